This design comes from an exercise in tuning for a short achievable clock period and few clock cycles on the open sky130 flow, not from production work. The RTL was checked by simulation tests, not by an equivalence proof against the original design. Order is by start time. A run may have started before the one above it ended, and the first run may already hold edits. Some runs may be left out. An edit can pass the tests and still lose a function that they never use.

<file path="flow/run.sh">
#!/bin/bash
# synth_recipe.tcl (not shown) runs the flow's synth.tcl, then flattens the netlist and writes it again
# the make line also repeats each setting of config.mk as NAME=value (left out here)
make -C /OpenROAD-flow-scripts/flow DESIGN_CONFIG=/design/flow/config.mk WORK_HOME=/design/flow/orfs CLKGATE_MAP_FILE= SYNTH_SCRIPT=/design/flow/synth_recipe.tcl finish
</file>
<file path="flow/design.v">
`timescale 1ns/1ps
package scalar_pkg;
    localparam int data_width    = 32;
    localparam int addr_width    = 12;
    localparam int reg_count     = 16;
    localparam int reg_idx_width = 4;
    localparam logic [data_width-1:0] halt_marker    = 32'hFFFF_FFFF;
    localparam logic [data_width-1:0] barrier_marker = 32'hAAAA_AAAA;
    typedef enum logic [3:0] {
        op_nop      = 4'd0,
        op_load_imm = 4'd1,
        op_jump     = 4'd2,
        op_branch   = 4'd3,
        op_alu      = 4'd4,
        op_load_pc  = 4'd5,
        op_halt     = 4'd6,
        op_sync     = 4'd7
    } op_t;
    typedef enum logic [2:0] {
        alu_add = 3'd0,
        alu_sub = 3'd1,
        alu_and = 3'd2,
        alu_or  = 3'd3,
        alu_xor = 3'd4,
        alu_cmp = 3'd7
    } alu_op_t;
    typedef enum logic [3:0] {
        cond_none   = 4'd0,
        cond_eq     = 4'd1,
        cond_ne     = 4'd2,
        cond_lt     = 4'd3,
        cond_ge     = 4'd4,
        cond_cs     = 4'd5,
        cond_cc     = 4'd6,
        cond_vs     = 4'd7,
        cond_vc     = 4'd8,
        cond_always = 4'd15
    } cond_t;
    typedef enum logic [1:0] {
        stage_fetch     = 2'd0,
        stage_decode    = 2'd1,
        stage_execute   = 2'd2,
        stage_writeback = 2'd3
    } stage_t;
    typedef struct packed {
        logic zero;
        logic negative;
        logic carry;
        logic overflow;
    } flags_t;
    typedef struct packed {
        logic [3:0]               op;
        logic [reg_idx_width-1:0] src;
        logic [reg_idx_width-1:0] dest;
        logic [2:0]               alu_op;
        logic [3:0]               cond;
        logic [3:0]               sync_sel;
        logic [addr_width-1:0]    addr;
        logic [data_width-1:0]    imm;    
        logic                     take_branch;
    } decoded_t;
endpackage
`timescale 1ns/1ps
module scalar_core (
    input  logic        clock,
    input  logic        reset,
    input  logic        enable,
    input  logic [31:0] instruction,
    output logic [31:0] data_out,
    output logic        data_valid,
    output logic [11:0] prog_mem_addr,
    output logic        prog_mem_read
);
    localparam logic [31:0] HALT_MARKER    = 32'hFFFF_FFFF;
    localparam logic [31:0] BARRIER_MARKER = 32'hAAAA_AAAA;
    logic        running;
    logic [31:0] regs [16];
    logic        zf, nf, cf, vf;
    logic [31:0] rr;             
    logic        e_wr;           
    logic        e_ldi;
    logic        e_flg;          
    logic        e_arith;        
    logic        e_sub;          
    logic        e_and, e_or;
    logic [3:0]  e_dest;
    logic [15:0] e_imm;
    logic [31:0] e_s, e_d;
    logic        e_fs, e_fd;     
    logic        e_chk;          
    logic        e_pred;
    logic [3:0]  e_cond;
    logic [11:0] e_alt;          
    logic        e_osrc, e_obar, e_ohalt;
    logic adv;
    assign adv           = enable & running;
    assign prog_mem_read = enable & running;
    function automatic logic cond_eval(input logic [3:0] c, input logic z, input logic n,
                                       input logic cy, input logic v);
        case (c)
            4'd1:    cond_eval = z;
            4'd2:    cond_eval = !z;
            4'd3:    cond_eval = n;
            4'd4:    cond_eval = !n;
            4'd5:    cond_eval = cy;
            4'd6:    cond_eval = !cy;
            4'd7:    cond_eval = v;
            4'd8:    cond_eval = !v;
            4'd15:   cond_eval = 1'b1;
            default: cond_eval = 1'b0;
        endcase
    endfunction
    logic [31:0] s_val, d_val, sb, lres, alu_res, res;
    logic [32:0] sum;
    logic        n_z, n_n, n_c, n_v;
    logic        mis;
    logic        e_out;
    always_comb begin
        s_val   = e_fs ? rr : e_s;
        d_val   = e_fd ? rr : e_d;
        sb      = s_val ^ {32{e_sub}};
        sum     = {1'b0, d_val} + {1'b0, sb} + {32'd0, e_sub};
        lres    = e_and ? (d_val & s_val) : e_or ? (d_val | s_val) : (d_val ^ s_val);
        alu_res = e_arith ? sum[31:0] : lres;
        res     = e_ldi ? {{16{e_imm[15]}}, e_imm} : alu_res;
        n_z     = (alu_res == 32'd0);
        n_n     = alu_res[31];
        n_c     = e_arith & sum[32];
        n_v     = e_arith & (d_val[31] == sb[31]) & (sum[31] != d_val[31]);
    end
    assign mis   = e_chk & (cond_eval(e_cond, zf, nf, cf, vf) != e_pred);
    assign e_out = e_osrc | e_obar | e_ohalt;
    logic [3:0]  f_op, f_src, f_dest, f_sel, f_cond;
    logic [2:0]  f_a;
    logic [11:0] f_addr, pa_inc, ldpc_tgt, pa_next;
    logic [31:0] rs, rd;
    logic        f_ldi, f_jmp, f_br, f_alu, f_ldpc, f_halt, f_sync;
    logic        f_alu_wr, f_alu_flg;
    logic        hz_s, hz_d;
    logic        c_dep, br_chk, br_take;
    logic        stall, f_go;
    logic        f_bar, f_sout;
    logic        f_oreq, f_ook, f_out;
    always_comb begin
        f_op   = instruction[31:28];
        f_src  = instruction[27:24];
        f_dest = instruction[23:20];
        f_sel  = instruction[19:16];
        f_a    = instruction[18:16];
        f_cond = instruction[15:12];
        f_addr = instruction[11:0];
        f_ldi  = (f_op == 4'd1);
        f_jmp  = (f_op == 4'd2);
        f_br   = (f_op == 4'd3);
        f_alu  = (f_op == 4'd4);
        f_ldpc = (f_op == 4'd5);
        f_halt = (f_op == 4'd6);
        f_sync = (f_op == 4'd7);
        f_bar  = f_sync & (f_sel == 4'd0);
        f_sout = f_sync & (f_sel == 4'd1);
        f_alu_wr  = f_alu & (f_a <= 3'd4);
        f_alu_flg = f_alu & ((f_a <= 3'd4) | (f_a == 3'd7));
        rs = regs[f_src];
        rd = regs[f_dest];
        hz_s = e_wr & (e_dest == f_src);
        hz_d = e_wr & (e_dest == f_dest);
        pa_inc = prog_mem_addr + 12'd1;
        c_dep   = (f_cond >= 4'd1) & (f_cond <= 4'd8);
        br_chk  = f_br & c_dep & e_flg;
        br_take = br_chk ? (f_addr <= prog_mem_addr)
                         : cond_eval(f_cond, zf, nf, cf, vf);
        ldpc_tgt = (hz_s & e_ldi) ? e_imm[11:0] : rs[11:0];
        stall    = f_ldpc & hz_s & !e_ldi;
        f_go = !mis & !stall;
        f_oreq = f_halt | f_bar | f_sout;
        f_ook  = !e_out & !(f_sout & hz_s);
        f_out  = f_oreq & f_ook & !mis;
        if (mis)                               pa_next = e_alt;
        else if (stall)                        pa_next = prog_mem_addr;
        else if (f_jmp | (f_br & br_take))     pa_next = f_addr;
        else if (f_ldpc)                       pa_next = ldpc_tgt;
        else                                   pa_next = pa_inc;
    end
    always_ff @(posedge clock or posedge reset) begin
        if (reset) begin
            for (int i = 0; i < 16; i++) regs[i] <= '0;
        end else if (adv & e_wr) begin
            regs[e_dest] <= res;
        end
    end
    always_ff @(posedge clock or posedge reset) begin
        if (reset) begin
            {zf, nf, cf, vf} <= 4'd0;
        end else if (adv & e_flg) begin
            {zf, nf, cf, vf} <= {n_z, n_n, n_c, n_v};
        end
    end
    always_ff @(posedge clock or posedge reset) begin
        if (reset) begin
            rr            <= '0;
            prog_mem_addr <= '0;
            running       <= 1'b1;
            data_valid    <= 1'b0;
            data_out      <= '0;
            e_wr    <= 1'b0;
            e_ldi   <= 1'b0;
            e_flg   <= 1'b0;
            e_arith <= 1'b0;
            e_sub   <= 1'b0;
            e_and   <= 1'b0;
            e_or    <= 1'b0;
            e_dest  <= '0;
            e_imm   <= '0;
            e_s     <= '0;
            e_d     <= '0;
            e_fs    <= 1'b0;
            e_fd    <= 1'b0;
            e_chk   <= 1'b0;
            e_pred  <= 1'b0;
            e_cond  <= '0;
            e_alt   <= '0;
            e_osrc  <= 1'b0;
            e_obar  <= 1'b0;
            e_ohalt <= 1'b0;
        end else begin
            data_valid <= adv & (e_out | f_out);
            if (adv) begin
                rr            <= res;
                prog_mem_addr <= pa_next;
                if (e_ohalt | (f_out & f_halt)) running <= 1'b0;
                if (e_out) begin
                    data_out <= e_obar ? BARRIER_MARKER : e_ohalt ? HALT_MARKER : s_val;
                end else begin
                    data_out <= f_halt ? HALT_MARKER : f_bar ? BARRIER_MARKER : rs;
                end
                e_wr    <= f_go & (f_ldi | f_alu_wr);
                e_ldi   <= f_go & f_ldi;
                e_flg   <= f_go & f_alu_flg;
                e_arith <= (f_a == 3'd0) | (f_a == 3'd1) | (f_a == 3'd7);
                e_sub   <= (f_a == 3'd1) | (f_a == 3'd7);
                e_and   <= (f_a == 3'd2);
                e_or    <= (f_a == 3'd3);
                e_dest  <= f_dest;
                e_imm   <= instruction[15:0];
                e_s     <= rs;
                e_d     <= rd;
                e_fs    <= hz_s;
                e_fd    <= hz_d;
                e_chk   <= f_go & br_chk;
                e_pred  <= br_take;
                e_cond  <= f_cond;
                e_alt   <= br_take ? pa_inc : f_addr;
                e_osrc  <= f_go & f_sout & !f_ook;
                e_obar  <= f_go & f_bar & !f_ook;
                e_ohalt <= f_go & f_halt & !f_ook;
            end
        end
    end
endmodule
</file>
<file path="flow/config.mk">
export PLATFORM = sky130hd
export DESIGN_NAME = scalar_core
export DESIGN_NICKNAME = scalar_core
export VERILOG_FILES = /design/flow/design.v
export SDC_FILE = /design/flow/constraint.sdc
export NUM_CORES = 4
export LEC_CHECK = 0
export CAP_MARGIN = 20
export CORE_MARGIN = 2
export CORE_UTILIZATION = 30
export SLEW_MARGIN = 20
</file>
<file path="flow/constraint.sdc">
create_clock -name core_clock -period 7.0 [get_ports {clock}]
set_input_delay 1.4000 -clock core_clock [delete_from_list [all_inputs] [get_ports {clock}]]
set_output_delay 1.4000 -clock core_clock [all_outputs]
set_load 0.01 [all_outputs]
</file>
==> results of run 1 <==
[metal layers]
| metal | up-vias | share of wire |
|---|---|---|
| met5 | - | 0 |
| met4 | 0 | 0.054 |
| met3 | 548 | 0.11 |
| met2 | 2253 | 0.44 |
| met1 | 17474 | 0.40 |
| li1 | 15649 | - |
[flip-flops by register name, indices dropped and copies added, names as in the netlist, 12 cells and up]
name           count
e_alt             12
regs             512
prog_mem_addr     12
rr                32
e_d               32
e_imm             12
e_s               32
data_out          32
[cells by family (layout without fill, tap and decap cells)]
logic type / Yosys count / after routing / share of synthesized area
flops: 704 / 704 / 0.456
simple gates: 1257 / 1257 / 0.142
fa+ha+maj: 107 / 107 / 0.0349
xor+xnor: 84 / 84 / 0.0190
mux: 142 / 142 / 0.0381
buf+inv: 485 / 464 / 0.0493
compound gates: 1585 / 1585 / 0.261
[cells in the mapped netlist, types with 17 or more instances]
master | count | area share
a211oi_1 | 45 | 0.0087
a21o_1 | 17 | 0.0033
a21oi_1 | 196 | 0.025
a221oi_1 | 39 | 0.0088
a22o_1 | 45 | 0.010
a22oi_1 | 383 | 0.074
and3_1 | 23 | 0.0037
buf_1 | 32 | 0.0031
clkbuf_1 | 317 | 0.031
dfrtp_1 | 703 | 0.46
ha_1 | 106 | 0.034
inv_1 | 116 | 0.011
mux2_2 | 32 | 0.0093
mux2i_1 | 107 | 0.028
nand2_1 | 790 | 0.077
nand2b_1 | 34 | 0.0055
nand3_1 | 65 | 0.0084
nand4_1 | 104 | 0.017
nor2_1 | 142 | 0.014
nor3_1 | 36 | 0.0047
o21a_1 | 25 | 0.0049
o21ai_0 | 613 | 0.079
o21ai_1 | 17 | 0.0022
o221ai_1 | 20 | 0.0045
o22a_1 | 31 | 0.0070
o22ai_1 | 46 | 0.0075
o31ai_1 | 25 | 0.0049
xnor2_1 | 61 | 0.014
xor2_1 | 23 | 0.0052
[worst max-delay path, stage by stage, from the launching register on]
cell	delay, ns
dfrtp_2	0.81
buf_12	0.31
mux2i_1	0.41
xnor2_1	0.12
ha_1	0.41
o211ai_1	0.12
a21o_1	0.22
a31oi_1	0.44
o21ai_1	0.26
a32oi_4	0.37
a21oi_2	0.13
o41ai_1	0.56
and4bb_1	0.34
nand4bb_1	0.15
a2111oi_2	0.44
a32o_1	0.22
[metrics by stage]
stage | setup WS [ns] | setup TNS [ns] | instance area (um2) | util
after detailed placement | 1.71 | 0 | 41400 | 0.325
after global placement | 1.71 | 0 | 41400 | 0.324
after CTS | 1.66 | 0 | 44000 | 0.344
final | 1.57 | 0 | 44000 | 0.345
after floorplan | -4.04 | -2839.40 | 38600 | -
after global routing | 1.28 | 0 | 44000 | 0.345
[cell type report]
| class | count | area [um2] | share of cell area |
|---|---|---|---|
| inverter | 119 | 453 | 0.0103 |
| multi-input combinational | 3175 | 19400 | 0.441 |
| tap | 1662 | 2080 | 0.0473 |
| clock buffer | 115 | 2260 | 0.0514 |
| timing repair buffer | 206 | 1890 | 0.0430 |
| sequential | 704 | 17600 | 0.401 |
| clock inverter | 24 | 277 | 0.00628 |
[worst paths after layout]
path	startpoint	endpoint	slack (ns)	depth (start not counted)
worst max-delay path	e_fs$_DFFE_PP0P_	zf$_DFFE_PP0P_	1.57	15
worst min-delay path	e_alt[11]$_DFFE_PP0P_	e_alt[11]$_DFFE_PP0P_	0.47	2
worst max register to register	e_fs$_DFFE_PP0P_	zf$_DFFE_PP0P_	1.57	15
worst min register to register	e_alt[11]$_DFFE_PP0P_	e_alt[11]$_DFFE_PP0P_	0.47	2
max in group asynchronous	reset	e_and$_DFFE_PP0P_	4.19	4
min in group asynchronous	reset	regs[6][15]$_DFFE_PP0P_	1.26	2
==> impl_results.md, run 1 <==
- Vias in the first global route: 34,261
- Final Max Tran Viols: 0
- Asr flop ratio synth: 1.00
- Via-per-instance ratio: roughly 6
- Die X: about 360 um
- Area Overhead vs Synth: 13.9%
- Site Rows: roughly 130
- Setup Skew: ~0.07 ns
- Fin cells: 6,005
- Hold-fix buffers at CTS: 0
- Final count of hold timing violations: 0
- Outcome: complete, no violations
- Worst-case clock buffer depth: 3
- Primary FF master, synth: dfrtp_1
- Seq cells post-synth: just over 700
- Most frequent cells in the layout: nand2_1, dfrtp_1, o21ai_0, a22oi_1, a21oi_1
- CTS buffer count: 77
- CTS H-tree depth: 3
- Yosys Warn Count: 2
- Largest net degree at the start of global routing: between 150 and 200
- Met3 Use GR: 0.0608
- Worst skew pair latency: approximately 0.7 ns
- Setup Fix Bufs, Post-CTS: 0
- Placed insts: about 5,900
- Share of layout cells above drive strength 1: 0.0859
- Total grt overflow: 0
- Post-synth cell types: 89
- Syn_nets: 4,506
- CORE AREA: between 0.1 and 0.15 mm2
- Total iterations of the first detailed-routing run: 9
- Die H: ~360 um
- Commonest non-fill, non-tap cell in the layout: nand2_1
- RSZ-0062 raised after global routing: no
- # fillers: between 10,000 and 15,000
- Max Cap Viol: 0
- # IOs: 81
- CP Launch Type: flip-flop
- Routed wire length: approximately 160,000 um
- Setup CP Type: reg -> reg
- Die area: 0.132 mm2
- DR iter-0 viols: about 4,900
- Slew @ Worst Pin: roughly 1.2 ns
- Post-CTS Resized: 0
- Final setup fails: 0
- Relative slew slack: 0.193
- Clock slew at reported path FFs: ~0.06 ns
- Initial antenna violation count: 0
- CP Capture Type: flip-flop
- Tmin final: 5.43 ns
- Routed Antenna Nets: 0
- CTS tree: done
- Layer with the highest usage: met2
- Max frequency: ~0.18 GHz
- Hold Crit Class: reg -> reg
- Ant diodes: 0
- Worst EP required: approximately 7.6 ns
- DR vias: 35,924
- Hold Slack: ~0.47 ns
- Critical Path AT: around 6.0 ns
- Final period util: 0.775
- Cell area after synthesis: approximately 0.039 mm2
- CP Max Fanout: 37
- WL/cell: roughly 27 um
- Initial Util: 0.303
- GRT Util Overall: 0.238
- Number of enable flip-flop cells after synthesis: 0
- Root Buffer: clkbuf_16
- Met2 Usage GRT: 0.366
- GR Util met1: 0.314
- Sequential share of the synthesized area: 0.456
- DP HPWL: ~100,000 um
- First-pass GRT wire length: ~240,000 um
- Number of remaining DRC errors: 0
- CTS sink count: about 700
- Port bufs: 80
- Routability Congestion: 0.949
- Syn Area/Cell: 8.85 um2
- Cells after Synth: about 4,400
- Nets: about 4,400
Testbench counts, summed over its fixed seeds: cycles 78,021.
Power of run 1 is not shown: the default activity estimate is doubtful for this run.
==> run 2: changes to the inputs <==
--- a/flow/design.v
+++ b/flow/design.v
@@ -88,8 +88,4 @@
     logic [31:0] e_s, e_d;
     logic        e_fs, e_fd;     
-    logic        e_chk;          
-    logic        e_pred;
-    logic [3:0]  e_cond;
-    logic [11:0] e_alt;          
     logic        e_osrc, e_obar, e_ohalt;
     logic adv;
@@ -114,5 +110,5 @@
     logic [32:0] sum;
     logic        n_z, n_n, n_c, n_v;
-    logic        mis;
+    logic        b_z, b_n, b_c, b_v;    
     logic        e_out;
     always_comb begin
@@ -124,10 +120,13 @@
         alu_res = e_arith ? sum[31:0] : lres;
         res     = e_ldi ? {{16{e_imm[15]}}, e_imm} : alu_res;
-        n_z     = (alu_res == 32'd0);
+        if (e_arith & !e_sub) n_z = ~|(d_val ^ s_val ^ {d_val[30:0] | s_val[30:0], 1'b0});
+        else if (e_and)       n_z = ~|(d_val & s_val);
+        else if (e_or)        n_z = ~|(d_val | s_val);
+        else                  n_z = ~|(d_val ^ s_val);
         n_n     = alu_res[31];
         n_c     = e_arith & sum[32];
         n_v     = e_arith & (d_val[31] == sb[31]) & (sum[31] != d_val[31]);
     end
-    assign mis   = e_chk & (cond_eval(e_cond, zf, nf, cf, vf) != e_pred);
+    assign {b_z, b_n, b_c, b_v} = e_flg ? {n_z, n_n, n_c, n_v} : {zf, nf, cf, vf};
     assign e_out = e_osrc | e_obar | e_ohalt;
     logic [3:0]  f_op, f_src, f_dest, f_sel, f_cond;
@@ -138,5 +137,5 @@
     logic        f_alu_wr, f_alu_flg;
     logic        hz_s, hz_d;
-    logic        c_dep, br_chk, br_take;
+    logic        br_take;
     logic        stall, f_go;
     logic        f_bar, f_sout;
@@ -166,16 +165,12 @@
         hz_d = e_wr & (e_dest == f_dest);
         pa_inc = prog_mem_addr + 12'd1;
-        c_dep   = (f_cond >= 4'd1) & (f_cond <= 4'd8);
-        br_chk  = f_br & c_dep & e_flg;
-        br_take = br_chk ? (f_addr <= prog_mem_addr)
-                         : cond_eval(f_cond, zf, nf, cf, vf);
+        br_take = cond_eval(f_cond, b_z, b_n, b_c, b_v);
         ldpc_tgt = (hz_s & e_ldi) ? e_imm[11:0] : rs[11:0];
         stall    = f_ldpc & hz_s & !e_ldi;
-        f_go = !mis & !stall;
+        f_go = !stall;
         f_oreq = f_halt | f_bar | f_sout;
         f_ook  = !e_out & !(f_sout & hz_s);
-        f_out  = f_oreq & f_ook & !mis;
-        if (mis)                               pa_next = e_alt;
-        else if (stall)                        pa_next = prog_mem_addr;
+        f_out  = f_oreq & f_ook;
+        if (stall)                        pa_next = prog_mem_addr;
         else if (f_jmp | (f_br & br_take))     pa_next = f_addr;
         else if (f_ldpc)                       pa_next = ldpc_tgt;
@@ -216,8 +211,4 @@
             e_fs    <= 1'b0;
             e_fd    <= 1'b0;
-            e_chk   <= 1'b0;
-            e_pred  <= 1'b0;
-            e_cond  <= '0;
-            e_alt   <= '0;
             e_osrc  <= 1'b0;
             e_obar  <= 1'b0;
@@ -247,8 +238,4 @@
                 e_fs    <= hz_s;
                 e_fd    <= hz_d;
-                e_chk   <= f_go & br_chk;
-                e_pred  <= br_take;
-                e_cond  <= f_cond;
-                e_alt   <= br_take ? pa_inc : f_addr;
                 e_osrc  <= f_go & f_sout & !f_ook;
                 e_obar  <= f_go & f_bar & !f_ook;
==> run 2 against run 1 <==
Against the previous run:
- still clean
- non-clock buffer count shrank 4
- setup slack gained 0.092 ns
- cell area shrank 2.6%
- count of clock-buffer cells in the layout shrank 4
- synthesized cell count shrank 5.3%
- core utilization grew 0.22 points
- sequential cell count shrank 14
- first-iteration DRC count grew 1.7%
- cell count shrank 3.9%
- wire length shrank 1.5%
- critical path type unchanged
- critical endpoint is now regs[0][28]$_DFFE_PP0P_
- highest routed layer is now met5
==> impl_results.md, run 2 <==
- Site Rows: 129 (-1.5%)
- DP HPWL: 104,000 um (+2.2%)
- Port bufs: 80 (unchanged)
- Yosys Warn Count: 2 (unchanged)
- Worst stage delay on the critical path: 0.93 ns (+0.12 ns)
- Hold Crit Class: reg -> reg
- DR iter-0 viols: 5,023 (+1.7%)
- Yosys top cell area share: 0.462 (+0.00657)
- Total iterations of the first detailed-routing run: 8 (-1)
- Placed insts: 5,628 (-4.0%)
- Cell area after synthesis: 0.0373 mm2 (-3.4%)
- Setup CP Type: reg -> reg
- Met2 Usage GRT: 0.366 (+0.000881)
- Routed wire length: 159,000 um (-1.5%)
- CP bufs+invs: 0 (-1)
- # IOs: 81 (unchanged)
- Final Max Tran Viols: 0 (unchanged)
- Layer with the highest usage: met2
- RSZ-0062 raised after global routing: no
- Most flops, register: regs
- Final setup fails: 0 (unchanged)
- GRT Util Overall: 0.245 (+0.00653)
- Fin cells: 5,771 (-3.9%)
- Routed Antenna Nets: 0 (unchanged)
- CTS H-tree depth: 3 (unchanged)
- CORE AREA: 0.124 mm2 (-3.2%)
- First-pass GRT wire length: 232,000 um (-1.9%)
- Number of remaining DRC errors: 0 (unchanged)
- Commonest non-fill, non-tap cell in the layout: nand2_1
- Slowest CP cell: o21ai_2
- Sequential share of the synthesized area: 0.463 (+0.00659)
- Worst EP required: 7.46 ns (-0.14 ns)
- Critical path cell sequence: mux2i_2 > a32oi_1 > and2_1 > fa_1 > nand2b_1 > a21o_1 > a31oi_1 > o31a_2 > a31oi_2 > o221ai_1 > xnor2_1 > a21oi_1 > o21ai_2 > o21ai_0
- Syn_nets: 4,266 (-5.3%)
- Area Overhead vs Synth: 14.9%
- Max Cap Viol: 0 (unchanged)
- Initial antenna violation count: 9 (+9)
- Synth area leaders: dfrtp_1, a22oi_1, nand2_1
- Tmin final: 5.33 ns (-0.0924 ns)
- Largest register FFs: 512 (unchanged)
- Max frequency: 0.187 GHz (+1.7%)
- Most common cell in the netlist: nand2_1
- Routability Congestion: 1.00 (+5.5%)
- Setup_tns: 0 ns (unchanged)
- Relative slew slack: 0.153 (-0.0395)
- Dominant cell type by area after synthesis: dfrtp_1
- Most frequent cells after synthesis: nand2_1, dfrtp_1, o21ai_0
- Seq cells post-synth: 690 (-2.0%)
- Final count of hold timing violations: 0 (unchanged)
- Most frequent cells in the layout: nand2_1, dfrtp_1, o21ai_0, a22oi_1, a21oi_1
- Setup Fix Bufs, Post-CTS: 0 (unchanged)
- DR vias: 34,321 (-4.5%)
- Cells after Synth: 4,134 (-5.3%)
- Met3 Use GR: 0.0734 (+0.0126)
- Syn Area/Cell: 9.03 um2 (+2.0%)
- Final period util: 0.762 (-0.0132)
- Initial Util: 0.302 (-0.000672)
- Hold-fix buffers at CTS: 0 (unchanged)
- CTS buffer count: 76 (-1.3%)
- Delay-heaviest family, CP: compound AO/OA/AOI/OAI gates
- Primary FF master, synth: dfrtp_1
- Vias in the first global route: 33,228 (-3.0%)
- Die area: 0.127 mm2 (-3.3%)
- CTS sink count: 690 (-2.0%)
- CP Launch Type: flip-flop
- Post-synth cell types: 79 (-11%)
- Worst-case clock buffer depth: 3 (unchanged)
- Number of enable flip-flop cells after synthesis: 0 (unchanged)
- Clock slew at reported path FFs: 0.06 ns (about the same)
- Die X: 357 um (-1.7%)
- Die H: 357 um (-1.7%)
- Asr flop ratio synth: 1.00 (unchanged)
- CP Capture Type: flip-flop
- CTS tree: done
- Root Buffer: clkbuf_16
- GR Util met1: 0.323 (+0.00896)
- WL/cell: 27.5 um (+2.5%)
- Outcome: complete, no violations
- Total grt overflow: 0 (unchanged)
- Share of layout cells above drive strength 1: 0.104 (+0.0177)
- Nets: 4,202 (-5.0%)
- Largest net degree at the start of global routing: 165 (-7.8%)
- Via-per-instance ratio: 5.95 (-0.59%)
- Post-CTS Resized: 0 (unchanged)
- Worst skew pair latency: 0.66 ns (-0.02 ns)
- CP Max Fanout: 36 (-2.7%)
- Slew @ Worst Pin: 1.27 ns (+0.0591 ns)
- Critical Path AT: 5.80 ns (-0.22 ns)
- Setup Skew: 0.0476 ns (-0.0227 ns)
## run 2: final timing paths
| path | startpoint | end | cells past startpoint | slack, ns |
|---|---|---|---|---|
| worst min register to register | cf$_DFFE_PP0P_ | cf$_DFFE_PP0P_ | 2 | 0.48 |
| worst max register to register | e_fs$_DFFE_PP0P_ | regs[0][28]$_DFFE_PP0P_ | 14 | 1.67 |
| max in group asynchronous | reset | regs[3][17]$_DFFE_PP0P_ | 3 | 4.27 |
| worst min-delay path | cf$_DFFE_PP0P_ | cf$_DFFE_PP0P_ | 2 | 0.48 |
| worst max-delay path | e_fs$_DFFE_PP0P_ | regs[0][28]$_DFFE_PP0P_ | 14 | 1.67 |
| min in group asynchronous | reset | regs[13][15]$_DFFE_PP0P_ | 2 | 1.30 |
## run 2: layer usage
metal | wire length, um | share of wire
met5 | 33 | 0.00021
met4 | 9490 | 0.060
met3 | 17700 | 0.11
met2 | 67700 | 0.43
met1 | 63600 | 0.40
## run 2: kinds of logic (layout without fill, tap and decap cells)
kind of cell / count (synthesis) / after routing / share of synthesized area
simple gates: 1153 / 1153 / 0.135
xor+xnor: 107 / 107 / 0.0251
fa+ha+maj: 97 / 97 / 0.0327
flops: 690 / 690 / 0.463
buf+inv: 445 / 443 / 0.0460
mux: 195 / 195 / 0.0553
other cells: 0 / 2 / 0
compound gates: 1447 / 1447 / 0.243
## run 2: tightest hold or removal path: stages (launching register included)
cell	delay, ns
dfrtp_1	0.33
nand2_1	0.04
o21ai_0	0.06
## run 2: cell type report
class	instances	area, um2
timing repair buffer	202	1820
inverter	101	384
sequential	690	17300
fill	12709	80800
clock buffer	111	2240
multi-input combinational	2999	18700
tap	1637	2050
antenna	2	5.00
clock inverter	29	440
## run 2: stage by stage
step	hold slack (ns)	util	instance area [um2]	setup slack, ns
after floorplan	0.442	-	37300	-3.84
after global placement	0.458	0.325	40100	1.70
after detailed placement	0.462	0.325	40200	1.57
after CTS	0.478	0.347	42900	1.57
after global routing	0.501	0.347	42900	1.46
final	0.478	0.347	42900	1.67
Testbench counts for the RTL of run 2, summed over its fixed seeds: cycles 76,372.
Power of run 2 is not shown: the default activity estimate is doubtful for this run.
==> run 3: changes to the inputs <==
--- a/flow/design.v
+++ b/flow/design.v
@@ -77,5 +77,4 @@
     logic [31:0] regs [16];
     logic        zf, nf, cf, vf;
-    logic [31:0] rr;             
     logic        e_wr;           
     logic        e_ldi;
@@ -86,6 +85,6 @@
     logic [3:0]  e_dest;
     logic [15:0] e_imm;
-    logic [31:0] e_s, e_d;
-    logic        e_fs, e_fd;     
+    logic [31:0] e_sb;           
+    logic [31:0] e_d;            
     logic        e_osrc, e_obar, e_ohalt;
     logic adv;
@@ -107,24 +106,40 @@
         endcase
     endfunction
-    logic [31:0] s_val, d_val, sb, lres, alu_res, res;
-    logic [32:0] sum;
+    logic [31:0] x, lres, alu_res, res, sum;
+    logic [31:0] pg_g [6];       
+    logic [31:0] pg_p [6];
+    logic [32:0] cy;             
     logic        n_z, n_n, n_c, n_v;
     logic        b_z, b_n, b_c, b_v;    
     logic        e_out;
     always_comb begin
-        s_val   = e_fs ? rr : e_s;
-        d_val   = e_fd ? rr : e_d;
-        sb      = s_val ^ {32{e_sub}};
-        sum     = {1'b0, d_val} + {1'b0, sb} + {32'd0, e_sub};
-        lres    = e_and ? (d_val & s_val) : e_or ? (d_val | s_val) : (d_val ^ s_val);
-        alu_res = e_arith ? sum[31:0] : lres;
+        x = e_d ^ e_sb;
+        pg_g[0]    = e_d;
+        pg_p[0]    = x;
+        pg_g[0][0] = x[0] ? e_sub : e_d[0];
+        pg_p[0][0] = 1'b0;
+        for (int l = 0; l < 5; l++) begin
+            for (int i = 0; i < 32; i++) begin
+                if (i >= (1 << l)) begin
+                    pg_g[l+1][i] = pg_p[l][i] ? pg_g[l][i - (1 << l)] : pg_g[l][i];
+                    pg_p[l+1][i] = pg_p[l][i] & pg_p[l][i - (1 << l)];
+                end else begin
+                    pg_g[l+1][i] = pg_g[l][i];
+                    pg_p[l+1][i] = pg_p[l][i];
+                end
+            end
+        end
+        cy  = {pg_g[5], e_sub};
+        sum = x ^ cy[31:0];
+        lres    = e_and ? (e_d & e_sb) : e_or ? (e_d | e_sb) : x;
+        alu_res = e_arith ? sum : lres;
         res     = e_ldi ? {{16{e_imm[15]}}, e_imm} : alu_res;
-        if (e_arith & !e_sub) n_z = ~|(d_val ^ s_val ^ {d_val[30:0] | s_val[30:0], 1'b0});
-        else if (e_and)       n_z = ~|(d_val & s_val);
-        else if (e_or)        n_z = ~|(d_val | s_val);
-        else                  n_z = ~|(d_val ^ s_val);
-        n_n     = alu_res[31];
-        n_c     = e_arith & sum[32];
-        n_v     = e_arith & (d_val[31] == sb[31]) & (sum[31] != d_val[31]);
+        if (e_arith)    n_z = ~|(x ^ {e_d[30:0] | e_sb[30:0], e_sub});
+        else if (e_and) n_z = ~|(e_d & e_sb);
+        else if (e_or)  n_z = ~|(e_d | e_sb);
+        else            n_z = ~|x;
+        n_n = alu_res[31];
+        n_c = e_arith & cy[32];
+        n_v = e_arith & (cy[32] ^ cy[31]);
     end
     assign {b_z, b_n, b_c, b_v} = e_flg ? {n_z, n_n, n_c, n_v} : {zf, nf, cf, vf};
@@ -133,7 +148,7 @@
     logic [2:0]  f_a;
     logic [11:0] f_addr, pa_inc, ldpc_tgt, pa_next;
-    logic [31:0] rs, rd;
+    logic [31:0] rs, rd, s_fwd, d_fwd;
     logic        f_ldi, f_jmp, f_br, f_alu, f_ldpc, f_halt, f_sync;
-    logic        f_alu_wr, f_alu_flg;
+    logic        f_alu_wr, f_alu_flg, f_sub;
     logic        hz_s, hz_d;
     logic        br_take;
@@ -160,8 +175,11 @@
         f_alu_wr  = f_alu & (f_a <= 3'd4);
         f_alu_flg = f_alu & ((f_a <= 3'd4) | (f_a == 3'd7));
+        f_sub     = f_alu & ((f_a == 3'd1) | (f_a == 3'd7));
         rs = regs[f_src];
         rd = regs[f_dest];
         hz_s = e_wr & (e_dest == f_src);
         hz_d = e_wr & (e_dest == f_dest);
+        s_fwd = hz_s ? res : rs;
+        d_fwd = hz_d ? res : rd;
         pa_inc = prog_mem_addr + 12'd1;
         br_take = cond_eval(f_cond, b_z, b_n, b_c, b_v);
@@ -172,5 +190,5 @@
         f_ook  = !e_out & !(f_sout & hz_s);
         f_out  = f_oreq & f_ook;
-        if (stall)                        pa_next = prog_mem_addr;
+        if (stall)                             pa_next = prog_mem_addr;
         else if (f_jmp | (f_br & br_take))     pa_next = f_addr;
         else if (f_ldpc)                       pa_next = ldpc_tgt;
@@ -193,5 +211,4 @@
     always_ff @(posedge clock or posedge reset) begin
         if (reset) begin
-            rr            <= '0;
             prog_mem_addr <= '0;
             running       <= 1'b1;
@@ -207,8 +224,6 @@
             e_dest  <= '0;
             e_imm   <= '0;
-            e_s     <= '0;
+            e_sb    <= '0;
             e_d     <= '0;
-            e_fs    <= 1'b0;
-            e_fd    <= 1'b0;
             e_osrc  <= 1'b0;
             e_obar  <= 1'b0;
@@ -217,9 +232,8 @@
             data_valid <= adv & (e_out | f_out);
             if (adv) begin
-                rr            <= res;
                 prog_mem_addr <= pa_next;
                 if (e_ohalt | (f_out & f_halt)) running <= 1'b0;
                 if (e_out) begin
-                    data_out <= e_obar ? BARRIER_MARKER : e_ohalt ? HALT_MARKER : s_val;
+                    data_out <= e_obar ? BARRIER_MARKER : e_ohalt ? HALT_MARKER : e_sb;
                 end else begin
                     data_out <= f_halt ? HALT_MARKER : f_bar ? BARRIER_MARKER : rs;
@@ -229,13 +243,11 @@
                 e_flg   <= f_go & f_alu_flg;
                 e_arith <= (f_a == 3'd0) | (f_a == 3'd1) | (f_a == 3'd7);
-                e_sub   <= (f_a == 3'd1) | (f_a == 3'd7);
+                e_sub   <= f_sub;
                 e_and   <= (f_a == 3'd2);
                 e_or    <= (f_a == 3'd3);
                 e_dest  <= f_dest;
                 e_imm   <= instruction[15:0];
-                e_s     <= rs;
-                e_d     <= rd;
-                e_fs    <= hz_s;
-                e_fd    <= hz_d;
+                e_sb    <= s_fwd ^ {32{f_sub}};
+                e_d     <= d_fwd;
                 e_osrc  <= f_go & f_sout & !f_ook;
                 e_obar  <= f_go & f_bar & !f_ook;
--- a/flow/config.mk
+++ b/flow/config.mk
@@ -9,3 +9,5 @@
 export CORE_MARGIN = 2
 export CORE_UTILIZATION = 30
+export SETUP_SLACK_MARGIN = 4.0
 export SLEW_MARGIN = 20
+export TNS_END_PERCENT = 100
==> run 3 against run 2 <==
Against the previous run:
- the layout now fails its checks (capacitance limit, slew limit)
- core utilization up 6.7 points
- worst hold slack hardly changed
- cell area is 17% higher
- first-iteration DRC count grew 33%
- synthesized area is 2.0% lower
- critical endpoint is now prog_mem_addr[11]$_DFFE_PP0P_
==> impl_results.md, run 3 <==
- Hold Slack: 0.478 ns (-0.000241 ns)
- Worst EP required: 7.55 ns (+0.09 ns)
- R2R Setup Slk: 3.44 ns (+1.77 ns)
- Commonest non-fill, non-tap cell in the layout: nand2_1
- Setup_tns: 0 ns (unchanged)
- Worst skew pair latency: 0.69 ns (+0.03 ns)
- DP HPWL: 103,000 um (-0.78%)
- Number of remaining DRC errors: 0 (unchanged)
- Synth area leaders: dfrtp_1, nand2_1, o21ai_0
- CP Launch Type: flip-flop
- Die X: 353 um (-1.0%)
- Outcome: failed layout checks
- Cells after Synth: 4,227 (+2.2%)
- Port bufs: 80 (unchanged)
- Share of layout cells above drive strength 1: 0.303 (+0.199)
- Largest register FFs: 512 (unchanged)
- Total grt overflow: 0 (unchanged)
- Setup CP Type: reg -> reg
- Vias in the first global route: 36,260 (+9.1%)
- Initial Util: 0.301 (-0.000595)
- CTS H-tree depth: 3 (unchanged)
- Final setup fails: 0 (unchanged)
- Initial antenna violation count: 6 (-3)
- Largest net degree at the start of global routing: 181 (+9.7%)
- Hold Crit Class: reg -> reg
- Total iterations of the first detailed-routing run: 8 (unchanged)
- DR iter-0 viols: 6,702 (+33%)
- Yosys top cell area share: 0.448 (-0.0138)
- Final period util: 0.509 (-0.253)
- Reg2Reg Depth: 16 (+2)
- Asr flop ratio synth: 1.00 (unchanged)
- Final setup margin: 3.44 ns (+1.77 ns)
- Worst stage delay on the critical path: 0.39 ns (-0.54 ns)
- Post-synth cell types: 82 (+3.8%)
- WL/cell: 29.2 um (+6.3%)
- Final Max Tran Viols: 1 (+1)
- Clock slew at reported path FFs: 0.06 ns (about the same)
- Seq cells post-synth: 656 (-4.9%)
- Routability Congestion: 0.935 (-6.6%)
- CTS buffer count: 77 (+1.3%)
- Most frequent cells after synthesis: nand2_1, dfrtp_1, o21ai_0
- # IOs: 81 (unchanged)
- Hold depth: 2 (unchanged)
- CORE AREA: 0.121 mm2 (-1.8%)
- Number of enable flip-flop cells after synthesis: 0 (unchanged)
- Nets: 4,603 (+9.5%)
- Most flops, register: regs
- Hold path startpoint: data_out[17]$_DFFE_PP0P_
- CP Max Fanout: 9 (-75%)
- RR Startpoint: e_d[20]$_DFFE_PP0P_
- Site Rows: 128 (-0.78%)
- Primary FF master, synth: dfrtp_1
- GRT Util Overall: 0.274 (+0.0293)
- Via-per-instance ratio: 6.29 (+5.7%)
- Slew @ Worst Pin: 1.49 ns (+0.223 ns)
- Most common cell in the netlist: nand2_1
- Yosys Warn Count: 4 (+2)
- Die H: 353 um (-1.0%)
- Most frequent cells in the layout: nand2_1, dfrtp_1, a22oi_1, buf_4, o21ai_0
- Max Cap Viol: 1 (+1)
- Routed wire length: 181,000 um (+14%)
- Cell area after synthesis: 0.0366 mm2 (-2.0%)
- RSZ-0062 raised after global routing: yes
- Syn Area/Cell: 8.65 um2 (-4.2%)
- Root Buffer: clkbuf_16
- Tmin final: 3.56 ns (-1.77 ns)
- Syn_nets: 4,327 (+1.4%)
- Fin cells: 6,193 (+7.3%)
- Sequential share of the synthesized area: 0.449 (-0.0138)
- Area Overhead vs Synth: 37.3%
- Relative slew slack: -0.00108 (-0.154)
- Final count of hold timing violations: 0 (unchanged)
- Post-placement setup slack: 1.83 ns (+0.265 ns)
- CTS sink count: 656 (-4.9%)
- Min-Delay Endpoint: data_out[17]$_DFFE_PP0P_
- Dominant cell type by area after synthesis: dfrtp_1
- Reg-to-Reg End: prog_mem_addr[11]$_DFFE_PP0P_
- Setup Skew: 0.0561 ns (+0.00848 ns)
- Routed Antenna Nets: 0 (unchanged)
- Blocking Checks: capacitance limit, slew limit
- CP Capture Type: flip-flop
- Die area: 0.125 mm2 (-2.0%)
- Crit path top cell by count: buf_12
- Max frequency: 0.281 GHz (+50%)
- Critical path cell sequence: inv_1 > ha_4 > buf_6 > nor3b_1 > o311a_1 > a311oi_4 > o32a_1 > o31ai_4 > nor3b_2 > buf_4 > o211a_1 > o21ai_4 > buf_12 > buf_12 > a21o_4 > a211oi_2
- CTS tree: done
- DR vias: 38,931 (+13%)
- First-pass GRT wire length: 255,000 um (+10%)
- Placed insts: 5,656 (+0.50%)
- Critical path launch point: e_d[20]$_DFFE_PP0P_
- Slowest CP cell: o311a_1
- Worst-case clock buffer depth: 3 (unchanged)
- Critical Path AT: 4.11 ns (-1.69 ns)
-- run 3: cell types whose count changed after synthesis, sizes merged, moves of 36 or more --
| cell | before | now |
|---|---|---|
| a211oi | 29 | 84 |
| clkbuf | 295 | 337 |
| nand2 | 732 | 822 |
| xnor2 | 76 | 23 |
| a22oi | 367 | 325 |
| a21oi | 210 | 167 |
| mux2 | 87 | 51 |
| mux2i | 108 | 69 |
-- run 3: layer usage --
metal / GRT usage / up-vias / routed length, um
li1: - / 16047 / -
met1: 0.355 / 18808 / 66900
met2: 0.406 / 3142 / 75900
met3: 0.0864 / 926 / 24600
met4: 0.148 / 8 / 13500
met5: 0 / - / 48
-- run 3: logic make-up (layout without fill, tap and decap cells) --
kind of cell	count (synthesis)	in the layout	share of synthesized area
buffers and inverters	461	780	0.0480
AO/OA/AOI/OAI	1483	1484	0.262
adder cells (fa/ha/maj)	65	65	0.0222
multiplexers	120	120	0.0347
AND/OR/NAND/NOR	1360	1378	0.164
other	0	3	0
XOR/XNOR	82	82	0.0196
flip-flops	656	656	0.449
-- run 3: what timing repair did --
| item | in CTS | in global routing |
|---|---|---|
| hold endpoints to repair | 0 | 0 |
| endpoints found under the setup margin | 668 | 513 |
| setup buffers | 245 | 101 |
| gates resized for setup | 860 | 417 |
| hold buffers | 0 | 0 |
| pin swaps | 251 | 183 |
| gates cloned | 37 | 9 |
-- run 3: layout make-up --
cell class              count  area [um2]
clock inverters            24         374
well taps                1625        2030
repair buffers            556        6230
multi-input cells        3129       22500
diodes                      3        7.51
clock buffers             117        2290
inverters                  81         334
fillers                 11687       71200
flip-flops and latches    656       16500
repair inverters            2        32.5
-- run 3: worst max-delay path by stage --
stage          cells past startpoint  slack [ns]                       endpoint
3_5_place_dp                      11        1.83   prog_mem_addr[3]$_DFFE_PP0P_
6_report                          16        3.44  prog_mem_addr[11]$_DFFE_PP0P_
3_3_place_gp                      12        1.89            e_sb[7]$_DFFE_PP0P_
5_1_grt                           17        3.30  prog_mem_addr[11]$_DFFE_PP0P_
2_1_floorplan                      1       -3.37                 cf$_DFFE_PP0P_
4_1_cts                           14        3.49   prog_mem_addr[5]$_DFFE_PP0P_
-- run 3: through the flow --
step	area [um2]	util
2_1_floorplan	37600	-
3_3_place_gp	39600	0.326
3_5_place_dp	39600	0.327
4_1_cts	47700	0.393
5_1_grt	50200	0.414
6_report	50200	0.414
-- run 3: critical path, delay by kind of cell, from the launching register on --
kind / cells / cell delay, ns
buffers and inverters: 5 / 0.70
DFF: 1 / 0.38
adders and majority gates: 1 / 0.23
AOI/OAI and AO/OA: 8 / 1.80
and+or+nand+nor: 2 / 0.33
Testbench counts for the RTL of run 3, summed over its fixed seeds: cycles 76,372.
Power of run 3 is not shown: the default activity estimate is doubtful for this run.
==> run 4: changes to the inputs <==
--- a/flow/design.v
+++ b/flow/design.v
@@ -88,4 +88,8 @@
     logic [31:0] e_d;            
     logic        e_osrc, e_obar, e_ohalt;
+    logic        e_chk;          
+    logic        e_pred;
+    logic [3:0]  e_cond;
+    logic [11:0] e_alt;          
     logic adv;
     assign adv           = enable & running;
@@ -112,5 +116,7 @@
     logic        n_z, n_n, n_c, n_v;
     logic        b_z, b_n, b_c, b_v;    
+    logic        l_n;                   
     logic        e_out;
+    logic        mis;
     always_comb begin
         x = e_d ^ e_sb;
@@ -143,5 +149,10 @@
         n_v = e_arith & (cy[32] ^ cy[31]);
     end
-    assign {b_z, b_n, b_c, b_v} = e_flg ? {n_z, n_n, n_c, n_v} : {zf, nf, cf, vf};
+    assign l_n   = e_and ? (e_d[31] & e_sb[31]) : e_or ? (e_d[31] | e_sb[31]) : x[31];
+    assign b_z   = e_flg ? n_z : zf;
+    assign b_n   = e_flg ? l_n : nf;
+    assign b_c   = e_flg ? 1'b0 : cf;
+    assign b_v   = e_flg ? 1'b0 : vf;
+    assign mis   = e_chk & (cond_eval(e_cond, zf, nf, cf, vf) != e_pred);
     assign e_out = e_osrc | e_obar | e_ohalt;
     logic [3:0]  f_op, f_src, f_dest, f_sel, f_cond;
@@ -152,5 +163,5 @@
     logic        f_alu_wr, f_alu_flg, f_sub;
     logic        hz_s, hz_d;
-    logic        br_take;
+    logic        br_chk, br_take;
     logic        stall, f_go;
     logic        f_bar, f_sout;
@@ -183,12 +194,15 @@
         d_fwd = hz_d ? res : rd;
         pa_inc = prog_mem_addr + 12'd1;
-        br_take = cond_eval(f_cond, b_z, b_n, b_c, b_v);
+        br_chk  = f_br & (f_cond >= 4'd3) & (f_cond <= 4'd8) & e_flg & e_arith;
+        br_take = br_chk ? (f_addr <= prog_mem_addr)
+                         : cond_eval(f_cond, b_z, b_n, b_c, b_v);
         ldpc_tgt = (hz_s & e_ldi) ? e_imm[11:0] : rs[11:0];
         stall    = f_ldpc & hz_s & !e_ldi;
-        f_go = !stall;
+        f_go = !mis & !stall;
         f_oreq = f_halt | f_bar | f_sout;
         f_ook  = !e_out & !(f_sout & hz_s);
-        f_out  = f_oreq & f_ook;
-        if (stall)                             pa_next = prog_mem_addr;
+        f_out  = f_oreq & f_ook & !mis;
+        if (mis)                               pa_next = e_alt;
+        else if (stall)                        pa_next = prog_mem_addr;
         else if (f_jmp | (f_br & br_take))     pa_next = f_addr;
         else if (f_ldpc)                       pa_next = ldpc_tgt;
@@ -229,4 +243,8 @@
             e_obar  <= 1'b0;
             e_ohalt <= 1'b0;
+            e_chk   <= 1'b0;
+            e_pred  <= 1'b0;
+            e_cond  <= '0;
+            e_alt   <= '0;
         end else begin
             data_valid <= adv & (e_out | f_out);
@@ -253,4 +271,8 @@
                 e_obar  <= f_go & f_bar & !f_ook;
                 e_ohalt <= f_go & f_halt & !f_ook;
+                e_chk   <= f_go & br_chk;
+                e_pred  <= br_take;
+                e_cond  <= f_cond;
+                e_alt   <= br_take ? pa_inc : f_addr;
             end
         end
--- a/flow/config.mk
+++ b/flow/config.mk
@@ -6,8 +6,8 @@
 export NUM_CORES = 4
 export LEC_CHECK = 0
-export CAP_MARGIN = 20
+export CAP_MARGIN = 40
 export CORE_MARGIN = 2
 export CORE_UTILIZATION = 30
 export SETUP_SLACK_MARGIN = 4.0
-export SLEW_MARGIN = 20
+export SLEW_MARGIN = 40
 export TNS_END_PERCENT = 100
==> run 4 against run 3 <==
Against the previous run:
- now clean on timing, DRC and antenna
- non-clock buffer count grew 8
- die area grew 3.5%
- wire length shrank 0.95%
- highest routed layer is now met4
==> impl_results.md, run 4 <==
- Setup Skew: 0.0591 ns (+0.00304 ns)
- Tmin final: 3.50 ns (-0.0609 ns)
- Die area: 0.129 mm2 (+3.5%)
- Routed Antenna Nets: 0 (unchanged)
- Critical Path AT: 4.05 ns (-0.06 ns)
- Seq cells post-synth: 670 (+2.1%)
- GRT Util Overall: 0.264 (-0.00998)
- Number of remaining DRC errors: 0 (unchanged)
- First-pass GRT wire length: 257,000 um (+0.63%)
- Initial antenna violation count: 0 (-6)
- Hold Slack: 0.473 ns (-0.00427 ns)
- Die X: 359 um (+1.7%)
- DP HPWL: 106,000 um (+2.7%)
- CTS tree: done
- Multi-input combinational cell area: 0.0230 mm2 (+2.3%)
- Routed wire length: 179,000 um (-0.95%)
- # fillers: 12,015 (+2.8%)
- Share of layout cells above drive strength 1: 0.290 (-0.0132)
- Sequential share of the synthesized area: 0.443 (-0.00609)
- Final setup fails: 0 (unchanged)
- R2R Setup Slk: 3.59 ns (+0.15 ns)
- Most flops, register: regs
- Number of enable flip-flop cells after synthesis: 0 (unchanged)
- WL/cell: 28.4 um (-3.0%)
- Most frequent cells after synthesis: nand2_1, dfrtp_1, o21ai_0
- Worst EP required: 7.54 ns (about the same)
- Routability Congestion: 0.967 (+3.5%)
- Site Rows: 130 (+1.6%)
- Vias in the first global route: 37,204 (+2.6%)
- Outcome: complete, no violations
- Total grt overflow: 0 (unchanged)
- Reg area: 0.0168 mm2 (+2.2%)
- Synth area leaders: dfrtp_1, o21ai_0, nand2_1
- Initial Util: 0.302 (+0.000681)
- CP Max Fanout: 6 (-3)
- DR vias: 39,308 (+0.97%)
- Final period util: 0.500 (-0.00870)
- Worst skew pair latency: 0.69 ns (about the same)
- RSZ-0062 raised after global routing: yes
- Slowest CP cell: or3b_4
- Final Max Tran Viols: 0 (-1)
- Slew @ Worst Pin: 0.880 ns (-0.610 ns)
- DR iter-0 viols: 6,062 (-9.5%)
- Relative slew slack: 0.411 (+0.412)
- Total iterations of the first detailed-routing run: 10 (+2)
- Nets: 4,722 (+2.6%)
- Critical path cell sequence: buf_8 > ha_4 > nor2b_1 > o211ai_1 > a211oi_2 > o41ai_4 > buf_4 > a22oi_2 > nor4b_4 > clkbuf_16 > and2_4 > or3b_4 > o221a_1
- Worst stage delay on the critical path: 0.44 ns (+0.05 ns)
- Final count of hold timing violations: 0 (unchanged)
- Yosys top cell area share: 0.442 (-0.00606)
- Largest net degree at the start of global routing: 147 (-19%)
- Commonest non-fill, non-tap cell in the layout: nand2_1
- Area Overhead vs Synth: 35.1%
- Asr flop ratio synth: 1.00 (unchanged)
- Dominant cell type by area after synthesis: dfrtp_1
- Yosys Warn Count: 4 (unchanged)
- CP bufs+invs: 3 (-2)
- Syn_nets: 4,458 (+3.0%)
- Cells after Synth: 4,346 (+2.8%)
- Die H: 359 um (+1.7%)
- Via-per-instance ratio: 6.22 (-1.1%)
- Most common cell in the netlist: nand2_1
- Max frequency: 0.286 GHz (+1.7%)
- Port bufs: 80 (unchanged)
- CTS sink count: 670 (+2.1%)
- Delay-heaviest family, CP: compound AO/OA/AOI/OAI gates
- Max Cap Viol: 0 (-1)
- CP Capture Type: flip-flop
- Largest register FFs: 512 (unchanged)
- Clock slew at reported path FFs: 0.06 ns (about the same)
- CTS H-tree depth: 3 (unchanged)
- Cell area after synthesis: 0.0379 mm2 (+3.5%)
- Core Util, Final: 0.408 (-0.00566)
- # IOs: 81 (unchanged)
- Syn Area/Cell: 8.71 um2 (+0.70%)
- Hold-fix buffers at CTS: 0 (unchanged)
- Hold Crit Class: reg -> reg
- Most frequent cells in the layout: nand2_1, dfrtp_1, o21ai_0, a22oi_1, buf_4
- Worst-case clock buffer depth: 3 (unchanged)
- CTS buffer count: 78 (+1.3%)
- Post-synth cell types: 107 (+30%)
- Setup CP Type: in -> reg
- CP Launch Type: primary input
- CORE AREA: 0.125 mm2 (+3.3%)
- Primary FF master, synth: dfrtp_1
- Root Buffer: clkbuf_16
==> run 4: timing repair <==
item	4_1_cts	5_1_grt
resized for setup	782	469
pin swaps	200	207
setup buffers	212	124
setup endpoints to repair	688	457
gates cloned	26	5
==> run 4: worst reg2reg max path: cells and delay by family, from the launching register on <==
kind	cells	cell delay (ns)
buf+inv	6	0.76
compound gates	2	0.38
flops	1	0.47
simple gates	5	1.08
fa+ha+maj	1	0.38
mux	1	0.21
==> run 4: worst paths after layout <==
path                                           from                      endpoint  cells after the start
max                                  instruction[1]  prog_mem_addr[9]$_DFFE_PP0P_                     13
min                        data_out[14]$_DFFE_PP0P_      data_out[14]$_DFFE_PP0P_                      2
min in group asynchronous                     reset           e_d[24]$_DFFE_PP0P_                      2
max in group asynchronous                     reset      regs[11][20]$_DFFE_PP0P_                      4
max reg2reg                    e_sb[19]$_DFFE_PP0P_          e_alt[1]$_DFFE_PP0P_                     15
min reg2reg                data_out[14]$_DFFE_PP0P_      data_out[14]$_DFFE_PP0P_                      2
==> run 4: final cells by class <==
class                      count  share of cell area
antenna                        1           0.0000489
clock buffer                 103              0.0421
clock inverter                37              0.0118
inverter                     104             0.00827
multi-input combinational   3190               0.449
sequential                   670               0.329
tap                         1650              0.0404
timing repair buffer         564               0.119
timing repair inverter         2            0.000636
==> run 4: cell families (layout without fill, tap and decap cells) <==
family / after synthesis / after routing / share of synthesized area
compound gates: 1569 / 1569 / 0.272
simple gates: 1365 / 1373 / 0.164
flops: 670 / 670 / 0.443
buf+inv: 494 / 810 / 0.0524
mux: 92 / 92 / 0.0259
xor+xnor: 79 / 79 / 0.0183
fa+ha+maj: 77 / 77 / 0.0254
other cells: 0 / 1 / 0
==> run 4: metrics by stage <==
step           cells  setup TNS [ns]  area, um2  setup WS, ns
3_3_place_gp    5796               0      40700          1.53
5_1_grt         6320               0      51200          3.46
6_report        6321               0      51200          3.50
4_1_cts         6190               0      48300          3.52
2_1_floorplan   4346        -2383.64      38800         -3.56
3_5_place_dp    5812               0      41000          1.87
==> run 4: per-layer routing <==
metal | up-vias | part of all wire | track usage
met5 | - | 0 | 0
li1 | 16518 | - | -
met4 | 0 | 0.060 | 0.129
met3 | 757 | 0.13 | 0.0820
met2 | 2788 | 0.43 | 0.396
met1 | 19245 | 0.38 | 0.344
Testbench counts for the RTL of run 4, summed over its fixed seeds: cycles 76,572.
Power of run 4 is not shown: the default activity estimate is doubtful for this run.
==> run 5: changes to the inputs <==
--- a/flow/config.mk
+++ b/flow/config.mk
@@ -8,5 +8,6 @@
 export CAP_MARGIN = 40
 export CORE_MARGIN = 2
-export CORE_UTILIZATION = 30
+export CORE_UTILIZATION = 45
+export PLACE_DENSITY = 0.75
 export SETUP_SLACK_MARGIN = 4.0
 export SLEW_MARGIN = 40
==> run 5 against run 4 <==
Against the previous run:
- clock skew down 0.018 ns
- synthesized area unchanged
- die area down 33%
- fmax down 1.9%
- critical path type unchanged
- largest cell class unchanged
==> impl_results.md, run 5 <==
- Setup Skew: 0.0413 ns (-0.0178 ns)
- Initial Util: 0.454 (+0.152)
- CP Capture Type: flip-flop
- CP Max Fanout: 6 (unchanged)
- Routed Antenna Nets: 0 (unchanged)
- Reg-to-Reg End: prog_mem_addr[1]$_DFFE_PP0P_
- Min-Delay Endpoint: data_out[9]$_DFFE_PP0P_
- Worst-case clock buffer depth: 3 (unchanged)
- Post-synth cell types: 107 (unchanged)
- Clock slew at reported path FFs: 0.06 ns (about the same)
- # IOs: 81 (unchanged)
- First-pass GRT wire length: 251,000 um (-2.5%)
- Compound-Gate Fraction of Synth Area: 0.272 (unchanged)
- Cell area after synthesis: 0.0379 mm2 (unchanged)
- Dominant cell type by area after synthesis: dfrtp_1
- Simple-gate share of the synthesized area: 0.164 (unchanged)
- Die X: 294 um (-18%)
- Asr flop ratio synth: 1.00 (unchanged)
- Primary FF master, synth: dfrtp_1
- CTS tree: done
- Relative slew slack: 0.359 (-0.0520)
- Total iterations of the first detailed-routing run: 13 (+3)
- DP HPWL: 98,100 um (-7.3%)
- Port bufs: 80 (unchanged)
- Worst skew pair latency: 0.68 ns (about the same)
- Mux contribution to synthesized area: 0.0259 (unchanged)
- Routability Congestion: 1.02 (+5.6%)
- Total grt overflow: 0 (unchanged)
- DR iter-0 viols: 8,762 (+45%)
- Reg2Reg Depth: 12 (-3)
- Final setup fails: 0 (unchanged)
- Yosys top cell area share: 0.442 (unchanged)
- GRT Util Overall: 0.386 (+0.121)
- Largest register FFs: 512 (unchanged)
- Final count of hold timing violations: 0 (unchanged)
- Max Cap Viol: 0 (unchanged)
- Final Max Tran Viols: 0 (unchanged)
- Hold path startpoint: data_out[9]$_DFFE_PP0P_
- Hold depth: 2 (unchanged)
- Initial antenna violation count: 13 (+13)
- Tmin final: 3.57 ns (+0.0663 ns)
- XOR/XNOR Fraction of Synth Area: 0.0183 (unchanged)
- Site Rows: 106 (-18%)
- Syn_nets: 4,458 (unchanged)
- Most flops, register: regs
- Synth area leaders: dfrtp_1, o21ai_0, nand2_1
- Most common cell in the netlist: nand2_1
- Die area: 0.0865 mm2 (-33%)
- Slew @ Worst Pin: 0.961 ns (+0.0813 ns)
- Commonest non-fill, non-tap cell in the layout: nand2_1
- Most frequent cells after synthesis: nand2_1, dfrtp_1, o21ai_0
- Syn Area/Cell: 8.71 um2 (unchanged)
- Outcome: complete, no violations
- RR Startpoint: e_d[28]$_DFFE_PP0P_
- Number of remaining DRC errors: 0 (unchanged)
- Max frequency: 0.280 GHz (-1.9%)
- WL/cell: 31.8 um (+12%)
- Final period util: 0.510 (+0.00947)
- Cells after Synth: 4,346 (unchanged)
- Adder-cell share of the synthesized area: 0.0254 (unchanged)
- DR vias: 42,844 (+9.0%)
- Hold Crit Class: reg -> reg
- Number of enable flip-flop cells after synthesis: 0 (unchanged)
- CTS sink count: 670 (unchanged)
- CP Launch Type: primary input
- RSZ-0062 raised after global routing: yes
- Sequential share of the synthesized area: 0.443 (unchanged)
- Via-per-instance ratio: 7.39 (+19%)
- CORE AREA: 0.0834 mm2 (-33%)
- Die H: 294 um (-18%)
- CTS buffer count: 73 (-6.4%)
- Share of layout cells above drive strength 1: 0.301 (+0.0119)
- Root Buffer: clkbuf_16
- Largest net degree at the start of global routing: 161 (+9.5%)
- Area Overhead vs Synth: 34.6%
- Largest family of logic cells by synthesized area: compound AO/OA/AOI/OAI gates
- Hold-fix buffers at CTS: 0 (unchanged)
- R2R Setup Slk: 3.44 ns (-0.15 ns)
- Critical Path AT: 4.09 ns (+0.04 ns)
- Vias in the first global route: 38,843 (+4.4%)
- Nets: 4,766 (+0.93%)
- Worst EP required: 7.53 ns (about the same)
- Routed wire length: 184,000 um (+2.9%)
- Seq cells post-synth: 670 (unchanged)
- CTS H-tree depth: 3 (unchanged)
- Hold Slack: 0.479 ns (+0.00570 ns)
- Setup CP Type: in -> reg
- Most frequent cells in the layout: nand2_1, dfrtp_1, o21ai_0, buf_4, a22oi_1
- Yosys Warn Count: 4 (unchanged)
## run 5: cell counts after synthesis
No cell type changed its count.
## run 5: cell type report
cell class | instances | area, um2
inverters | 104 | 424
repair inverters | 2 | 27.5
multi-input cells | 3196 | 23300
clock inverters | 31 | 413
repair buffers | 607 | 6480
fillers | 6165 | 32500
well taps | 1080 | 1350
diodes | 9 | 22.5
clock buffers | 101 | 2130
flip-flops and latches | 670 | 16800
## run 5: worst max-delay path by stage
stage,from,end,slack (ns),cells past startpoint
4_1_cts,instruction[1],prog_mem_addr[5]$_DFFE_PP0P_,3.58,12
5_1_grt,instruction[1],prog_mem_addr[1]$_DFFE_PP0P_,3.49,12
3_3_place_gp,instruction[24],prog_mem_addr[4]$_DFFE_PP0P_,1.69,12
3_5_place_dp,instruction[25],prog_mem_addr[4]$_DFFE_PP0P_,1.71,12
6_report,instruction[25],prog_mem_addr[9]$_DFFE_PP0P_,3.43,14
2_1_floorplan,reset,cf$_DFFE_PP0P_,-3.56,1
## run 5: metal layers
layer  vias up  track usage  wire length, um
met1     19966        0.471            59700
li1      16593            -                -
met5         -      0.00454              769
met4        30        0.258            19200
met2      4566        0.547            72900
met3      1689        0.170            31700
## run 5: metrics by stage
stage | setup slack [ns] | std cells | utilization | instance area [um2] | TNS, ns
3_3_place_gp | 1.69 | 5225 | 0.479 | 40000 | 0
5_1_grt | 3.49 | 5791 | 0.611 | 50900 | 0
3_5_place_dp | 1.71 | 5238 | 0.482 | 40200 | 0
2_1_floorplan | -3.56 | 4346 | - | 38800 | -2383.64
4_1_cts | 3.58 | 5622 | 0.566 | 47200 | 0
6_report | 3.43 | 5800 | 0.611 | 51000 | 0
## run 5: kinds of logic (layout without fill, tap and decap cells)
kind of cell    Yosys count  after routing
compound gates         1569           1569
simple gates           1365           1379
flops                   670            670
buf+inv                 494            845
mux                      92             92
xor+xnor                 79             79
fa+ha+maj                77             77
other cells               0              9
## run 5: timing repair
item / in CTS / in global routing
setup endpoints to repair: 676 / 452
cloned: 25 / 15
resized for setup: 622 / 652
setup buffers: 227 / 152
pin swaps: 160 / 279
## run 5: critical path: stages
cell and delay [ns]:
buf_16 0.12, buf_12 0.13, buf_4 0.14, nor4bb_4 0.16, buf_4 0.15, buf_8 0.14
a222oi_1 0.37, nand3_1 0.23, a21oi_2 0.21, a41o_4 0.33, nor2_1 0.07, a211oi_1 0.29
a21oi_1 0.10, o221a_1 0.25
Power of run 5 is not shown: the default activity estimate is doubtful for this run.
==> run 6: changes to the inputs <==
--- a/flow/design.v
+++ b/flow/design.v
@@ -89,5 +89,5 @@
     logic        e_osrc, e_obar, e_ohalt;
     logic        e_chk;          
-    logic        e_pred;
+    logic        e_jr;           
     logic [3:0]  e_cond;
     logic [11:0] e_alt;          
@@ -154,9 +154,9 @@
     assign b_c   = e_flg ? 1'b0 : cf;
     assign b_v   = e_flg ? 1'b0 : vf;
-    assign mis   = e_chk & (cond_eval(e_cond, zf, nf, cf, vf) != e_pred);
+    assign mis   = e_jr | (e_chk & cond_eval(e_cond, zf, nf, cf, vf));
     assign e_out = e_osrc | e_obar | e_ohalt;
     logic [3:0]  f_op, f_src, f_dest, f_sel, f_cond;
     logic [2:0]  f_a;
-    logic [11:0] f_addr, pa_inc, ldpc_tgt, pa_next;
+    logic [11:0] f_addr, pa_inc, pa_next;
     logic [31:0] rs, rd, s_fwd, d_fwd;
     logic        f_ldi, f_jmp, f_br, f_alu, f_ldpc, f_halt, f_sync;
@@ -164,5 +164,5 @@
     logic        hz_s, hz_d;
     logic        br_chk, br_take;
-    logic        stall, f_go;
+    logic        ldpc_fast, f_go;
     logic        f_bar, f_sout;
     logic        f_oreq, f_ook, f_out;
@@ -195,16 +195,13 @@
         pa_inc = prog_mem_addr + 12'd1;
         br_chk  = f_br & (f_cond >= 4'd3) & (f_cond <= 4'd8) & e_flg & e_arith;
-        br_take = br_chk ? (f_addr <= prog_mem_addr)
-                         : cond_eval(f_cond, b_z, b_n, b_c, b_v);
-        ldpc_tgt = (hz_s & e_ldi) ? e_imm[11:0] : rs[11:0];
-        stall    = f_ldpc & hz_s & !e_ldi;
-        f_go = !mis & !stall;
+        br_take = !br_chk & cond_eval(f_cond, b_z, b_n, b_c, b_v);
+        ldpc_fast = hz_s & e_ldi;
+        f_go = !mis;
         f_oreq = f_halt | f_bar | f_sout;
         f_ook  = !e_out & !(f_sout & hz_s);
         f_out  = f_oreq & f_ook & !mis;
-        if (mis)                               pa_next = e_alt;
-        else if (stall)                        pa_next = prog_mem_addr;
+        if (mis)                               pa_next = e_jr ? e_sb[11:0] : e_alt;
         else if (f_jmp | (f_br & br_take))     pa_next = f_addr;
-        else if (f_ldpc)                       pa_next = ldpc_tgt;
+        else if (f_ldpc & ldpc_fast)           pa_next = e_imm[11:0];
         else                                   pa_next = pa_inc;
     end
@@ -244,5 +241,5 @@
             e_ohalt <= 1'b0;
             e_chk   <= 1'b0;
-            e_pred  <= 1'b0;
+            e_jr    <= 1'b0;
             e_cond  <= '0;
             e_alt   <= '0;
@@ -272,7 +269,7 @@
                 e_ohalt <= f_go & f_halt & !f_ook;
                 e_chk   <= f_go & br_chk;
-                e_pred  <= br_take;
+                e_jr    <= f_go & f_ldpc & !ldpc_fast;
                 e_cond  <= f_cond;
-                e_alt   <= br_take ? pa_inc : f_addr;
+                e_alt   <= f_addr;
             end
         end
--- a/flow/config.mk
+++ b/flow/config.mk
@@ -8,6 +8,5 @@
 export CAP_MARGIN = 40
 export CORE_MARGIN = 2
-export CORE_UTILIZATION = 45
-export PLACE_DENSITY = 0.75
+export CORE_UTILIZATION = 30
 export SETUP_SLACK_MARGIN = 4.0
 export SLEW_MARGIN = 40
==> run 6 against run 5 <==
Against the previous run:
- fmax increased by 12%
- worst hold slack got worse by 0.0036 ns
- highest routed layer unchanged
- sequential cell count decreased by 12
- sequential share of layout area increased by 0.57 points
- die area increased by 47%
- critical path type is now reg -> reg
- setup slack improved by 0.38 ns
- critical path depth decreased by 1
==> impl_results.md, run 6 <==
- DP HPWL: 115,000 um (+17%)
- Most frequent cells after synthesis: nand2_1, dfrtp_1, o21ai_0
- Final Max Tran Viols: 0 (unchanged)
- Total iterations of the first detailed-routing run: 7 (-6)
- Slowest CP cell: dfrtp_2
- Routability Congestion: 0.996 (-2.4%)
- Setup CP Type: reg -> reg
- Area Overhead vs Synth: 32.5%
- Setup_tns: 0 ns (unchanged)
- CORE AREA: 0.123 mm2 (+48%)
- Most flops, register: regs
- Clock slew at reported path FFs: 0.06 ns (about the same)
- Nets: 4,724 (-0.88%)
- DR vias: 39,292 (-8.3%)
- Syn Area/Cell: 8.44 um2 (-3.1%)
- Number of enable flip-flop cells after synthesis: 0 (unchanged)
- Worst-case clock buffer depth: 3 (unchanged)
- GRT Util Overall: 0.282 (-0.103)
- Number of remaining DRC errors: 0 (unchanged)
- Asr flop ratio synth: 1.00 (unchanged)
- Die X: 356 um (+21%)
- Initial Util: 0.302 (-0.152)
- Slew @ Worst Pin: 0.958 ns (-0.00304 ns)
- Sequential share of the synthesized area: 0.443 (about the same)
- CTS tree: done
- Worst EP required: 7.56 ns (+0.03 ns)
- Die area: 0.127 mm2 (+47%)
- Delay-heaviest family, CP: simple AND/OR/NAND/NOR gates
- RSZ-0062 raised after global routing: yes
- Relative slew slack: 0.360 (+0.000480)
- Fin cells: 6,321 (+9.0%)
- Root Buffer: clkbuf_16
- Syn_nets: 4,507 (+1.1%)
- CP Max Fanout: 4 (-2)
- Commonest non-fill, non-tap cell in the layout: nand2_1
- First-pass GRT wire length: 265,000 um (+5.6%)
- Max frequency: 0.314 GHz (+12%)
- Post-synth cell types: 93 (-13%)
- Largest register FFs: 512 (unchanged)
- Synth area leaders: dfrtp_1, nand2_1, o21ai_0
- Vias in the first global route: 36,970 (-4.8%)
- CTS H-tree depth: 3 (unchanged)
- Largest net degree at the start of global routing: 144 (-11%)
- Die H: 356 um (+21%)
- Dominant cell type by area after synthesis: dfrtp_1
- CTS buffer count: 76 (+4.1%)
- Setup Skew: 0.0302 ns (-0.0110 ns)
- CP Launch Type: flip-flop
- Initial antenna violation count: 6 (-7)
- Routed wire length: 188,000 um (+2.0%)
- Primary FF master, synth: dfrtp_1
- Post-placement setup slack: 1.80 ns (+0.0895 ns)
- Final setup margin: 3.81 ns (+0.380 ns)
- Seq cells post-synth: 658 (-1.8%)
- Total grt overflow: 0 (unchanged)
- WL/cell: 29.8 um (-6.4%)
- Worst skew pair latency: 0.67 ns (about the same)
- Max Cap Viol: 0 (unchanged)
- Hold-fix buffers at CTS: 0 (unchanged)
- Worst stage delay on the critical path: 0.46 ns (+0.09 ns)
- Yosys Warn Count: 4 (unchanged)
- CP bufs+invs: 3 (-2)
- CTS sink count: 658 (-1.8%)
- Critical Path AT: 3.75 ns (-0.34 ns)
- Hold Slack: 0.476 ns (-0.00355 ns)
- Placed insts: 5,848 (+12%)
- Critical path cell sequence: inv_2 > ha_4 > nand3b_1 > buf_6 > o311ai_4 > nand3_2 > a211oi_4 > nor2_4 > o31ai_4 > buf_4 > mux2_4 > or3_1 > o221ai_2
- Final setup fails: 0 (unchanged)
- Yosys top cell area share: 0.442 (about the same)
- Final period util: 0.456 (-0.0543)
- Outcome: complete, no violations
- Port bufs: 80 (unchanged)
- Tmin final: 3.19 ns (-0.380 ns)
- Cells after Synth: 4,407 (+1.4%)
- Hold Crit Class: reg -> reg
- Cell area after synthesis: 0.0372 mm2 (-1.8%)
- Site Rows: 129 (+22%)
- # IOs: 81 (unchanged)
- Via-per-instance ratio: 6.22 (-16%)
- Most common cell in the netlist: nand2_1
- Final count of hold timing violations: 0 (unchanged)
- CP Capture Type: flip-flop
- Routed Antenna Nets: 0 (unchanged)
- DR iter-0 viols: 6,455 (-26%)
- Share of layout cells above drive strength 1: 0.245 (-0.0560)
- Most frequent cells in the layout: nand2_1, dfrtp_1, o21ai_0, buf_4, a22oi_1
run 6: cell types whose count changed after synthesis, moves of 18 or more:
cell,delta
clkbuf_1,+35
nand2_1,+174
a22o_1,+19
a22oi_1,-53
xor2_1,+26
o21ai_0,-51
xnor2_1,-28
buf_1,-19
nor2_1,+38
mux2_2,-19
o21ai_1,-22
inv_1,-18
a221oi_1,+19
run 6: worst register-to-register path, cell delays in order (launching register included):
cell and delay [ns]:
dfrtp_2 0.46, inv_2 0.11, ha_4 0.22, nand3b_1 0.31, buf_6 0.21, o311ai_4 0.07, nand3_2 0.13, a211oi_4 0.36
nor2_4 0.07, o31ai_4 0.24, buf_4 0.16, mux2_4 0.29, or3_1 0.37, o221ai_2 0.07
run 6: final timing paths:
check	startpoint	to	slack, ns	cells past startpoint
max	e_d[15]$_DFFE_PP0P_	e_sb[29]$_DFFE_PP0P_	3.81	13
min	data_out[30]$_DFFE_PP0P_	data_out[30]$_DFFE_PP0P_	0.48	2
max reg2reg	e_d[15]$_DFFE_PP0P_	e_sb[29]$_DFFE_PP0P_	3.81	13
min reg2reg	data_out[30]$_DFFE_PP0P_	data_out[30]$_DFFE_PP0P_	0.48	2
max in group asynchronous	reset	regs[11][2]$_DFFE_PP0P_	4.46	4
min in group asynchronous	reset	e_sb[23]$_DFFE_PP0P_	1.19	2
run 6: final cells by class:
type	count	area, um2
clock buffer	108	2210
sequential	658	16500
clock inverter	28	340
fill	12103	74000
tap	1637	2050
antenna	2	5.00
timing repair buffer	523	5710
multi-input combinational	3279	22100
inverter	86	365
run 6: kinds of logic (layout without fill, tap and decap cells):
kind of cell             Yosys count  in the layout  share of synthesized area
AO/OA/AOI/OAI                   1492           1492                      0.263
XOR/XNOR                          77             77                     0.0181
adder cells (fa/ha/maj)           65             65                     0.0219
buffers and inverters            477            745                     0.0501
flip-flops                       658            658                      0.443
multiplexers                      76             76                     0.0214
other                              0              2                          0
AND/OR/NAND/NOR                 1562           1569                      0.183
run 6: per-layer routing:
layer,GRT usage,part of all wire,routed length [um]
met4,0.161,0.070,13100
met1,0.363,0.38,71100
met5,0.00519,0.00098,185
met2,0.410,0.42,78100
met3,0.0971,0.14,25600
run 6: what timing repair did:
action                                  in CTS  in global routing
cloned                                      17                 16
endpoints found under the setup margin     670                400
pin swaps                                  114                130
gates resized for setup                    538                365
setup buffers                              208                 92
run 6: through the flow:
step | cell area, um2 | util
2_1_floorplan | 38100 | -
4_1_cts | 46900 | 0.380
3_3_place_gp | 40000 | 0.325
6_report | 49300 | 0.400
3_5_place_dp | 40400 | 0.327
5_1_grt | 49300 | 0.400
Testbench counts for the RTL of run 6, summed over its fixed seeds: cycles 76,572.
Power of run 6 is not shown: the default activity estimate is doubtful for this run.
==> run 7: changes to the inputs <==
--- a/flow/design.v
+++ b/flow/design.v
@@ -77,4 +77,7 @@
     logic [31:0] regs [16];
     logic        zf, nf, cf, vf;
+    logic        w_wr;           
+    logic [3:0]  w_dest;
+    logic [31:0] w_res;
     logic        e_wr;           
     logic        e_ldi;
@@ -90,4 +93,6 @@
     logic        e_chk;          
     logic        e_jr;           
+    logic        e_pred;         
+    logic [8:3]  hist;           
     logic [3:0]  e_cond;
     logic [11:0] e_alt;          
@@ -154,5 +159,7 @@
     assign b_c   = e_flg ? 1'b0 : cf;
     assign b_v   = e_flg ? 1'b0 : vf;
-    assign mis   = e_jr | (e_chk & cond_eval(e_cond, zf, nf, cf, vf));
+    logic        e_taken;
+    assign e_taken = cond_eval(e_cond, zf, nf, cf, vf);
+    assign mis   = e_jr | (e_chk & (e_taken != e_pred));
     assign e_out = e_osrc | e_obar | e_ohalt;
     logic [3:0]  f_op, f_src, f_dest, f_sel, f_cond;
@@ -163,5 +170,5 @@
     logic        f_alu_wr, f_alu_flg, f_sub;
     logic        hz_s, hz_d;
-    logic        br_chk, br_take;
+    logic        br_chk, br_take, f_pred;
     logic        ldpc_fast, f_go;
     logic        f_bar, f_sout;
@@ -187,6 +194,6 @@
         f_alu_flg = f_alu & ((f_a <= 3'd4) | (f_a == 3'd7));
         f_sub     = f_alu & ((f_a == 3'd1) | (f_a == 3'd7));
-        rs = regs[f_src];
-        rd = regs[f_dest];
+        rs = (w_wr & (w_dest == f_src))  ? w_res : regs[f_src];
+        rd = (w_wr & (w_dest == f_dest)) ? w_res : regs[f_dest];
         hz_s = e_wr & (e_dest == f_src);
         hz_d = e_wr & (e_dest == f_dest);
@@ -195,5 +202,13 @@
         pa_inc = prog_mem_addr + 12'd1;
         br_chk  = f_br & (f_cond >= 4'd3) & (f_cond <= 4'd8) & e_flg & e_arith;
-        br_take = !br_chk & cond_eval(f_cond, b_z, b_n, b_c, b_v);
+        case (f_cond)
+            4'd3:    f_pred = hist[3];
+            4'd4:    f_pred = hist[4];
+            4'd5:    f_pred = hist[5];
+            4'd6:    f_pred = hist[6];
+            4'd7:    f_pred = hist[7];
+            default: f_pred = hist[8];
+        endcase
+        br_take = br_chk ? f_pred : cond_eval(f_cond, b_z, b_n, b_c, b_v);
         ldpc_fast = hz_s & e_ldi;
         f_go = !mis;
@@ -201,5 +216,5 @@
         f_ook  = !e_out & !(f_sout & hz_s);
         f_out  = f_oreq & f_ook & !mis;
-        if (mis)                               pa_next = e_jr ? e_sb[11:0] : e_alt;
+        if (mis)                               pa_next = e_alt;
         else if (f_jmp | (f_br & br_take))     pa_next = f_addr;
         else if (f_ldpc & ldpc_fast)           pa_next = e_imm[11:0];
@@ -209,6 +224,6 @@
         if (reset) begin
             for (int i = 0; i < 16; i++) regs[i] <= '0;
-        end else if (adv & e_wr) begin
-            regs[e_dest] <= res;
+        end else if (w_wr) begin
+            regs[w_dest] <= w_res;    
         end
     end
@@ -224,4 +239,7 @@
             prog_mem_addr <= '0;
             running       <= 1'b1;
+            w_wr          <= 1'b0;
+            w_dest        <= '0;
+            w_res         <= '0;
             data_valid    <= 1'b0;
             data_out      <= '0;
@@ -242,4 +260,6 @@
             e_chk   <= 1'b0;
             e_jr    <= 1'b0;
+            e_pred  <= 1'b0;
+            hist    <= '0;
             e_cond  <= '0;
             e_alt   <= '0;
@@ -248,4 +268,7 @@
             if (adv) begin
                 prog_mem_addr <= pa_next;
+                w_wr          <= e_wr;
+                w_dest        <= e_dest;
+                w_res         <= res;
                 if (e_ohalt | (f_out & f_halt)) running <= 1'b0;
                 if (e_out) begin
@@ -271,5 +294,7 @@
                 e_jr    <= f_go & f_ldpc & !ldpc_fast;
                 e_cond  <= f_cond;
-                e_alt   <= f_addr;
+                e_pred  <= br_take;
+                e_alt   <= (f_br & br_take) ? pa_inc : f_ldpc ? s_fwd[11:0] : f_addr;
+                if (e_chk) hist[e_cond] <= e_taken;
             end
         end
==> run 7 against run 6 <==
Against the previous run:
- core utilization up 0.54 points
- clock skew increased by 0.018 ns
- worst hold slack better by 0.0068 ns
- first-iteration DRC count is 3.0% lower
- sequential cell count grew 56
- cell count fell by 0.62%
- setup slack got worse by 0.34 ns
- cell area rose by 13%
- still clean
- wire length is 5.2% higher
- synthesized area up 11%
==> impl_results.md, run 7 <==
- Outcome: complete, no violations
- Hold Crit Class: reg -> reg
- # IOs: 81 (unchanged)
- Largest net degree at the start of global routing: 133 (-7.6%)
- Worst-case clock buffer depth: 3 (unchanged)
- Largest family of logic cells by synthesized area: compound AO/OA/AOI/OAI gates
- Initial Util: 0.302 (+0.000374)
- Max frequency: 0.283 GHz (-9.7%)
- Final period util: 0.504 (+0.0489)
- Cell area after synthesis: 0.0415 mm2 (+11%)
- Area Overhead vs Synth: 34.1%
- Compound-Gate Fraction of Synth Area: 0.195 (-0.0674)
- Die area: 0.141 mm2 (+11%)
- RR Startpoint: e_imm[15]$_DFFE_PP0P_
- DR vias: 40,465 (+3.0%)
- Final Max Tran Viols: 0 (unchanged)
- Sequential share of the synthesized area: 0.431 (-0.0119)
- CP Capture Type: flip-flop
- Critical path launch point: e_imm[15]$_DFFE_PP0P_
- Most frequent cells in the layout: dfrtp_1, mux2_2, nand2_1, a22oi_1, buf_4
- Clock slew at reported path FFs: 0.06 ns (about the same)
- CTS H-tree depth: 3 (unchanged)
- Tmin final: 3.53 ns (+0.342 ns)
- Post-synth cell types: 100 (+7.5%)
- Core Util, Final: 0.405 (+0.00536)
- Seq cells post-synth: 714 (+8.5%)
- Delay-heaviest family, CP: simple AND/OR/NAND/NOR gates
- Port bufs: 80 (unchanged)
- Commonest non-fill, non-tap cell in the layout: dfrtp_1
- Dominant cell type by area after synthesis: dfrtp_1
- Number of enable flip-flop cells after synthesis: 0 (unchanged)
- Nets: 4,531 (-4.1%)
- Worst skew pair latency: 0.70 ns (+0.03 ns)
- Primary FF master, synth: dfrtp_1
- Min-Delay Endpoint: data_out[3]$_DFFE_PP0P_
- Site Rows: 136 (+5.4%)
- Routed Antenna Nets: 0 (unchanged)
- Total grt overflow: 0 (unchanged)
- Worst stage delay on the critical path: 0.54 ns (+0.08 ns)
- Routability Congestion: 0.972 (-2.4%)
- Final count of hold timing violations: 0 (unchanged)
- Most flops, register: regs
- Relative slew slack: 0.367 (+0.00764)
- Final setup fails: 0 (unchanged)
- CP Launch Type: flip-flop
- Syn_nets: 4,294 (-4.7%)
- Reg2Reg Depth: 10 (-3)
- Syn Area/Cell: 9.91 um2 (+17%)
- WL/cell: 31.5 um (+5.9%)
- Final setup margin: 3.47 ns (-0.342 ns)
- GRT Util Overall: 0.267 (-0.0147)
- Asr flop ratio synth: 1.00 (unchanged)
- R2R Setup Slk: 3.47 ns (-0.34 ns)
- CP bufs+invs: 1 (-2)
- Via-per-instance ratio: 6.44 (+3.6%)
- Synth area leaders: dfrtp_1, mux2_2, a22oi_1
- CORE AREA: 0.137 mm2 (+11%)
- Number of remaining DRC errors: 0 (unchanged)
- Share of layout cells above drive strength 1: 0.401 (+0.156)
- Die X: 376 um (+5.5%)
- Hold depth: 2 (unchanged)
- Die H: 376 um (+5.5%)
- Vias in the first global route: 38,900 (+5.2%)
- DP HPWL: 113,000 um (-1.4%)
- Max Cap Viol: 0 (unchanged)
- # fillers: 12,759 (+5.4%)
- Total iterations of the first detailed-routing run: 11 (+4)
- Crit path top cell by count: and3_4
- Yosys top cell area share: 0.430 (-0.0118)
- CTS tree: done
- Reg-to-Reg End: hist[6]$_DFFE_PP0P_
- Setup CP Type: reg -> reg
- CTS buffer count: 81 (+6.6%)
- Adder-cell share of the synthesized area: 0.0226 (+0.000762)
- Hold path startpoint: data_out[3]$_DFFE_PP0P_
- First-pass GRT wire length: 279,000 um (+5.5%)
- Post-placement setup slack: 1.93 ns (+0.128 ns)
- XOR/XNOR Fraction of Synth Area: 0.0190 (+0.000876)
- Cells after Synth: 4,184 (-5.1%)
- Slew @ Worst Pin: 0.946 ns (-0.0126 ns)
- Hold-fix buffers at CTS: 0 (unchanged)
- Mux contribution to synthesized area: 0.160 (+0.139)
- Initial antenna violation count: 5 (-1)
- Routed wire length: 198,000 um (+5.2%)
- Critical path cell sequence: or3_4 > inv_1 > ha_4 > or4_4 > nor4_4 > a41oi_2 > nor4b_2 > and3_4 > and3_4 > mux2_4
- CTS sink count: 714 (+8.5%)
- Slowest CP cell: dfrtp_2
- RSZ-0062 raised after global routing: yes
- DR iter-0 viols: 6,259 (-3.0%)
- Yosys Warn Count: 4 (unchanged)
- Simple-gate share of the synthesized area: 0.121 (-0.0616)
- Most common cell in the netlist: dfrtp_1
- Most frequent cells after synthesis: dfrtp_1, mux2_2, nand2_1
- Root Buffer: clkbuf_16
- Largest register FFs: 512 (unchanged)
- Critical Path AT: 4.09 ns (+0.34 ns)
- Setup Skew: 0.0479 ns (+0.0176 ns)
- Worst EP required: 7.55 ns (about the same)
- CP Max Fanout: 12 (+8)
-- run 7: cell count changes after synthesis, sizes merged, moves of 19 or more --
| cell | previous run | this run |
|---|---|---|
| nand2 | 973 | 382 |
| nand4 | 79 | 103 |
| inv | 85 | 104 |
| buf | 74 | 139 |
| a221oi | 82 | 44 |
| a22o | 84 | 50 |
| o22ai | 47 | 71 |
| o21ai | 583 | 212 |
| a22oi | 266 | 350 |
| mux2 | 25 | 531 |
| dfrtp | 657 | 713 |
| clkbuf | 317 | 269 |
-- run 7: cell type report --
| type | instances | area, um2 | share of cell area |
|---|---|---|---|
| diodes | 1 | 2.50 | 0.0000450 |
| clock buffers | 107 | 2310 | 0.0416 |
| clock inverters | 42 | 546 | 0.00981 |
| inverters | 106 | 420 | 0.00756 |
| multi-input cells | 2961 | 25700 | 0.462 |
| flip-flops and latches | 714 | 17900 | 0.322 |
| well taps | 1794 | 2240 | 0.0404 |
| repair buffers | 557 | 6470 | 0.116 |
-- run 7: how the worst max path moves through the flow --
stage               cells after the start             endpoint
finish                                 10  hist[6]$_DFFE_PP0P_
global route                           16  hist[6]$_DFFE_PP0P_
CTS                                    13  hist[6]$_DFFE_PP0P_
detailed placement                     12  e_sb[4]$_DFFE_PP0P_
global placement                       11  e_d[19]$_DFFE_PP0P_
floorplan                               1       cf$_DFFE_PP0P_
-- run 7: logic make-up (layout without fill, tap and decap cells) --
logic type / Yosys count / after routing
compound gates: 1173 / 1174
simple gates: 1020 / 1024
flops: 714 / 714
mux: 598 / 598
buf+inv: 514 / 812
xor+xnor: 90 / 90
fa+ha+maj: 75 / 75
other cells: 0 / 1
-- run 7: routing by layer --
layer,track usage,share of wire,vias to the layer above
li1,-,-,16093
met3,0.0892,0.13,1144
met1,0.325,0.36,19957
met5,0.00137,0.00050,-
met2,0.398,0.42,3261
met4,0.187,0.091,10
-- run 7: repair_timing --
item | 4_1_cts | 5_1_grt
endpoints found under the hold margin | 0 | 0
pin swaps | 251 | 235
setup buffers | 237 | 110
cloned | 30 | 2
endpoints found under the setup margin | 201 | 161
gates resized for setup | 807 | 346
-- run 7: stage by stage --
step / hold slack (ns) / std cells / cell area [um2] / setup TNS [ns]
finish: 0.482 / 6282 / 55600 / 0
global route: 0.512 / 6281 / 55600 / 0
CTS: 0.479 / 6169 / 53200 / 0
detailed placement: 0.465 / 5753 / 44300 / 0
global placement: 0.450 / 5749 / 44200 / 0
floorplan: 0.445 / 4184 / 42500 / -2979.60
-- run 7: worst reg2reg max path: cells and delay by family, from the launching register on --
family / cells / cell delay [ns]
and+or+nand+nor: 6 / 2.09
DFF: 1 / 0.54
muxes: 1 / 0.29
adders and majority gates: 1 / 0.21
AOI/OAI and AO/OA: 1 / 0.17
buffers and inverters: 1 / 0.12
Testbench counts for the RTL of run 7, summed over its fixed seeds: cycles 76,439.
Power of run 7 is not shown: the default activity estimate is doubtful for this run.
==> run 8: changes to the inputs <==
--- a/flow/design.v
+++ b/flow/design.v
@@ -77,7 +77,7 @@
     logic [31:0] regs [16];
     logic        zf, nf, cf, vf;
-    logic        w_wr;           
-    logic [3:0]  w_dest;
+    logic [15:0] w_oh;           
     logic [31:0] w_res;
+    logic [31:0] regs_rd [16];   
     logic        e_wr;           
     logic        e_ldi;
@@ -91,9 +91,8 @@
     logic [31:0] e_d;            
     logic        e_osrc, e_obar, e_ohalt;
-    logic        e_chk;          
+    logic [8:3]  e_chk;          
     logic        e_jr;           
     logic        e_pred;         
     logic [8:3]  hist;           
-    logic [3:0]  e_cond;
     logic [11:0] e_alt;          
     logic adv;
@@ -159,7 +158,9 @@
     assign b_c   = e_flg ? 1'b0 : cf;
     assign b_v   = e_flg ? 1'b0 : vf;
+    logic [8:3]  c_val;          
     logic        e_taken;
-    assign e_taken = cond_eval(e_cond, zf, nf, cf, vf);
-    assign mis   = e_jr | (e_chk & (e_taken != e_pred));
+    assign c_val   = {!vf, vf, !cf, cf, !nf, nf};
+    assign e_taken = |(e_chk & c_val);
+    assign mis     = e_jr | ((|e_chk) & (e_taken != e_pred));
     assign e_out = e_osrc | e_obar | e_ohalt;
     logic [3:0]  f_op, f_src, f_dest, f_sel, f_cond;
@@ -194,6 +195,7 @@
         f_alu_flg = f_alu & ((f_a <= 3'd4) | (f_a == 3'd7));
         f_sub     = f_alu & ((f_a == 3'd1) | (f_a == 3'd7));
-        rs = (w_wr & (w_dest == f_src))  ? w_res : regs[f_src];
-        rd = (w_wr & (w_dest == f_dest)) ? w_res : regs[f_dest];
+        for (int i = 0; i < 16; i++) regs_rd[i] = w_oh[i] ? w_res : regs[i];
+        rs = regs_rd[f_src];
+        rd = regs_rd[f_dest];
         hz_s = e_wr & (e_dest == f_src);
         hz_d = e_wr & (e_dest == f_dest);
@@ -224,6 +226,8 @@
         if (reset) begin
             for (int i = 0; i < 16; i++) regs[i] <= '0;
-        end else if (w_wr) begin
-            regs[w_dest] <= w_res;    
+        end else begin
+            for (int i = 0; i < 16; i++) begin
+                if (w_oh[i]) regs[i] <= w_res;    
+            end
         end
     end
@@ -239,6 +243,5 @@
             prog_mem_addr <= '0;
             running       <= 1'b1;
-            w_wr          <= 1'b0;
-            w_dest        <= '0;
+            w_oh          <= '0;
             w_res         <= '0;
             data_valid    <= 1'b0;
@@ -258,9 +261,8 @@
             e_obar  <= 1'b0;
             e_ohalt <= 1'b0;
-            e_chk   <= 1'b0;
+            e_chk   <= '0;
             e_jr    <= 1'b0;
             e_pred  <= 1'b0;
             hist    <= '0;
-            e_cond  <= '0;
             e_alt   <= '0;
         end else begin
@@ -268,6 +270,5 @@
             if (adv) begin
                 prog_mem_addr <= pa_next;
-                w_wr          <= e_wr;
-                w_dest        <= e_dest;
+                for (int i = 0; i < 16; i++) w_oh[i] <= e_wr & (e_dest == i);
                 w_res         <= res;
                 if (e_ohalt | (f_out & f_halt)) running <= 1'b0;
@@ -291,10 +292,9 @@
                 e_obar  <= f_go & f_bar & !f_ook;
                 e_ohalt <= f_go & f_halt & !f_ook;
-                e_chk   <= f_go & br_chk;
+                for (int c = 3; c <= 8; c++) e_chk[c] <= f_go & br_chk & (f_cond == c);
                 e_jr    <= f_go & f_ldpc & !ldpc_fast;
-                e_cond  <= f_cond;
                 e_pred  <= br_take;
                 e_alt   <= (f_br & br_take) ? pa_inc : f_ldpc ? s_fwd[11:0] : f_addr;
-                if (e_chk) hist[e_cond] <= e_taken;
+                for (int c = 3; c <= 8; c++) if (e_chk[c]) hist[c] <= c_val[c];
             end
         end
==> run 8 against run 7 <==
Against the previous run:
- sequential share of layout area increased by 1.5 points
- register-to-register slack improved by 0.04 ns
- sequential cell count increased by 16
- global-route usage increased by 0.93 points
- highest routed layer unchanged
- count of clock-buffer cells in the layout increased by 1
- fmax increased by 1.2%
- die area decreased by 0.83%
- critical path depth increased by 3
- still clean on timing, DRC and antenna
- synthesized area decreased by 0.84%
- cell area decreased by 1.9%
- cell count increased by 3.0%
==> impl_results.md, run 8 <==
- Outcome: complete, no violations
- Final count of hold timing violations: 0 (unchanged)
- Fin area: 0.0545 mm2 (-1.9%)
- Final Max Tran Viols: 0 (unchanged)
- Reg area: 0.0184 mm2 (+2.6%)
- CP Capture Type: flip-flop
- Relative slew slack: 0.364 (-0.00310)
- Hold depth: 2 (unchanged)
- # fillers: 13,062 (+2.4%)
- Multi-input combinational cell area: 0.0238 mm2 (-7.3%)
- Via-per-instance ratio: 6.27 (-2.7%)
- Clock slew at reported path FFs: 0.07 ns (about the same)
- Most frequent cells in the layout: dfrtp_1, inv_1, mux2i_1, nand2_1, buf_4
- Hold Crit Class: reg -> reg
- Cells after Synth: 4,371 (+4.5%)
- Number of enable flip-flop cells after synthesis: 0 (unchanged)
- Yosys top cell area share: 0.444 (+0.0134)
- Nets: 4,718 (+4.1%)
- Slew @ Worst Pin: 0.954 ns (+0.00815 ns)
- Total grt overflow: 0 (unchanged)
- Critical Path AT: 4.07 ns (-0.02 ns)
- Hold-fix buffers at CTS: 0 (unchanged)
- Final setup fails: 0 (unchanged)
- Initial Util: 0.303 (+0.000811)
- GRT Util Overall: 0.277 (+0.00930)
- Placed instance area: 0.0445 mm2 (+0.40%)
- Syn_nets: 4,471 (+4.1%)
- Port bufs: 80 (unchanged)
- Hold path startpoint: data_out[15]$_DFFE_PP0P_
- Most flops, register: regs
- Reg-to-Reg End: e_sb[29]$_DFFE_PP0P_
- Max Cap Viol: 0 (unchanged)
- Vias in the first global route: 38,517 (-0.98%)
- Post-synth cell types: 83 (-17%)
- First-pass GRT wire length: 284,000 um (+1.7%)
- Dominant cell type by area after synthesis: dfrtp_1
- Tmin final: 3.49 ns (-0.0418 ns)
- Die X: 374 um (-0.42%)
- Met2 Usage GRT: 0.394 (-0.00412)
- Die area: 0.140 mm2 (-0.83%)
- Area Overhead vs Synth: 32.6%
- CTS sink count: 730 (+2.2%)
- CORE AREA: 0.136 mm2 (-1.1%)
- Commonest non-fill, non-tap cell in the layout: dfrtp_1
- RSZ-0062 raised after global routing: yes
- Die H: 374 um (-0.42%)
- Share of layout cells above drive strength 1: 0.288 (-0.114)
- R2R Setup Slk: 3.51 ns (+0.04 ns)
- CP Launch Type: flip-flop
- CTS buffer count: 80 (-1.2%)
- Initial antenna violation count: 12 (+7)
- Root Buffer: clkbuf_16
- Most frequent cells after synthesis: dfrtp_1, inv_1, mux2i_1
- Syn Area/Cell: 9.41 um2 (-5.1%)
- Layer with the highest usage: met2
- DR vias: 40,564 (+0.24%)
- WL/cell: 31.8 um (+0.80%)
- CTS H-tree depth: 3 (unchanged)
- Worst skew pair latency: 0.72 ns (+0.02 ns)
- Reg2Reg Depth: 13 (+3)
- Primary FF master, synth: dfrtp_1
- Routed Antenna Nets: 0 (unchanged)
- Sequential share of the synthesized area: 0.444 (+0.0134)
- Most common cell in the netlist: dfrtp_1
- CTS tree: done
- Site Rows: 135 (-0.74%)
- CP Max Fanout: 5 (-7)
- Worst-case clock buffer depth: 3 (unchanged)
- Core Util, Final: 0.402 (-0.00337)
- Setup CP Type: reg -> reg
- RR Startpoint: e_d[0]$_DFFE_PP0P_
- Yosys Warn Count: 5 (+1)
- Critical path launch point: e_d[0]$_DFFE_PP0P_
- Min-Delay Endpoint: data_out[15]$_DFFE_PP0P_
- Setup Skew: 0.0757 ns (+0.0278 ns)
- Final period util: 0.498 (-0.00597)
- Total iterations of the first detailed-routing run: 9 (-2)
- Cell area after synthesis: 0.0411 mm2 (-0.84%)
- Max frequency: 0.287 GHz (+1.2%)
- GR Util met1: 0.361 (+0.0363)
- Seq cells post-synth: 730 (+2.2%)
- Routability Congestion: 1.02 (+4.8%)
- Worst EP required: 7.58 ns (+0.03 ns)
- Synth area leaders: dfrtp_1, mux2i_1, mux2_2
- Number of remaining DRC errors: 0 (unchanged)
- # IOs: 81 (unchanged)
- Met3 Use GR: 0.0853 (-0.00389)
- DP HPWL: 124,000 um (+9.0%)
- Routed wire length: 205,000 um (+3.8%)
- Largest net degree at the start of global routing: 120 (-9.8%)
- Setup_tns: 0 ns (unchanged)
- Largest register FFs: 512 (unchanged)
- DR iter-0 viols: 6,351 (+1.5%)
- Asr flop ratio synth: 1.00 (unchanged)
## run 8: cells by family after synthesis
family                   Yosys count  share of synthesized area
AO/OA/AOI/OAI                   1156                      0.189
AND/OR/NAND/NOR                  951                      0.111
buffers and inverters            823                     0.0759
flip-flops                       730                      0.444
multiplexers                     568                      0.143
XOR/XNOR                          78                     0.0166
adder cells (fa/ha/maj)           65                     0.0198
## run 8: worst max-delay path: stages, from the launching register on
cell	delay [ns]
dfrtp_2	0.44
inv_2	0.07
ha_4	0.27
mux2_4	0.30
a221o_2	0.40
o41ai_4	0.28
o21ai_4	0.16
buf_6	0.16
a211oi_4	0.26
buf_12	0.18
o41ai_4	0.09
and3_1	0.25
or4_1	0.41
o211ai_1	0.11
## run 8: worst max path at each step
stage | to | slack, ns | cells after the start
6_report | e_sb[29]$_DFFE_PP0P_ | 3.51 | 13
3_5_place_dp | e_alt[3]$_DFFE_PP0P_ | 1.62 | 9
2_1_floorplan | cf$_DFFE_PP0P_ | -4.40 | 1
3_3_place_gp | e_alt[4]$_DFFE_PP0P_ | 1.34 | 10
5_1_grt | e_d[21]$_DFFE_PP0P_ | 3.50 | 13
4_1_cts | prog_mem_read | 3.50 | 4
## run 8: routing by layer
metal,part of all wire,wire [um]
met5,0.0010,207
met4,0.084,17200
met3,0.14,27900
met2,0.41,83300
met1,0.37,76900
## run 8: final cells by class
| cell class | instances | area share |
|---|---|---|
| Multi-Input combinational cell | 2828 | 0.437 |
| Inverter | 446 | 0.0316 |
| Sequential cell | 730 | 0.337 |
| Timing Repair Buffer | 532 | 0.102 |
| Clock inverter | 40 | 0.00991 |
| Tap cell | 1781 | 0.0409 |
| Clock buffer | 108 | 0.0414 |
| Antenna cell | 5 | 0.000229 |
## run 8: repair_timing
item,in CTS,in global routing
hold endpoints to repair,0,0
pin swaps,150,201
resized for setup,640,359
setup buffers,215,99
cloned,15,8
setup endpoints to repair,230,147
## run 8: through the flow
step / cells / setup slack (ns) / hold slack [ns]
after floorplan: 4371 / -4.40 / 0.441
after global placement: 5966 / 1.34 / 0.461
after detailed placement: 5980 / 1.62 / 0.472
after CTS: 6358 / 3.50 / 0.481
after global routing: 6465 / 3.50 / 0.512
final: 6470 / 3.51 / 0.478
Testbench counts for the RTL of run 8, summed over its fixed seeds: cycles 76,439.
Power of run 8 is not shown: the default activity estimate is doubtful for this run.
==> run 9: changes to the inputs <==
--- a/flow/config.mk
+++ b/flow/config.mk
@@ -8,5 +8,5 @@
 export CAP_MARGIN = 40
 export CORE_MARGIN = 2
-export CORE_UTILIZATION = 30
+export CORE_UTILIZATION = 55
 export SETUP_SLACK_MARGIN = 4.0
 export SLEW_MARGIN = 40
==> run 9 against run 8 <==
Against the previous run:
- synthesized cell count unchanged
- non-clock buffer count up 32
- worst hold slack worse by 0.00059 ns
- count of clock-buffer cells in the layout up 10
- global-route usage up 21 points
- clock skew down 0.050 ns
- wire length down 3.7%
- cell area down 2.6%
- highest routed layer unchanged
==> impl_results.md, run 9 <==
- Syn Area/Cell: 9.41 um2 (unchanged)
- Die X: 277 um (-26%)
- Largest net degree at the start of global routing: 151 (+26%)
- Dominant cell type by area after synthesis: dfrtp_1
- GRT Util Overall: 0.488 (+0.212)
- Die H: 277 um (-26%)
- Hold Crit Class: reg -> reg
- Syn_nets: 4,471 (unchanged)
- Commonest non-fill, non-tap cell in the layout: dfrtp_1
- Post-placement setup slack: 1.96 ns (+0.346 ns)
- Yosys top cell area share: 0.444 (unchanged)
- Share of layout cells above drive strength 1: 0.283 (-0.00440)
- Clock slew at reported path FFs: 0.06 ns (about the same)
- Max frequency: 0.289 GHz (+0.72%)
- Setup_tns: 0 ns (unchanged)
- WL/cell: 34.7 um (+9.4%)
- CORE AREA: 0.0742 mm2 (-45%)
- Tmin final: 3.46 ns (-0.0248 ns)
- # fillers: 5,492 (-58%)
- Final period util: 0.495 (-0.00354)
- Asr flop ratio synth: 1.00 (unchanged)
- Nets: 4,750 (+0.68%)
- Cells after Synth: 4,371 (unchanged)
- Placed insts: 5,181 (-13%)
- Slew @ Worst Pin: 1.04 ns (+0.0868 ns)
- Total grt overflow: 0 (unchanged)
- Post-synth cell types: 83 (unchanged)
- Most frequent cells after synthesis: dfrtp_1, inv_1, mux2i_1
- CTS buffer count: 81 (+1.3%)
- Setup Skew: 0.0252 ns (-0.0504 ns)
- R2R Setup Slk: 3.54 ns (+0.02 ns)
- Die area: 0.0770 mm2 (-45%)
- CP Capture Type: flip-flop
- Port bufs: 80 (unchanged)
- Initial Util: 0.554 (+0.251)
- Via-per-instance ratio: 7.28 (+16%)
- Number of remaining DRC errors: 0 (unchanged)
- Final setup margin: 3.54 ns (+0.0248 ns)
- Routed wire length: 198,000 um (-3.7%)
- Largest register FFs: 512 (unchanged)
- CP Launch Type: flip-flop
- RSZ-0062 raised after global routing: yes
- Yosys Warn Count: 5 (unchanged)
- Sequential share of the synthesized area: 0.444 (unchanged)
- Primary FF master, synth: dfrtp_1
- Relative slew slack: 0.306 (-0.0578)
- Worst EP required: 7.53 ns (-0.05 ns)
- DP HPWL: 120,000 um (-3.2%)
- Site Rows: 100 (-26%)
- Cell area after synthesis: 0.0411 mm2 (unchanged)
- First-pass GRT wire length: 273,000 um (-3.8%)
- Root Buffer: clkbuf_16
- Most frequent cells in the layout: dfrtp_1, inv_1, mux2i_1, nand2_1, buf_4
- CTS sink count: 730 (unchanged)
- CTS tree: done
- CTS H-tree depth: 3 (unchanged)
- Vias in the first global route: 38,118 (-1.0%)
- Initial antenna violation count: 15 (+3)
- Most flops, register: regs
- Number of enable flip-flop cells after synthesis: 0 (unchanged)
- Setup CP Type: reg -> reg
- Final count of hold timing violations: 0 (unchanged)
- Most common cell in the netlist: dfrtp_1
- Total iterations of the first detailed-routing run: 13 (+4)
- # IOs: 81 (unchanged)
- Routability Congestion: 1.03 (+0.94%)
- Seq cells post-synth: 730 (unchanged)
- Max Cap Viol: 0 (unchanged)
- Worst skew pair latency: 0.66 ns (-0.06 ns)
- DR iter-0 viols: 7,371 (+16%)
- DR vias: 41,468 (+2.2%)
- Critical Path AT: 4.00 ns (-0.07 ns)
- Fin cells: 5,696 (-12%)
- Worst-case clock buffer depth: 3 (unchanged)
- Area Overhead vs Synth: 29.2%
- Outcome: complete, no violations
- Synth area leaders: dfrtp_1, mux2i_1, mux2_2
- CP Max Fanout: 13 (+8)
- Final Max Tran Viols: 0 (unchanged)
- Routed Antenna Nets: 0 (unchanged)
- Final setup fails: 0 (unchanged)
-- run 9: cell counts after synthesis --
No cell type changed its count.
-- run 9: through the flow --
stage,area [um2],hold WS (ns),util
2_1_floorplan,42100,0.441,-
3_3_place_gp,43300,0.463,0.584
3_5_place_dp,43500,0.470,0.586
4_1_cts,50900,0.484,0.686
5_1_grt,53100,0.500,0.716
6_report,53100,0.477,0.716
-- run 9: per-layer routing --
layer	routed length (um)	track usage	part of all wire
met5	405	0.0125	0.0020
met1	72400	0.647	0.37
met3	31800	0.209	0.16
met2	77000	0.653	0.39
met4	16200	0.300	0.082
-- run 9: area by class of cell --
type | count | area, um2 | share of cell area
Antenna cell | 9 | 22.5 | 0.000424
Clock buffer | 118 | 2340 | 0.0440
Clock inverter | 33 | 397 | 0.00746
Inverter | 446 | 1700 | 0.0320
Multi-Input combinational cell | 2826 | 23300 | 0.438
Sequential cell | 730 | 18400 | 0.346
Tap cell | 969 | 1210 | 0.0228
Timing Repair Buffer | 564 | 5790 | 0.109
Timing Repair inverter | 1 | 8.76 | 0.000165
-- run 9: critical path, cell delays in order, from the launching register on --
cell	delay, ns
dfrtp_2	0.45
inv_1	0.11
ha_4	0.41
xnor2_1	0.15
nor4_2	0.38
nand4_1	0.27
o41ai_4	0.36
or4_4	0.21
a31o_4	0.21
a21oi_4	0.09
buf_12	0.16
buf_12	0.12
buf_8	0.12
a221o_1	0.28
-- run 9: repair_timing --
action | in CTS | in global routing
pin swaps | 163 | 142
gates cloned | 15 | 8
hold buffers | 0 | 0
endpoints found under the setup margin | 191 | 150
setup buffers | 223 | 106
resized for setup | 641 | 283
-- run 9: kinds of logic (layout without fill, tap and decap cells) --
| group | count (synthesis) | after routing | share of synthesized area |
|---|---|---|---|
| AOI/OAI and AO/OA | 1156 | 1156 | 0.189 |
| and+or+nand+nor | 951 | 959 | 0.111 |
| buffers and inverters | 823 | 1162 | 0.0759 |
| DFF | 730 | 730 | 0.444 |
| muxes | 568 | 568 | 0.143 |
| xor gates and xnor gates | 78 | 78 | 0.0166 |
| adders and majority gates | 65 | 65 | 0.0198 |
| other | 0 | 9 | 0 |
-- run 9: final timing paths --
check | endpoint | cells past startpoint | from
max in group asynchronous | w_oh[4]$_DFFE_PP0P_ | 4 | reset
worst min-delay path | data_out[23]$_DFFE_PP0P_ | 2 | data_out[23]$_DFFE_PP0P_
min in group asynchronous | regs[14][19]$_DFF_PP0_ | 2 | reset
worst max register to register | e_alt[9]$_DFFE_PP0P_ | 13 | e_d[15]$_DFFE_PP0P_
worst max-delay path | e_alt[9]$_DFFE_PP0P_ | 13 | e_d[15]$_DFFE_PP0P_
worst min register to register | data_out[23]$_DFFE_PP0P_ | 2 | data_out[23]$_DFFE_PP0P_
Power of run 9 is not shown: the default activity estimate is doubtful for this run.
==> run 10: changes to the inputs <==
--- a/flow/design.v
+++ b/flow/design.v
@@ -77,7 +77,4 @@
     logic [31:0] regs [16];
     logic        zf, nf, cf, vf;
-    logic [15:0] w_oh;           
-    logic [31:0] w_res;
-    logic [31:0] regs_rd [16];   
     logic        e_wr;           
     logic        e_ldi;
@@ -195,7 +192,6 @@
         f_alu_flg = f_alu & ((f_a <= 3'd4) | (f_a == 3'd7));
         f_sub     = f_alu & ((f_a == 3'd1) | (f_a == 3'd7));
-        for (int i = 0; i < 16; i++) regs_rd[i] = w_oh[i] ? w_res : regs[i];
-        rs = regs_rd[f_src];
-        rd = regs_rd[f_dest];
+        rs = regs[f_src];
+        rd = regs[f_dest];
         hz_s = e_wr & (e_dest == f_src);
         hz_d = e_wr & (e_dest == f_dest);
@@ -218,5 +214,5 @@
         f_ook  = !e_out & !(f_sout & hz_s);
         f_out  = f_oreq & f_ook & !mis;
-        if (mis)                               pa_next = e_alt;
+        if (mis)                               pa_next = e_jr ? e_sb[11:0] : e_alt;
         else if (f_jmp | (f_br & br_take))     pa_next = f_addr;
         else if (f_ldpc & ldpc_fast)           pa_next = e_imm[11:0];
@@ -226,8 +222,6 @@
         if (reset) begin
             for (int i = 0; i < 16; i++) regs[i] <= '0;
-        end else begin
-            for (int i = 0; i < 16; i++) begin
-                if (w_oh[i]) regs[i] <= w_res;    
-            end
+        end else if (adv & e_wr) begin
+            regs[e_dest] <= res;
         end
     end
@@ -243,6 +237,4 @@
             prog_mem_addr <= '0;
             running       <= 1'b1;
-            w_oh          <= '0;
-            w_res         <= '0;
             data_valid    <= 1'b0;
             data_out      <= '0;
@@ -270,6 +262,4 @@
             if (adv) begin
                 prog_mem_addr <= pa_next;
-                for (int i = 0; i < 16; i++) w_oh[i] <= e_wr & (e_dest == i);
-                w_res         <= res;
                 if (e_ohalt | (f_out & f_halt)) running <= 1'b0;
                 if (e_out) begin
@@ -295,5 +285,5 @@
                 e_jr    <= f_go & f_ldpc & !ldpc_fast;
                 e_pred  <= br_take;
-                e_alt   <= (f_br & br_take) ? pa_inc : f_ldpc ? s_fwd[11:0] : f_addr;
+                e_alt   <= br_take ? pa_inc : f_addr;
                 for (int c = 3; c <= 8; c++) if (e_chk[c]) hist[c] <= c_val[c];
             end
--- a/flow/config.mk
+++ b/flow/config.mk
@@ -8,5 +8,5 @@
 export CAP_MARGIN = 40
 export CORE_MARGIN = 2
-export CORE_UTILIZATION = 55
+export CORE_UTILIZATION = 30
 export SETUP_SLACK_MARGIN = 4.0
 export SLEW_MARGIN = 40
==> run 10 against run 9 <==
Against the previous run:
- still clean
- global-route usage decreased by 22 points
- via count down 3.3%
- cell area down 3.9%
- setup slack gained 0.11 ns
- wire length decreased by 6.7%
- first-iteration DRC count down 14%
- fmax increased by 3.3%
- non-clock buffer count is 16 lower
- cell count up 11%
- sequential share of layout area fell by 1.0 points
- critical path depth rose by 2
- worst hold slack lost 0.0053 ns
- critical path type unchanged
- largest cell class unchanged
==> impl_results.md, run 10 <==
- Root Buffer: clkbuf_16
- CP Launch Type: flip-flop
- WL/cell: 29.3 um (-16%)
- GRT Util Overall: 0.267 (-0.222)
- Final period util: 0.479 (-0.0156)
- Final setup fails: 0 (unchanged)
- Die H: 360 um (+30%)
- Yosys Warn Count: 4 (-1)
- Port bufs: 80 (unchanged)
- # fillers: 12,134 (+120%)
- Outcome: complete, no violations
- Max frequency: 0.298 GHz (+3.3%)
- Highest Signal Layer: met5
- RSZ-0062 raised after global routing: yes
- Critical path launch point: e_d[5]$_DFFE_PP0P_
- DR iter-0 viols: 6,317 (-14%)
- DR vias: 40,101 (-3.3%)
- Slew @ Worst Pin: 1.05 ns (+0.00619 ns)
- Total iterations of the first detailed-routing run: 19 (+6)
- Routability Congestion: 0.953 (-7.3%)
- WL met1: 68,500 um (-5.4%)
- Share of layout cells above drive strength 1: 0.292 (+0.00911)
- Number of enable flip-flop cells after synthesis: 0 (unchanged)
- Slowest CP cell: dfrtp_2
- Largest register FFs: 512 (unchanged)
- Post-synth cell types: 101 (+22%)
- CTS tree: done
- Setup CP Type: reg -> reg
- Routed Antenna Nets: 0 (unchanged)
- Number of remaining DRC errors: 0 (unchanged)
- Yosys top cell area share: 0.449 (+0.00494)
- Hold path startpoint: e_alt[5]$_DFFE_PP0P_
- CTS sink count: 682 (-6.6%)
- Seq cells post-synth: 682 (-6.6%)
- Hold Slack: 0.472 ns (-0.00527 ns)
- Post-placement setup slack: 2.10 ns (+0.136 ns)
- Synth area leaders: dfrtp_1, o21ai_0, nand2_1
- Clock slew at reported path FFs: 0.06 ns (about the same)
- Final setup margin: 3.65 ns (+0.109 ns)
- Syn Area/Cell: 8.74 um2 (-7.1%)
- Routed wire length: 185,000 um (-6.7%)
- Worst stage delay on the critical path: 0.48 ns (+0.03 ns)
- Met2 WL post-DR: 76,000 um (-1.3%)
- Commonest non-fill, non-tap cell in the layout: nand2_1
- Worst EP required: 7.50 ns (-0.03 ns)
- Most frequent cells after synthesis: nand2_1, dfrtp_1, o21ai_0
- Fin area: 0.0511 mm2 (-3.9%)
- RR Startpoint: e_d[5]$_DFFE_PP0P_
- Nets: 4,703 (-0.99%)
- Site Rows: 130 (+30%)
- CP Capture Type: flip-flop
- Relative slew slack: 0.297 (-0.00950)
- DP HPWL: 109,000 um (-9.2%)
- Primary FF master, synth: dfrtp_1
- Placed instance area: 0.0411 mm2 (-5.4%)
- CTS buffer count: 77 (-4.9%)
- Setup Skew: 0.0417 ns (+0.0165 ns)
- Tmin final: 3.35 ns (-0.109 ns)
- Critical Path AT: 3.85 ns (-0.15 ns)
- Asr flop ratio synth: 1.00 (unchanged)
- Final count of hold timing violations: 0 (unchanged)
- Cells after Synth: 4,345 (-0.59%)
- First-pass GRT wire length: 260,000 um (-5.0%)
- Largest net degree at the start of global routing: 144 (-4.6%)
- Crit path top cell by count: buf_6
- Via-per-instance ratio: 6.36 (-13%)
- Syn_nets: 4,445 (-0.58%)
- CTS H-tree depth: 3 (unchanged)
- Most flops, register: regs
- Final Max Tran Viols: 0 (unchanged)
- Die X: 360 um (+30%)
- Hold-fix buffers at CTS: 0 (unchanged)
- Most frequent cells in the layout: nand2_1, dfrtp_1, o21ai_0, buf_4, a22oi_1
- Worst-case clock buffer depth: 3 (unchanged)
- Cell area after synthesis: 0.0380 mm2 (-7.6%)
- Critical path cell sequence: inv_4 > ha_4 > buf_6 > nor2_4 > nor4_4 > a211oi_4 > buf_12 > buf_6 > o211ai_1 > xor2_1 > a221oi_2 > buf_6 > mux2i_1 > xnor2_1 > o21ai_1
- WL met3: 27,000 um (-15%)
- Hold Crit Class: reg -> reg
- Area Overhead vs Synth: 34.5%
- Sequential share of the synthesized area: 0.449 (+0.00499)
- CORE AREA: 0.126 mm2 (+69%)
- # IOs: 81 (unchanged)
- Dominant cell type by area after synthesis: dfrtp_1
- CP Max Fanout: 6 (-7)
- Max Cap Viol: 0 (unchanged)
- Worst skew pair latency: 0.67 ns (about the same)
- Most common cell in the netlist: nand2_1
- Total grt overflow: 0 (unchanged)
- Die area: 0.130 mm2 (+68%)
- Vias in the first global route: 37,230 (-2.3%)
- Initial antenna violation count: 5 (-10)
- Initial Util: 0.303 (-0.252)
[run 10: changes by cell type after synthesis, sizes merged, moves of 35 or more]
cell,change
nand2,+443
dfrtp,-48
nand4,+37
a22oi,+192
nor4,-49
inv,-349
a21oi,+46
mux2i,-332
nor2,-35
mux2,-105
o21ai,+388
a22o,+56
o22ai,-195
[run 10: routing by layer]
layer,vias up,track usage
met5,-,0
met4,8,0.137
met3,973,0.0986
met2,3291,0.387
met1,19406,0.346
li1,16423,-
[run 10: path summary, 6_finish.rpt]
kind	slack, ns	endpoint	cells past startpoint
worst max-delay path	3.65	e_sb[18]$_DFFE_PP0P_	15
worst min-delay path	0.47	e_alt[5]$_DFFE_PP0P_	2
worst max register to register	3.65	e_sb[18]$_DFFE_PP0P_	15
worst min register to register	0.47	e_alt[5]$_DFFE_PP0P_	2
max in group asynchronous	4.51	regs[8][15]$_DFFE_PP0P_	5
min in group asynchronous	1.17	e_d[19]$_DFFE_PP0P_	2
[run 10: logic make-up (layout without fill, tap and decap cells)]
family / after synthesis / in the layout / synth area share
DFF: 682 / 682 / 0.449
xor gates and xnor gates: 82 / 82 / 0.0189
buffers and inverters: 474 / 774 / 0.0509
adders and majority gates: 65 / 65 / 0.0214
muxes: 132 / 132 / 0.0375
other: 0 / 5 / 0
and+or+nand+nor: 1378 / 1385 / 0.163
AOI/OAI and AO/OA: 1532 / 1533 / 0.259
[run 10: area by class of cell]
| class | instances | area (um2) | area share |
|---|---|---|---|
| sequential | 682 | 17100 | 0.335 |
| clock buffer | 111 | 2220 | 0.0434 |
| antenna | 5 | 12.5 | 0.000245 |
| inverter | 95 | 403 | 0.00789 |
| tap | 1650 | 2060 | 0.0404 |
| clock inverter | 18 | 229 | 0.00448 |
| timing repair buffer | 548 | 6120 | 0.120 |
| multi-input combinational | 3197 | 22900 | 0.448 |
| timing repair inverter | 2 | 17.5 | 0.000343 |
[run 10: repair_timing]
| item | 4_1_cts | 5_1_grt |
|---|---|---|
| setup endpoints to repair | 694 | 512 |
| resized for setup | 698 | 495 |
| pin swaps | 185 | 205 |
| gates cloned | 21 | 12 |
| setup buffers | 205 | 114 |
[run 10: per-stage QoR]
step	cells	setup TNS [ns]	util
2_1_floorplan	4345	-2540.80	-
3_3_place_gp	5808	0	0.326
3_5_place_dp	5817	0	0.328
4_1_cts	6172	0	0.382
5_1_grt	6303	0	0.407
6_report	6308	0	0.407
[run 10: critical path, delay by kind of cell, from the launching register on]
family / cells / cell delay [ns]
flops: 1 / 0.48
buf+inv: 5 / 0.67
compound gates: 4 / 0.85
simple gates: 2 / 0.41
fa+ha+maj: 1 / 0.31
mux: 1 / 0.10
xor+xnor: 2 / 0.36
Testbench counts for the RTL of run 10, summed over its fixed seeds: cycles 76,439.
Power of run 10 is not shown: the default activity estimate is doubtful for this run.
==> run 11: changes to the inputs <==
--- a/flow/design.v
+++ b/flow/design.v
@@ -77,4 +77,7 @@
     logic [31:0] regs [16];
     logic        zf, nf, cf, vf;
+    logic [15:0] w_oh;           
+    logic [31:0] w_res;
+    logic [31:0] regs_rd [16];   
     logic        e_wr;           
     logic        e_ldi;
@@ -192,6 +195,7 @@
         f_alu_flg = f_alu & ((f_a <= 3'd4) | (f_a == 3'd7));
         f_sub     = f_alu & ((f_a == 3'd1) | (f_a == 3'd7));
-        rs = regs[f_src];
-        rd = regs[f_dest];
+        for (int i = 0; i < 16; i++) regs_rd[i] = w_oh[i] ? w_res : regs[i];
+        rs = regs_rd[f_src];
+        rd = regs_rd[f_dest];
         hz_s = e_wr & (e_dest == f_src);
         hz_d = e_wr & (e_dest == f_dest);
@@ -222,6 +226,8 @@
         if (reset) begin
             for (int i = 0; i < 16; i++) regs[i] <= '0;
-        end else if (adv & e_wr) begin
-            regs[e_dest] <= res;
+        end else begin
+            for (int i = 0; i < 16; i++) begin
+                if (w_oh[i]) regs[i] <= w_res;    
+            end
         end
     end
@@ -237,4 +243,6 @@
             prog_mem_addr <= '0;
             running       <= 1'b1;
+            w_oh          <= '0;
+            w_res         <= '0;
             data_valid    <= 1'b0;
             data_out      <= '0;
@@ -262,4 +270,6 @@
             if (adv) begin
                 prog_mem_addr <= pa_next;
+                for (int i = 0; i < 16; i++) w_oh[i] <= e_wr & (e_dest == i);
+                w_res         <= res;
                 if (e_ohalt | (f_out & f_halt)) running <= 1'b0;
                 if (e_out) begin
==> run 11 against run 10 <==
Against the previous run:
- clock skew increased by 0.0039 ns
- global-route usage rose by 0.97 points
- via count increased by 1.7%
- cell area grew 7.6%
==> impl_results.md, run 11 <==
- Final Max Tran Viols: 0 (unchanged)
- Most common cell in the netlist: dfrtp_1
- Reg2Reg Depth: 15 (unchanged)
- Largest register FFs: 512 (unchanged)
- Min-Delay Endpoint: e_imm[14]$_DFFE_PP0P_
- Routed Antenna Nets: 0 (unchanged)
- Slew @ Worst Pin: 0.967 ns (-0.0798 ns)
- Most flops, register: regs
- XOR/XNOR Fraction of Synth Area: 0.0167 (-0.00220)
- Largest family of logic cells by synthesized area: compound AO/OA/AOI/OAI gates
- CTS sink count: 730 (+7.0%)
- Worst-case clock buffer depth: 3 (unchanged)
- Adder-cell share of the synthesized area: 0.0196 (-0.00178)
- Hold Crit Class: reg -> reg
- CP Launch Type: flip-flop
- CTS tree: done
- Dominant cell type by area after synthesis: dfrtp_1
- Relative slew slack: 0.355 (+0.0585)
- Final period util: 0.501 (+0.0221)
- WL/cell: 31.2 um (+6.6%)
- Max Cap Viol: 0 (unchanged)
- Most frequent cells in the layout: dfrtp_1, inv_1, mux2i_1, nand2_1, buf_4
- Root Buffer: clkbuf_16
- CORE AREA: 0.137 mm2 (+9.4%)
- Slowest CP cell: dfrtp_2
- Commonest non-fill, non-tap cell in the layout: dfrtp_1
- Final setup margin: 3.49 ns (-0.155 ns)
- Final count of hold timing violations: 0 (unchanged)
- Initial Util: 0.302 (-0.000835)
- Synth area leaders: dfrtp_1, mux2i_1, inv_1
- Sequential share of the synthesized area: 0.441 (-0.00832)
- Critical path depth in cells: 15 (unchanged)
- CTS buffer count: 80 (+3.9%)
- Die area: 0.141 mm2 (+9.0%)
- Critical Path AT: 4.08 ns (+0.23 ns)
- Critical path cell sequence: inv_2 > ha_4 > xnor2_1 > nor4_2 > nand4_1 > buf_6 > o41ai_4 > buf_4 > nor2_4 > o31a_1 > a31oi_4 > buf_12 > buf_16 > mux2_4 > o21ai_2
- Seq cells post-synth: 730 (+7.0%)
- Hold path startpoint: e_imm[14]$_DFFE_PP0P_
- Worst EP required: 7.57 ns (+0.07 ns)
- Placed instance area: 0.0446 mm2 (+8.4%)
- Yosys top cell area share: 0.440 (-0.00826)
- GRT Util Overall: 0.276 (+0.00967)
- Hold depth: 2 (unchanged)
- Hold Slack: 0.477 ns (+0.00524 ns)
- RR Startpoint: e_d[3]$_DFFE_PP0P_
- CP bufs+invs: 5 (unchanged)
- Compound-Gate Fraction of Synth Area: 0.185 (-0.0743)
- CP Max Fanout: 6 (unchanged)
- Reg-to-Reg End: prog_mem_addr[8]$_DFFE_PP0P_
- CP Capture Type: flip-flop
- DR iter-0 viols: 6,296 (-0.33%)
- Total iterations of the first detailed-routing run: 9 (-10)
- Syn Area/Cell: 9.43 um2 (+7.8%)
- Max frequency: 0.285 GHz (-4.4%)
- Clock slew at reported path FFs: 0.06 ns (about the same)
- Setup Skew: 0.0455 ns (+0.00386 ns)
- Share of layout cells above drive strength 1: 0.286 (-0.00651)
- Cell area after synthesis: 0.0414 mm2 (+9.1%)
- Total grt overflow: 0 (unchanged)
- Worst stage delay on the critical path: 0.43 ns (-0.05 ns)
- Setup CP Type: reg -> reg
- R2R Setup Slk: 3.49 ns (-0.15 ns)
- Die X: 376 um (+4.4%)
- DP HPWL: 119,000 um (+9.7%)
- Post-placement setup slack: 1.74 ns (-0.361 ns)
- Vias in the first global route: 39,140 (+5.1%)
- Outcome: complete, no violations
- Routed wire length: 203,000 um (+10%)
- Routability Congestion: 0.986 (+3.4%)
- Syn_nets: 4,495 (+1.1%)
- Site Rows: 136 (+4.6%)
- DR vias: 40,780 (+1.7%)
- First-pass GRT wire length: 285,000 um (+9.8%)
- Die H: 376 um (+4.4%)
- Primary FF master, synth: dfrtp_1
- Final setup fails: 0 (unchanged)
- Port bufs: 80 (unchanged)
- Via-per-instance ratio: 6.25 (-1.7%)
- RSZ-0062 raised after global routing: yes
- Post-synth cell types: 93 (-7.9%)
- Area Overhead vs Synth: 32.7%
- Initial antenna violation count: 5 (unchanged)
- CTS H-tree depth: 3 (unchanged)
- Yosys Warn Count: 5 (+1)
- Largest net degree at the start of global routing: 147 (+2.1%)
- Most frequent cells after synthesis: dfrtp_1, inv_1, mux2i_1
- Number of remaining DRC errors: 0 (unchanged)
- Delay-heaviest family, CP: compound AO/OA/AOI/OAI gates
- Tmin final: 3.51 ns (+0.155 ns)
- Worst skew pair latency: 0.68 ns (about the same)
- Number of enable flip-flop cells after synthesis: 0 (unchanged)
- # IOs: 81 (unchanged)
- Nets: 4,762 (+1.3%)
- Asr flop ratio synth: 1.00 (unchanged)
- Hold-fix buffers at CTS: 0 (unchanged)
- Mux contribution to synthesized area: 0.147 (+0.109)
- Simple-gate share of the synthesized area: 0.110 (-0.0534)
- Cells after Synth: 4,395 (+1.2%)
- Fin area: 0.0550 mm2 (+7.6%)
run 11: changes by cell type in the layout (fill, tap and decap cells not counted), sizes merged, moves of 30 or more:
cell    delta
a22oi    -221
a221oi    +32
a21oi     -65
a22o      -56
nand2    -477
dfrtp     +48
nand4     -41
o21ai    -365
o22ai    +198
mux2i    +357
xor2      -30
inv      +392
nor4      +48
mux2      +99
run 11: timing repair:
action,CTS,global route
cloned,30,4
endpoints found under the hold margin,0,0
pin swaps,190,160
setup buffers,260,61
endpoints found under the setup margin,228,148
resized for setup,699,325
run 11: how the worst max path moves through the flow:
stage,from,endpoint,slack [ns]
6_report,e_d[3]$_DFFE_PP0P_,prog_mem_addr[8]$_DFFE_PP0P_,3.49
5_1_grt,e_d[18]$_DFFE_PP0P_,prog_mem_addr[6]$_DFFE_PP0P_,3.43
4_1_cts,e_d[22]$_DFFE_PP0P_,prog_mem_addr[6]$_DFFE_PP0P_,3.61
3_5_place_dp,instruction[23],e_d[7]$_DFFE_PP0P_,1.74
3_3_place_gp,instruction[24],e_sb[23]$_DFFE_PP0P_,1.80
2_1_floorplan,reset,cf$_DFFE_PP0P_,-4.40
run 11: metal layers:
| metal | up-vias | track usage | wire length (um) |
|---|---|---|---|
| li1 | 16345 | - | - |
| met1 | 19923 | 0.345 | 74700 |
| met2 | 3476 | 0.395 | 82400 |
| met3 | 1024 | 0.0958 | 27800 |
| met4 | 12 | 0.199 | 18400 |
| met5 | - | 0.00240 | 164 |
run 11: cell type report:
cell class	instances	area (um2)
Multi-Input combinational cell	2814	23600
Timing Repair inverter	2	17.5
Clock buffer	124	2400
Tap cell	1794	2240
Clock inverter	20	349
Fill cell	12915	82300
Timing Repair Buffer	548	6120
Sequential cell	730	18400
Antenna cell	5	12.5
Inverter	486	1860
run 11: logic make-up (layout without fill, tap and decap cells):
| kind of cell | after synthesis | count (layout) |
|---|---|---|
| AND/OR/NAND/NOR | 932 | 943 |
| flip-flops | 730 | 730 |
| buffers and inverters | 863 | 1180 |
| XOR/XNOR | 79 | 79 |
| adder cells (fa/ha/maj) | 65 | 65 |
| other | 0 | 5 |
| AO/OA/AOI/OAI | 1139 | 1140 |
| multiplexers | 587 | 587 |
run 11: worst min-delay path, delay by kind of cell, from the launching register on:
kind | cells | cell delay (ns)
AND/OR/NAND/NOR | 2 | 0.10
flip-flops | 1 | 0.34
run 11: stage by stage:
step                instances   util   TNS, ns
global placement         6004  0.323         0
CTS                      6450  0.385         0
floorplan                4395      -  -3209.74
finish                   6523  0.400         0
detailed placement       6016  0.325         0
global route             6519  0.400         0
Testbench counts for the RTL of run 11, summed over its fixed seeds: cycles 76,439.
Power of run 11 is not shown: the default activity estimate is doubtful for this run.
==> run 12: changes to the inputs <==
--- a/flow/design.v
+++ b/flow/design.v
@@ -77,7 +77,4 @@
     logic [31:0] regs [16];
     logic        zf, nf, cf, vf;
-    logic [15:0] w_oh;           
-    logic [31:0] w_res;
-    logic [31:0] regs_rd [16];   
     logic        e_wr;           
     logic        e_ldi;
@@ -195,7 +192,6 @@
         f_alu_flg = f_alu & ((f_a <= 3'd4) | (f_a == 3'd7));
         f_sub     = f_alu & ((f_a == 3'd1) | (f_a == 3'd7));
-        for (int i = 0; i < 16; i++) regs_rd[i] = w_oh[i] ? w_res : regs[i];
-        rs = regs_rd[f_src];
-        rd = regs_rd[f_dest];
+        rs = regs[f_src];
+        rd = regs[f_dest];
         hz_s = e_wr & (e_dest == f_src);
         hz_d = e_wr & (e_dest == f_dest);
@@ -226,8 +222,6 @@
         if (reset) begin
             for (int i = 0; i < 16; i++) regs[i] <= '0;
-        end else begin
-            for (int i = 0; i < 16; i++) begin
-                if (w_oh[i]) regs[i] <= w_res;    
-            end
+        end else if (adv & e_wr) begin
+            regs[e_dest] <= res;
         end
     end
@@ -243,6 +237,4 @@
             prog_mem_addr <= '0;
             running       <= 1'b1;
-            w_oh          <= '0;
-            w_res         <= '0;
             data_valid    <= 1'b0;
             data_out      <= '0;
@@ -270,6 +262,4 @@
             if (adv) begin
                 prog_mem_addr <= pa_next;
-                for (int i = 0; i < 16; i++) w_oh[i] <= e_wr & (e_dest == i);
-                w_res         <= res;
                 if (e_ohalt | (f_out & f_halt)) running <= 1'b0;
                 if (e_out) begin
--- a/flow/config.mk
+++ b/flow/config.mk
@@ -9,5 +9,5 @@
 export CORE_MARGIN = 2
 export CORE_UTILIZATION = 30
-export SETUP_SLACK_MARGIN = 4.0
+export SETUP_SLACK_MARGIN = 3.8
 export SLEW_MARGIN = 40
 export TNS_END_PERCENT = 100
==> run 12 against run 11 <==
Against the previous run:
- still clean on timing, DRC and antenna
- first-iteration DRC count rose by 0.56%
- synthesized area fell by 8.3%
- critical path depth fell by 4
- register-to-register slack improved by 0.20 ns
- critical path type unchanged
- highest routed layer unchanged
==> impl_results.md, run 12 <==
- Outcome: complete, no violations
- Worst-case clock buffer depth: 3 (unchanged)
- Max Cap Viol: 0 (unchanged)
- Final setup margin: 3.69 ns (+0.200 ns)
- RR Startpoint: e_d[10]$_DFFE_PP0P_
- Relative slew slack: 0.435 (+0.0794)
- Asr flop ratio synth: 1.00 (unchanged)
- Setup CP Type: reg -> reg
- Worst skew pair latency: 0.67 ns (about the same)
- Most common cell in the netlist: nand2_1
- Yosys top cell area share: 0.449 (+0.00826)
- Fin cells: 6,140 (-5.9%)
- Max frequency: 0.302 GHz (+6.0%)
- Largest register FFs: 512 (unchanged)
- Via-per-instance ratio: 6.17 (-1.2%)
- Placed insts: 5,830 (-3.1%)
- Die X: 360 um (-4.2%)
- Synth area leaders: dfrtp_1, o21ai_0, nand2_1
- CTS H-tree depth: 3 (unchanged)
- Initial antenna violation count: 4 (-1)
- Routed wire length: 174,000 um (-14%)
- Slew @ Worst Pin: 0.848 ns (-0.119 ns)
- Final Max Tran Viols: 0 (unchanged)
- Final period util: 0.473 (-0.0286)
- Area Overhead vs Synth: 23.9%
- Total grt overflow: 0 (unchanged)
- Reg2Reg Depth: 11 (-4)
- CTS sink count: 682 (-6.6%)
- Sequential share of the synthesized area: 0.449 (+0.00832)
- Vias in the first global route: 35,895 (-8.3%)
- CTS buffer count: 77 (-3.8%)
- Seq cells post-synth: 682 (-6.6%)
- Post-placement setup slack: 2.00 ns (+0.258 ns)
- Hold Crit Class: reg -> reg
- Die area: 0.130 mm2 (-8.2%)
- CORE AREA: 0.126 mm2 (-8.6%)
- Share of layout cells above drive strength 1: 0.185 (-0.101)
- Most flops, register: regs
- Tmin final: 3.31 ns (-0.200 ns)
- Die H: 360 um (-4.2%)
- Crit path top cell by count: nor3_1
- Initial Util: 0.303 (+0.000835)
- Syn Area/Cell: 8.74 um2 (-7.2%)
- Cell area after synthesis: 0.0380 mm2 (-8.3%)
- Critical Path AT: 3.84 ns (-0.24 ns)
- Worst stage delay on the critical path: 0.41 ns (-0.02 ns)
- Number of remaining DRC errors: 0 (unchanged)
- CTS tree: done
- Adder-cell share of the synthesized area: 0.0214 (+0.00178)
- Routed Antenna Nets: 0 (unchanged)
- CP Launch Type: flip-flop
- Nets: 4,525 (-5.0%)
- Root Buffer: clkbuf_16
- Post-synth cell types: 101 (+8.6%)
- Clock slew at reported path FFs: 0.06 ns (about the same)
- Largest net degree at the start of global routing: 136 (-7.5%)
- R2R Setup Slk: 3.69 ns (+0.20 ns)
- Compound-Gate Fraction of Synth Area: 0.259 (+0.0743)
- Syn_nets: 4,445 (-1.1%)
- Simple-gate share of the synthesized area: 0.163 (+0.0534)
- Final setup fails: 0 (unchanged)
- DR iter-0 viols: 6,331 (+0.56%)
- WL/cell: 28.3 um (-9.1%)
- Setup Skew: 0.0478 ns (+0.00226 ns)
- Critical path cell sequence: inv_1 > ha_4 > o211ai_1 > o211a_1 > o311a_4 > a211oi_4 > nor3_1 > o31a_4 > mux2i_1 > nor3_1 > a221o_1
- Largest family of logic cells by synthesized area: compound AO/OA/AOI/OAI gates
- Setup_tns: 0 ns (unchanged)
- Cells after Synth: 4,345 (-1.1%)
- Total iterations of the first detailed-routing run: 10 (+1)
- Yosys Warn Count: 4 (-1)
- GRT Util Overall: 0.258 (-0.0188)
- First-pass GRT wire length: 251,000 um (-12%)
- DP HPWL: 108,000 um (-9.1%)
- Primary FF master, synth: dfrtp_1
- XOR/XNOR Fraction of Synth Area: 0.0189 (+0.00220)
- Number of enable flip-flop cells after synthesis: 0 (unchanged)
- Worst EP required: 7.53 ns (-0.04 ns)
- Reg-to-Reg End: e_sb[20]$_DFFE_PP0P_
- Commonest non-fill, non-tap cell in the layout: nand2_1
- Port bufs: 80 (unchanged)
- Min-Delay Endpoint: e_alt[10]$_DFFE_PP0P_
- Dominant cell type by area after synthesis: dfrtp_1
- RSZ-0062 raised after global routing: yes
- # IOs: 81 (unchanged)
- Hold-fix buffers at CTS: 0 (unchanged)
- Final count of hold timing violations: 0 (unchanged)
- Hold path startpoint: e_alt[10]$_DFFE_PP0P_
- Most frequent cells after synthesis: nand2_1, dfrtp_1, o21ai_0
- Slowest CP cell: o31a_4
- CP Capture Type: flip-flop
- Hold depth: 2 (unchanged)
- DR vias: 37,913 (-7.0%)
- Most frequent cells in the layout: nand2_1, dfrtp_1, o21ai_0, a22oi_1, buf_4
- Site Rows: 130 (-4.4%)
- Mux contribution to synthesized area: 0.0375 (-0.109)
- Routability Congestion: 0.945 (-4.1%)
- CP Max Fanout: 18 (+12)
[run 12: cell types whose count changed after synthesis, moves of 65 or more]
cell and delta:
mux2i_1 -358, a22oi_1 +221, mux2_2 -91, nand2_1 +474
inv_1 -391, o22ai_1 -198, o21ai_0 +366, a21oi_1 +65
[run 12: worst max-delay path by stage]
stage | cells past startpoint | start | slack (ns) | end
global placement | 11 | instruction[21] | 2.00 | e_d[6]$_DFFE_PP0P_
global route | 12 | e_sb[5]$_DFFE_PP0P_ | 3.60 | e_sb[20]$_DFFE_PP0P_
finish | 11 | e_d[10]$_DFFE_PP0P_ | 3.69 | e_sb[20]$_DFFE_PP0P_
CTS | 4 | enable | 3.62 | prog_mem_read
floorplan | 1 | reset | -3.73 | cf$_DFFE_PP0P_
detailed placement | 9 | enable | 2.00 | regs[14][0]$_DFFE_PP0P_
[run 12: cell type report]
class | instances | area [um2]
multi-input cells | 3196 | 21000
repair inverters | 1 | 8.76
diodes | 3 | 7.51
clock inverters | 29 | 378
clock buffers | 112 | 2270
well taps | 1650 | 2060
inverters | 95 | 392
flip-flops and latches | 682 | 17100
repair buffers | 372 | 3850
fillers | 12504 | 78500
[run 12: critical path: cells and delay by family (launching register included)]
kind / cells / cell delay (ns)
compound gates: 6 / 1.91
fa+ha+maj: 1 / 0.33
buf+inv: 1 / 0.13
flops: 1 / 0.38
mux: 1 / 0.23
simple gates: 2 / 0.19
[run 12: repair_timing]
action,CTS,global route
setup endpoints to repair,648,375
endpoints found under the hold margin,0,0
gates resized for setup,302,175
pin swaps,53,48
setup buffers,87,61
gates cloned,9,7
[run 12: logic make-up after synthesis]
kind of cell | after synthesis
compound gates | 1532
simple gates | 1378
flops | 682
buf+inv | 474
mux | 132
xor+xnor | 82
fa+ha+maj | 65
[run 12: per-layer routing]
layer  part of all wire  global-route usage  vias up
li1                   -                   -    16027
met1               0.38               0.336    18266
met2               0.43               0.382     2881
met3               0.13              0.0819      731
met4              0.063               0.133        8
met5            0.00051                   0        -
[run 12: metrics by stage]
stage,hold slack (ns),utilization,instance area (um2)
after CTS,0.479,0.363,45600
after detailed placement,0.466,0.327,41000
after global placement,0.458,0.324,40700
after floorplan,0.442,-,38400
after global routing,0.504,0.375,47100
final,0.474,0.375,47100
Testbench counts for the RTL of run 12, summed over its fixed seeds: cycles 76,439.
Power of run 12 is not shown: the default activity estimate is doubtful for this run.
==> run 13: changes to the inputs <==
--- a/flow/design.v
+++ b/flow/design.v
@@ -238,16 +238,7 @@
             running       <= 1'b1;
             data_valid    <= 1'b0;
-            data_out      <= '0;
             e_wr    <= 1'b0;
             e_ldi   <= 1'b0;
             e_flg   <= 1'b0;
-            e_arith <= 1'b0;
-            e_sub   <= 1'b0;
-            e_and   <= 1'b0;
-            e_or    <= 1'b0;
-            e_dest  <= '0;
-            e_imm   <= '0;
-            e_sb    <= '0;
-            e_d     <= '0;
             e_osrc  <= 1'b0;
             e_obar  <= 1'b0;
@@ -255,7 +246,5 @@
             e_chk   <= '0;
             e_jr    <= 1'b0;
-            e_pred  <= 1'b0;
             hist    <= '0;
-            e_alt   <= '0;
         end else begin
             data_valid <= adv & (e_out | f_out);
@@ -263,20 +252,7 @@
                 prog_mem_addr <= pa_next;
                 if (e_ohalt | (f_out & f_halt)) running <= 1'b0;
-                if (e_out) begin
-                    data_out <= e_obar ? BARRIER_MARKER : e_ohalt ? HALT_MARKER : e_sb;
-                end else begin
-                    data_out <= f_halt ? HALT_MARKER : f_bar ? BARRIER_MARKER : rs;
-                end
                 e_wr    <= f_go & (f_ldi | f_alu_wr);
                 e_ldi   <= f_go & f_ldi;
                 e_flg   <= f_go & f_alu_flg;
-                e_arith <= (f_a == 3'd0) | (f_a == 3'd1) | (f_a == 3'd7);
-                e_sub   <= f_sub;
-                e_and   <= (f_a == 3'd2);
-                e_or    <= (f_a == 3'd3);
-                e_dest  <= f_dest;
-                e_imm   <= instruction[15:0];
-                e_sb    <= s_fwd ^ {32{f_sub}};
-                e_d     <= d_fwd;
                 e_osrc  <= f_go & f_sout & !f_ook;
                 e_obar  <= f_go & f_bar & !f_ook;
@@ -284,9 +260,26 @@
                 for (int c = 3; c <= 8; c++) e_chk[c] <= f_go & br_chk & (f_cond == c);
                 e_jr    <= f_go & f_ldpc & !ldpc_fast;
-                e_pred  <= br_take;
-                e_alt   <= br_take ? pa_inc : f_addr;
                 for (int c = 3; c <= 8; c++) if (e_chk[c]) hist[c] <= c_val[c];
             end
         end
     end
+    always_ff @(posedge clock) begin
+        if (adv) begin
+            if (e_out) begin
+                data_out <= e_obar ? BARRIER_MARKER : e_ohalt ? HALT_MARKER : e_sb;
+            end else begin
+                data_out <= f_halt ? HALT_MARKER : f_bar ? BARRIER_MARKER : rs;
+            end
+            e_arith <= (f_a == 3'd0) | (f_a == 3'd1) | (f_a == 3'd7);
+            e_sub   <= f_sub;
+            e_and   <= (f_a == 3'd2);
+            e_or    <= (f_a == 3'd3);
+            e_dest  <= f_dest;
+            e_imm   <= instruction[15:0];
+            e_sb    <= s_fwd ^ {32{f_sub}};
+            e_d     <= d_fwd;
+            e_pred  <= br_take;
+            e_alt   <= br_take ? pa_inc : f_addr;
+        end
+    end
 endmodule
--- a/flow/config.mk
+++ b/flow/config.mk
@@ -9,5 +9,5 @@
 export CORE_MARGIN = 2
 export CORE_UTILIZATION = 30
-export SETUP_SLACK_MARGIN = 3.8
+export SETUP_SLACK_MARGIN = 4.0
 export SLEW_MARGIN = 40
 export TNS_END_PERCENT = 100
==> run 13 against run 12 <==
Against the previous run:
- cell area is 4.5% higher
- global-route usage fell by 0.20 points
- count of clock-buffer cells in the layout is 1 lower
- sequential share of layout area fell by 0.27 points
- critical path type unchanged
- critical path depth rose by 2
- via count down 3.1%
- sequential cell count did not move
- cell count down 2.8%
==> impl_results.md, run 13 <==
- Syn_nets: 4,158 (-6.5%)
- GR Util met1: 0.326 (-0.00921)
- CP Launch Type: flip-flop
- Cell area after synthesis: 0.0372 mm2 (-2.0%)
- Cells after Synth: 4,058 (-6.6%)
- CTS buffer count: 78 (+1.3%)
- Dominant cell type by area after synthesis: dfrtp_1
- DR vias: 36,740 (-3.1%)
- Routability Congestion: 0.999 (+5.7%)
- Hold Crit Class: reg -> reg
- DP HPWL: 99,000 um (-8.6%)
- Final Max Tran Viols: 0 (unchanged)
- Synth area leaders: dfrtp_1, edfxtp_1, nand2_1
- Die area: 0.127 mm2 (-2.0%)
- Largest net degree at the start of global routing: 149 (+9.6%)
- RSZ-0062 raised after global routing: yes
- Relative slew slack: 0.330 (-0.105)
- Largest register FFs: 512 (unchanged)
- Root Buffer: clkbuf_16
- Share of layout cells above drive strength 1: 0.276 (+0.0917)
- CORE AREA: 0.123 mm2 (-1.7%)
- Routed Antenna Nets: 0 (unchanged)
- Commonest non-fill, non-tap cell in the layout: nand2_1
- Critical Path AT: 3.76 ns (-0.08 ns)
- Area Overhead vs Synth: 32.1%
- Syn Area/Cell: 9.17 um2 (+4.9%)
- Most frequent cells after synthesis: nand2_1, dfrtp_1, o21ai_0
- Max frequency: 0.298 GHz (-1.4%)
- Met2 Usage GRT: 0.387 (+0.00535)
- Most flops, register: regs
- Routed wire length: 168,000 um (-3.6%)
- Worst skew pair latency: 0.67 ns (about the same)
- DR iter-0 viols: 5,657 (-11%)
- Die X: 356 um (-1.0%)
- Post-placement setup slack: 1.86 ns (-0.134 ns)
- Final setup margin: 3.64 ns (-0.0484 ns)
- Yosys top cell area share: 0.368 (-0.0801)
- Critical path cell sequence: inv_2 > ha_4 > nor3b_2 > o21a_1 > o2111ai_4 > a211oi_4 > buf_6 > o31a_1 > buf_4 > xnor2_2 > a211o_4 > a31oi_4 > xnor2_1
- Vias in the first global route: 34,998 (-2.5%)
- # IOs: 81 (unchanged)
- Seq cells post-synth: 682 (unchanged)
- Asr flop ratio synth: 0.805 (-0.195)
- Most frequent cells in the layout: nand2_1, dfrtp_1, a22oi_1, o21ai_0, buf_4
- Sequential share of the synthesized area: 0.476 (+0.0272)
- Site Rows: 129 (-0.77%)
- Initial Util: 0.301 (-0.00110)
- Slowest CP cell: edfxtp_1
- CP Max Fanout: 7 (-11)
- Clock slew at reported path FFs: 0.07 ns (about the same)
- R2R Setup Slk: 3.64 ns (-0.05 ns)
- Worst stage delay on the critical path: 0.44 ns (+0.03 ns)
- Setup CP Type: reg -> reg
- Number of remaining DRC errors: 0 (unchanged)
- Worst-case clock buffer depth: 3 (unchanged)
- Yosys Warn Count: 4 (unchanged)
- Post-synth cell types: 90 (-11%)
- Port bufs: 80 (unchanged)
- Tmin final: 3.36 ns (+0.0484 ns)
- Final setup fails: 0 (unchanged)
- GRT Util Overall: 0.256 (-0.00199)
- Outcome: complete, no violations
- Hold Slack: 0.504 ns (+0.0300 ns)
- Die H: 356 um (-1.0%)
- Met3 Use GR: 0.0834 (+0.00146)
- Layer with the highest usage: met2
- WL/cell: 28.1 um (-0.75%)
- Most common cell in the netlist: nand2_1
- Via-per-instance ratio: 6.16 (-0.27%)
- Setup Skew: 0.0327 ns (-0.0151 ns)
- Initial antenna violation count: 5 (+1)
- Slew @ Worst Pin: 1.00 ns (+0.154 ns)
- Final period util: 0.480 (+0.00692)
- Hold-fix buffers at CTS: 0 (unchanged)
- # fillers: 11,868 (-5.1%)
- Number of enable flip-flop cells after synthesis: 133 (+133)
- Worst EP required: 7.41 ns (-0.12 ns)
- Final count of hold timing violations: 0 (unchanged)
- CP Capture Type: flip-flop
- CTS sink count: 682 (unchanged)
- Max Cap Viol: 0 (unchanged)
- CTS tree: done
- Total iterations of the first detailed-routing run: 7 (-3)
- Primary FF master, synth: dfrtp_1
- First-pass GRT wire length: 242,000 um (-3.6%)
- Nets: 4,365 (-3.5%)
- CTS H-tree depth: 3 (unchanged)
- Total grt overflow: 0 (unchanged)
==> run 13: critical path: cells and delay by family, from the launching register on <==
| kind | cells | cell delay (ns) |
|---|---|---|
| DFF | 1 | 0.44 |
| adders and majority gates | 1 | 0.23 |
| buffers and inverters | 3 | 0.41 |
| and+or+nand+nor | 1 | 0.16 |
| AOI/OAI and AO/OA | 6 | 1.65 |
| xor gates and xnor gates | 2 | 0.21 |
==> run 13: what timing repair did <==
item	in CTS	in global routing
endpoints found under the setup margin	721	496
gates cloned	21	4
pin swaps	216	144
setup buffers	188	63
gates resized for setup	752	326
==> run 13: logic make-up (layout without fill, tap and decap cells) <==
family / after synthesis / in the layout / share of synthesized area
AOI/OAI and AO/OA: 1382 / 1382 / 0.243
xor gates and xnor gates: 93 / 93 / 0.0219
adders and majority gates: 65 / 65 / 0.0218
buffers and inverters: 447 / 708 / 0.0472
DFF: 682 / 682 / 0.476
muxes: 128 / 128 / 0.0373
other: 0 / 3 / 0
and+or+nand+nor: 1261 / 1268 / 0.152
==> run 13: layer usage <==
layer | vias to the layer above | part of all wire | wire length (um)
li1 | 15415 | - | -
met1 | 17918 | 0.38 | 63100
met2 | 2653 | 0.44 | 73000
met3 | 750 | 0.13 | 21100
met4 | 4 | 0.063 | 10600
met5 | - | 0.00011 | 19
==> run 13: per-stage QoR <==
stage               area (um2)  utilization  TNS [ns]  instances
floorplan                38100            -  -1024.24       4058
global placement         40400        0.327         0       5533
detailed placement       40600        0.329         0       5543
CTS                      47300        0.383         0       5893
global route             49200        0.398         0       5963
finish                   49200        0.398         0       5966
==> run 13: layout make-up <==
cell class / instances / area (um2) / area share
diodes: 3 / 7.51 / 0.000153
clock buffers: 111 / 2290 / 0.0466
clock inverters: 30 / 315 / 0.00641
inverters: 91 / 362 / 0.00735
multi-input cells: 2936 / 21200 / 0.432
flip-flops and latches: 682 / 17700 / 0.361
well taps: 1637 / 2050 / 0.0416
repair buffers: 475 / 5180 / 0.105
repair inverters: 1 / 8.76 / 0.000178
==> run 13: worst paths after layout <==
check                                        start                  endpoint  cells past startpoint
max in group asynchronous                    reset  regs[13][19]$_DFFE_PP0P_                      5
setup / recovery                  e_d[2]$_DFFE_PP_        e_sb[13]$_DFFE_PP_                     13
hold reg to reg            regs[1][10]$_DFFE_PP0P_   regs[1][10]$_DFFE_PP0P_                      2
setup reg to reg                  e_d[2]$_DFFE_PP_        e_sb[13]$_DFFE_PP_                     13
min in group asynchronous                    reset    regs[6][0]$_DFFE_PP0P_                      2
hold / removal             regs[1][10]$_DFFE_PP0P_   regs[1][10]$_DFFE_PP0P_                      2
Testbench counts for the RTL of run 13, summed over its fixed seeds: cycles 76,439.
Power of run 13 is not shown: the default activity estimate is doubtful for this run.
==> run 14: changes to the inputs <==
==> flow/design.v: back to that of run 10 <==
--- a/flow/config.mk
+++ b/flow/config.mk
@@ -9,4 +9,6 @@
 export CORE_MARGIN = 2
 export CORE_UTILIZATION = 30
+export GPL_ROUTABILITY_DRIVEN = 0
+export GPL_TIMING_DRIVEN = 1
 export SETUP_SLACK_MARGIN = 4.0
 export SLEW_MARGIN = 40
==> run 14 against run 13 <==
Against the previous run:
- cell area up 4.0%
- first-iteration DRC count up 22%
- setup slack better by 0.068 ns
==> impl_results.md, run 14 <==
- Outcome: complete, no violations
- Worst EP required: 7.50 ns (+0.09 ns)
- Most frequent cells in the layout: nand2_1, dfrtp_1, o21ai_0, buf_4, a22oi_1
- Max frequency: 0.304 GHz (+2.1%)
- Critical path cell sequence: inv_2 > ha_4 > mux2i_4 > o2111ai_4 > buf_6 > buf_6 > buf_6 > buf_6 > buf_4 > a31oi_2 > xnor2_1 > a211o_1 > o21ai_4 > mux2i_1 > nand2_1 > o21ai_0
- R2R Setup Slk: 3.71 ns (+0.07 ns)
- Worst skew pair latency: 0.68 ns (about the same)
- Final setup fails: 0 (unchanged)
- Slew @ Worst Pin: 0.959 ns (-0.0425 ns)
- Die X: 360 um (+1.0%)
- Setup CP Type: reg -> reg
- Seq cells post-synth: 682 (unchanged)
- Hold Crit Class: reg -> reg
- Syn Area/Cell: 8.74 um2 (-4.7%)
- Hold depth: 2 (unchanged)
- Worst-case clock buffer depth: 3 (unchanged)
- Critical Path AT: 3.79 ns (+0.03 ns)
- Setup Skew: 0.0346 ns (+0.00190 ns)
- Worst setup path end: e_d[5]$_DFFE_PP0P_
- Number of enable flip-flop cells after synthesis: 0 (-100%)
- Most flops, register: regs
- Syn_nets: 4,445 (+6.9%)
- Cell area after synthesis: 0.0380 mm2 (+2.1%)
- Reg-to-Reg End: e_d[5]$_DFFE_PP0P_
- Final setup margin: 3.71 ns (+0.0684 ns)
- Vias in the first global route: 37,320 (+6.6%)
- Yosys Warn Count: 4 (unchanged)
- Site Rows: 130 (+0.78%)
- Total iterations of the first detailed-routing run: 12 (+5)
- Via-per-instance ratio: 6.31 (+2.5%)
- CP Capture Type: flip-flop
- CTS buffer count: 77 (-1.3%)
- Dominant cell type by area after synthesis: dfrtp_1
- Largest net degree at the start of global routing: 100 (-33%)
- DR iter-0 viols: 6,882 (+22%)
- Largest register FFs: 512 (unchanged)
- Total grt overflow: 0 (unchanged)
- Most frequent cells after synthesis: nand2_1, dfrtp_1, o21ai_0
- Tmin final: 3.29 ns (-0.0684 ns)
- Share of layout cells above drive strength 1: 0.288 (+0.0117)
- Number of remaining DRC errors: 0 (unchanged)
- Clock slew at reported path FFs: 0.06 ns (about the same)
- Routed wire length: 182,000 um (+8.3%)
- First-pass GRT wire length: 256,000 um (+5.8%)
- Port bufs: 80 (unchanged)
- Sequential share of the synthesized area: 0.449 (-0.0272)
- Asr flop ratio synth: 1.00 (+0.195)
- Max Cap Viol: 0 (unchanged)
- Hold Slack: 0.473 ns (-0.0304 ns)
- CORE AREA: 0.126 mm2 (+1.7%)
- Post-synth cell types: 101 (+12%)
- Most common cell in the netlist: nand2_1
- DP HPWL: 107,000 um (+8.0%)
- Worst stage delay on the critical path: 0.39 ns (-0.05 ns)
- Initial Util: 0.303 (+0.00110)
- CP Max Fanout: 3 (-4)
- Hold-fix buffers at CTS: 0 (unchanged)
- DR vias: 40,038 (+9.0%)
- # fillers: 11,932 (+0.54%)
- RSZ-0062 raised after global routing: yes
- Relative slew slack: 0.361 (+0.0308)
- CTS sink count: 682 (unchanged)
- Commonest non-fill, non-tap cell in the layout: nand2_1
- CP Launch Type: flip-flop
- Critical path launch point: e_sb[0]$_DFFE_PP0P_
- CTS H-tree depth: 3 (unchanged)
- Initial antenna violation count: 7 (+2)
- Yosys top cell area share: 0.449 (+0.0801)
- CTS tree: done
- Die area: 0.130 mm2 (+2.0%)
- Root Buffer: clkbuf_16
- Primary FF master, synth: dfrtp_1
- RR Startpoint: e_sb[0]$_DFFE_PP0P_
- Cells after Synth: 4,345 (+7.1%)
- Post-placement setup slack: 2.16 ns (+0.291 ns)
- Final Max Tran Viols: 0 (unchanged)
- Slowest CP cell: dfrtp_1
- Die H: 360 um (+1.0%)
- Nets: 4,734 (+8.5%)
- Reg2Reg Depth: 16 (+3)
- # IOs: 81 (unchanged)
- Synth area leaders: dfrtp_1, o21ai_0, nand2_1
- Final count of hold timing violations: 0 (unchanged)
- Area Overhead vs Synth: 34.7%
- Routed Antenna Nets: 0 (unchanged)
- WL/cell: 28.6 um (+1.8%)
- GRT Util Overall: 0.262 (+0.00669)
- Final period util: 0.470 (-0.00977)
- Crit path top cell by count: buf_6
## run 14: changes by cell type in the layout (fill, tap and decap cells not counted), moves of 31 or more
cell	delta
a22oi_1	-46
buf_4	+99
dfrtp_1	+95
dfrtp_2	+37
edfxtp_1	-133
nand2_1	+104
o21ai_0	+138
o21ai_1	+35
o21ai_2	-31
xnor2_1	-36
## run 14: final cells by class
type                            instances  area, um2  area share
Antenna cell                            4       10.0    0.000196
Sequential cell                       682      17100       0.335
Tap cell                             1650       2060      0.0404
Multi-Input combinational cell       3199      22700       0.444
Clock inverter                         30        488     0.00954
Clock buffer                          107       2240      0.0438
Timing Repair Buffer                  579       6120       0.120
Inverter                               95        405     0.00792
## run 14: layer usage
| metal | wire [um] | global-route usage | part of all wire | up-vias |
|---|---|---|---|---|
| met5 | 22 | 0 | 0.00012 | - |
| met4 | 13100 | 0.140 | 0.072 | 4 |
| met3 | 26300 | 0.100 | 0.14 | 997 |
| met2 | 75100 | 0.381 | 0.41 | 3409 |
| met1 | 67200 | 0.335 | 0.37 | 19144 |
| li1 | - | - | - | 16484 |
## run 14: how the worst min path moves through the flow
stage / start / endpoint / slack, ns
after floorplan: e_alt[0]$_DFFE_PP0P_ / e_alt[0]$_DFFE_PP0P_ / 0.44
after global placement: e_alt[7]$_DFFE_PP0P_ / e_alt[7]$_DFFE_PP0P_ / 0.46
after detailed placement: e_alt[7]$_DFFE_PP0P_ / e_alt[7]$_DFFE_PP0P_ / 0.46
after CTS: e_alt[7]$_DFFE_PP0P_ / e_alt[7]$_DFFE_PP0P_ / 0.48
after global routing: e_alt[7]$_DFFE_PP0P_ / e_alt[7]$_DFFE_PP0P_ / 0.49
final: data_out[13]$_DFFE_PP0P_ / data_out[13]$_DFFE_PP0P_ / 0.47
## run 14: worst max-delay path: cells and delay by family, from the launching register on
family / cells / cell delay [ns]
xor+xnor: 1 / 0.13
fa+ha+maj: 1 / 0.30
buf+inv: 6 / 0.77
compound gates: 5 / 0.97
simple gates: 1 / 0.11
mux: 2 / 0.45
flops: 1 / 0.39
## run 14: timing repair
item / in CTS / in global routing
endpoints found under the setup margin: 678 / 499
cloned: 14 / 12
pin swaps: 183 / 183
setup buffers: 291 / 70
gates resized for setup: 656 / 474
## run 14: kinds of logic (layout without fill, tap and decap cells)
| logic type | Yosys count | count (layout) | share of synthesized area |
|---|---|---|---|
| adder cells (fa/ha/maj) | 65 | 65 | 0.0214 |
| other | 0 | 4 | 0 |
| AND/OR/NAND/NOR | 1378 | 1386 | 0.163 |
| flip-flops | 682 | 682 | 0.449 |
| AO/OA/AOI/OAI | 1532 | 1534 | 0.259 |
| multiplexers | 132 | 132 | 0.0375 |
| buffers and inverters | 474 | 811 | 0.0509 |
| XOR/XNOR | 82 | 82 | 0.0189 |
## run 14: stage by stage
stage	cell area [um2]	setup TNS, ns	util	cells
4_1_cts	48900	0	0.390	6260
3_3_place_gp	40900	0	0.326	5807
2_1_floorplan	39000	-2540.80	-	4345
5_1_grt	51100	0	0.407	6342
6_report	51200	0	0.407	6346
3_5_place_dp	41200	0	0.328	5818
Testbench counts for the RTL of run 14, summed over its fixed seeds: cycles 76,439.
Power of run 14 is not shown: the default activity estimate is doubtful for this run.
==> run 15: changes to the inputs <==
==> flow/design.v: back to that of run 6 <==
--- a/flow/config.mk
+++ b/flow/config.mk
@@ -9,7 +9,5 @@
 export CORE_MARGIN = 2
 export CORE_UTILIZATION = 30
-export GPL_ROUTABILITY_DRIVEN = 0
-export GPL_TIMING_DRIVEN = 1
-export SETUP_SLACK_MARGIN = 4.0
+export SETUP_SLACK_MARGIN = 3.8
 export SLEW_MARGIN = 40
 export TNS_END_PERCENT = 100
==> run 15 against run 14 <==
Against the previous run:
- still clean
- non-clock buffer count shrank 213
- wire length shrank 1.0%
- global-route usage grew 1.1 points
- worst hold slack gained 0.00054 ns
- synthesized cell count grew 1.4%
- count of clock-buffer cells in the layout shrank 1
- cell count shrank 3.0%
- clock skew grew 0.016 ns
- die area shrank 2.1%
- sequential share of layout area grew 2.2 points
- synthesized area shrank 2.1%
- cell area shrank 9.5%
- highest routed layer unchanged
==> impl_results.md, run 15 <==
- Number of remaining DRC errors: 0 (unchanged)
- Cell area after synthesis: 0.0372 mm2 (-2.1%)
- Synth area leaders: dfrtp_1, nand2_1, o21ai_0
- Tmin final: 3.29 ns (-0.00223 ns)
- Worst-case clock buffer depth: 3 (unchanged)
- Initial antenna violation count: 11 (+4)
- Root Buffer: clkbuf_16
- Routed wire length: 180,000 um (-1.0%)
- DP HPWL: 114,000 um (+6.4%)
- Seq cells post-synth: 658 (-3.5%)
- Routability Congestion: ~1
- CTS sink count: 658 (-3.5%)
- Hold Crit Class: reg -> reg
- DR iter-0 viols: 5,806 (-16%)
- Setup Skew: 0.0507 ns (+0.0161 ns)
- Reg-to-Reg End: e_d[19]$_DFFE_PP0P_
- Die H: 356 um (-1.0%)
- Placed instance area: 0.0401 mm2 (-2.6%)
- Hold depth: 2 (unchanged)
- Hold-fix buffers at CTS: 0 (unchanged)
- Outcome: complete, no violations
- DR vias: 38,280 (-4.4%)
- Core Util, Final: 0.375 (-0.0320)
- GRT Util Overall: 0.273 (+0.0108)
- Clock slew at reported path FFs: 0.06 ns (about the same)
- Worst EP required: 7.52 ns (+0.02 ns)
- Adder-cell share of the synthesized area: 0.0219 (+0.000459)
- Sequential share of the synthesized area: 0.443 (-0.00651)
- Reg2Reg Depth: 12 (-4)
- Via-per-instance ratio: 6.22 (-1.5%)
- Final period util: 0.470 (about the same)
- CTS H-tree depth: 3 (unchanged)
- Compound-Gate Fraction of Synth Area: 0.263 (+0.00398)
- Max Cap Viol: 0 (unchanged)
- Largest family of logic cells by synthesized area: compound AO/OA/AOI/OAI gates
- CP Max Fanout: 19 (+16)
- Dominant cell type by area after synthesis: dfrtp_1
- Die X: 356 um (-1.0%)
- Setup CP Type: reg -> reg
- CP Capture Type: flip-flop
- Critical Path AT: 3.81 ns (+0.02 ns)
- RR Startpoint: e_d[6]$_DFFE_PP0P_
- Most frequent cells after synthesis: nand2_1, dfrtp_1, o21ai_0
- # IOs: 81 (unchanged)
- Port bufs: 80 (unchanged)
- Yosys top cell area share: 0.442 (-0.00652)
- Max frequency: 0.304 GHz (about the same)
- Min-Delay Endpoint: data_out[10]$_DFFE_PP0P_
- Share of layout cells above drive strength 1: 0.179 (-0.109)
- RSZ-0062 raised after global routing: yes
- Most flops, register: regs
- Syn_nets: 4,507 (+1.4%)
- Die area: 0.127 mm2 (-2.1%)
- Commonest non-fill, non-tap cell in the layout: nand2_1
- Number of enable flip-flop cells after synthesis: 0 (unchanged)
- Most common cell in the netlist: nand2_1
- Asr flop ratio synth: 1.00 (unchanged)
- Mux contribution to synthesized area: 0.0214 (-0.0161)
- Yosys Warn Count: 4 (unchanged)
- Primary FF master, synth: dfrtp_1
- Simple-gate share of the synthesized area: 0.183 (+0.0197)
- Slew @ Worst Pin: 0.954 ns (-0.00500 ns)
- Nets: 4,563 (-3.6%)
- Initial Util: 0.302 (-0.000935)
- # fillers: 12,358 (+3.6%)
- Routed Antenna Nets: 0 (unchanged)
- CTS buffer count: 76 (-1.3%)
- Final Max Tran Viols: 0 (unchanged)
- Site Rows: 129 (-0.77%)
- Most frequent cells in the layout: nand2_1, dfrtp_1, o21ai_0, a22oi_1, buf_4
- Syn Area/Cell: 8.44 um2 (-3.5%)
- Worst skew pair latency: 0.69 ns (about the same)
- Final setup fails: 0 (unchanged)
- CORE AREA: 0.123 mm2 (-1.8%)
- Hold Slack: 0.474 ns (+0.000540 ns)
- WL/cell: 29.2 um (+2.0%)
- Total iterations of the first detailed-routing run: 9 (-3)
- Largest net degree at the start of global routing: 138 (+38%)
- Final count of hold timing violations: 0 (unchanged)
- First-pass GRT wire length: 256,000 um (about the same)
- Cells after Synth: 4,407 (+1.4%)
- Hold path startpoint: data_out[10]$_DFFE_PP0P_
- Post-synth cell types: 93 (-7.9%)
- Vias in the first global route: 36,056 (-3.4%)
- CP Launch Type: flip-flop
- Total grt overflow: 0 (unchanged)
- Largest register FFs: 512 (unchanged)
- Relative slew slack: 0.362 (+0.000984)
- CTS tree: done
- Area Overhead vs Synth: 24.5%
- Fin area: 0.0463 mm2 (-9.5%)
- R2R Setup Slk: 3.71 ns (about the same)
- XOR/XNOR Fraction of Synth Area: 0.0181 (-0.000772)
[run 15: cell count changes in the layout (fill, tap and decap cells not counted), sizes merged, moves of 25 or more]
cell / before / now
buf: 501 / 294
nor2: 137 / 185
dlygate4sd2: 31 / 6
nand2: 830 / 975
o21ai: 659 / 583
clkdlybuf4s50: 33 / 61
mux2: 63 / 25
[run 15: layout make-up]
| type | count | area [um2] | area share |
|---|---|---|---|
| Inverter | 86 | 368 | 0.00795 |
| Sequential cell | 658 | 16500 | 0.357 |
| Timing Repair inverter | 1 | 8.76 | 0.000189 |
| Clock buffer | 106 | 2170 | 0.0469 |
| Timing Repair Buffer | 366 | 3680 | 0.0794 |
| Clock inverter | 27 | 258 | 0.00557 |
| Tap cell | 1637 | 2050 | 0.0442 |
| Antenna cell | 2 | 5.00 | 0.000108 |
| Multi-Input combinational cell | 3274 | 21200 | 0.459 |
[run 15: logic make-up (layout without fill, tap and decap cells)]
kind of cell               after synthesis  after routing
other                                    0              2
xor gates and xnor gates                77             77
muxes                                   76             76
DFF                                    658            658
adders and majority gates               65             65
buffers and inverters                  477            586
AOI/OAI and AO/OA                     1492           1492
and+or+nand+nor                       1562           1564
[run 15: per-layer routing]
layer / wire length (um) / part of all wire / track usage
met5: 238 / 0.0013 / 0
met4: 12900 / 0.072 / 0.154
met3: 23400 / 0.13 / 0.0873
met2: 75600 / 0.42 / 0.406
met1: 67600 / 0.38 / 0.350
[run 15: through the flow]
| stage | setup TNS (ns) | worst slack [ns] | std cells |
|---|---|---|---|
| global placement | 0 | 1.45 | 5836 |
| detailed placement | 0 | 1.55 | 5849 |
| finish | 0 | 3.71 | 6157 |
| floorplan | -2230.50 | -3.39 | 4407 |
| CTS | 0 | 3.72 | 6065 |
| global route | 0 | 3.65 | 6155 |
[run 15: how the worst max path moves through the flow]
stage	startpoint	end	slack, ns	cells past startpoint
floorplan	reset	cf$_DFFE_PP0P_	-3.39	1
global placement	instruction[23]	e_d[19]$_DFFE_PP0P_	1.45	11
detailed placement	instruction[23]	e_d[13]$_DFFE_PP0P_	1.55	9
CTS	e_d[0]$_DFFE_PP0P_	e_sb[24]$_DFFE_PP0P_	3.72	14
global route	e_d[8]$_DFFE_PP0P_	prog_mem_addr[4]$_DFFE_PP0P_	3.65	12
finish	e_d[6]$_DFFE_PP0P_	e_d[19]$_DFFE_PP0P_	3.71	12
[run 15: critical path, stage by stage (launching register included)]
cell,delay (ns)
dfrtp_2,0.47
clkinv_4,0.08
ha_4,0.34
buf_4,0.16
nand2_1,0.14
a211o_1,0.34
o21ai_4,0.30
a21oi_4,0.12
mux2i_2,0.23
a21oi_2,0.09
buf_6,0.18
a211oi_4,0.57
a21oi_1,0.08
[run 15: timing repair]
item / 4_1_cts / 5_1_grt
pin swaps: 52 / 77
gates resized for setup: 336 / 208
setup endpoints to repair: 606 / 314
setup buffers: 80 / 84
gates cloned: 3 / 5
Testbench counts for the RTL of run 15, summed over its fixed seeds: cycles 76,572.
Power of run 15 is not shown: the default activity estimate is doubtful for this run.
==> run 16: changes to the inputs <==
==> flow/design.v: back to that of run 10 <==
--- a/flow/config.mk
+++ b/flow/config.mk
@@ -8,5 +8,5 @@
 export CAP_MARGIN = 40
 export CORE_MARGIN = 2
-export CORE_UTILIZATION = 30
+export CORE_UTILIZATION = 40
 export SETUP_SLACK_MARGIN = 3.8
 export SLEW_MARGIN = 40
==> run 16 against run 15 <==
Against the previous run:
- still clean on timing, DRC and antenna
- via count increased by 1.7%
- non-clock buffer count increased by 40
- critical path depth grew 3
- critical path type unchanged
- highest routed layer unchanged
==> impl_results.md, run 16 <==
- Outcome: complete, no violations
- Initial antenna violation count: 4 (-7)
- Hold path startpoint: e_alt[1]$_DFFE_PP0P_
- Syn_nets: 4,445 (-1.4%)
- CP Launch Type: flip-flop
- WL/cell: 30.7 um (+5.2%)
- DP HPWL: 110,000 um (-3.4%)
- Most flops, register: regs
- Worst EP required: 7.53 ns (about the same)
- Setup_tns: 0 ns (unchanged)
- Met2 Usage GRT: 0.506 (+0.101)
- Reg-to-Reg End: regs[1][24]$_DFFE_PP0P_
- Core Util, Final: 0.510 (+0.134)
- Max frequency: 0.297 GHz (-2.4%)
- Clock slew at reported path FFs: 0.06 ns (about the same)
- Yosys top cell area share: 0.449 (+0.00652)
- Syn Area/Cell: 8.74 um2 (+3.6%)
- Final count of hold timing violations: 0 (unchanged)
- Total iterations of the first detailed-routing run: 10 (+1)
- RR Startpoint: e_d[5]$_DFFE_PP0P_
- Seq cells post-synth: 682 (+3.6%)
- Critical path cell sequence: clkinvlp_4 > ha_4 > nor3b_4 > nor4_2 > buf_4 > a211oi_4 > buf_12 > buf_6 > buf_6 > a21oi_4 > a2111oi_4 > a211oi_2 > buf_6 > clkbuf_16 > mux2_2
- Root Buffer: clkbuf_16
- Worst skew pair latency: 0.66 ns (-0.03 ns)
- Most frequent cells in the layout: nand2_1, dfrtp_1, o21ai_0, a22oi_1, buf_4
- Nets: 4,561 (-0.044%)
- Placed insts: 5,441 (-7.0%)
- Hold depth: 2 (unchanged)
- Setup Skew: 0.0271 ns (-0.0236 ns)
- Die X: 312 um (-12%)
- Post-synth cell types: 101 (+8.6%)
- Number of enable flip-flop cells after synthesis: 0 (unchanged)
- Port bufs: 80 (unchanged)
- CTS tree: done
- Synth area leaders: dfrtp_1, o21ai_0, nand2_1
- Min-Delay Endpoint: e_alt[1]$_DFFE_PP0P_
- Commonest non-fill, non-tap cell in the layout: nand2_1
- Hold Crit Class: reg -> reg
- Largest register FFs: 512 (unchanged)
- Yosys Warn Count: 4 (unchanged)
- CORE AREA: 0.0946 mm2 (-23%)
- RSZ-0062 raised after global routing: yes
- Die area: 0.0975 mm2 (-23%)
- Largest net degree at the start of global routing: 131 (-5.1%)
- Hold Slack: 0.477 ns (+0.00317 ns)
- Site Rows: 113 (-12%)
- Cells after Synth: 4,345 (-1.4%)
- CTS buffer count: 78 (+2.6%)
- Most common cell in the netlist: nand2_1
- Number of remaining DRC errors: 0 (unchanged)
- Vias in the first global route: 36,171 (+0.32%)
- Worst-case clock buffer depth: 3 (unchanged)
- DR vias: 38,942 (+1.7%)
- Area Overhead vs Synth: 26.9%
- Final Max Tran Viols: 0 (unchanged)
- R2R Setup Slk: 3.63 ns (-0.08 ns)
- Final setup fails: 0 (unchanged)
- CP Capture Type: flip-flop
- Die H: 312 um (-12%)
- Relative slew slack: 0.385 (+0.0229)
- Sequential share of the synthesized area: 0.449 (+0.00651)
- Primary FF master, synth: dfrtp_1
- GRT Util Overall: 0.348 (+0.0749)
- Dominant cell type by area after synthesis: dfrtp_1
- Layer with the highest usage: met2
- Critical Path AT: 3.90 ns (+0.09 ns)
- Share of layout cells above drive strength 1: 0.236 (+0.0571)
- # IOs: 81 (unchanged)
- Routability Congestion: 0.990 (+0.23%)
- Asr flop ratio synth: 1.00 (unchanged)
- Fin cells: 5,788 (-6.0%)
- Initial Util: 0.402 (+0.100)
- Cell area after synthesis: 0.0380 mm2 (+2.1%)
- CP Max Fanout: 8 (-11)
- GR Util met1: 0.450 (+0.0997)
- Final period util: 0.481 (+0.0117)
- Via-per-instance ratio: 6.73 (+8.2%)
- Crit path top cell by count: buf_6
- Reg2Reg Depth: 15 (+3)
- Max Cap Viol: 0 (unchanged)
- Total grt overflow: 0 (unchanged)
- DR iter-0 viols: 6,532 (+13%)
- Tmin final: 3.37 ns (+0.0817 ns)
- Routed wire length: 178,000 um (-1.1%)
- First-pass GRT wire length: 254,000 um (-1.0%)
- Hold-fix buffers at CTS: 0 (unchanged)
- Routed Antenna Nets: 0 (unchanged)
- Met3 Use GR: 0.119 (+0.0316)
- Worst stage delay on the critical path: 0.47 ns (-0.10 ns)
- CTS sink count: 682 (+3.6%)
- Setup CP Type: reg -> reg
- Slowest CP cell: dfrtp_2
- Slew @ Worst Pin: 0.921 ns (-0.0327 ns)
- CTS H-tree depth: 3 (unchanged)
- Most frequent cells after synthesis: nand2_1, dfrtp_1, o21ai_0
## run 16: cell count changes in the layout (fill, tap and decap cells not counted), sizes merged, moves of 17 or more
cell,change
dfrtp,+24
clkbuf,+21
buf,+30
nand2,-146
mux2,+38
nor2,-48
mux2i,+17
a22oi,+17
o22ai,+19
o21ai,+76
## run 16: worst max path at each step
stage	startpoint	endpoint	slack (ns)
after floorplan	reset	cf$_DFFE_PP0P_	-3.73
after global placement	enable	regs[14][0]$_DFFE_PP0P_	2.01
after detailed placement	instruction[23]	e_d[12]$_DFFE_PP0P_	2.03
after CTS	enable	regs[1][21]$_DFFE_PP0P_	3.68
after global routing	e_d[0]$_DFFE_PP0P_	e_sb[23]$_DFFE_PP0P_	3.57
final	e_d[5]$_DFFE_PP0P_	regs[1][24]$_DFFE_PP0P_	3.63
## run 16: timing repair
item                       in CTS  in global routing
pin swaps                      97                167
setup buffers                 120                 56
gates resized for setup       403                492
setup endpoints to repair     649                520
gates cloned                   12                 12
## run 16: critical path: cells and delay by family (launching register included)
| kind | cells | cell delay (ns) |
|---|---|---|
| AOI/OAI and AO/OA | 4 | 0.83 |
| muxes | 1 | 0.25 |
| adders and majority gates | 1 | 0.35 |
| DFF | 1 | 0.47 |
| and+or+nand+nor | 2 | 0.30 |
| buffers and inverters | 7 | 1.03 |
## run 16: cells by family (layout without fill, tap and decap cells)
group	Yosys count	after routing	share of synthesized area
adders and majority gates	65	65	0.0214
AOI/OAI and AO/OA	1532	1533	0.259
DFF	682	682	0.449
muxes	132	132	0.0375
other	0	4	0
and+or+nand+nor	1378	1384	0.163
buffers and inverters	474	641	0.0509
xor gates and xnor gates	82	82	0.0189
## run 16: area by class of cell
| class | count | area, um2 |
|---|---|---|
| diodes | 4 | 10.0 |
| clock buffers | 116 | 2390 |
| clock inverters | 22 | 302 |
| fillers | 8619 | 46400 |
| inverters | 95 | 407 |
| multi-input cells | 3196 | 22000 |
| flip-flops and latches | 682 | 17100 |
| well taps | 1265 | 1580 |
| repair buffers | 406 | 4390 |
| repair inverters | 2 | 17.5 |
## run 16: per-layer routing
| metal | vias to the layer above | part of all wire |
|---|---|---|
| met5 | - | 0.00052 |
| met4 | 8 | 0.071 |
| met3 | 870 | 0.14 |
| met2 | 3106 | 0.42 |
| met1 | 18811 | 0.37 |
| li1 | 16147 | - |
## run 16: per-stage QoR
stage                     setup WS (ns)  area (um2)
after floorplan                   -3.73       38400
final                              3.63       48200
after global routing               3.57       48200
after detailed placement           2.03       40400
after global placement             2.01       40200
after CTS                          3.68       45900
Testbench counts for the RTL of run 16, summed over its fixed seeds: cycles 76,439.
Power of run 16 is not shown: the default activity estimate is doubtful for this run.
==> run 17: changes to the inputs <==
--- a/flow/design.v
+++ b/flow/design.v
@@ -62,4 +62,57 @@
 endpackage
 `timescale 1ns/1ps
+module alu_unit (
+    input  logic [31:0] d,           
+    input  logic [31:0] sb,          
+    input  logic [15:0] imm,
+    input  logic        is_ldi,
+    input  logic        is_arith,    
+    input  logic        is_sub,      
+    input  logic        is_and,
+    input  logic        is_or,
+    output logic [31:0] res,
+    output logic        n_z,
+    output logic        n_n,
+    output logic        n_c,
+    output logic        n_v,
+    output logic        l_n          
+);
+    logic [31:0] x, lres, alu_res, sum;
+    logic [31:0] pg_g [6];       
+    logic [31:0] pg_p [6];
+    logic [32:0] cy;             
+    always_comb begin
+        x = d ^ sb;
+        pg_g[0]    = d;
+        pg_p[0]    = x;
+        pg_g[0][0] = x[0] ? is_sub : d[0];
+        pg_p[0][0] = 1'b0;
+        for (int l = 0; l < 5; l++) begin
+            for (int i = 0; i < 32; i++) begin
+                if (i >= (1 << l)) begin
+                    pg_g[l+1][i] = pg_p[l][i] ? pg_g[l][i - (1 << l)] : pg_g[l][i];
+                    pg_p[l+1][i] = pg_p[l][i] & pg_p[l][i - (1 << l)];
+                end else begin
+                    pg_g[l+1][i] = pg_g[l][i];
+                    pg_p[l+1][i] = pg_p[l][i];
+                end
+            end
+        end
+        cy  = {pg_g[5], is_sub};
+        sum = x ^ cy[31:0];
+        lres    = is_and ? (d & sb) : is_or ? (d | sb) : x;
+        alu_res = is_arith ? sum : lres;
+        res     = is_ldi ? {{16{imm[15]}}, imm} : alu_res;
+        if (is_arith)    n_z = ~|(x ^ {d[30:0] | sb[30:0], is_sub});
+        else if (is_and) n_z = ~|(d & sb);
+        else if (is_or)  n_z = ~|(d | sb);
+        else             n_z = ~|x;
+        n_n = alu_res[31];
+        n_c = is_arith & cy[32];
+        n_v = is_arith & (cy[32] ^ cy[31]);
+        l_n = is_and ? (d[31] & sb[31]) : is_or ? (d[31] | sb[31]) : x[31];
+    end
+endmodule
+`timescale 1ns/1ps
 module scalar_core (
     input  logic        clock,
@@ -111,8 +164,5 @@
         endcase
     endfunction
-    logic [31:0] x, lres, alu_res, res, sum;
-    logic [31:0] pg_g [6];       
-    logic [31:0] pg_p [6];
-    logic [32:0] cy;             
+    logic [31:0] res;
     logic        n_z, n_n, n_c, n_v;
     logic        b_z, b_n, b_c, b_v;    
@@ -120,35 +170,20 @@
     logic        e_out;
     logic        mis;
-    always_comb begin
-        x = e_d ^ e_sb;
-        pg_g[0]    = e_d;
-        pg_p[0]    = x;
-        pg_g[0][0] = x[0] ? e_sub : e_d[0];
-        pg_p[0][0] = 1'b0;
-        for (int l = 0; l < 5; l++) begin
-            for (int i = 0; i < 32; i++) begin
-                if (i >= (1 << l)) begin
-                    pg_g[l+1][i] = pg_p[l][i] ? pg_g[l][i - (1 << l)] : pg_g[l][i];
-                    pg_p[l+1][i] = pg_p[l][i] & pg_p[l][i - (1 << l)];
-                end else begin
-                    pg_g[l+1][i] = pg_g[l][i];
-                    pg_p[l+1][i] = pg_p[l][i];
-                end
-            end
-        end
-        cy  = {pg_g[5], e_sub};
-        sum = x ^ cy[31:0];
-        lres    = e_and ? (e_d & e_sb) : e_or ? (e_d | e_sb) : x;
-        alu_res = e_arith ? sum : lres;
-        res     = e_ldi ? {{16{e_imm[15]}}, e_imm} : alu_res;
-        if (e_arith)    n_z = ~|(x ^ {e_d[30:0] | e_sb[30:0], e_sub});
-        else if (e_and) n_z = ~|(e_d & e_sb);
-        else if (e_or)  n_z = ~|(e_d | e_sb);
-        else            n_z = ~|x;
-        n_n = alu_res[31];
-        n_c = e_arith & cy[32];
-        n_v = e_arith & (cy[32] ^ cy[31]);
-    end
-    assign l_n   = e_and ? (e_d[31] & e_sb[31]) : e_or ? (e_d[31] | e_sb[31]) : x[31];
+    alu_unit u_alu (
+        .d        (e_d),
+        .sb       (e_sb),
+        .imm      (e_imm),
+        .is_ldi   (e_ldi),
+        .is_arith (e_arith),
+        .is_sub   (e_sub),
+        .is_and   (e_and),
+        .is_or    (e_or),
+        .res      (res),
+        .n_z      (n_z),
+        .n_n      (n_n),
+        .n_c      (n_c),
+        .n_v      (n_v),
+        .l_n      (l_n)
+    );
     assign b_z   = e_flg ? n_z : zf;
     assign b_n   = e_flg ? l_n : nf;
--- a/flow/config.mk
+++ b/flow/config.mk
@@ -8,6 +8,7 @@
 export CAP_MARGIN = 40
 export CORE_MARGIN = 2
-export CORE_UTILIZATION = 40
-export SETUP_SLACK_MARGIN = 3.8
+export CORE_UTILIZATION = 30
+export SETUP_SLACK_MARGIN = 4.0
 export SLEW_MARGIN = 40
+export SYNTH_HIERARCHICAL = 1
 export TNS_END_PERCENT = 100
==> run 17 against run 16 <==
Against the previous run:
- wire length up 21%
- cell area is 15% higher
- setup slack got worse by 0.33 ns
- sequential cell count unchanged
- global-route usage shrank 7.4 points
- cell count rose by 12%
- synthesized area grew 12%
- non-clock buffer count grew 142
==> impl_results.md, run 17 <==
- Max frequency: 0.270 GHz (-9.0%)
- Seq cells post-synth: 682 (unchanged)
- Worst-case clock buffer depth: 3 (unchanged)
- Initial Util: 0.301 (-0.100)
- Most frequent cells in the layout: dfrtp_1, mux2_2, nand2_1, buf_4, nor2_1
- Number of enable flip-flop cells after synthesis: 0 (unchanged)
- Core Util, Final: 0.391 (-0.118)
- Vias in the first global route: 38,731 (+7.1%)
- Outcome: complete, no violations
- Cell area after synthesis: 0.0425 mm2 (+12%)
- Routed Antenna Nets: 0 (unchanged)
- Largest register FFs: 512 (unchanged)
- Hold-fix buffers at CTS: 0 (unchanged)
- Yosys Warn Count: 11 (+7)
- Asr flop ratio synth: 1.00 (unchanged)
- Synth area leaders: dfrtp_1, mux2_2, mux2i_1
- Final setup fails: 0 (unchanged)
- Placed insts: 6,002 (+10%)
- Die H: 381 um (+22%)
- DR iter-0 viols: 6,894 (+5.5%)
- Post-synth cell types: 111 (+9.9%)
- Final period util: 0.529 (+0.0474)
- Final count of hold timing violations: 0 (unchanged)
- Syn Area/Cell: 9.93 um2 (+14%)
- WL/cell: 33.2 um (+8.0%)
- Multi-input combinational cell area: 0.0263 mm2 (+20%)
- CTS tree: done
- Dominant cell type by area after synthesis: dfrtp_1
- Area Overhead vs Synth: 29.9%
- Hold Crit Class: reg -> reg
- Reg area: 0.0172 mm2 (+0.23%)
- Worst EP required: 7.53 ns (about the same)
- CP Max Fanout: 60 (+52)
- Most frequent cells after synthesis: dfrtp_1, mux2_2, nand2_1
- Commonest non-fill, non-tap cell in the layout: dfrtp_1
- Syn_nets: 4,384 (-1.4%)
- Final Max Tran Viols: 0 (unchanged)
- Most common cell in the netlist: dfrtp_1
- Hold Slack: 0.488 ns (+0.0108 ns)
- DR vias: 41,998 (+7.8%)
- Critical Path AT: 4.23 ns (+0.33 ns)
- Routability Congestion: 1.02 (+2.7%)
- Total iterations of the first detailed-routing run: 10 (unchanged)
- Yosys top cell area share: 0.401 (-0.0480)
- Slew @ Worst Pin: 0.951 ns (+0.0300 ns)
- RSZ-0062 raised after global routing: yes
- Via-per-instance ratio: 6.50 (-3.4%)
- Die X: 381 um (+22%)
- Sequential share of the synthesized area: 0.401 (-0.0481)
- Clock slew at reported path FFs: 0.06 ns (about the same)
- CTS H-tree depth: 3 (unchanged)
- CORE AREA: 0.141 mm2 (+49%)
- Root Buffer: clkbuf_16
- First-pass GRT wire length: 292,000 um (+15%)
- Setup Skew: 0.0484 ns (+0.0214 ns)
- CTS sink count: 682 (unchanged)
- Most flops, register: regs
- Primary FF master, synth: dfrtp_1
- CP Launch Type: flip-flop
- CP Capture Type: flip-flop
- Tmin final: 3.70 ns (+0.332 ns)
- Port bufs: 80 (unchanged)
- Largest net degree at the start of global routing: 148 (+13%)
- Share of layout cells above drive strength 1: 0.381 (+0.145)
- Max Cap Viol: 0 (unchanged)
- Nets: 4,610 (+1.1%)
- DP HPWL: 134,000 um (+22%)
- Number of remaining DRC errors: 0 (unchanged)
- Site Rows: 138 (+22%)
- Die area: 0.145 mm2 (+49%)
- Setup CP Type: reg -> reg
- # fillers: 13,743 (+59%)
- # IOs: 81 (unchanged)
- Routed wire length: 215,000 um (+21%)
- Cells after Synth: 4,284 (-1.4%)
- Initial antenna violation count: 18 (+14)
- Worst skew pair latency: 0.71 ns (+0.05 ns)
- Total grt overflow: 0 (unchanged)
- CTS buffer count: 77 (-1.3%)
- GRT Util Overall: 0.274 (-0.0737)
- Relative slew slack: 0.366 (-0.0187)
- Fin cells: 6,465 (+12%)
==> run 17: area by class of cell <==
type	instances	area share
multi-input combinational	3088	0.476
timing repair buffer	548	0.115
tap	1890	0.0428
antenna	10	0.000453
clock inverter	24	0.00586
inverter	113	0.00838
clock buffer	110	0.0413
sequential	682	0.310
==> run 17: routing by layer <==
metal,GRT usage,up-vias,share of wire
met3,0.117,1054,0.15
met5,0.00165,-,0.0022
met4,0.155,23,0.076
met1,0.359,20827,0.38
met2,0.376,3617,0.39
li1,-,16477,-
==> run 17: final timing paths <==
check	start	end	slack, ns	cells past startpoint
setup / recovery	e_or$_DFFE_PP0P_	prog_mem_addr[4]$_DFFE_PP0P_	3.30	15
hold / removal	e_alt[11]$_DFFE_PP0P_	e_alt[11]$_DFFE_PP0P_	0.49	2
max in group asynchronous	reset	regs[10][23]$_DFFE_PP0P_	4.49	6
hold reg to reg	e_alt[11]$_DFFE_PP0P_	e_alt[11]$_DFFE_PP0P_	0.49	2
setup reg to reg	e_or$_DFFE_PP0P_	prog_mem_addr[4]$_DFFE_PP0P_	3.30	15
min in group asynchronous	reset	e_imm[0]$_DFFE_PP0P_	1.07	2
==> run 17: logic make-up after synthesis <==
kind of cell / synth area share
mux: 0.196
simple gates: 0.116
buf+inv: 0.0563
compound gates: 0.195
fa+ha+maj: 0.0191
flops: 0.401
xor+xnor: 0.0158
==> run 17: what timing repair did <==
action	4_1_cts	5_1_grt
pin swaps	74	87
resized for setup	524	391
gates cloned	14	24
endpoints found under the setup margin	709	543
setup buffers	165	114
==> run 17: Yosys stat by module (local to each module, per instance) <==
| module | copies in the design | area, um2 | cells inside |
|---|---|---|---|
| alu_unit | 1 | 5250 | 753 |
| scalar_core | 1 | 37300 | 3531 |
==> run 17: worst max-delay path, stage by stage (launching register included) <==
cell,delay (ns)
dfrtp_2,0.41
buf_4,0.59
nand2_1,0.24
nor2_1,0.26
nand3_1,0.13
a21oi_2,0.19
a41oi_2,0.07
o22ai_2,0.27
mux2i_1,0.12
mux2i_1,0.20
a21oi_2,0.10
o32ai_4,0.27
buf_12,0.15
a31o_4,0.23
mux2i_1,0.23
o21ai_1,0.08
==> run 17: metrics by stage <==
stage | TNS (ns) | setup slack (ns) | cell area (um2)
after global placement | 0 | 2.14 | 45300
after floorplan | -2540.80 | -3.73 | 42900
final | 0 | 3.30 | 55300
after detailed placement | 0 | 2.19 | 45600
after global routing | 0 | 3.16 | 55200
after CTS | 0 | 3.36 | 52000
Testbench counts for the RTL of run 17, summed over its fixed seeds: cycles 76,439.
Power of run 17 is not shown: the default activity estimate is doubtful for this run.
==> run 18: changes to the inputs <==
==> flow/design.v: back to that of run 10 <==
==> flow/flow/run.sh (new file) <==
#!/bin/bash
# Own layout flow: the standard flow (standard.sh, every step), with more
# cells on the don't-use list: the slow wide OR/NOR and deep AOI/OAI cells,
# and the half and full adder cells (so that synthesis does not extract
# ripple adders). Synthesis and timing repair then build the logic from
# faster gates. Registers, constraints and all other steps are unchanged.
set -euo pipefail
cd "$(dirname "$0")/.."
base=$(make -s -C "$FLOW_HOME" DESIGN_CONFIG="$PWD/config.mk" WORK_HOME="$PWD/orfs" \
       print-DONT_USE_CELLS 2> print_dont_use.log | sed -n 's/^DONT_USE_CELLS: //p')
if [[ -z "$base" ]]; then
  echo "could not read the platform's DONT_USE_CELLS" >&2
  exit 1
fi
extra=""
for c in or4 or4b or4bb or3 or3b nor4 nor4b nor4bb nor3 nor3b a2111oi a2111o o2111ai \
         o2111a o41ai o41a a41oi a41o o311ai o311a a311oi a311o o32ai o32a a32oi a32o \
         and4bb and4b ha fa; do
  for s in 0 1 2 4; do
    if grep -q "cell (\"sky130_fd_sc_hd__${c}_$s\")" "$FLOW_HOME/platforms/sky130hd/lib/sky130_fd_sc_hd__tt_025C_1v80.lib"; then
      extra="$extra sky130_fd_sc_hd__${c}_$s"
    fi
  done
done
echo "DONT_USE_CELLS=$base$extra" > dont_use.txt
bash standard.sh "DONT_USE_CELLS=$base$extra" finish > standard_flow.log 2>&1
==> flow/standard.sh (new file) <==
#!/bin/bash
# synth_recipe.tcl (not shown) runs the flow's synth.tcl, then flattens the netlist and writes it again
# the make line also repeats each setting of config.mk as NAME=value (left out here)
make -C /OpenROAD-flow-scripts/flow DESIGN_CONFIG=/design/flow/config.mk WORK_HOME=/design/flow/orfs CLKGATE_MAP_FILE= SYNTH_SCRIPT=/design/flow/synth_recipe.tcl "${@:-finish}"
--- a/flow/config.mk
+++ b/flow/config.mk
@@ -11,4 +11,3 @@
 export SETUP_SLACK_MARGIN = 4.0
 export SLEW_MARGIN = 40
-export SYNTH_HIERARCHICAL = 1
 export TNS_END_PERCENT = 100
removed: flow/run.sh
==> run 18 against run 17 <==
Against the previous run:
- sequential cell count stayed put
- fmax rose by 16%
- core utilization decreased by 0.79 points
- synthesized cell count rose by 2.9%
- cell area shrank 12%
- synthesized area is 9.5% lower
==> impl_results.md, run 18 <==
- Outcome: complete, no violations
- Final setup fails: 0 (unchanged)
- Nets: 4,572 (-0.82%)
- # IOs: 81 (unchanged)
- WL/cell: 28.5 um (-14%)
- Final Max Tran Viols: 0 (unchanged)
- Yosys top cell area share: 0.442 (+0.0419)
- Placed instance area: 0.0415 mm2 (-9.0%)
- Die H: 362 um (-4.8%)
- CP Launch Type: primary input
- Hold path startpoint: hist[8]$_DFFE_PP0P_
- Die area: 0.131 mm2 (-9.4%)
- Synth area leaders: dfrtp_1, nand2_1, o21ai_0
- Number of remaining DRC errors: 0 (unchanged)
- Routability Congestion: 0.988 (-2.9%)
- Routed wire length: 178,000 um (-17%)
- Die X: 362 um (-4.8%)
- CTS H-tree depth: 3 (unchanged)
- Most frequent cells after synthesis: nand2_1, dfrtp_1, o21ai_0
- Max frequency: 0.314 GHz (+16%)
- Seq cells post-synth: 682 (unchanged)
- Asr flop ratio synth: 1.00 (unchanged)
- Placed insts: 5,861 (-2.3%)
- CP Capture Type: primary output
- Most flops, register: regs
- Share of layout cells above drive strength 1: 0.241 (-0.140)
- DR vias: 39,168 (-6.7%)
- Fin cells: 6,254 (-3.3%)
- RSZ-0062 raised after global routing: yes
- Primary FF master, synth: dfrtp_1
- Largest register FFs: 512 (unchanged)
- Yosys Warn Count: 4 (-7)
- Syn Area/Cell: 8.74 um2 (-12%)
- Hold-fix buffers at CTS: 0 (unchanged)
- Most common cell in the netlist: nand2_1
- Largest net degree at the start of global routing: 130 (-12%)
- Hold Crit Class: reg -> reg
- Most frequent cells in the layout: nand2_1, dfrtp_1, o21ai_0, buf_4, nor2_1
- RR Startpoint: e_sb[2]$_DFFE_PP0P_
- CTS sink count: 682 (unchanged)
- Number of enable flip-flop cells after synthesis: 0 (unchanged)
- Sequential share of the synthesized area: 0.443 (+0.0420)
- Critical Path AT: 1.79 ns (-2.44 ns)
- Critical path launch point: enable
- CTS buffer count: 78 (+1.3%)
- # fillers: 12,659 (-7.9%)
- Cell area after synthesis: 0.0385 mm2 (-9.5%)
- Area Overhead vs Synth: 26.9%
- DP HPWL: 111,000 um (-17%)
- Syn_nets: 4,442 (+1.3%)
- Tmin final: 3.19 ns (-0.514 ns)
- Worst skew pair latency: 0.68 ns (-0.03 ns)
- Root Buffer: clkbuf_16
- Total iterations of the first detailed-routing run: 9 (-1)
- CTS tree: done
- Final count of hold timing violations: 0 (unchanged)
- Relative slew slack: 0.404 (+0.0377)
- Routed Antenna Nets: 0 (unchanged)
- Worst-case clock buffer depth: 3 (unchanged)
- CORE AREA: 0.128 mm2 (-9.7%)
- Setup_tns: 0 ns (unchanged)
- Initial antenna violation count: 6 (-12)
- Dominant cell type by area after synthesis: dfrtp_1
- Site Rows: 131 (-5.1%)
- Final period util: 0.455 (-0.0735)
- Setup CP Type: in -> out
- Vias in the first global route: 36,069 (-6.9%)
- Via-per-instance ratio: 6.26 (-3.6%)
- Cells after Synth: 4,407 (+2.9%)
- Fin area: 0.0489 mm2 (-12%)
- Clock slew at reported path FFs: 0.06 ns (about the same)
- Initial Util: 0.302 (+0.000790)
- DR iter-0 viols: 6,357 (-7.8%)
- CP Max Fanout: 5 (-92%)
- Setup Skew: 0.0364 ns (-0.0120 ns)
- Port bufs: 80 (unchanged)
- Total grt overflow: 0 (unchanged)
- First-pass GRT wire length: 253,000 um (-13%)
- Slew @ Worst Pin: 0.895 ns (-0.0566 ns)
- Commonest non-fill, non-tap cell in the layout: nand2_1
- GRT Util Overall: 0.259 (-0.0159)
- Post-synth cell types: 86 (-23%)
- Max Cap Viol: 0 (unchanged)
- Worst EP required: 5.60 ns (-1.93 ns)
## run 18: logic make-up (layout without fill, tap and decap cells)
| kind of cell | after synthesis | count (layout) | share of synthesized area |
|---|---|---|---|
| AOI/OAI and AO/OA | 1598 | 1599 | 0.275 |
| xor gates and xnor gates | 92 | 92 | 0.0230 |
| adders and majority gates | 12 | 12 | 0.00325 |
| buffers and inverters | 440 | 617 | 0.0470 |
| DFF | 682 | 682 | 0.443 |
| muxes | 150 | 150 | 0.0434 |
| other | 0 | 2 | 0 |
| and+or+nand+nor | 1433 | 1438 | 0.166 |
## run 18: area by class of cell
type	instances	area, um2	area share
Tap cell	1662	2080	0.0425
Clock inverter	17	260	0.00532
Sequential cell	682	17200	0.351
Multi-Input combinational cell	3291	22300	0.456
Timing Repair inverter	1	8.76	0.000179
Antenna cell	2	5.00	0.000102
Timing Repair Buffer	448	4610	0.0943
Inverter	35	154	0.00315
Clock buffer	116	2320	0.0474
## run 18: timing repair
item | in CTS | in global routing
gates cloned | 7 | 4
setup buffers | 168 | 79
endpoints found under the setup margin | 680 | 412
resized for setup | 354 | 335
pin swaps | 78 | 144
## run 18: routing by layer
| layer | part of all wire | GRT usage | vias to the layer above |
|---|---|---|---|
| met5 | 0.00028 | 0 | - |
| met4 | 0.064 | 0.127 | 8 |
| met3 | 0.13 | 0.0743 | 792 |
| li1 | - | - | 16427 |
| met2 | 0.42 | 0.387 | 2988 |
| met1 | 0.38 | 0.341 | 18953 |
## run 18: worst max-delay path: stages
cell and delay (ns):
buf_12 0.11, nand2_8 0.10, inv_16 0.05, buf_8 0.12
## run 18: metrics by stage
step | hold WS [ns] | setup WS [ns] | util
CTS | 0.480 | 3.82 | 0.366
global route | 0.504 | 3.81 | 0.383
global placement | 0.462 | 1.85 | 0.323
detailed placement | 0.467 | 2.00 | 0.326
floorplan | 0.443 | -3.73 | -
finish | 0.474 | 3.81 | 0.383
## run 18: final timing paths
kind                            depth (start not counted)                            end  slack, ns
worst max register to register                         11  prog_mem_addr[11]$_DFFE_PP0P_       3.89
max in group asynchronous                               5            e_d[10]$_DFFE_PP0P_       4.42
worst min register to register                          2            hist[8]$_DFFE_PP0P_       0.47
worst max-delay path                                    4                  prog_mem_read       3.81
worst min-delay path                                    2            hist[8]$_DFFE_PP0P_       0.47
min in group asynchronous                               2       data_out[21]$_DFFE_PP0P_       1.12
Testbench counts for the RTL of run 18, summed over its fixed seeds: cycles 76,439.
Power of run 18 is not shown: the default activity estimate is doubtful for this run.
==> run 19: changes to the inputs <==
--- a/flow/design.v
+++ b/flow/design.v
@@ -94,5 +94,5 @@
     logic [11:0] e_alt;          
     logic adv;
-    assign adv           = enable & running;
+    assign adv           = enable;
     assign prog_mem_read = enable & running;
     function automatic logic cond_eval(input logic [3:0] c, input logic z, input logic n,
@@ -210,8 +210,8 @@
         br_take = br_chk ? f_pred : cond_eval(f_cond, b_z, b_n, b_c, b_v);
         ldpc_fast = hz_s & e_ldi;
-        f_go = !mis;
+        f_go = !mis & running & !e_ohalt;
         f_oreq = f_halt | f_bar | f_sout;
         f_ook  = !e_out & !(f_sout & hz_s);
-        f_out  = f_oreq & f_ook & !mis;
+        f_out  = f_oreq & f_ook & !mis & running;
         if (mis)                               pa_next = e_jr ? e_sb[11:0] : e_alt;
         else if (f_jmp | (f_br & br_take))     pa_next = f_addr;
@@ -261,5 +261,5 @@
             data_valid <= adv & (e_out | f_out);
             if (adv) begin
-                prog_mem_addr <= pa_next;
+                if (running) prog_mem_addr <= pa_next;
                 if (e_ohalt | (f_out & f_halt)) running <= 1'b0;
                 if (e_out) begin
--- a/flow/flow/run.sh
+++ b/flow/flow/run.sh
@@ -1,6 +1,6 @@
 #!/bin/bash
 # Own layout flow: the standard flow (standard.sh, every step), with more
-# cells on the don't-use list: the slow wide OR/NOR and deep AOI/OAI cells,
-# and the half and full adder cells (so that synthesis does not extract
+# cells on the don't-use list: the slow wide OR/NOR/NAND/AND and deep AOI/OAI
+# cells, and the half and full adder cells (so that synthesis does not extract
 # ripple adders). Synthesis and timing repair then build the logic from
 # faster gates. Registers, constraints and all other steps are unchanged.
@@ -16,5 +16,5 @@
 for c in or4 or4b or4bb or3 or3b nor4 nor4b nor4bb nor3 nor3b a2111oi a2111o o2111ai \
          o2111a o41ai o41a a41oi a41o o311ai o311a a311oi a311o o32ai o32a a32oi a32o \
-         and4bb and4b ha fa; do
+         and4bb and4b nand4 nand4b nand4bb and4 a222oi ha fa; do
   for s in 0 1 2 4; do
     if grep -q "cell (\"sky130_fd_sc_hd__${c}_$s\")" "$FLOW_HOME/platforms/sky130hd/lib/sky130_fd_sc_hd__tt_025C_1v80.lib"; then
==> run 19 against run 18 <==
Against the previous run:
- still clean
- wire length increased by 1.6%
- synthesized area is 0.95% lower
- cell count increased by 0.67%
- setup slack got worse by 0.037 ns
- critical path depth increased by 9
- die area shrank 0.94%
- via count up 1.7%
- core utilization increased by 1.7 points
- non-clock buffer count increased by 65
- register-to-register slack lost 0.11 ns
- cell area increased by 3.2%
- worst hold slack improved by 0.0044 ns
- highest routed layer unchanged
==> impl_results.md, run 19 <==
- Cells after Synth: 4,377 (-0.68%)
- Largest net degree at the start of global routing: 122 (-6.2%)
- # fillers: 12,238 (-3.3%)
- Port bufs: 80 (unchanged)
- Die area: 0.130 mm2 (-0.94%)
- CTS H-tree depth: 3 (unchanged)
- Total iterations of the first detailed-routing run: 7 (-2)
- Setup Skew: 0.0511 ns (+0.0147 ns)
- Core Util, Final: 0.401 (+0.0173)
- Critical Path AT: 3.76 ns (+1.97 ns)
- Routed Antenna Nets: 0 (unchanged)
- Initial Util: 0.303 (+0.000994)
- Synth area leaders: dfrtp_1, o21ai_0, nand2_1
- CP Capture Type: flip-flop
- Fin area: 0.0504 mm2 (+3.2%)
- Worst skew pair latency: 0.68 ns (about the same)
- WL/cell: 28.7 um (+0.97%)
- First-pass GRT wire length: 255,000 um (+0.74%)
- Dominant cell type by area after synthesis: dfrtp_1
- Seq cells post-synth: 682 (unchanged)
- Worst-case clock buffer depth: 3 (unchanged)
- CP Max Fanout: 5 (unchanged)
- CORE AREA: 0.126 mm2 (-1.3%)
- Nets: 4,624 (+1.1%)
- DR iter-0 viols: 6,266 (-1.4%)
- Routability Congestion: 0.961 (-2.7%)
- Final period util: 0.460 (+0.00522)
- DP HPWL: 106,000 um (-4.3%)
- Multi-input combinational cell area: 0.0228 mm2 (+2.3%)
- Asr flop ratio synth: 1.00 (unchanged)
- Root Buffer: clkbuf_16
- GRT Util Overall: 0.261 (+0.00200)
- # IOs: 81 (unchanged)
- DR vias: 39,835 (+1.7%)
- Most common cell in the netlist: dfrtp_1
- Hold Crit Class: reg -> reg
- Cell area after synthesis: 0.0382 mm2 (-0.95%)
- Worst EP required: 7.54 ns (+1.94 ns)
- RR Startpoint: e_d[8]$_DFFE_PP0P_
- Relative slew slack: 0.394 (-0.00959)
- Outcome: complete, no violations
- Yosys top cell area share: 0.447 (+0.00424)
- Most frequent cells in the layout: nand2_1, dfrtp_1, o21ai_0, buf_4, nor2_1
- Critical path launch point: e_d[8]$_DFFE_PP0P_
- Number of enable flip-flop cells after synthesis: 0 (unchanged)
- Commonest non-fill, non-tap cell in the layout: nand2_1
- Clock slew at reported path FFs: 0.07 ns (about the same)
- Reg-to-Reg End: e_sb[25]$_DFFE_PP0P_
- Syn Area/Cell: 8.72 um2 (-0.27%)
- Die H: 361 um (-0.47%)
- CP Launch Type: flip-flop
- Primary FF master, synth: dfrtp_1
- Syn_nets: 4,412 (-0.68%)
- CTS buffer count: 76 (-2.6%)
- Slew @ Worst Pin: 0.909 ns (+0.0144 ns)
- Max frequency: 0.310 GHz (-1.1%)
- Number of remaining DRC errors: 0 (unchanged)
- CTS tree: done
- Routed wire length: 181,000 um (+1.6%)
- CTS sink count: 682 (unchanged)
- Most flops, register: regs
- Placed instance area: 0.0411 mm2 (-0.96%)
- Sequential share of the synthesized area: 0.447 (+0.00424)
- Final count of hold timing violations: 0 (unchanged)
- Worst setup path end: e_sb[25]$_DFFE_PP0P_
- Hold Slack: 0.479 ns (+0.00435 ns)
- Tmin final: 3.22 ns (+0.0366 ns)
- Yosys Warn Count: 4 (unchanged)
- Max Cap Viol: 0 (unchanged)
- Largest register FFs: 512 (unchanged)
- Share of layout cells above drive strength 1: 0.291 (+0.0500)
- RSZ-0062 raised after global routing: yes
- Most frequent cells after synthesis: dfrtp_1, nand2_1, o21ai_0
- Setup_tns: 0 ns (unchanged)
- Area Overhead vs Synth: 32.2%
- Vias in the first global route: 36,738 (+1.9%)
- Site Rows: 130 (-0.76%)
- Die X: 361 um (-0.47%)
- Reg area: 0.0172 mm2 (about the same)
- Via-per-instance ratio: 6.33 (+1.0%)
- Total grt overflow: 0 (unchanged)
- Setup CP Type: reg -> reg
- Final Max Tran Viols: 0 (unchanged)
- Final setup fails: 0 (unchanged)
- Reg2Reg Depth: 13 (+2)
- Initial antenna violation count: 8 (+2)
- Post-synth cell types: 83 (-3.5%)
- Hold-fix buffers at CTS: 0 (unchanged)
- R2R Setup Slk: 3.78 ns (-0.11 ns)
run 19: final cells by class:
class | instances | area share
Antenna cell | 2 | 0.0000992
Clock inverter | 23 | 0.00528
Inverter | 41 | 0.00322
Sequential cell | 682 | 0.340
Multi-Input combinational cell | 3275 | 0.452
Tap cell | 1650 | 0.0409
Timing Repair Buffer | 513 | 0.114
Clock buffer | 110 | 0.0445
run 19: metal layers:
layer / global-route usage / vias to the layer above / part of all wire
li1: - / 16520 / -
met2: 0.380 / 3007 / 0.42
met4: 0.132 / 8 / 0.065
met1: 0.340 / 19485 / 0.38
met3: 0.0907 / 815 / 0.13
met5: 0 / - / 0.00029
run 19: what timing repair did:
| item | CTS | global route |
|---|---|---|
| gates resized for setup | 528 | 525 |
| gates cloned | 18 | 17 |
| pin swaps | 146 | 240 |
| setup buffers | 182 | 116 |
| endpoints found under the setup margin | 594 | 470 |
| hold endpoints to repair | 0 | 0 |
run 19: cells by family after synthesis:
| kind of cell | Yosys count | synth area share |
|---|---|---|
| AOI/OAI and AO/OA | 1663 | 0.289 |
| xor gates and xnor gates | 90 | 0.0213 |
| adders and majority gates | 12 | 0.00338 |
| buffers and inverters | 432 | 0.0457 |
| DFF | 682 | 0.447 |
| muxes | 131 | 0.0377 |
| and+or+nand+nor | 1367 | 0.155 |
run 19: worst min path at each step:
| stage | depth (start not counted) | end | slack, ns | startpoint |
|---|---|---|---|---|
| floorplan | 1 | zf$_DFFE_PP0P_ | 0.44 | zf$_DFFE_PP0P_ |
| detailed placement | 1 | zf$_DFFE_PP0P_ | 0.46 | zf$_DFFE_PP0P_ |
| global route | 1 | zf$_DFFE_PP0P_ | 0.51 | zf$_DFFE_PP0P_ |
| global placement | 1 | zf$_DFFE_PP0P_ | 0.45 | zf$_DFFE_PP0P_ |
| CTS | 1 | zf$_DFFE_PP0P_ | 0.48 | zf$_DFFE_PP0P_ |
| finish | 1 | zf$_DFFE_PP0P_ | 0.48 | zf$_DFFE_PP0P_ |
run 19: critical path, cell delays in order (launching register included):
cell and delay (ns):
dfrtp_2 0.45, buf_12 0.14, buf_12 0.13, xor2_4 0.19
and3_4 0.27, nand3_2 0.20, nor2_1 0.24, a31oi_4 0.08
a31o_4 0.30, nand2_2 0.13, a21o_1 0.43, o211ai_1 0.23
a21o_1 0.23, o211ai_1 0.10
run 19: stage by stage:
step	std cells	setup WS (ns)
finish	6296	3.78
global route	6296	3.72
CTS	6161	3.81
detailed placement	5828	2.19
global placement	5810	2.09
floorplan	4377	-3.73
Testbench counts for the RTL of run 19, summed over its fixed seeds: cycles 76,439.
Power of run 19 is not shown: the default activity estimate is doubtful for this run.
==> run 20: changes to the inputs <==
--- a/flow/design.v
+++ b/flow/design.v
@@ -94,5 +94,5 @@
     logic [11:0] e_alt;          
     logic adv;
-    assign adv           = enable;
+    assign adv           = enable & running;
     assign prog_mem_read = enable & running;
     function automatic logic cond_eval(input logic [3:0] c, input logic z, input logic n,
@@ -210,8 +210,8 @@
         br_take = br_chk ? f_pred : cond_eval(f_cond, b_z, b_n, b_c, b_v);
         ldpc_fast = hz_s & e_ldi;
-        f_go = !mis & running & !e_ohalt;
+        f_go = !mis;
         f_oreq = f_halt | f_bar | f_sout;
         f_ook  = !e_out & !(f_sout & hz_s);
-        f_out  = f_oreq & f_ook & !mis & running;
+        f_out  = f_oreq & f_ook & !mis;
         if (mis)                               pa_next = e_jr ? e_sb[11:0] : e_alt;
         else if (f_jmp | (f_br & br_take))     pa_next = f_addr;
@@ -261,5 +261,5 @@
             data_valid <= adv & (e_out | f_out);
             if (adv) begin
-                if (running) prog_mem_addr <= pa_next;
+                prog_mem_addr <= pa_next;
                 if (e_ohalt | (f_out & f_halt)) running <= 1'b0;
                 if (e_out) begin
==> flow/flow/run.sh (replaced) <==
#!/bin/bash
# Own layout flow: the standard flow (standard.sh, every step), with more
# cells on the don't-use list: the slow wide OR/NOR and deep AOI/OAI cells,
# and the half and full adder cells (so that synthesis does not extract
# ripple adders). Synthesis and timing repair then build the logic from
# faster gates. After the floorplan step, own_pmr.tcl gives prog_mem_read an
# AND gate of its own (see there). Registers, constraints and all other steps
# are unchanged.
set -euo pipefail
cd "$(dirname "$0")/.."
base=$(make -s -C "$FLOW_HOME" DESIGN_CONFIG="$PWD/config.mk" WORK_HOME="$PWD/orfs" \
       print-DONT_USE_CELLS 2> print_dont_use.log | sed -n 's/^DONT_USE_CELLS: //p')
if [[ -z "$base" ]]; then
  echo "could not read the platform's DONT_USE_CELLS" >&2
  exit 1
fi
extra=""
for c in or4 or4b or4bb or3 or3b nor4 nor4b nor4bb nor3 nor3b a2111oi a2111o o2111ai \
         o2111a o41ai o41a a41oi a41o o311ai o311a a311oi a311o o32ai o32a a32oi a32o \
         and4bb and4b ha fa; do
  for s in 0 1 2 4; do
    if grep -q "cell (\"sky130_fd_sc_hd__${c}_$s\")" "$FLOW_HOME/platforms/sky130hd/lib/sky130_fd_sc_hd__tt_025C_1v80.lib"; then
      extra="$extra sky130_fd_sc_hd__${c}_$s"
    fi
  done
done
echo "DONT_USE_CELLS=$base$extra" > dont_use.txt
bash standard.sh "DONT_USE_CELLS=$base$extra" "POST_FLOORPLAN_TCL=$PWD/flow/own_pmr.tcl" finish > standard_flow.log 2>&1
==> flow/flow/own_pmr.tcl (new file) <==
# Sourced by the floorplan step (POST_FLOORPLAN_TCL). Gives prog_mem_read a
# gate of its own: an and2 of enable and running, apart from the equal AND
# that gates the pipeline registers, so the path from the enable port to the
# prog_mem_read port carries no other load. The function is unchanged.
set pmr_net [get_nets prog_mem_read]
set drivers {}
set loads {}
foreach pin [get_pins -of_objects $pmr_net] {
  if {[get_property $pin direction] eq "output"} {
    lappend drivers $pin
  } else {
    lappend loads $pin
  }
}
if {[llength $drivers] != 1 || [llength [get_nets -quiet enable]] != 1
    || [llength [get_nets -quiet running]] != 1} {
  puts "own_pmr: prog_mem_read, enable or running not as expected; left as it is"
} else {
  # make_net may give the net another name than asked: keep the object
  set inner [make_net own_pmr_inner]
  foreach pin [concat $drivers $loads] {
    disconnect_pin $pmr_net $pin
    connect_pin $inner $pin
  }
  make_instance own_pmr_and sky130_fd_sc_hd__and2_2
  connect_pin [get_nets enable] [get_pins own_pmr_and/A]
  connect_pin [get_nets running] [get_pins own_pmr_and/B]
  connect_pin $pmr_net [get_pins own_pmr_and/X]
  set n_inner [llength [get_pins -of_objects $inner]]
  set n_pmr [llength [get_pins -of_objects $pmr_net]]
  puts "own_pmr: [get_full_name $inner] has $n_inner pins, prog_mem_read $n_pmr"
  if {$n_inner != [llength $drivers] + [llength $loads] || $n_pmr != 1} {
    error "own_pmr: rewiring prog_mem_read went wrong"
  }
}
==> run 20 against run 19 <==
Against the previous run:
- critical path depth decreased by 10
- cell area is 1.9% lower
- first-iteration DRC count down 4.3%
- still clean on timing, DRC and antenna
- highest routed layer unchanged
- die area is 0.95% higher
- fmax up 2.5%
- register-to-register slack gained 0.12 ns
- critical endpoint is now prog_mem_read
- cell count is 0.29% higher
==> impl_results.md, run 20 <==
- Outcome: complete, no violations
- Final setup fails: 0 (unchanged)
- Port bufs: 80 (unchanged)
- RSZ-0062 raised after global routing: yes
- Worst-case clock buffer depth: 3 (unchanged)
- CP Max Fanout: 3 (-2)
- Max Cap Viol: 0 (unchanged)
- Nets: 4,624 (unchanged)
- Total grt overflow: 0 (unchanged)
- Reg2Reg Depth: 14 (+1)
- CP Launch Type: primary input
- Syn_nets: 4,442 (+0.68%)
- Number of enable flip-flop cells after synthesis: 0 (unchanged)
- Cell area after synthesis: 0.0385 mm2 (+0.96%)
- Fin cells: 6,314 (+0.29%)
- Via-per-instance ratio: 6.20 (-2.1%)
- DR vias: 39,117 (-1.8%)
- Yosys top cell area share: 0.442 (-0.00424)
- Initial Util: 0.302 (-0.000994)
- Root Buffer: clkbuf_16
- Syn Area/Cell: 8.74 um2 (+0.27%)
- Largest net degree at the start of global routing: 144 (+18%)
- Worst stage delay on the critical path: 0.13 ns (-0.32 ns)
- Slowest CP cell: and2_4
- Placed insts: 5,860 (+0.55%)
- Area Overhead vs Synth: 28.4%
- Max frequency: 0.318 GHz (+2.5%)
- First-pass GRT wire length: 259,000 um (+1.3%)
- Final Max Tran Viols: 0 (unchanged)
- CTS sink count: 682 (unchanged)
- RR Startpoint: e_sb[1]$_DFFE_PP0P_
- Total iterations of the first detailed-routing run: 9 (+2)
- Die H: 362 um (+0.47%)
- Hold path startpoint: e_imm[13]$_DFFE_PP0P_
- Tmin final: 3.15 ns (-0.0780 ns)
- Die area: 0.131 mm2 (+0.95%)
- Relative slew slack: 0.348 (-0.0458)
- Yosys Warn Count: 4 (unchanged)
- Min-Delay Endpoint: e_imm[13]$_DFFE_PP0P_
- Initial antenna violation count: 8 (unchanged)
- Synth area leaders: dfrtp_1, nand2_1, o21ai_0
- Vias in the first global route: 36,696 (-0.11%)
- Hold-fix buffers at CTS: 0 (unchanged)
- GRT Util Overall: 0.264 (+0.00388)
- Reg-to-Reg End: e_alt[3]$_DFFE_PP0P_
- Worst skew pair latency: 0.68 ns (about the same)
- Asr flop ratio synth: 1.00 (unchanged)
- Most flops, register: regs
- CP Capture Type: primary output
- Cells after Synth: 4,407 (+0.69%)
- CTS buffer count: 78 (+2.6%)
- Die X: 362 um (+0.47%)
- DP HPWL: 111,000 um (+4.8%)
- Routed Antenna Nets: 0 (unchanged)
- Hold depth: 2 (+1)
- Commonest non-fill, non-tap cell in the layout: nand2_1
- # IOs: 81 (unchanged)
- CORE AREA: 0.128 mm2 (+1.3%)
- DR iter-0 viols: 5,997 (-4.3%)
- Dominant cell type by area after synthesis: dfrtp_1
- Clock slew at reported path FFs: 0.05 ns (-0.02 ns)
- Setup CP Type: in -> out
- Largest register FFs: 512 (unchanged)
- Slew @ Worst Pin: 0.978 ns (+0.0687 ns)
- Critical Path AT: 1.75 ns (-2.01 ns)
- Final period util: 0.449 (-0.0111)
- Number of remaining DRC errors: 0 (unchanged)
- Seq cells post-synth: 682 (unchanged)
- CP bufs+invs: 2 (unchanged)
- R2R Setup Slk: 3.90 ns (+0.12 ns)
- Hold Crit Class: reg -> reg
- Primary FF master, synth: dfrtp_1
- WL/cell: 28.5 um (-0.73%)
- Most frequent cells after synthesis: nand2_1, dfrtp_1, o21ai_0
- Sequential share of the synthesized area: 0.443 (-0.00424)
- Critical path cell sequence: buf_8 > and2_4 > buf_6
- Most common cell in the netlist: nand2_1
- Post-synth cell types: 86 (+3.6%)
- Site Rows: 131 (+0.77%)
- CTS H-tree depth: 3 (unchanged)
- Routability Congestion: 0.966 (+0.48%)
- Setup Skew: 0.0403 ns (-0.0108 ns)
- Worst EP required: 5.60 ns (-1.94 ns)
- Final count of hold timing violations: 0 (unchanged)
- Routed wire length: 180,000 um (-0.45%)
- Most frequent cells in the layout: nand2_1, dfrtp_1, o21ai_0, buf_4, nor2_1
- Share of layout cells above drive strength 1: 0.246 (-0.0449)
- Delay-heaviest family, CP: buffers and inverters
- CTS tree: done
## run 20: changes by cell type in the layout (fill, tap and decap cells not counted), moves of 87 or more
cell / change
o21ai_2: -153
nand3_1: -103
o21ai_1: +87
nand2_1: +129
nand4_1: +94
o21ai_0: +97
## run 20: final cells by class
| class | instances | area (um2) |
|---|---|---|
| Clock buffer | 116 | 2280 |
| Sequential cell | 682 | 17200 |
| Tap cell | 1662 | 2080 |
| Antenna cell | 1 | 2.50 |
| Fill cell | 12606 | 78100 |
| Timing Repair Buffer | 499 | 5130 |
| Inverter | 35 | 145 |
| Clock inverter | 26 | 333 |
| Multi-Input combinational cell | 3293 | 22300 |
## run 20: how the worst max path moves through the flow
stage,from,to,slack [ns],depth (start not counted)
after floorplan,reset,cf$_DFFE_PP0P_,-3.73,1
after global placement,instruction[24],e_sb[7]$_DFFE_PP0P_,1.98,12
after detailed placement,instruction[25],data_out[14]$_DFFE_PP0P_,2.04,12
after CTS,enable,prog_mem_read,3.85,3
after global routing,e_d[24]$_DFFE_PP0P_,e_alt[3]$_DFFE_PP0P_,3.83,14
final,enable,prog_mem_read,3.85,3
## run 20: logic make-up after synthesis
| logic type | synth area share |
|---|---|
| compound gates | 0.275 |
| mux | 0.0434 |
| simple gates | 0.166 |
| flops | 0.443 |
| xor+xnor | 0.0230 |
| fa+ha+maj | 0.00325 |
| buf+inv | 0.0470 |
## run 20: layer usage
| layer | track usage | part of all wire |
|---|---|---|
| met3 | 0.0727 | 0.12 |
| met2 | 0.396 | 0.43 |
| met1 | 0.343 | 0.38 |
| met4 | 0.148 | 0.068 |
| met5 | 0 | 0.00019 |
## run 20: worst reg2reg max path, cell delays in order (launching register included)
cell      delay [ns]
dfrtp_2         0.50
buf_4           0.18
nor2_2          0.22
o22ai_1         0.17
a211oi_1        0.29
and3_1          0.21
and4_4          0.27
or2_4           0.14
a211oi_4        0.05
buf_6           0.15
o31ai_4         0.33
buf_6           0.18
buf_16          0.12
nand2b_1        0.10
nand4_1         0.08
## run 20: per-stage QoR
step / setup TNS [ns] / utilization / setup slack, ns / hold WS [ns] / instance area (um2)
after detailed placement: 0 / 0.326 / 2.04 / 0.464 / 41500
after global placement: 0 / 0.323 / 1.98 / 0.461 / 41200
final: 0 / 0.388 / 3.85 / 0.482 / 49500
after floorplan: -2540.80 / - / -3.73 / 0.443 / 39400
after CTS: 0 / 0.371 / 3.85 / 0.482 / 47400
after global routing: 0 / 0.388 / 3.83 / 0.507 / 49500
## run 20: what timing repair did
action / in CTS / in global routing
setup buffers: 212 / 88
cloned: 8 / 2
endpoints found under the setup margin: 706 / 337
pin swaps: 83 / 108
gates resized for setup: 403 / 257
Testbench counts for the RTL of run 20, summed over its fixed seeds: cycles 76,439.
Power of run 20 is not shown: the default activity estimate is doubtful for this run.

## afterwards: timing with drivers on the ports
No port has a modelled driver above. Below, the same layouts with a new extraction and two added sets of constraints.
Step 1, drivers: a clkbuf_16 drives clock and a buf_2 each remaining input, both assumed.
Step 2 times the ports against the registers' clock, not the clock port: input delays grow and output delays shrink by t, the midpoint of the rising clock arrivals with the driver on.
Slacks: no drivers / after step 1 / after step 2; pairs: no drivers / after step 1.
| run | t, ns | setup WS [ns] | worst register clock-pin slew, ns | pins driven straight from the clock port |
|---|---|---|---|---|
| run 1 | 0.720 | 1.574 / 1.574 / 1.574 | 0.07 / 0.07 | 1 |
| run 2 | 0.706 | 1.667 / 1.667 / 1.508 | 0.07 / 0.07 | 1 |
| run 3 | 0.736 | 3.437 / 3.437 / 2.864 | 0.07 / 0.07 | 1 |
| run 4 | 0.730 | 3.497 / 3.531 / 2.800 | 0.08 / 0.08 | 1 |
| run 5 | 0.728 | 3.431 / 3.351 / 2.624 | 0.08 / 0.08 | 1 |
| run 6 | 0.734 | 3.811 / 3.777 / 3.048 | 0.07 / 0.07 | 1 |
| run 7 | 0.760 | 3.469 / 3.419 / 2.658 | 0.07 / 0.07 | 1 |
| run 8 | 0.760 | 3.511 / 3.371 / 2.611 | 0.07 / 0.07 | 1 |
| run 9 | 0.721 | 3.536 / 3.536 / 2.873 | 0.07 / 0.07 | 1 |
| run 10 | 0.727 | 3.645 / 3.645 / 3.067 | 0.07 / 0.07 | 1 |
| run 11 | 0.740 | 3.490 / 3.490 / 2.889 | 0.07 / 0.07 | 1 |
| run 12 | 0.722 | 3.690 / 3.690 / 2.981 | 0.07 / 0.07 | 1 |
| run 13 | 0.732 | 3.642 / 3.642 / 3.071 | 0.07 / 0.07 | 1 |
| run 14 | 0.725 | 3.710 / 3.710 / 3.076 | 0.07 / 0.07 | 1 |
| run 15 | 0.740 | 3.712 / 3.649 / 2.909 | 0.08 / 0.08 | 1 |
| run 16 | 0.723 | 3.631 / 3.631 / 2.972 | 0.07 / 0.07 | 1 |
| run 17 | 0.758 | 3.299 / 3.299 / 2.666 | 0.07 / 0.07 | 1 |
| run 18 | 0.732 | 3.813 / 3.763 / 3.148 | 0.07 / 0.07 | 1 |
| run 19 | 0.733 | 3.777 / 3.700 / 3.183 | 0.07 / 0.07 | 1 |
| run 20 | 0.732 | 3.855 / 3.815 / 3.093 | 0.06 / 0.06 | 1 |
The setup slack of run 8, which loses most, moves by -0.140 ns with the drivers and by -0.900 ns with both steps.
